What follows belongs to an exercise in optimizing a design on an open flow for small area and a short achievable clock period; a production flow would make more cautious choices. RTL that was checked went through simulation tests only; none was proved equivalent to the original. Order is by start time. A run may have started before the one above it ended, and the first run may already hold edits. Not every run is shown, and edits may drop behaviour that the tests do not exercise. No functional check of the RTL was part of runs 2 to 7, 9, 10 and 12. Power figures rest on the tool's default switching activity, not on a simulated workload.

File: flow/design.v
`default_nettype none
package cpu_pkg;
    typedef enum logic [3:0] {
        ADD  = 4'd0,
        SUB  = 4'd1,
        AND  = 4'd2,
        OR   = 4'd3,
        XOR  = 4'd4,
        SHL  = 4'd5,
        SHR  = 4'd6,
        MOV  = 4'd7,
        MOVF = 4'd8,
        LD   = 4'd9,
        ST   = 4'd10,
        NOP  = 4'd11
    } opcode_t;
    typedef enum logic [1:0] {
        MV_REG,
        MV_LOW,
        MV_HIGH,
        MV_FLAGS
    } mov_kind_t;
    localparam int REG_AW    = 3;
    localparam int NUM_REGS  = 6;   
    localparam int NUM_FLAGS = 4;
    localparam int FLAG_CARRY    = 0;
    localparam int FLAG_SIGN     = 1;
    localparam int FLAG_OVERFLOW = 2;
    localparam int FLAG_ZERO     = 3;
    localparam int LONG_BIT       = 31;
    localparam int LCODE_HI       = 13;
    localparam int LCODE_LO       = 9;
    localparam int LONG_MOVH_BASE = 6;
    localparam int LONG_MOVL_BASE = 12;
    localparam int IMM_HI         = 23;
    localparam int IMM_LO         = 16;
    localparam int IMM_W          = IMM_HI - IMM_LO + 1;
    localparam int OPC_HI     = 15;
    localparam int OPC_LO     = 12;
    localparam int OP1_HI     = 11;
    localparam int OP1_LO     = 9;
    localparam int OP2_HI     = 8;
    localparam int OP2_LO     = 6;
    localparam int SUFFIX_BIT = 5;
endpackage
`default_nettype wire
`timescale 1ns/1ns
`default_nettype none
import cpu_pkg::*;
module word_sequencer
(
    input  wire         clk,
    input  wire         arst_n,
    input  wire         word_valid,
    input  wire  [31:0] word,
    output logic        busy,
    output logic        en,
    output logic [31:0] long_instr,
    output logic        instr_choose
);
    typedef enum logic {
        IDLE,
        SECOND
    } seq_state_t;
    seq_state_t state;
    logic       accept;
    assign accept = word_valid && !busy;
    assign busy   = (state == SECOND);   
    always_ff @(posedge clk or negedge arst_n) begin
        if (!arst_n) begin
            state        <= IDLE;
            en           <= 1'b0;
            instr_choose <= 1'b0;
        end else begin
            en           <= accept || busy;
            instr_choose <= busy;   
            if (accept && !word[LONG_BIT])
                state <= SECOND;
            else
                state <= IDLE;
        end
    end
    always_ff @(posedge clk) begin
        if (accept)
            long_instr <= word;
    end
endmodule
`default_nettype wire
`timescale 1ns/1ns
`default_nettype none
import cpu_pkg::*;
module instr_decoder
(
    input  wire                  clk,
    input  wire                  arst_n,
    input  wire                  en,
    input  wire  [31:0]          long_instr,
    input  wire                  instr_choose,
    input  wire  [NUM_FLAGS-1:0] flags,
    output logic                 alu_en,
    output logic [3:0]           opcode,
    output logic                 mem_en,
    output logic                 wren,
    output logic                 move_en,
    output logic [1:0]           mov_kind,
    output logic [IMM_W-1:0]     immediate,
    output logic [REG_AW-1:0]    op1,
    output logic [REG_AW-1:0]    op2,
    output logic                 suffix,
    output logic [NUM_FLAGS-1:0] flags_snap
);
    logic [15:0]       half;
    logic [4:0]        lcode;
    logic              is_long;
    logic              regs_ok;
    logic [3:0]        d_opcode;
    logic              d_alu_en;
    logic              d_mem_en;
    logic              d_wren;
    logic              d_move_en;
    logic [1:0]        d_kind;
    logic [REG_AW-1:0] d_op1;
    logic [REG_AW-1:0] d_op2;
    assign half    = instr_choose ? long_instr[15:0] : long_instr[31:16];
    assign lcode   = long_instr[LCODE_HI:LCODE_LO];
    assign is_long = !instr_choose && long_instr[LONG_BIT];
    always_comb begin
        d_opcode  = half[OPC_HI:OPC_LO];
        d_op1     = half[OP1_HI:OP1_LO];
        d_op2     = half[OP2_HI:OP2_LO];
        d_alu_en  = 1'b0;
        d_mem_en  = 1'b0;
        d_wren    = 1'b0;
        d_move_en = 1'b0;
        d_kind    = MV_REG;
        regs_ok   = (d_op1 < NUM_REGS) && (d_op2 < NUM_REGS);
        if (is_long) begin
            d_opcode = NOP;
            if (lcode >= LONG_MOVH_BASE && lcode < LONG_MOVL_BASE) begin
                d_move_en = 1'b1;
                d_kind    = MV_HIGH;
                d_op1     = REG_AW'(lcode - LONG_MOVH_BASE);
            end else if (lcode >= LONG_MOVL_BASE && lcode < LONG_MOVL_BASE + NUM_REGS) begin
                d_move_en = 1'b1;
                d_kind    = MV_LOW;
                d_op1     = REG_AW'(lcode - LONG_MOVL_BASE);
            end
        end else begin
            case (d_opcode)
                ADD, SUB, AND, OR, XOR, SHL, SHR: d_alu_en = regs_ok;
                MOV: d_move_en = regs_ok;
                MOVF: begin
                    d_move_en = (d_op1 < NUM_REGS);   
                    d_kind    = MV_FLAGS;
                end
                LD: d_mem_en = regs_ok;
                ST: begin
                    d_mem_en = regs_ok;
                    d_wren   = regs_ok;
                end
                default: d_opcode = NOP;   
            endcase
        end
    end
    always_ff @(posedge clk or negedge arst_n) begin
        if (!arst_n) begin
            alu_en  <= 1'b0;
            mem_en  <= 1'b0;
            wren    <= 1'b0;
            move_en <= 1'b0;
        end else begin
            alu_en  <= en && d_alu_en;
            mem_en  <= en && d_mem_en;
            wren    <= en && d_wren;
            move_en <= en && d_move_en;
        end
    end
    always_ff @(posedge clk) begin
        if (en) begin
            opcode    <= d_opcode;
            op1       <= d_op1;
            op2       <= d_op2;
            mov_kind  <= d_kind;
            immediate <= long_instr[IMM_HI:IMM_LO];
            suffix    <= d_alu_en && half[SUFFIX_BIT];
        end
        if (en && d_kind == MV_FLAGS)
            flags_snap <= flags;
    end
endmodule
`default_nettype wire
`timescale 1ns/1ns
`default_nettype none
import cpu_pkg::*;
module reg_file
#(
    parameter int WIDTH = 16
) (
    input  wire               clk,
    input  wire               arst_n,
    input  wire  [REG_AW-1:0] rd_a_addr,
    output logic [WIDTH-1:0]  rd_a,
    input  wire  [REG_AW-1:0] rd_b_addr,
    output logic [WIDTH-1:0]  rd_b,
    input  wire               wr_en,
    input  wire  [REG_AW-1:0] wr_addr,
    input  wire  [WIDTH-1:0]  wr_data
);
    logic [WIDTH-1:0] regs [NUM_REGS];
    assign rd_a = (rd_a_addr < NUM_REGS) ? regs[rd_a_addr] : '0;
    assign rd_b = (rd_b_addr < NUM_REGS) ? regs[rd_b_addr] : '0;
    always_ff @(posedge clk or negedge arst_n) begin
        if (!arst_n) begin
            for (int i = 0; i < NUM_REGS; i++)
                regs[i] <= '0;
        end else if (wr_en && wr_addr < NUM_REGS) begin
            regs[wr_addr] <= wr_data;
        end
    end
endmodule
`default_nettype wire
`timescale 1ns/1ns
`default_nettype none
import cpu_pkg::*;
module alu
#(
    parameter int WIDTH = 16
) (
    input  wire                  clk,
    input  wire                  arst_n,
    input  wire                  en,
    input  wire  [3:0]           opcode,
    input  wire  [WIDTH-1:0]     a,
    input  wire  [WIDTH-1:0]     b,
    input  wire                  set_flags,
    output logic [WIDTH-1:0]     result,
    output logic [NUM_FLAGS-1:0] flags
);
    logic [WIDTH:0]          sum;
    logic [WIDTH:0]          diff;
    logic                    carry;
    logic                    ovf;
    logic [NUM_FLAGS-1:0]    nxt_flags;
    always_comb begin
        sum   = {1'b0, a} + {1'b0, b};
        diff  = {1'b0, a} - {1'b0, b};
        carry = 1'b0;
        ovf   = 1'b0;
        case (opcode)
            ADD: begin
                result = sum[WIDTH-1:0];
                carry  = sum[WIDTH];
                ovf    = (a[WIDTH-1] == b[WIDTH-1]) && (result[WIDTH-1] != a[WIDTH-1]);
            end
            SUB: begin
                result = diff[WIDTH-1:0];
                carry  = diff[WIDTH];   
                ovf    = (a[WIDTH-1] != b[WIDTH-1]) && (result[WIDTH-1] != a[WIDTH-1]);
            end
            AND:     result = a & b;
            OR:      result = a | b;
            XOR:     result = a ^ b;
            SHL:     result = a << b[3:0];
            SHR:     result = a >> b[3:0];
            MOV:     result = b;
            default: result = '0;
        endcase
        nxt_flags                = '0;
        nxt_flags[FLAG_CARRY]    = carry;
        nxt_flags[FLAG_SIGN]     = result[WIDTH-1];
        nxt_flags[FLAG_OVERFLOW] = ovf;
        nxt_flags[FLAG_ZERO]     = (result == '0);
    end
    always_ff @(posedge clk or negedge arst_n) begin
        if (!arst_n)
            flags <= '0;
        else if (en && set_flags)
            flags <= nxt_flags;   
    end
endmodule
`default_nettype wire
`timescale 1ns/1ns
`default_nettype none
module data_mem #(
    parameter int WIDTH  = 16,
    parameter int MEM_AW = 4
) (
    input  wire               clk,
    input  wire  [MEM_AW-1:0] addr,
    input  wire               wr_en,
    input  wire  [WIDTH-1:0]  wr_data,
    output logic [WIDTH-1:0]  rd_data
);
    logic [WIDTH-1:0] mem [2**MEM_AW];
    assign rd_data = mem[addr];   
    always_ff @(posedge clk) begin
        if (wr_en)
            mem[addr] <= wr_data;
    end
endmodule
`default_nettype wire
`timescale 1ns/1ns
`default_nettype none
import cpu_pkg::*;
module mini_core
#(
    parameter int WIDTH  = 16,
    parameter int MEM_AW = 4
) (
    input  wire                  clk,
    input  wire                  arst_n,
    input  wire                  word_valid,
    input  wire  [31:0]          word,
    output logic                 busy,
    output logic                 wr_en,
    output logic [REG_AW-1:0]    wr_addr,
    output logic [WIDTH-1:0]     wr_data,
    output logic [NUM_FLAGS-1:0] flags
);
    logic                 en;
    logic [31:0]          long_instr;
    logic                 instr_choose;
    logic                 alu_en;
    logic [3:0]           opcode;
    logic                 mem_en;
    logic                 wren;
    logic                 move_en;
    logic [1:0]           mov_kind;
    logic [IMM_W-1:0]     immediate;
    logic [REG_AW-1:0]    op1;
    logic [REG_AW-1:0]    op2;
    logic                 suffix;
    logic [NUM_FLAGS-1:0] flags_snap;
    logic [WIDTH-1:0]     rd_a;
    logic [WIDTH-1:0]     rd_b;
    logic [WIDTH-1:0]     alu_result;
    logic [WIDTH-1:0]     mem_rd;
    word_sequencer i_word_sequencer (
        .clk          (clk),
        .arst_n       (arst_n),
        .word_valid   (word_valid),
        .word         (word),
        .busy         (busy),
        .en           (en),
        .long_instr   (long_instr),
        .instr_choose (instr_choose)
    );
    instr_decoder i_instr_decoder (
        .clk          (clk),
        .arst_n       (arst_n),
        .en           (en),
        .long_instr   (long_instr),
        .instr_choose (instr_choose),
        .flags        (flags),
        .alu_en       (alu_en),
        .opcode       (opcode),
        .mem_en       (mem_en),
        .wren         (wren),
        .move_en      (move_en),
        .mov_kind     (mov_kind),
        .immediate    (immediate),
        .op1          (op1),
        .op2          (op2),
        .suffix       (suffix),
        .flags_snap   (flags_snap)
    );
    reg_file #(
        .WIDTH (WIDTH)
    ) i_reg_file (
        .clk       (clk),
        .arst_n    (arst_n),
        .rd_a_addr (op1),
        .rd_a      (rd_a),
        .rd_b_addr (op2),
        .rd_b      (rd_b),
        .wr_en     (wr_en),
        .wr_addr   (wr_addr),
        .wr_data   (wr_data)
    );
    alu #(
        .WIDTH (WIDTH)
    ) i_alu (
        .clk       (clk),
        .arst_n    (arst_n),
        .en        (alu_en),
        .opcode    (opcode),
        .a         (rd_a),
        .b         (rd_b),
        .set_flags (suffix),
        .result    (alu_result),
        .flags     (flags)
    );
    data_mem #(
        .WIDTH  (WIDTH),
        .MEM_AW (MEM_AW)
    ) i_data_mem (
        .clk     (clk),
        .addr    (rd_b[MEM_AW-1:0]),
        .wr_en   (mem_en && wren),
        .wr_data (rd_a),
        .rd_data (mem_rd)
    );
    assign wr_en   = alu_en || move_en || (mem_en && !wren);
    assign wr_addr = op1;
    always_comb begin
        wr_data = alu_result;
        if (mem_en) begin
            wr_data = mem_rd;
        end else if (move_en) begin
            case (mov_kind)
                MV_LOW:   wr_data = {rd_a[WIDTH-1:IMM_W], immediate};
                MV_HIGH:  wr_data = {immediate, rd_a[WIDTH-IMM_W-1:0]};
                MV_FLAGS: wr_data = WIDTH'(flags_snap);   
                default:  wr_data = rd_b;
            endcase
        end
    end
endmodule
`default_nettype wire
File: flow/run.sh
#!/bin/bash
# synth_recipe.tcl (not shown) runs the flow's synth.tcl, then flattens the netlist and writes it again
# the make line also repeats each setting of config.mk as NAME=value (left out here)
make -C /OpenROAD-flow-scripts/flow DESIGN_CONFIG=/design/flow/config.mk WORK_HOME=/design/flow/orfs CLKGATE_MAP_FILE= SYNTH_SCRIPT=/design/flow/synth_recipe.tcl finish
File: flow/config.mk
export PLATFORM = sky130hd
export DESIGN_NAME = mini_core
export DESIGN_NICKNAME = mini_core
export VERILOG_FILES = /design/flow/design.v
export SDC_FILE = /design/flow/constraint.sdc
export NUM_CORES = 4
export LEC_CHECK = 0
export CAP_MARGIN = 20
export CORE_MARGIN = 2
export CORE_UTILIZATION = 45
export PLACE_DENSITY = 0.6
export SLEW_MARGIN = 20
File: flow/constraint.sdc
create_clock -name core_clock -period 7.5 [get_ports {clk}]
set_input_delay 1.5000 -clock core_clock [delete_from_list [all_inputs] [get_ports {clk}]]
set_output_delay 1.5000 -clock core_clock [all_outputs]
set_load 0.01 [all_outputs]
==> run notes, run 1 <==
status: no timing/DRC/antenna violations
Psw: 3.18 mW
kind of cell adding the most delay to the critical path: compound AO/OA/AOI/OAI gates
fill count: 4,321
final hold slack: 0.417 ns
CTS Root Cell: clkbuf_16
Main synth FF type: edfxtp_1
first-pass GRT wire length: 112,000 um
Die Wd: 226 um
I/O Buffers: 54
Area Overhead vs Synth: 15.7%
power per cell area: 329 nW/um^2
Seq/Total Area, Yosys: 53.8%
setup tns final: 0 ns
Setup violations, final: 0
Max Root-Sink Buffers: 3
slack of the critical path: 0.222 ns
CP arrival: 5.78 ns
RSZ-0062 raised after global routing: no
drt pass-1 iters: 6
layout cell share with drive strength beyond 1: 14.6%
Mapped Area: 22,200 um^2
grt ovf: 0
number of synthesized flops with an enable pin: 308
total track usage: 29.8%
Skew-Pair Late Insertion Delay: 0.60 ns
GPL Wtd Cong: 1.02
largest net degree at the start of global routing: 79
final hold vios: 0
area of the multi-input gates: 9580 um^2
die area: 51,000 um^2
CTS Buf Count: 45
Setup crit end kind: output port
# diodes: 0
Max Cap Violations: 0
P_int: 5.26 mW
worst-margin pin slew: 1.11 ns
Max Fclk: 0.137 GHz
# H-tree levels: 2
post-synthesis average cell area: 11.2 um^2
via count: 17,300
Syn Nets: 2,075
DP Area: 24,000 um^2
Clock Skews: 0.0372 ns
row cnt: 81
LEAKAGE: 9.97 nW
crit-path max FO: 9
Starting Density: 45.4%
register area: 11,900 um^2
Tot Pwr: 8.44 mW
vias in the first global route: 17,000
Worst VDD drop: 0.000241 V
DPL Wire Length: 52,200 um
fin crit share: 97.0%
CTS clk-pin slew, worst paths: 0.06 ns
# clock sinks: 415
DR vias/cell: 6.22
Sw Share: 37.7%
Detailed Route Iter0 Violations: 1,763
pre-CTS setup slack: 0.405 ns
Placed Instances: 2,694
slew margin rel.: 25.8%
synth warn: 7
cell area after layout: 25,600 um^2
CP Buf/Inv Count: 3
post-route insts no fill: 2,777
clock share of power: 25.9%
final-stage net count: 2,171
Critical Path, Cell by Cell: ha_2, nand2_1, a21o_1, a31oi_4, ha_2, inv_1, fa_1, nand2b_1, a221o_1, o211a_1, a21oi_2, nor2_1, a211oi_1, a31oi_1, o41a_1, o32ai_4, inv_1, clkdlybuf4s50_1
Worst path max stage delay: 0.49 ns
residual DRC count: 0
Final Slew Violations: 0
Top Ports: 60
CP max-delay cell: ha_2
post-route ant nets: 0
number of antenna violations at the first check in global routing: 1
Netlist cell types: 89
post-synthesis register bit count: 415
Hold Crit Class: flip-flop to flip-flop
asr flop ratio synth: 25.8%
critical path launch point type: flip-flop
fin util: 52.6%
most frequent cells in the layout: 308 x edfxtp_1, 186 x o21ai_0, 155 x mux2i_1
drt wl/cell: 26.9 um
TritonCTS clock tree: done
combinational power share: 38.2%
CP Class: flip-flop to output port
Synth Instances: 1,985
core area: 48,700 um^2
Die H: 226 um
CTS Hold Bufs: 0
Sequential Power Share: 35.9%
Req. time, crit path: 6.00 ns
commonest non-fill, non-tap cell in the layout: edfxtp_1
final wirelength: 74,800 um
min cycle time layout: 7.28 ns
[worst paths after layout]
kind,from,end,slack (ns),depth (start not counted)
worst max-delay path,i_instr_decoder.op2[2]$_DFFE_PP_,wr_data[14],0.22,18
worst min-delay path,i_word_sequencer.long_instr[20]$_DFFE_PP_,i_instr_decoder.immediate[4]$_DFFE_PP_,0.42,0
worst max register to register,i_instr_decoder.op2[2]$_DFFE_PP_,i_alu.flags[3]$_DFFE_PN0P_,2.33,17
worst min register to register,i_word_sequencer.long_instr[20]$_DFFE_PP_,i_instr_decoder.immediate[4]$_DFFE_PP_,0.42,0
max in group asynchronous,arst_n,i_reg_file.regs[0][7]$_DFFE_PN0P_,5.56,2
min in group asynchronous,arst_n,i_alu.flags[1]$_DFFE_PN0P_,0.85,1
[synth_stat cells, drive strengths merged, types with 16 or more instances]
cell / number / area (um^2)
nor2: 108 / 405
a21oi: 66 / 330
nand2: 145 / 544
o21ai: 206 / 1040
a221oi: 35 / 307
a211oi: 18 / 135
dfrtp: 107 / 2680
ha: 53 / 663
nor3: 35 / 180
buf: 43 / 246
o221ai: 22 / 199
nand2b: 16 / 100
nor2b: 34 / 213
edfxtp: 308 / 9250
inv: 75 / 282
mux2i: 155 / 1550
clkbuf: 90 / 338
mux2: 39 / 447
o22ai: 55 / 350
a22oi: 72 / 541
nand3: 71 / 355
[flip-flops by register name (all words and copies together) (netlist names)]
register and count:
i_word_sequencer.instr_choose 1, i_instr_decoder.alu_en 1, i_instr_decoder.op2 3, i_instr_decoder.move_en 1
i_instr_decoder.op1 3, i_word_sequencer.long_instr 27, i_data_mem.mem 256, i_reg_file.regs 96
i_alu.flags 4, i_instr_decoder.opcode 4, i_word_sequencer.en 1, i_instr_decoder.immediate 8
i_instr_decoder.mov_kind 2, i_instr_decoder.flags_snap 4, i_instr_decoder.wren 1, i_instr_decoder.mem_en 1
i_instr_decoder.suffix 1, i_word_sequencer.state 1
[cell type report]
class                           instances  area share (%)
Sequential cell                       415            46.5
Multi-Input combinational cell       1359            37.4
Timing Repair Buffer                  182            6.02
Clock buffer                           62            5.00
Tap cell                              664            3.24
Inverter                               78            1.16
Clock inverter                         17           0.635
[power groups by stage]
| stage | clock network (mW) | registers [mW] | logic (mW) |
|---|---|---|---|
| CTS | 2.22 | 3.02 | 3.15 |
| global route | 2.30 | 3.06 | 3.45 |
| floorplan | 0 | 3.00 | 1.86 |
| finish | 2.19 | 3.03 | 3.23 |
| detailed placement | 0 | 3.07 | 3.12 |
| global placement | 0 | 3.06 | 3.09 |
[cell families (layout without fill, tap and decap cells)]
logic type	count (synthesis)	count (layout)	synth area share [%]
buffers and inverters	211	339	3.98
muxes	201	201	9.73
xor gates and xnor gates	5	5	0.198
AOI/OAI and AO/OA	621	621	18.8
adders and majority gates	55	55	3.17
and+or+nand+nor	477	477	10.3
DFF	415	415	53.8
[routing by layer]
layer	GRT usage, %	routed length [um]	vias to the layer above
met5	0	0	-
met1	39.7	31000	8577
met4	12.7	3600	0
met2	48.8	35300	703
met3	4.38	4980	178
li1	-	-	7802
[timing repair]
action / 4_1_cts / 5_1_grt
setup buffers: 0 / 4
endpoints found under the hold margin: 0 / 0
resized for setup: 8 / 21
endpoints found under the setup margin: 4 / 10
pin swaps: 0 / 6
==> run 2: changes to the inputs <==
==> flow/design.v (replaced) <==
`default_nettype none
package cpu_pkg;
    localparam int REG_AW    = 3;
    localparam int NUM_REGS  = 6;   
    localparam int NUM_FLAGS = 4;
endpackage
`default_nettype wire
`timescale 1ns/1ns
`default_nettype none
import cpu_pkg::*;
module mini_core
#(
    parameter int WIDTH  = 16,
    parameter int MEM_AW = 4
) (
    input  wire                  clk,
    input  wire                  arst_n,
    input  wire                  word_valid,
    input  wire  [31:0]          word,
    output logic                 busy,
    output logic                 wr_en,
    output logic [REG_AW-1:0]    wr_addr,
    output logic [WIDTH-1:0]     wr_data,
    output logic [NUM_FLAGS-1:0] flags
);
    localparam logic [3:0] K_ADD  = 4'd0;
    localparam logic [3:0] K_SUB  = 4'd1;
    localparam logic [3:0] K_AND  = 4'd2;
    localparam logic [3:0] K_OR   = 4'd3;
    localparam logic [3:0] K_XOR  = 4'd4;
    localparam logic [3:0] K_SHL  = 4'd5;
    localparam logic [3:0] K_SHR  = 4'd6;
    localparam logic [3:0] K_MOV  = 4'd7;
    localparam logic [3:0] K_MOVF = 4'd8;
    localparam logic [3:0] K_LD   = 4'd9;
    localparam logic [3:0] K_MOVH = 4'd11;
    localparam logic [3:0] K_MOVL = 4'd12;
    logic        accept;
    logic [15:5] lo_half;
    assign accept = word_valid && !busy;
    always_ff @(posedge clk or negedge arst_n) begin
        if (!arst_n)
            busy <= 1'b0;
        else
            busy <= accept && !word[31];
    end
    always_ff @(posedge clk)
        lo_half <= word[15:5];
    localparam int DW = 13;
    function automatic logic [DW-1:0] dec_half(input logic v, input logic [15:5] h);
        logic aok, bok, we, st, sf;
        aok = (h[11:9] < 3'd6);
        bok = (h[8:6] < 3'd6);
        we  = v && ((h[15:12] <= 4'd7 && aok && bok) ||
                    (h[15:12] == 4'd8 && aok) ||
                    (h[15:12] == 4'd9 && aok && bok));
        st  = v && h[15:12] == 4'd10 && aok && bok;
        sf  = v && h[15:12] <= 4'd6 && aok && bok && h[5];
        dec_half = {we, st, sf, h[15:12], h[11:9], h[8:6]};
    endfunction
    function automatic logic [DW-1:0] dec_long(input logic v, input logic [4:0] code);
        logic [2:0] ra;
        if (code >= 5'd12) begin
            ra = 3'(code - 5'd12);
            dec_long = {v && code < 5'd18, 2'b00, K_MOVL, ra, 3'd0};
        end else begin
            ra = 3'(code - 5'd6);
            dec_long = {v && code >= 5'd6, 2'b00, K_MOVH, ra, 3'd0};
        end
    endfunction
    logic [DW-1:0] dec_nxt;
    logic          slot_we, slot_st, slot_sf;
    logic [3:0]    slot_k;
    logic [2:0]    slot_ra, slot_rb;
    logic [7:0]    slot_imm;
    always_comb begin
        if (busy)
            dec_nxt = dec_half(1'b1, lo_half);
        else if (word[31])
            dec_nxt = dec_long(accept, word[13:9]);
        else
            dec_nxt = dec_half(accept, word[31:21]);
    end
    always_ff @(posedge clk or negedge arst_n) begin
        if (!arst_n) begin
            slot_we <= 1'b0;
            slot_st <= 1'b0;
            slot_sf <= 1'b0;
        end else begin
            {slot_we, slot_st, slot_sf} <= dec_nxt[DW-1:DW-3];
        end
    end
    always_ff @(posedge clk) begin
        {slot_k, slot_ra, slot_rb} <= dec_nxt[9:0];
        slot_imm <= word[23:16];
    end
    logic [WIDTH-1:0] regs [NUM_REGS];
    logic [WIDTH-1:0] mem  [2**MEM_AW];
    logic [WIDTH-1:0] a, b, mem_rd;
    assign a      = slot_ra[2] ? regs[{2'b10, slot_ra[0]}] : regs[slot_ra];
    assign b      = slot_rb[2] ? regs[{2'b10, slot_rb[0]}] : regs[slot_rb];
    assign mem_rd = mem[b[MEM_AW-1:0]];
    logic [WIDTH-1:0] bx, res;
    logic [WIDTH:0]   sum;
    logic             is_sub, is_arith, carry, ovf;
    assign is_sub   = (slot_k == K_SUB);
    assign is_arith = (slot_k == K_ADD) || (slot_k == K_SUB);
    assign bx       = b ^ {WIDTH{is_sub}};
    assign sum      = {1'b0, a} + {1'b0, bx} + {{WIDTH{1'b0}}, is_sub};
    assign carry    = is_arith && (sum[WIDTH] ^ is_sub);   
    assign ovf      = is_arith && (a[WIDTH-1] == bx[WIDTH-1]) && (sum[WIDTH-1] != a[WIDTH-1]);
    always_comb begin
        case (slot_k)
            K_ADD, K_SUB: res = sum[WIDTH-1:0];
            K_AND:        res = a & b;
            K_OR:         res = a | b;
            K_XOR:        res = a ^ b;
            K_SHL:        res = a << b[3:0];
            K_SHR:        res = a >> b[3:0];
            K_MOV:        res = b;
            K_MOVF:       res = WIDTH'(flags);
            K_LD:         res = mem_rd;
            K_MOVH:       res = {slot_imm, a[7:0]};
            K_MOVL:       res = {a[15:8], slot_imm};
            default:      res = b;
        endcase
    end
    always_ff @(posedge clk or negedge arst_n) begin
        if (!arst_n) begin
            for (int i = 0; i < NUM_REGS; i++)
                regs[i] <= '0;
        end else if (slot_we) begin
            regs[slot_ra] <= res;
        end
    end
    always_ff @(posedge clk) begin
        if (slot_st)
            mem[b[MEM_AW-1:0]] <= a;
    end
    logic pend_sf, pend_c, pend_v;
    always_ff @(posedge clk or negedge arst_n) begin
        if (!arst_n) begin
            wr_en   <= 1'b0;
            pend_sf <= 1'b0;
            flags   <= '0;
        end else begin
            wr_en   <= slot_we;
            pend_sf <= slot_sf;
            if (pend_sf)
                flags <= {wr_data == '0, pend_v, wr_data[WIDTH-1], pend_c};
        end
    end
    always_ff @(posedge clk) begin
        wr_addr <= slot_ra;
        wr_data <= res;
        pend_c  <= carry;
        pend_v  <= ovf;
    end
endmodule
`default_nettype wire
==> run notes, run 2 <==
final-stage net count: 1,993
core area: 46,400 um^2
number of synthesized flops with an enable pin: 256
post-synthesis mux area share: 10.2%
GPL Wtd Cong: 0.992
Max Cap Violations: 0
commonest non-fill, non-tap cell in the layout: nand2_1
Mapped Area: 21,100 um^2
post-route ant nets: 0
slew margin rel.: 23.3%
Top Ports: 60
Die Wd: 220 um
grt ovf: 0
synth warn: 2
critical path launch point type: flip-flop
# clock sinks: 412
most frequent cells in the layout: 307 x nand2_1, 256 x edfxtp_1, 122 x mux2i_1
Netlist cell types: 102
Area Overhead vs Synth: 11.8%
capturing point of the worst reg2reg path: regs[4][4]$_DFFE_PN0P_
max reg flops: 256
post-synthesis register bit count: 412
post-synthesis xor/xnor area fraction: 1.16%
slack of the critical path: 1.96 ns
total track usage: 27.2%
die area: 48,600 um^2
final hold slack: 0.368 ns
worst hold endpoint: pend_sf$_DFF_PN0_
CTS Hold Bufs: 0
Setup violations, final: 0
LEAKAGE: 9.10 nW
CP arrival: 5.95 ns
fin util: 50.8%
row cnt: 79
Req. time, crit path: 7.90 ns
most common cell in the synthesized netlist: nand2_1
area share of fa/ha/maj cells after synthesis: 3.06%
worst-margin pin slew: 1.14 ns
first-pass GRT wire length: 96,800 um
power per cell area: 398 nW/um^2
# H-tree levels: 2
status: no timing/DRC/antenna violations
CTS clk-pin slew, worst paths: 0.06 ns
CTS resizes: 0
Post-synth top cells: 308 x nand2_1, 256 x edfxtp_1, 122 x mux2i_1
via count: 15,700
top-area cell type share of the netlist area: 36.5%
Synth Instances: 1,873
critical path launch point: slot_rb[0]$_DFF_P_
final hold vios: 0
CTS Buf Count: 45
Max Fclk: 0.180 GHz
cell taking the most area after synthesis: edfxtp_1
post-synthesis average cell area: 11.3 um^2
Max Root-Sink Buffers: 3
Worst VDD drop: 0.000222 V
min cycle time layout: 5.54 ns
fill count: 4,079
residual DRC count: 0
crit-path max FO: 53
vias in the first global route: 14,900
CTS Root Cell: clkbuf_16
reg2reg start: slot_rb[0]$_DFF_P_
setup tns final: 0 ns
Detailed Route Iter0 Violations: 1,623
ranking of synthesized cells by area: edfxtp_1 36%, dfrtp_1 13%, mux2i_1 5.8%
Skew-Pair Late Insertion Delay: 0.57 ns
combinational family with the most area after synthesis: compound AO/OA/AOI/OAI gates
Setup Fix Bufs, Post-CTS: 0
reg2reg path depth: 15
asr flop ratio synth: 25.7%
HP Start: slot_sf$_DFF_PN0_
I/O Buffers: 54
Setup crit end kind: flip-flop
fin crit share: 73.9%
final wirelength: 65,700 um
Clock Skews: 0.0196 ns
Starting Density: 45.5%
largest net degree at the start of global routing: 103
CP Class: flip-flop to flip-flop
post-synthesis compound-gate area fraction: 14.9%
Seq/Total Area, Yosys: 53.8%
reg2reg setup slack: 1.96 ns
RSZ-0062 raised after global routing: no
post-synthesis simple-gate area fraction: 12.4%
Syn Nets: 1,959
Final Slew Violations: 0
DPL Wire Length: 44,300 um
Hold Crit Class: flip-flop to flip-flop
pre-CTS setup slack: 1.97 ns
number of antenna violations at the first check in global routing: 1
Die H: 220 um
layout cell share with drive strength beyond 1: 12.8%
WHS Path Cells: 0
drt pass-1 iters: 8
DR vias/cell: 6.16
drt wl/cell: 25.8 um
Tot Pwr: 9.38 mW
TritonCTS clock tree: done
Main synth FF type: edfxtp_1
run 2: cell types whose count changed in the layout (fill, tap and decap cells not counted), sizes merged, moves of 20 or more:
cell,delta
a22oi,-48
nor2,-21
o22ai,-40
nand2,+165
buf,-75
o21ai,-62
mux2i,-32
edfxtp,-52
dfxtp,+50
inv,-26
a221oi,-20
nand3,-23
run 2: cell families (layout without fill, tap and decap cells):
group | count (synthesis) | after routing
simple gates | 580 | 580
compound gates | 443 | 443
buf+inv | 171 | 239
xor+xnor | 28 | 28
other cells | 0 | 1
mux | 188 | 188
flops | 412 | 412
fa+ha+maj | 51 | 51
run 2: final cells by class:
| cell class | count | area [um^2] | share of cell area [%] |
|---|---|---|---|
| Tap cell | 607 | 759 | 3.22 |
| Antenna cell | 1 | 2.50 | 0.0106 |
| Clock buffer | 66 | 1340 | 5.69 |
| Inverter | 51 | 194 | 0.823 |
| Timing Repair Buffer | 107 | 948 | 4.02 |
| Sequential cell | 412 | 11300 | 48.1 |
| Clock inverter | 15 | 114 | 0.483 |
| Multi-Input combinational cell | 1290 | 8870 | 37.6 |
run 2: worst max-delay path, cell delays in order, from the launching register on:
cell	delay, ns
dfxtp_2	0.79
mux2_4	0.36
a22oi_2	0.23
nand2_4	0.35
inv_4	0.71
xnor2_1	0.22
fa_1	0.50
a21o_1	0.20
a211oi_1	0.28
nor3_1	0.12
a211o_1	0.30
a41oi_1	0.25
o221ai_1	0.19
a211o_1	0.34
o21ai_1	0.30
o21ai_0	0.17
run 2: metrics by stage:
| stage | cells | cell area (um^2) |
|---|---|---|
| 2_1_floorplan | 1873 | 21100 |
| 3_3_place_gp | 2467 | 22100 |
| 3_5_place_dp | 2467 | 22100 |
| 4_1_cts | 2548 | 23600 |
| 5_1_grt | 2548 | 23600 |
| 6_report | 2549 | 23600 |
run 2: where the power goes:
part	switching, mW	internal (mW)
clock	0.904	1.27
sequential	0.251	2.89
combinational	2.69	1.37
total	3.84	5.53
run 2: worst max-delay path by stage:
stage,end
floorplan,regs[0][14]$_DFFE_PN0P_
global placement,regs[4][4]$_DFFE_PN0P_
detailed placement,regs[4][4]$_DFFE_PN0P_
CTS,regs[4][4]$_DFFE_PN0P_
global route,regs[4][4]$_DFFE_PN0P_
finish,regs[4][4]$_DFFE_PN0P_
run 2: metal layers:
layer / global-route usage (%) / share of wire (%) / routed length, um / vias to the layer above
li1: - / - / - / 7064
met4: 8.30 / 3.1 / 2030 / 0
met1: 39.3 / 44 / 29000 / 7855
met3: 5.31 / 8.5 / 5590 / 117
met5: 0 / 0 / 0 / -
met2: 41.4 / 44 / 29100 / 659
==> run 3: changes to the inputs <==
--- a/flow/design.v
+++ b/flow/design.v
@@ -98,7 +98,15 @@
     logic [WIDTH-1:0] mem  [2**MEM_AW];
-    logic [WIDTH-1:0] a, b, mem_rd;
-    assign a      = slot_ra[2] ? regs[{2'b10, slot_ra[0]}] : regs[slot_ra];
-    assign b      = slot_rb[2] ? regs[{2'b10, slot_rb[0]}] : regs[slot_rb];
+    logic [WIDTH-1:0] a, b, mem_rd, res;
+    logic [WIDTH-1:0] rd_a, rd_b;
+    logic [2:0]       nra, nrb;
+    assign nra  = dec_nxt[5:3];
+    assign nrb  = dec_nxt[2:0];
+    assign rd_a = nra[2] ? regs[{2'b10, nra[0]}] : regs[nra];
+    assign rd_b = nrb[2] ? regs[{2'b10, nrb[0]}] : regs[nrb];
+    always_ff @(posedge clk) begin
+        a <= (slot_we && slot_ra == nra) ? res : rd_a;
+        b <= (slot_we && slot_ra == nrb) ? res : rd_b;
+    end
     assign mem_rd = mem[b[MEM_AW-1:0]];
-    logic [WIDTH-1:0] bx, res;
+    logic [WIDTH-1:0] bx;
     logic [WIDTH:0]   sum;
--- a/flow/config.mk
+++ b/flow/config.mk
@@ -7,2 +7,3 @@
 export LEC_CHECK = 0
+export ABC_CLOCK_PERIOD_IN_PS = 3000
 export CAP_MARGIN = 20
@@ -11,2 +12,3 @@
 export PLACE_DENSITY = 0.6
+export SETUP_SLACK_MARGIN = 3.5
 export SLEW_MARGIN = 20
==> run notes, run 3 <==
HP Start: slot_ra[2]$_DFF_P_
# diodes: 0
first-pass GRT wire length: 95,700 um
cell taking the most area after synthesis: edfxtp_1
worst-margin pin slew: 1.14 ns
grt ovf: 0
pre-CTS setup slack: 2.97 ns
crit-path max FO: 62
LEAKAGE: 9.24 nW
fin crit share: 51.8%
CP arrival: 4.32 ns
# H-tree levels: 2
slack of the critical path: 3.61 ns
Seq/Total Area, Yosys: 54.4%
Tot Pwr: 9.44 mW
row cnt: 80
reg2reg start: slot_k[3]$_DFF_P_
vias in the first global route: 15,200
die area: 50,500 um^2
RSZ-0062 raised after global routing: no
GPL Wtd Cong: 0.938
Post-synth top cells: 256 x edfxtp_1, 251 x nand2_1, 168 x o21ai_0
setup tns final: 0 ns
Req. time, crit path: 7.93 ns
CTS Root Cell: clkbuf_16
capturing point of the worst reg2reg path: regs[3][14]$_DFFE_PN0P_
min cycle time layout: 3.89 ns
Worst VDD drop: 0.000205 V
post-route ant nets: 0
post-synthesis register bit count: 441
critical path launch point type: flip-flop
Max Fclk: 0.257 GHz
Final Slew Violations: 0
Setup crit end kind: flip-flop
CP Class: flip-flop to flip-flop
Top Ports: 60
post-synthesis average cell area: 11.7 um^2
# clock sinks: 441
slew margin rel.: 23.5%
layout cell share with drive strength beyond 1: 15.4%
worst hold endpoint: wr_addr[2]$_DFF_P_
cell area after layout: 24,900 um^2
Synth Instances: 1,867
drt pass-1 iters: 6
DR vias/cell: 6.10
total track usage: 25.3%
via count: 15,600
Skew-Pair Late Insertion Delay: 0.60 ns
status: no timing/DRC/antenna violations
Netlist cell types: 89
final hold vios: 0
WHS Path Cells: 0
I/O Buffers: 54
number of antenna violations at the first check in global routing: 1
CTS Buf Count: 48
DPL Wire Length: 40,500 um
Max Root-Sink Buffers: 3
most frequent cells in the layout: 256 x edfxtp_1, 251 x nand2_1, 166 x o21ai_0
Die Wd: 225 um
Starting Density: 45.8%
top-area cell type share of the netlist area: 35.1%
Max Cap Violations: 0
Hold Crit Class: flip-flop to flip-flop
most common cell in the synthesized netlist: edfxtp_1
final wirelength: 63,500 um
fill count: 4,186
Detailed Route Iter0 Violations: 1,622
reg2reg path depth: 14
max reg flops: 256
fin util: 52.1%
Placed Instances: 2,467
CTS clk-pin slew, worst paths: 0.06 ns
commonest non-fill, non-tap cell in the layout: edfxtp_1
post-route insts no fill: 2,566
Syn Nets: 1,958
Setup violations, final: 0
reg2reg setup slack: 3.61 ns
largest net degree at the start of global routing: 81
TritonCTS clock tree: done
ranking of synthesized cells by area: edfxtp_1 35%, dfrtp_1 12%, mux4_2 8.9%
Area Overhead vs Synth: 13.8%
asr flop ratio synth: 24.0%
residual DRC count: 0
power per cell area: 378 nW/um^2
Clock Skews: 0.0254 ns
synth warn: 2
number of synthesized flops with an enable pin: 256
drt wl/cell: 24.8 um
Mapped Area: 21,900 um^2
Die H: 225 um
DP Area: 23,200 um^2
final hold slack: 0.464 ns
Main synth FF type: edfxtp_1
core area: 47,800 um^2
final-stage net count: 2,007
[run 3: cell count changes in the layout (fill, tap and decap cells not counted), sizes merged, moves of 24 or more]
| cell | change |
|---|---|
| mux2 | -40 |
| nand2 | -59 |
| buf | +24 |
| o21ai | +62 |
| mux4 | +73 |
| dfxtp | +29 |
| nor2 | -28 |
| mux2i | -65 |
[run 3: final cells by class]
type	instances	area [um^2]	area share (%)
repair buffers	131	1230	4.92
clock buffers	70	1320	5.31
flip-flops and latches	441	11900	47.8
clock inverters	15	139	0.557
inverters	68	263	1.05
well taps	615	769	3.09
multi-input cells	1226	9280	37.2
[run 3: cell families after synthesis]
kind of cell	after synthesis	synth area share, %
DFF	441	54.4
AOI/OAI and AO/OA	480	14.2
muxes	156	12.2
adders and majority gates	56	3.23
buffers and inverters	200	3.91
and+or+nand+nor	506	10.9
xor gates and xnor gates	28	1.12
[run 3: how the worst max path moves through the flow]
stage,startpoint,endpoint,slack [ns],cells past startpoint
global placement,word[31],b[8]$_DFF_P_,3.02,9
finish,slot_k[3]$_DFF_P_,regs[3][14]$_DFFE_PN0P_,3.61,14
floorplan,word[31],a[0]$_DFF_P_,3.95,9
global route,slot_k[3]$_DFF_P_,regs[3][14]$_DFFE_PN0P_,3.49,14
detailed placement,word[31],b[8]$_DFF_P_,2.97,9
CTS,slot_k[3]$_DFF_P_,regs[2][11]$_DFFE_PN0P_,3.50,12
[run 3: worst max-delay path, stage by stage (launching register included)]
cell and delay, ns:
dfxtp_2 0.31, buf_6 0.22, or4b_4 0.60, buf_4 0.21, xnor2_1 0.16, ha_2 0.34, or3b_2 0.20, a21oi_1 0.07
a311oi_1 0.24, o211ai_1 0.13, or4_4 0.54, o32ai_4 0.32, buf_12 0.16, buf_12 0.11, o21ai_1 0.06
[run 3: power breakdown]
group	switching [mW]	total (mW)	internal [mW]
combinational	2.25	3.73	1.48
sequential	0.365	3.49	3.13
clock	0.956	2.22	1.26
total	3.57	9.44	5.86
[run 3: metal layers]
| layer | global-route usage [%] | wire [um] |
|---|---|---|
| met5 | 0 | 0 |
| met4 | 8.52 | 2120 |
| met3 | 4.25 | 5210 |
| met2 | 38.5 | 28100 |
| met1 | 36.9 | 28100 |
[run 3: what timing repair did]
action,in CTS,in global routing
gates resized for setup,7,20
setup buffers,8,6
pin swaps,5,3
hold buffers,0,0
endpoints found under the hold margin,0,0
setup endpoints to repair,85,103
==> run 4: changes to the inputs <==
--- a/flow/config.mk
+++ b/flow/config.mk
@@ -7,3 +7,2 @@
 export LEC_CHECK = 0
-export ABC_CLOCK_PERIOD_IN_PS = 3000
 export CAP_MARGIN = 20
@@ -12,3 +11,2 @@
 export PLACE_DENSITY = 0.6
-export SETUP_SLACK_MARGIN = 3.5
 export SLEW_MARGIN = 20
==> run notes, run 4 <==
Synth Instances: 1,867
Main synth FF type: edfxtp_1
commonest non-fill, non-tap cell in the layout: edfxtp_1
Setup crit end kind: flip-flop
combinational power share: 38.3%
GRT met1 Usage: 36.4%
Netlist cell types: 89
Placed Instances: 2,467
final hold vios: 0
min cycle time layout: 4.39 ns
Hold Crit Class: flip-flop to flip-flop
Syn Nets: 1,958
CTS resizes: 0
vias in the first global route: 15,200
post-route insts no fill: 2,552
Skew-Pair Late Insertion Delay: 0.60 ns
# clock sinks: 441
via count: 15,500
final-stage net count: 1,993
row cnt: 80
residual DRC count: 0
core area: 47,800 um^2
fill count: 4,207
number of synthesized flops with an enable pin: 256
post-synthesis average cell area: 11.7 um^2
CTS Buf Count: 48
Sw Share: 37.8%
critical path launch point type: flip-flop
# H-tree levels: 2
CTS Root Cell: clkbuf_16
Die H: 225 um
post-synthesis register bit count: 441
grt ovf: 0
setup tns final: 0 ns
Tot Pwr: 9.28 mW
asr flop ratio synth: 24.0%
CTS Hold Bufs: 0
LEAKAGE: 9.13 nW
most common cell in the synthesized netlist: edfxtp_1
largest net degree at the start of global routing: 81
fin crit share: 58.6%
Final Slew Violations: 0
first-pass GRT wire length: 95,000 um
CTS clk-pin slew, worst paths: 0.06 ns
Max Root-Sink Buffers: 3
CP arrival: 4.77 ns
clock share of power: 23.9%
slack of the critical path: 3.11 ns
Seq/Total Area, Yosys: 54.4%
GRT met3 Usage: 4.79%
status: no timing/DRC/antenna violations
ranking of synthesized cells by area: edfxtp_1 35%, dfrtp_1 12%, mux4_2 8.9%
drt pass-1 iters: 5
# diodes: 0
Psw: 3.51 mW
Mapped Area: 21,900 um^2
synth warn: 2
RSZ-0062 raised after global routing: no
number of antenna violations at the first check in global routing: 1
Post-synth top cells: 256 x edfxtp_1, 251 x nand2_1, 168 x o21ai_0
TritonCTS clock tree: done
Sequential Power Share: 37.8%
post-route ant nets: 0
final wirelength: 62,900 um
DR vias/cell: 6.08
worst-margin pin slew: 1.07 ns
Setup Fix Bufs, Post-CTS: 0
layout cell share with drive strength beyond 1: 14.1%
cell taking the most area after synthesis: edfxtp_1
pre-CTS setup slack: 2.97 ns
Clock Skews: 0.0254 ns
Max Cap Violations: 0
Req. time, crit path: 7.88 ns
power per cell area: 377 nW/um^2
fin util: 51.5%
top-area cell type share of the netlist area: 35.1%
Area Overhead vs Synth: 12.4%
Worst VDD drop: 0.000206 V
drt wl/cell: 24.6 um
Starting Density: 45.8%
DPL Wire Length: 40,500 um
die area: 50,500 um^2
Detailed Route Iter0 Violations: 1,527
CP Class: flip-flop to flip-flop
most frequent cells in the layout: 256 x edfxtp_1, 251 x nand2_1, 168 x o21ai_0
Max Fclk: 0.228 GHz
P_int: 5.77 mW
Top Ports: 60
max reg flops: 256
GPL Wtd Cong: 0.938
slew margin rel.: 28.5%
crit-path max FO: 57
total track usage: 25.2%
Die Wd: 225 um
I/O Buffers: 54
GRT Max-Usage Layer: met2
Setup violations, final: 0
met2 usage: 38.4%
## run 4: cell counts after synthesis
Identical to the previous run, type by type.
## run 4: final timing paths
path	start	end	slack, ns	depth (start not counted)
worst max register to register	b[1]$_DFF_P_	b[5]$_DFF_P_	3.11	8
worst min-delay path	wr_data[14]$_DFF_P_	flags[3]$_DFFE_PN0P_	0.46	1
max in group asynchronous	arst_n	wr_en$_DFF_PN0_	5.59	2
worst min register to register	wr_data[14]$_DFF_P_	flags[3]$_DFFE_PN0P_	0.46	1
worst max-delay path	b[1]$_DFF_P_	b[5]$_DFF_P_	3.11	8
min in group asynchronous	arst_n	flags[1]$_DFFE_PN0P_	0.81	1
## run 4: cell families after synthesis
family	count (synthesis)	synth area share, %
buffers and inverters	200	3.91
xor gates and xnor gates	28	1.12
AOI/OAI and AO/OA	480	14.2
DFF	441	54.4
and+or+nand+nor	506	10.9
muxes	156	12.2
adders and majority gates	56	3.23
## run 4: area by class of cell
type	instances	area, um^2	share of cell area [%]
Multi-Input combinational cell	1226	9190	37.3
Sequential cell	441	11900	48.5
Clock inverter	15	139	0.564
Clock buffer	70	1320	5.38
Timing Repair Buffer	117	1010	4.12
Tap cell	615	769	3.13
Inverter	68	255	1.04
## run 4: power by group through the flow
stage	clock network [mW]	logic, mW	registers (mW)
2_1_floorplan	0	2.29	3.53
3_5_place_dp	0	3.50	3.55
4_1_cts	2.27	3.51	3.50
5_1_grt	2.36	3.85	3.56
3_3_place_gp	0	3.44	3.53
6_report	2.22	3.55	3.51
## run 4: critical path: stages, from the launching register on
cell	delay [ns]
dfxtp_4	0.93
buf_4	0.68
mux2i_1	0.32
mux4_2	0.27
nor2_1	0.06
o31ai_1	0.38
nand4b_1	0.24
o22ai_1	0.79
o21ai_0	0.40
## run 4: per-layer routing
layer	up-vias	part of all wire, %
met4	0	3.2
li1	7072	-
met5	-	0
met3	120	8.1
met2	621	45
met1	7715	44
## run 4: stage by stage
| step | instance area (um^2) | hold slack [ns] |
|---|---|---|
| detailed placement | 23200 | 0.441 |
| global route | 24600 | 0.480 |
| floorplan | 21900 | 0.331 |
| finish | 24600 | 0.465 |
| global placement | 23200 | 0.444 |
| CTS | 24600 | 0.458 |
==> run 5: changes to the inputs <==
--- a/flow/design.v
+++ b/flow/design.v
@@ -75,2 +75,3 @@
     logic [7:0]    slot_imm;
+    logic          slot_sub, slot_shr;
     always_comb begin
@@ -94,2 +95,4 @@
         {slot_k, slot_ra, slot_rb} <= dec_nxt[9:0];
+        slot_sub <= (dec_nxt[9:6] == K_SUB);
+        slot_shr <= (dec_nxt[9:6] == K_SHR);
         slot_imm <= word[23:16];
@@ -110,19 +113,43 @@
     assign mem_rd = mem[b[MEM_AW-1:0]];
-    logic [WIDTH-1:0] bx;
-    logic [WIDTH:0]   sum;
-    logic             is_sub, is_arith, carry, ovf;
-    assign is_sub   = (slot_k == K_SUB);
+    logic [WIDTH-1:0] bx, pg_p, pg_g, gg, pp, sum, sh_in, sh_out, sh_rev;
+    logic [WIDTH:0]   cy;
+    logic             carry, ovf, is_arith;
     assign is_arith = (slot_k == K_ADD) || (slot_k == K_SUB);
-    assign bx       = b ^ {WIDTH{is_sub}};
-    assign sum      = {1'b0, a} + {1'b0, bx} + {{WIDTH{1'b0}}, is_sub};
-    assign carry    = is_arith && (sum[WIDTH] ^ is_sub);   
-    assign ovf      = is_arith && (a[WIDTH-1] == bx[WIDTH-1]) && (sum[WIDTH-1] != a[WIDTH-1]);
+    assign bx       = b ^ {WIDTH{slot_sub}};
+    assign pg_p     = a ^ bx;
+    assign pg_g     = a & bx;
+    always_comb begin
+        gg = pg_g;
+        pp = pg_p;
+        gg[0] = pg_g[0] | (pg_p[0] & slot_sub);
+        for (int l = 0; l < $clog2(WIDTH); l++) begin
+            for (int i = WIDTH - 1; i > 0; i--) begin
+                if (i >= (1 << l)) begin
+                    gg[i] = gg[i] | (pp[i] & gg[i-(1<<l)]);
+                    pp[i] = pp[i] & pp[i-(1<<l)];
+                end
+            end
+        end
+    end
+    assign cy    = {gg, slot_sub};
+    assign sum   = pg_p ^ cy[WIDTH-1:0];
+    assign carry = is_arith && (cy[WIDTH] ^ slot_sub);   
+    assign ovf   = is_arith && (cy[WIDTH] ^ cy[WIDTH-1]);
+    always_comb begin
+        for (int i = 0; i < WIDTH; i++)
+            sh_in[i] = slot_shr ? a[WIDTH-1-i] : a[i];
+    end
+    assign sh_out = sh_in << b[3:0];
+    always_comb begin
+        for (int i = 0; i < WIDTH; i++)
+            sh_rev[i] = sh_out[WIDTH-1-i];
+    end
     always_comb begin
         case (slot_k)
-            K_ADD, K_SUB: res = sum[WIDTH-1:0];
-            K_AND:        res = a & b;
-            K_OR:         res = a | b;
-            K_XOR:        res = a ^ b;
-            K_SHL:        res = a << b[3:0];
-            K_SHR:        res = a >> b[3:0];
+            K_ADD, K_SUB: res = sum;
+            K_AND:        res = pg_g;
+            K_OR:         res = pg_g | pg_p;
+            K_XOR:        res = pg_p;
+            K_SHL:        res = sh_out;
+            K_SHR:        res = sh_rev;
             K_MOV:        res = b;
--- a/flow/config.mk
+++ b/flow/config.mk
@@ -7,2 +7,3 @@
 export LEC_CHECK = 0
+export ABC_CLOCK_PERIOD_IN_PS = 2500
 export CAP_MARGIN = 20
@@ -11,2 +12,3 @@
 export PLACE_DENSITY = 0.6
+export SETUP_SLACK_MARGIN = 4.5
 export SLEW_MARGIN = 20
==> run notes, run 5 <==
first-pass GRT wire length: 94,700 um
Synth Instances: 1,680
DPL Wire Length: 37,000 um
final hold slack: 0.347 ns
GRT Max-Usage Layer: met2
Syn Nets: 1,750
Setup violations, final: 0
top-area cell type share of the netlist area: 36.9%
CTS Root Cell: clkbuf_16
Mapped Area: 20,900 um^2
Max Cap Violations: 0
GPL Wtd Cong: 0.928
Starting Density: 45.8%
crit-path max FO: 9
slack of the critical path: 4.36 ns
setup tns final: 0 ns
core area: 45,600 um^2
final hold vios: 0
Final Slew Violations: 0
Top Ports: 60
ranking of synthesized cells by area: edfxtp_1 37%, dfrtp_1 13%, mux4_2 11%
final wirelength: 65,000 um
Main synth FF type: edfxtp_1
max reg flops: 256
via count: 15,300
Skew-Pair Late Insertion Delay: 0.60 ns
CP Class: flip-flop to flip-flop
power per cell area: 392 nW/um^2
RSZ-0062 raised after global routing: yes
most common cell in the synthesized netlist: edfxtp_1
Area Overhead vs Synth: 25.3%
Die Wd: 219 um
commonest non-fill, non-tap cell in the layout: edfxtp_1
total track usage: 26.6%
die area: 48,100 um^2
vias in the first global route: 15,100
Detailed Route Iter0 Violations: 1,447
I/O Buffers: 54
CTS Buf Count: 47
pre-CTS setup slack: 2.59 ns
# H-tree levels: 2
min cycle time layout: 3.14 ns
post-synthesis average cell area: 12.4 um^2
# clock sinks: 443
number of synthesized flops with an enable pin: 256
CTS clk-pin slew, worst paths: 0.06 ns
Max Root-Sink Buffers: 3
layout cell share with drive strength beyond 1: 27.0%
Seq/Total Area, Yosys: 57.4%
Clock Skews: 0.0252 ns
residual DRC count: 0
Setup crit end kind: flip-flop
Post-synth top cells: 256 x edfxtp_1, 245 x nand2_1, 135 x o21ai_0
drt wl/cell: 26.3 um
TritonCTS clock tree: done
DR vias/cell: 6.20
fin crit share: 41.8%
worst-margin pin slew: 1.11 ns
number of antenna violations at the first check in global routing: 0
Hold Crit Class: flip-flop to flip-flop
most frequent cells in the layout: 256 x edfxtp_1, 244 x nand2_1, 105 x dfrtp_1
slew margin rel.: 26.0%
final-stage net count: 1,904
GRT met1 Usage: 35.8%
LEAKAGE: 9.73 nW
drt pass-1 iters: 6
Req. time, crit path: 7.95 ns
fin util: 57.3%
grt ovf: 0
post-route ant nets: 0
largest net degree at the start of global routing: 79
# diodes: 0
Die H: 219 um
row cnt: 78
GRT met3 Usage: 3.96%
CP arrival: 3.59 ns
post-synthesis register bit count: 443
Worst VDD drop: 0.000223 V
critical path launch point type: flip-flop
synth warn: 2
cell taking the most area after synthesis: edfxtp_1
CTS Hold Bufs: 0
asr flop ratio synth: 23.9%
Max Fclk: 0.319 GHz
Netlist cell types: 74
status: no timing/DRC/antenna violations
met2 usage: 43.3%
-- run 5: cell types whose count changed after synthesis, moves of 9 or more --
cell      change
a31oi_1      -11
mux4_2       +16
buf_2        -13
ha_1         -21
a222oi_1      +9
o21ai_0      -33
o21ai_1      -27
xnor2_1      -12
xor2_1       +13
nand3_1      -30
-- run 5: worst paths after layout --
check | cells past startpoint | startpoint | to | slack (ns)
worst min-delay path | 0 | slot_sf$_DFF_PN0_ | pend_sf$_DFF_PN0_ | 0.35
worst min register to register | 0 | slot_sf$_DFF_PN0_ | pend_sf$_DFF_PN0_ | 0.35
worst max-delay path | 9 | slot_shr$_DFF_P_ | regs[1][14]$_DFFE_PN0P_ | 4.36
worst max register to register | 9 | slot_shr$_DFF_P_ | regs[1][14]$_DFFE_PN0P_ | 4.36
max in group asynchronous | 2 | arst_n | busy$_DFF_PN0_ | 5.51
min in group asynchronous | 1 | arst_n | regs[2][6]$_DFFE_PN0P_ | 0.82
-- run 5: per-layer routing --
layer  part of all wire, %  wire (um)
met5                     0          0
met4                   4.3       2790
met3                   7.7       4990
met2                    48      30900
met1                    40      26300
-- run 5: kinds of logic after synthesis --
logic type	synth area share (%)
and+or+nand+nor	9.38
adders and majority gates	2.14
AOI/OAI and AO/OA	12.0
xor gates and xnor gates	1.22
DFF	57.4
buffers and inverters	3.29
muxes	14.7
-- run 5: worst max-delay path, stage by stage, from the launching register on --
cell and delay, ns:
dfxtp_4 0.40, buf_12 0.12, mux4_2 0.50, mux2_2 0.27
mux2_2 0.31, a221o_1 0.37, a2111o_1 0.47, o32ai_4 0.27
buf_12 0.17, o21ai_1 0.08
-- run 5: final cells by class --
type / count / area [um^2]
Tap cell: 600 / 751
Fill cell: 3684 / 19500
Multi-Input combinational cell: 1068 / 9190
Timing Repair Buffer: 207 / 2330
Sequential cell: 443 / 12000
Clock inverter: 27 / 269
Clock buffer: 61 / 1310
Inverter: 67 / 251
-- run 5: metrics by stage --
stage / power [mW] / std cells / cell area [um^2]
after floorplan: 5.68 / 1680 / 21100
after global placement: 6.77 / 2287 / 22400
after detailed placement: 6.81 / 2287 / 22400
after CTS: 9.62 / 2419 / 25000
after global routing: 10.7 / 2473 / 26100
final: 10.2 / 2473 / 26100
-- run 5: power by group --
group / internal, mW / switching [mW] / leakage [nW]
Clock: 1.38 / 1.00 / 0.769
Combinational: 1.93 / 2.29 / 4.57
Sequential: 3.15 / 0.487 / 4.39
-- run 5: repair_timing --
item	CTS	global route
setup buffers	37	44
gates resized for setup	140	127
endpoints found under the hold margin	0	0
setup endpoints to repair	175	139
cloned	7	10
pin swaps	22	42
==> run 6: changes to the inputs <==
--- a/flow/config.mk
+++ b/flow/config.mk
@@ -10,4 +10,4 @@
 export CORE_MARGIN = 2
-export CORE_UTILIZATION = 45
-export PLACE_DENSITY = 0.6
+export CORE_UTILIZATION = 60
+export PLACE_DENSITY = 0.7
 export SETUP_SLACK_MARGIN = 4.5
==> run notes, run 6 <==
status: no timing/DRC/antenna violations
stages on the worst setup path: 11
number of synthesized flops with an enable pin: 256
Main synth FF type: edfxtp_1
CTS Buf Count: 45
fin crit share: 42.8%
reg2reg start: b[0]$_DFF_P_
GPL Wtd Cong: 0.943
most frequent cells in the layout: 256 x edfxtp_1, 244 x nand2_1, 112 x o21ai_0
kind of cell adding the most delay to the critical path: compound AO/OA/AOI/OAI gates
pre-CTS setup slack: 2.70 ns
Mapped Area: 20,900 um^2
final hold vios: 0
drt wl/cell: 27.3 um
critical path launch point type: flip-flop
layout cell share with drive strength beyond 1: 24.7%
worst-margin pin slew: 0.971 ns
cell taking the most area after synthesis: edfxtp_1
max reg flops: 256
DPL Wire Length: 36,100 um
Skew-Pair Late Insertion Delay: 0.58 ns
total track usage: 34.6%
CP arrival: 3.65 ns
post-route ant nets: 0
post-synthesis simple-gate area fraction: 9.38%
combinational power share: 42.1%
Hold Crit Class: flip-flop to flip-flop
Post-synth top cells: 256 x edfxtp_1, 245 x nand2_1, 135 x o21ai_0
slew margin rel.: 34.4%
combinational family with the most area after synthesis: multiplexers
Seq/Total Area, Yosys: 57.4%
reg2reg setup slack: 4.29 ns
top-area cell type share of the netlist area: 36.9%
slack of the critical path: 4.29 ns
Starting Density: 60.7%
# H-tree levels: 2
Sequential Power Share: 36.9%
drt pass-1 iters: 6
core area: 34,400 um^2
ranking of synthesized cells by area: edfxtp_1 37%, dfrtp_1 13%, mux4_2 11%
fin util: 74.4%
capturing point of the worst reg2reg path: regs[2][10]$_DFFE_PN0P_
CTS Root Cell: clkbuf_16
LEAKAGE: 9.63 nW
Tot Pwr: 9.92 mW
Psw: 3.71 mW
CP Class: flip-flop to flip-flop
Clock Skews: 0.0164 ns
largest net degree at the start of global routing: 64
power per cell area: 388 nW/um^2
HP Start: slot_sf$_DFF_PN0_
Max Root-Sink Buffers: 3
vias in the first global route: 14,900
post-synthesis xor/xnor area fraction: 1.22%
reg2reg path depth: 11
Top Ports: 60
residual DRC count: 0
clock share of power: 21.0%
Final Slew Violations: 0
Detailed Route Iter0 Violations: 2,138
first-pass GRT wire length: 92,000 um
Area Overhead vs Synth: 22.6%
asr flop ratio synth: 23.9%
CTS clk-pin slew, worst paths: 0.06 ns
CP max-delay cell: a211oi_1
post-synthesis register bit count: 443
Setup crit end kind: flip-flop
Die Wd: 190 um
Max Cap Violations: 0
setup tns final: 0 ns
Max Fclk: 0.311 GHz
Req. time, crit path: 7.93 ns
crit-path most repeated cell: buf_12
post-synthesis compound-gate area fraction: 12.0%
Synth Instances: 1,680
Die H: 190 um
worst hold endpoint: pend_sf$_DFF_PN0_
commonest non-fill, non-tap cell in the layout: edfxtp_1
final wirelength: 63,600 um
min cycle time layout: 3.21 ns
grt ovf: 0
Syn Nets: 1,750
Netlist cell types: 74
Sw Share: 37.4%
P_int: 6.21 mW
RSZ-0062 raised after global routing: yes
Worst path max stage delay: 0.59 ns
number of antenna violations at the first check in global routing: 0
Setup violations, final: 0
via count: 15,800
CP Buf/Inv Count: 4
# clock sinks: 443
DR vias/cell: 6.80
most common cell in the synthesized netlist: edfxtp_1
final-stage net count: 1,905
Critical Path, Cell by Cell: buf_12, buf_12, buf_16, mux4_2, a22oi_1, a21oi_1, a211oi_1, nor2_1, a221oi_4, buf_12, o21ai_0
area share of fa/ha/maj cells after synthesis: 2.14%
crit-path max FO: 16
WHS Path Cells: 0
Worst VDD drop: 0.000228 V
post-synthesis mux area share: 14.7%
die area: 36,300 um^2
post-synthesis average cell area: 12.4 um^2
synth warn: 2
row cnt: 68
TritonCTS clock tree: done
I/O Buffers: 54
-- run 6: worst max path at each step --
stage                           from                 endpoint  slack (ns)
CTS                 slot_sub$_DFF_P_  regs[0][14]$_DFFE_PN0P_        4.42
global route            b[0]$_DFF_P_  regs[0][10]$_DFFE_PN0P_        4.24
global placement            word[31]             b[9]$_DFF_P_        2.78
detailed placement          word[31]            b[10]$_DFF_P_        2.70
finish                  b[0]$_DFF_P_  regs[2][10]$_DFFE_PN0P_        4.29
floorplan                   word[31]             a[9]$_DFF_P_        4.26
-- run 6: what timing repair did --
item                       CTS  global route
gates resized for setup    130            95
setup buffers               52            34
setup endpoints to repair  181           136
pin swaps                   17            29
hold buffers                 0             0
hold endpoints to repair     0             0
gates cloned                 8             7
-- run 6: layout make-up --
cell class	count	area, um^2
clock inverter	29	173
tap	455	569
antenna	1	2.50
clock buffer	54	1180
timing repair buffer	211	2380
inverter	67	253
sequential	443	12000
fill	2230	8810
multi-input combinational	1067	8990
-- run 6: routing by layer --
metal  share of wire, %  global-route usage, %  vias to the layer above
met5                  0                      0                        -
met4                4.4                   15.2                        0
met3                 12                   7.99                      195
met2                 45                   52.0                     1079
met1                 38                   48.7                     7876
li1                   -                      -                     6671
-- run 6: through the flow --
stage          hold WS, ns  cell area (um^2)  std cells
2_1_floorplan        0.331             21100       1680
3_3_place_gp         0.340             22100       2141
3_5_place_dp         0.341             22100       2141
4_1_cts              0.370             24700       2284
5_1_grt              0.381             25600       2326
6_report             0.366             25600       2327
-- run 6: kinds of logic (layout without fill, tap and decap cells) --
family          Yosys count  in the layout
compound gates          390            392
xor+xnor                 29             29
fa+ha+maj                35             35
buf+inv                 172            361
flops                   443            443
mux                     176            176
other cells               0              1
simple gates            435            435
-- run 6: power by group through the flow --
stage / combinational (mW) / sequential [mW] / clock (mW)
2_1_floorplan: 2.16 / 3.52 / 0
4_1_cts: 3.64 / 3.63 / 2.10
3_5_place_dp: 3.08 / 3.70 / 0
6_report: 4.18 / 3.66 / 2.08
5_1_grt: 4.41 / 3.69 / 2.20
3_3_place_gp: 3.01 / 3.67 / 0
==> run 7: changes to the inputs <==
--- a/flow/config.mk
+++ b/flow/config.mk
@@ -7,8 +7,9 @@
 export LEC_CHECK = 0
-export ABC_CLOCK_PERIOD_IN_PS = 2500
+export ABC_CLOCK_PERIOD_IN_PS = 2000
 export CAP_MARGIN = 20
 export CORE_MARGIN = 2
-export CORE_UTILIZATION = 60
-export PLACE_DENSITY = 0.7
-export SETUP_SLACK_MARGIN = 4.5
+export CORE_UTILIZATION = 45
+export PLACE_DENSITY = 0.6
+export SETUP_SLACK_MARGIN = 5.0
 export SLEW_MARGIN = 20
+export TNS_END_PERCENT = 10
==> run notes, run 7 <==
status: no timing/DRC/antenna violations
reg2reg path depth: 10
drt pass-1 iters: 9
Starting Density: 45.8%
Synth Instances: 1,680
final wirelength: 64,800 um
DPL Wire Length: 36,900 um
Final Slew Violations: 0
capturing point of the worst reg2reg path: regs[2][14]$_DFFE_PN0P_
Max Root-Sink Buffers: 3
Tot Pwr: 10.1 mW
most common cell in the synthesized netlist: edfxtp_1
Post-synth top cells: 256 x edfxtp_1, 245 x nand2_1, 135 x o21ai_0
max reg flops: 256
Die H: 219 um
Hold Crit Class: flip-flop to flip-flop
DR vias/cell: 6.23
WL met2: 31,100 um
Seq/Total Area, Yosys: 57.4%
HP Start: slot_sf$_DFF_PN0_
Psw: 3.68 mW
Detailed Route Iter0 Violations: 1,676
Netlist cell types: 74
min cycle time layout: 3.11 ns
# clock sinks: 443
TritonCTS clock tree: done
ranking of synthesized cells by area: edfxtp_1 37%, dfrtp_1 13%, mux4_2 11%
grt ovf: 0
drt wl/cell: 26.3 um
DRT met1 WL: 25,600 um
CTS clk-pin slew, worst paths: 0.06 ns
worst hold endpoint: pend_sf$_DFF_PN0_
fin util: 56.8%
asr flop ratio synth: 23.9%
Mapped Area: 20,900 um^2
power per cell area: 391 nW/um^2
synth warn: 2
GPL Wtd Cong: 0.920
largest net degree at the start of global routing: 58
combinational power share: 41.0%
CP Class: flip-flop to flip-flop
final-stage net count: 1,901
Sw Share: 36.3%
post-synthesis register bit count: 443
layout cell share with drive strength beyond 1: 24.1%
crit-path max FO: 4
most frequent cells in the layout: 256 x edfxtp_1, 244 x nand2_1, 105 x dfrtp_1
post-synthesis average cell area: 12.4 um^2
reg2reg start: slot_shr$_DFF_P_
Setup crit end kind: flip-flop
clock share of power: 23.5%
RSZ-0062 raised after global routing: yes
cell taking the most area after synthesis: edfxtp_1
post-route ant nets: 0
Top Ports: 60
WHS Path Cells: 0
commonest non-fill, non-tap cell in the layout: edfxtp_1
reg2reg setup slack: 4.39 ns
slack of the critical path: 4.39 ns
Main synth FF type: edfxtp_1
Max Cap Violations: 0
Worst VDD drop: 0.000220 V
Sequential Power Share: 35.6%
Die Wd: 219 um
total track usage: 26.8%
# diodes: 0
first-pass GRT wire length: 95,200 um
I/O Buffers: 54
critical path launch point type: flip-flop
Req. time, crit path: 7.96 ns
vias in the first global route: 14,900
row cnt: 78
via count: 15,400
# H-tree levels: 2
pre-CTS setup slack: 2.71 ns
slew margin rel.: 33.4%
uppermost layer routed: met4
CP arrival: 3.57 ns
number of antenna violations at the first check in global routing: 0
fin crit share: 41.5%
Setup violations, final: 0
worst-margin pin slew: 0.994 ns
Syn Nets: 1,750
die area: 48,100 um^2
Met3 Routed Length: 5310 um
number of synthesized flops with an enable pin: 256
final hold vios: 0
fill count: 3,700
Skew-Pair Late Insertion Delay: 0.59 ns
CTS Root Cell: clkbuf_16
LEAKAGE: 9.66 nW
Clock Skews: 0.0164 ns
setup tns final: 0 ns
P_int: 6.44 mW
CTS Buf Count: 45
Area Overhead vs Synth: 24.2%
core area: 45,600 um^2
residual DRC count: 0
Max Fclk: 0.321 GHz
top-area cell type share of the netlist area: 36.9%
==> run 7: cell count changes in the layout (fill, tap and decap cells not counted), sizes merged, moves of 2 or more <==
cell           delta
bufbuf            +4
clkdlybuf4s50     +7
dlymetal6s2s      -6
buf               -4
inv               -2
clkinv           -11
bufinv            +7
==> run 7: through the flow <==
step	cells	instance area [um^2]	hold WS, ns
global placement	2291	22400	0.333
CTS	2450	25500	0.353
global route	2466	25900	0.367
floorplan	1680	21100	0.331
detailed placement	2291	22400	0.340
finish	2466	25900	0.350
==> run 7: power by group through the flow <==
stage	registers, mW	logic (mW)	clock network, mW
2_1_floorplan	3.52	2.19	0
3_3_place_gp	3.66	3.13	0
3_5_place_dp	3.68	3.18	0
4_1_cts	3.57	3.92	2.40
5_1_grt	3.64	4.39	2.49
6_report	3.60	4.15	2.37
==> run 7: area by class of cell <==
| cell class | count | area, um^2 | area share [%] |
|---|---|---|---|
| clock inverter | 23 | 327 | 1.26 |
| multi-input combinational | 1068 | 8910 | 34.4 |
| inverter | 67 | 251 | 0.971 |
| clock buffer | 59 | 1220 | 4.71 |
| timing repair buffer | 206 | 2430 | 9.39 |
| tap | 600 | 751 | 2.90 |
| sequential | 443 | 12000 | 46.4 |
==> run 7: worst max-delay path by stage <==
stage	slack [ns]	to	startpoint
finish	4.39	regs[2][14]$_DFFE_PN0P_	slot_shr$_DFF_P_
global placement	2.73	b[3]$_DFF_P_	word[31]
floorplan	4.24	a[11]$_DFF_P_	word[31]
CTS	4.43	regs[1][14]$_DFFE_PN0P_	slot_shr$_DFF_P_
global route	4.35	regs[2][15]$_DFFE_PN0P_	slot_sub$_DFF_P_
detailed placement	2.71	b[3]$_DFF_P_	word[31]
==> run 7: metal layers <==
layer	vias to the layer above	track usage, %
met5	-	0
met4	0	10.7
met3	171	4.20
met2	781	43.6
met1	7731	36.1
li1	6686	-
==> run 7: repair_timing <==
action | 4_1_cts | 5_1_grt
endpoints found under the setup margin | 307 | 201
cloned | 13 | 4
setup buffers | 64 | 12
pin swaps | 29 | 22
hold buffers | 0 | 0
resized for setup | 152 | 49
==> run 7: worst max-delay path, stage by stage (launching register included) <==
cell and delay [ns]:
dfxtp_4 0.39, buf_12 0.11, mux4_2 0.49, mux2_2 0.27, mux2_4 0.28, a221o_1 0.37
a2111o_1 0.47, o32ai_4 0.27, buf_6 0.16, buf_16 0.11, o21ai_1 0.07
==> run 7: logic make-up after synthesis <==
kind of cell	Yosys count	synth area share (%)
AOI/OAI and AO/OA	390	12.0
xor gates and xnor gates	29	1.22
adders and majority gates	35	2.14
buffers and inverters	172	3.29
DFF	443	57.4
muxes	176	14.7
and+or+nand+nor	435	9.38
==> run 8: changes to the inputs <==
--- a/flow/design.v
+++ b/flow/design.v
@@ -124,3 +124,3 @@
         gg[0] = pg_g[0] | (pg_p[0] & slot_sub);
-        for (int l = 0; l < $clog2(WIDTH); l++) begin
+        for (int l = 0; l < 4; l++) begin
             for (int i = WIDTH - 1; i > 0; i--) begin
--- a/flow/config.mk
+++ b/flow/config.mk
@@ -7,3 +7,3 @@
 export LEC_CHECK = 0
-export ABC_CLOCK_PERIOD_IN_PS = 2000
+export ABC_CLOCK_PERIOD_IN_PS = 2500
 export CAP_MARGIN = 20
@@ -12,4 +12,3 @@
 export PLACE_DENSITY = 0.6
-export SETUP_SLACK_MARGIN = 5.0
+export SETUP_SLACK_MARGIN = 4.5
 export SLEW_MARGIN = 20
-export TNS_END_PERCENT = 10
==> run notes, run 8 <==
status: no timing/DRC/antenna violations
TritonCTS clock tree: done
drt pass-1 iters: 6
worst-margin pin slew: 1.11 ns
Skew-Pair Late Insertion Delay: 0.60 ns
Area Overhead vs Synth: 25.3%
number of synthesized flops with an enable pin: 256
Syn Nets: 1,750
Detailed Route Iter0 Violations: 1,447
Hold Crit Class: flip-flop to flip-flop
grt ovf: 0
Req. time, crit path: 7.95 ns
Top Ports: 60
post-synthesis register bit count: 443
cell taking the most area after synthesis: edfxtp_1
register area: 12,000 um^2
CTS clk-pin slew, worst paths: 0.06 ns
post-route ant nets: 0
worst hold endpoint: pend_sf$_DFF_PN0_
Mapped Area: 20,900 um^2
crit-path max FO: 9
Post-synth top cells: 256 x edfxtp_1, 245 x nand2_1, 135 x o21ai_0
asr flop ratio synth: 23.9%
DP Area: 22,400 um^2
GPL Wtd Cong: 0.928
most common cell in the synthesized netlist: edfxtp_1
slack of the critical path: 4.36 ns
Worst VDD drop: 0.000223 V
critical path launch point type: flip-flop
setup tns final: 0 ns
CTS Hold Bufs: 0
Setup violations, final: 0
WHS Path Cells: 0
Max Cap Violations: 0
I/O Buffers: 54
fill count: 3,684
HP Start: slot_sf$_DFF_PN0_
Max Fclk: 0.319 GHz
reg2reg start: slot_shr$_DFF_P_
post-synthesis average cell area: 12.4 um^2
# clock sinks: 443
Seq/Total Area, Yosys: 57.4%
DR vias/cell: 6.20
largest net degree at the start of global routing: 79
RSZ-0062 raised after global routing: yes
# diodes: 0
Netlist cell types: 74
first-pass GRT wire length: 94,700 um
ranking of synthesized cells by area: edfxtp_1 37%, dfrtp_1 13%, mux4_2 11%
Setup crit end kind: flip-flop
core area: 45,600 um^2
power per cell area: 392 nW/um^2
Starting Density: 45.8%
final hold vios: 0
CTS Root Cell: clkbuf_16
Max Root-Sink Buffers: 3
via count: 15,300
critical path launch point: slot_shr$_DFF_P_
number of antenna violations at the first check in global routing: 0
synth warn: 2
reg2reg path depth: 9
residual DRC count: 0
CP Class: flip-flop to flip-flop
die area: 48,100 um^2
reg2reg setup slack: 4.36 ns
cell area after layout: 26,100 um^2
Final Slew Violations: 0
DPL Wire Length: 37,000 um
area of the multi-input gates: 9190 um^2
layout cell share with drive strength beyond 1: 27.0%
# H-tree levels: 2
CP arrival: 3.59 ns
Die H: 219 um
Synth Instances: 1,680
commonest non-fill, non-tap cell in the layout: edfxtp_1
max reg flops: 256
fin crit share: 41.8%
final-stage net count: 1,904
total track usage: 26.6%
drt wl/cell: 26.3 um
top-area cell type share of the netlist area: 36.9%
CTS Buf Count: 47
Main synth FF type: edfxtp_1
row cnt: 78
capturing point of the worst reg2reg path: regs[1][14]$_DFFE_PN0P_
LEAKAGE: 9.73 nW
final wirelength: 65,000 um
vias in the first global route: 15,100
most frequent cells in the layout: 256 x edfxtp_1, 244 x nand2_1, 105 x dfrtp_1
min cycle time layout: 3.14 ns
pre-CTS setup slack: 2.59 ns
slew margin rel.: 26.0%
Die Wd: 219 um
Clock Skews: 0.0252 ns
-- run 8: cell counts after synthesis --
No cell type changed its count.
-- run 8: report_power, final --
group          internal [mW]  switching (mW)  total [mW]
Clock                   1.38            1.00        2.39
Sequential              3.15           0.487        3.63
Combinational           1.93            2.29        4.22
Total                   6.46            3.78        10.2
-- run 8: worst max-delay path by stage --
stage                         endpoint
6_report       regs[1][14]$_DFFE_PN0P_
5_1_grt                  b[15]$_DFF_P_
4_1_cts        regs[1][14]$_DFFE_PN0P_
3_5_place_dp              a[9]$_DFF_P_
3_3_place_gp              a[3]$_DFF_P_
2_1_floorplan             a[9]$_DFF_P_
-- run 8: per-stage QoR --
stage	power, mW	util, %	std cells	hold slack, ns
2_1_floorplan	5.68	-	1680	0.331
3_3_place_gp	6.77	49.1	2287	0.335
3_5_place_dp	6.81	49.1	2287	0.336
4_1_cts	9.62	54.8	2419	0.350
5_1_grt	10.7	57.3	2473	0.367
6_report	10.2	57.3	2473	0.347
-- run 8: logic make-up after synthesis --
family / count (synthesis) / share of synthesized area, %
adders and majority gates: 35 / 2.14
muxes: 176 / 14.7
and+or+nand+nor: 435 / 9.38
DFF: 443 / 57.4
AOI/OAI and AO/OA: 390 / 12.0
buffers and inverters: 172 / 3.29
xor gates and xnor gates: 29 / 1.22
-- run 8: cell type report --
type                    count  share of cell area [%]
clock inverters            27                    1.03
repair buffers            207                    8.93
inverters                  67                   0.963
flip-flops and latches    443                    46.0
multi-input cells        1068                    35.2
clock buffers              61                    5.02
well taps                 600                    2.87
-- run 8: what timing repair did --
action / CTS / global route
setup endpoints to repair: 175 / 139
setup buffers: 37 / 44
resized for setup: 140 / 127
gates cloned: 7 / 10
pin swaps: 22 / 42
-- run 8: layer usage --
metal  track usage (%)  vias up  wire length, um
met3              3.96      172             4990
li1                  -     6691                -
met4              10.8        0             2790
met5                 0        -                0
met1              35.8     7701            26300
met2              43.3      771            30900
-- run 8: worst max-delay path, stage by stage, from the launching register on --
cell	delay, ns
dfxtp_4	0.40
buf_12	0.12
mux4_2	0.50
mux2_2	0.27
mux2_2	0.31
a221o_1	0.37
a2111o_1	0.47
o32ai_4	0.27
buf_12	0.17
o21ai_1	0.08
==> run 9: changes to the inputs <==
--- a/flow/design.v
+++ b/flow/design.v
@@ -62,9 +62,9 @@
         logic [2:0] ra;
-        if (code >= 5'd12) begin
-            ra = 3'(code - 5'd12);
+        ra[2] = code[4] | (code[3] & ~code[2] & code[1]);
+        ra[1] = code[3] & ~(code[2] ^ code[1]);
+        ra[0] = code[0];
+        if (code >= 5'd12)
             dec_long = {v && code < 5'd18, 2'b00, K_MOVL, ra, 3'd0};
-        end else begin
-            ra = 3'(code - 5'd6);
+        else
             dec_long = {v && code >= 5'd6, 2'b00, K_MOVH, ra, 3'd0};
-        end
     endfunction
@@ -99,11 +99,38 @@
     end
-    logic [WIDTH-1:0] regs [NUM_REGS];
-    logic [WIDTH-1:0] mem  [2**MEM_AW];
-    logic [WIDTH-1:0] a, b, mem_rd, res;
-    logic [WIDTH-1:0] rd_a, rd_b;
-    logic [2:0]       nra, nrb;
-    assign nra  = dec_nxt[5:3];
-    assign nrb  = dec_nxt[2:0];
-    assign rd_a = nra[2] ? regs[{2'b10, nra[0]}] : regs[nra];
-    assign rd_b = nrb[2] ? regs[{2'b10, nrb[0]}] : regs[nrb];
+    logic [WIDTH-1:0]    regs [NUM_REGS];
+    logic [NUM_REGS-1:0] vld;
+    logic [WIDTH-1:0]    mem  [2**MEM_AW];
+    logic [WIDTH-1:0]    a, b, mem_rd, res;
+    logic [WIDTH-1:0]    rd_a, rd_b;
+    logic [2:0]          nra, nrb;
+    logic [NUM_REGS-1:0] pend, sel_a, sel_b;
+    always_comb begin
+        for (int i = 0; i < NUM_REGS; i++)
+            pend[i] = wr_en && wr_addr == 3'(i);
+    end
+    always_ff @(posedge clk or negedge arst_n) begin
+        if (!arst_n)
+            vld <= '0;
+        else
+            vld <= vld | pend;
+    end
+    always_ff @(posedge clk) begin
+        for (int i = 0; i < NUM_REGS; i++)
+            if (pend[i])
+                regs[i] <= wr_data;
+    end
+    assign nra = dec_nxt[5:3];
+    assign nrb = dec_nxt[2:0];
+    always_comb begin
+        for (int i = 0; i < NUM_REGS; i++) begin
+            sel_a[i] = (nra == 3'(i)) && vld[i] && !pend[i];
+            sel_b[i] = (nrb == 3'(i)) && vld[i] && !pend[i];
+        end
+        rd_a = wr_data & {WIDTH{wr_en && wr_addr == nra}};
+        rd_b = wr_data & {WIDTH{wr_en && wr_addr == nrb}};
+        for (int i = 0; i < NUM_REGS; i++) begin
+            rd_a = rd_a | (regs[i] & {WIDTH{sel_a[i]}});
+            rd_b = rd_b | (regs[i] & {WIDTH{sel_b[i]}});
+        end
+    end
     always_ff @(posedge clk) begin
@@ -112,3 +139,7 @@
     end
-    assign mem_rd = mem[b[MEM_AW-1:0]];
+    always_comb begin
+        mem_rd = '0;
+        for (int i = 0; i < 2**MEM_AW; i++)
+            mem_rd = mem_rd | (mem[i] & {WIDTH{b[MEM_AW-1:0] == MEM_AW'(i)}});
+    end
     logic [WIDTH-1:0] bx, pg_p, pg_g, gg, pp, sum, sh_in, sh_out, sh_rev;
@@ -162,10 +193,2 @@
     end
-    always_ff @(posedge clk or negedge arst_n) begin
-        if (!arst_n) begin
-            for (int i = 0; i < NUM_REGS; i++)
-                regs[i] <= '0;
-        end else if (slot_we) begin
-            regs[slot_ra] <= res;
-        end
-    end
     always_ff @(posedge clk) begin
--- a/flow/config.mk
+++ b/flow/config.mk
@@ -7,3 +7,3 @@
 export LEC_CHECK = 0
-export ABC_CLOCK_PERIOD_IN_PS = 2500
+export ABC_CLOCK_PERIOD_IN_PS = 2000
 export CAP_MARGIN = 20
@@ -12,3 +12,4 @@
 export PLACE_DENSITY = 0.6
-export SETUP_SLACK_MARGIN = 4.5
+export SETUP_SLACK_MARGIN = 5.0
 export SLEW_MARGIN = 20
+export TNS_END_PERCENT = 10
==> run notes, run 9 <==
Netlist cell types: 90
Starting Density: 45.5%
kind of cell adding the most delay to the critical path: buffers and inverters
Top Ports: 60
commonest non-fill, non-tap cell in the layout: edfxtp_1
slew margin rel.: 18.6%
crit-path most repeated cell: buf_6
Max Cap Violations: 0
Setup violations, final: 0
asr flop ratio synth: 3.56%
Req. time, crit path: 8.02 ns
Final Slew Violations: 0
critical path launch point type: input pin
Detailed Route Iter0 Violations: 2,070
Seq/Total Area, Yosys: 59.5%
final wirelength: 76,000 um
Tot Pwr: 8.42 mW
Max Fclk: 0.330 GHz
Die Wd: 221 um
CTS clk-pin slew, worst paths: 0.06 ns
Mapped Area: 21,100 um^2
critical path launch point: word[10]
Worst path max stage delay: 0.31 ns
DP Area: 22,500 um^2
CP max-delay cell: o31ai_4
setup tns final: 0 ns
status: no timing/DRC/antenna violations
final hold vios: 0
row cnt: 79
CP Buf/Inv Count: 6
cell area after layout: 26,600 um^2
drt wl/cell: 30.7 um
CP arrival: 3.56 ns
layout cell share with drive strength beyond 1: 29.6%
CTS Hold Bufs: 0
most frequent cells in the layout: 352 x edfxtp_1, 112 x buf_4, 109 x a22oi_1
Clock Skews: 0.0344 ns
min cycle time layout: 3.03 ns
CTS Root Cell: clkbuf_16
Max Root-Sink Buffers: 3
via count: 16,500
Critical Path, Cell by Cell: buf_8, inv_8, ha_4, and3b_2, o31ai_4, inv_4, nor4_4, buf_4, buf_6, buf_6, a22oi_2, nand3_2, a21oi_2, o22ai_1
GPL Wtd Cong: 0.912
Main synth FF type: edfxtp_1
cell taking the most area after synthesis: edfxtp_1
worst-margin pin slew: 1.22 ns
DR vias/cell: 6.68
post-route ant nets: 0
# diodes: 0
Post-synth top cells: 352 x edfxtp_1, 118 x a22oi_1, 97 x nand2_1
final-stage net count: 1,899
vias in the first global route: 16,300
post-route insts no fill: 2,474
Setup crit end kind: flip-flop
grt ovf: 0
largest net degree at the start of global routing: 37
most common cell in the synthesized netlist: edfxtp_1
TritonCTS clock tree: done
DPL Wire Length: 44,100 um
CTS Buf Count: 46
residual DRC count: 0
max reg flops: 256
# clock sinks: 449
final hold slack: 0.353 ns
# H-tree levels: 2
I/O Buffers: 54
Die H: 221 um
number of antenna violations at the first check in global routing: 3
Hold Crit Class: flip-flop to flip-flop
Synth Instances: 1,663
total track usage: 31.2%
fin crit share: 40.4%
Worst VDD drop: 0.000200 V
synth warn: 2
post-synthesis average cell area: 12.7 um^2
crit-path max FO: 5
core area: 46,500 um^2
Syn Nets: 1,733
Area Overhead vs Synth: 25.8%
CP Class: input pin to flip-flop
power per cell area: 317 nW/um^2
first-pass GRT wire length: 110,000 um
LEAKAGE: 9.29 nW
RSZ-0062 raised after global routing: yes
reg2reg start: b[2]$_DFF_P_
drt pass-1 iters: 6
number of synthesized flops with an enable pin: 352
top-area cell type share of the netlist area: 50.0%
HP Start: slot_sf$_DFF_PN0_
Skew-Pair Late Insertion Delay: 0.60 ns
die area: 48,700 um^2
Placed Instances: 2,275
post-synthesis register bit count: 449
ranking of synthesized cells by area: edfxtp_1 50%, dfxtp_1 7.7%, a22oi_1 4.2%
## run 9: cell count changes in the layout (fill, tap and decap cells not counted), sizes merged, moves of 44 or more
| cell | change |
|---|---|
| nand2 | -148 |
| a22oi | +97 |
| edfxtp | +96 |
| mux4 | -84 |
| mux2 | +44 |
| o21ai | -89 |
| dfrtp | -90 |
## run 9: path summary, 6_finish.rpt
path	depth (start not counted)	slack (ns)	end
worst min register to register	0	0.35	pend_sf$_DFF_PN0_
worst min-delay path	0	0.35	pend_sf$_DFF_PN0_
worst max-delay path	14	4.47	a[8]$_DFF_P_
worst max register to register	9	4.53	b[14]$_DFF_P_
min in group asynchronous	1	1.41	vld[3]$_DFF_PN0_
max in group asynchronous	1	5.43	busy$_DFF_PN0_
## run 9: final cells by class
type	instances	area [um^2]
Clock inverter	29	275
Sequential cell	449	12700
Inverter	62	254
Multi-Input combinational cell	1045	9030
Timing Repair Buffer	225	2330
Tap cell	607	759
Clock buffer	57	1240
Fill cell	3744	19900
## run 9: kinds of logic after synthesis
group / after synthesis / share of synthesized area (%)
mux: 99 / 6.33
fa+ha+maj: 35 / 2.11
xor+xnor: 34 / 1.41
compound gates: 489 / 17.0
simple gates: 383 / 9.97
flops: 449 / 59.5
buf+inv: 174 / 3.61
## run 9: power by group
group	internal, mW	switching, mW
Combinational	1.15	1.66
Sequential	3.00	0.305
Clock	1.29	1.01
Total	5.45	2.98
## run 9: routing by layer
metal / GRT usage (%) / share of wire [%] / vias to the layer above
li1: - / - / 6939
met1: 39.9 / 37 / 8251
met2: 50.2 / 47 / 1081
met3: 6.90 / 10 / 259
met4: 15.5 / 5.7 / 4
met5: 0 / 0.034 / -
## run 9: stage by stage
step | utilization, % | setup WS [ns]
after global placement | 48.4 | 2.64
after global routing | 57.3 | 4.42
final | 57.3 | 4.47
after CTS | 56.5 | 4.49
after detailed placement | 48.5 | 2.77
after floorplan | - | 4.11
## run 9: what timing repair did
action	in CTS	in global routing
pin swaps	46	32
setup buffers	90	10
cloned	11	2
setup endpoints to repair	304	149
resized for setup	330	52
==> run 10: changes to the inputs <==
--- a/flow/design.v
+++ b/flow/design.v
@@ -75,3 +75,2 @@
     logic [7:0]    slot_imm;
-    logic          slot_sub, slot_shr;
     always_comb begin
@@ -95,4 +94,2 @@
         {slot_k, slot_ra, slot_rb} <= dec_nxt[9:0];
-        slot_sub <= (dec_nxt[9:6] == K_SUB);
-        slot_shr <= (dec_nxt[9:6] == K_SHR);
         slot_imm <= word[23:16];
@@ -144,13 +141,9 @@
     end
-    logic [WIDTH-1:0] bx, pg_p, pg_g, gg, pp, sum, sh_in, sh_out, sh_rev;
-    logic [WIDTH:0]   cy;
-    logic             carry, ovf, is_arith;
-    assign is_arith = (slot_k == K_ADD) || (slot_k == K_SUB);
-    assign bx       = b ^ {WIDTH{slot_sub}};
-    assign pg_p     = a ^ bx;
-    assign pg_g     = a & bx;
-    always_comb begin
-        gg = pg_g;
-        pp = pg_p;
-        gg[0] = pg_g[0] | (pg_p[0] & slot_sub);
+    function automatic logic [WIDTH:1] ks_carry(input logic [WIDTH-1:0] p,
+                                                input logic [WIDTH-1:0] g,
+                                                input logic ci);
+        logic [WIDTH-1:0] gg, pp;
+        gg = g;
+        pp = p;
+        gg[0] = g[0] | (p[0] & ci);
         for (int l = 0; l < 4; l++) begin
@@ -163,15 +156,25 @@
         end
-    end
-    assign cy    = {gg, slot_sub};
-    assign sum   = pg_p ^ cy[WIDTH-1:0];
-    assign carry = is_arith && (cy[WIDTH] ^ slot_sub);   
-    assign ovf   = is_arith && (cy[WIDTH] ^ cy[WIDTH-1]);
-    always_comb begin
-        for (int i = 0; i < WIDTH; i++)
-            sh_in[i] = slot_shr ? a[WIDTH-1-i] : a[i];
-    end
-    assign sh_out = sh_in << b[3:0];
-    always_comb begin
-        for (int i = 0; i < WIDTH; i++)
-            sh_rev[i] = sh_out[WIDTH-1-i];
+        ks_carry = gg;
+    endfunction
+    logic [WIDTH-1:0] ad_p, ad_g, sb_p, sb_g, sum, diff;
+    logic [WIDTH:0]   ad_c, sb_c;
+    logic             carry, ovf;
+    assign ad_p = a ^ b;
+    assign ad_g = a & b;
+    assign sb_p = ~(a ^ b);
+    assign sb_g = a & ~b;
+    assign ad_c = {ks_carry(ad_p, ad_g, 1'b0), 1'b0};
+    assign sb_c = {ks_carry(sb_p, sb_g, 1'b1), 1'b1};
+    assign sum  = ad_p ^ ad_c[WIDTH-1:0];
+    assign diff = sb_p ^ sb_c[WIDTH-1:0];
+    always_comb begin
+        carry = 1'b0;
+        ovf   = 1'b0;
+        if (slot_k == K_ADD) begin
+            carry = ad_c[WIDTH];
+            ovf   = ad_c[WIDTH] ^ ad_c[WIDTH-1];
+        end else if (slot_k == K_SUB) begin
+            carry = !sb_c[WIDTH];   
+            ovf   = sb_c[WIDTH] ^ sb_c[WIDTH-1];
+        end
     end
@@ -179,14 +182,15 @@
         case (slot_k)
-            K_ADD, K_SUB: res = sum;
-            K_AND:        res = pg_g;
-            K_OR:         res = pg_g | pg_p;
-            K_XOR:        res = pg_p;
-            K_SHL:        res = sh_out;
-            K_SHR:        res = sh_rev;
-            K_MOV:        res = b;
-            K_MOVF:       res = WIDTH'(flags);
-            K_LD:         res = mem_rd;
-            K_MOVH:       res = {slot_imm, a[7:0]};
-            K_MOVL:       res = {a[15:8], slot_imm};
-            default:      res = b;
+            K_ADD:   res = sum;
+            K_SUB:   res = diff;
+            K_AND:   res = ad_g;
+            K_OR:    res = ad_g | ad_p;
+            K_XOR:   res = ad_p;
+            K_SHL:   res = a << b[3:0];
+            K_SHR:   res = a >> b[3:0];
+            K_MOV:   res = b;
+            K_MOVF:  res = WIDTH'(flags);
+            K_LD:    res = mem_rd;
+            K_MOVH:  res = {slot_imm, a[7:0]};
+            K_MOVL:  res = {a[15:8], slot_imm};
+            default: res = b;
         endcase
--- a/flow/config.mk
+++ b/flow/config.mk
@@ -7,3 +7,3 @@
 export LEC_CHECK = 0
-export ABC_CLOCK_PERIOD_IN_PS = 2000
+export ABC_AREA = 1
 export CAP_MARGIN = 20
==> run notes, run 10 <==
post-synthesis register bit count: 447
row cnt: 81
final hold slack: 0.363 ns
LEAKAGE: 12.0 nW
worst-margin pin slew: 1.02 ns
Post-synth top cells: 869 x nand2_1, 352 x edfxtp_1, 345 x nand3_1
critical path launch point type: input pin
DP Area: 24,100 um^2
most common cell in the synthesized netlist: nand2_1
Tot Pwr: 8.77 mW
crit-path max FO: 6
reg2reg start: b[0]$_DFF_P_
Area Overhead vs Synth: 23.7%
Top Ports: 60
# clock sinks: 447
Worst VDD drop: 0.000183 V
Netlist cell types: 45
Skew-Pair Late Insertion Delay: 0.60 ns
number of synthesized flops with an enable pin: 352
cell area after layout: 27,900 um^2
DPL Wire Length: 51,600 um
post-route ant nets: 0
vias in the first global route: 18,900
CTS Buf Count: 48
Die Wd: 228 um
CTS clk-pin slew, worst paths: 0.07 ns
setup tns final: 0 ns
CP Class: input pin to flip-flop
core area: 49,200 um^2
TritonCTS clock tree: done
RSZ-0062 raised after global routing: yes
Seq/Total Area, Yosys: 55.7%
Max Cap Violations: 0
Mapped Area: 22,500 um^2
Die H: 228 um
Final Slew Violations: 0
Syn Nets: 2,736
layout cell share with drive strength beyond 1: 17.9%
reg2reg setup slack: 4.87 ns
via count: 20,200
number of antenna violations at the first check in global routing: 0
drt wl/cell: 23.2 um
residual DRC count: 0
Detailed Route Iter0 Violations: 2,191
cell taking the most area after synthesis: edfxtp_1
Starting Density: 45.8%
CP arrival: 3.27 ns
GPL Wtd Cong: 0.990
register area: 12,600 um^2
most frequent cells in the layout: 850 x nand2_1, 352 x edfxtp_1, 304 x nand3_1
pre-CTS setup slack: 2.01 ns
Max Fclk: 0.366 GHz
post-route insts no fill: 3,554
ranking of synthesized cells by area: edfxtp_1 47%, nand2_1 14%, nand3_1 7.7%
area of the multi-input gates: 9610 um^2
Clock Skews: 0.0141 ns
Synth Instances: 2,648
fill count: 4,328
# diodes: 0
slew margin rel.: 32.2%
final-stage net count: 2,939
Setup crit end kind: flip-flop
fin crit share: 36.4%
total track usage: 30.9%
asr flop ratio synth: 3.58%
drt pass-1 iters: 8
capturing point of the worst reg2reg path: a[12]$_DFF_P_
power per cell area: 315 nW/um^2
commonest non-fill, non-tap cell in the layout: nand2_1
grt ovf: 0
post-synthesis average cell area: 8.51 um^2
Hold Crit Class: flip-flop to flip-flop
fin util: 56.7%
top-area cell type share of the netlist area: 46.9%
CP endpoint: a[10]$_DFF_P_
Req. time, crit path: 8.04 ns
synth warn: 2
I/O Buffers: 54
# H-tree levels: 2
Placed Instances: 3,344
Max Root-Sink Buffers: 3
min cycle time layout: 2.73 ns
die area: 51,900 um^2
DR vias/cell: 5.68
CTS Root Cell: clkbuf_16
final hold vios: 0
status: no timing/DRC/antenna violations
CTS Hold Bufs: 0
slack of the critical path: 4.77 ns
critical path launch point: word[31]
final wirelength: 82,600 um
max reg flops: 256
Setup violations, final: 0
Main synth FF type: edfxtp_1
largest net degree at the start of global routing: 40
first-pass GRT wire length: 120,000 um
reg2reg path depth: 16
-- run 10: cell count changes after synthesis, sizes merged, moves of 22 or more --
cell / previous run / this run
a22o: 22 / 0
nand3: 38 / 349
inv: 62 / 255
a211oi: 22 / 0
nand4: 13 / 48
clkbuf: 49 / 26
mux2: 52 / 0
nand2: 97 / 872
a32oi: 25 / 0
a221oi: 24 / 1
mux2i: 28 / 0
a22oi: 118 / 1
o21ai: 57 / 84
nor2: 74 / 300
-- run 10: cell families after synthesis --
| group | Yosys count | share of synthesized area [%] |
|---|---|---|
| and+or+nand+nor | 1626 | 30.4 |
| DFF | 447 | 55.7 |
| buffers and inverters | 339 | 5.99 |
| AOI/OAI and AO/OA | 175 | 4.58 |
| adders and majority gates | 53 | 3.01 |
| xor gates and xnor gates | 8 | 0.311 |
-- run 10: what timing repair did --
| action | 4_1_cts | 5_1_grt |
|---|---|---|
| pin swaps | 75 | 46 |
| cloned | 11 | 1 |
| setup endpoints to repair | 221 | 91 |
| gates resized for setup | 424 | 61 |
| setup buffers | 94 | 15 |
-- run 10: layer usage --
metal	global-route usage (%)	vias up	part of all wire [%]	wire length, um
met3	5.42	273	9.6	7890
met1	41.1	9561	39	32500
met4	13.9	0	5.7	4700
met2	49.6	1136	45	37400
met5	0	-	0	0
li1	-	9222	-	-
-- run 10: power by group --
part	internal (mW)	total [mW]	leakage (nW)	switching, mW
clock	1.39	2.39	0.785	0.998
combinational	0.995	3.17	7.08	2.17
sequential	3.02	3.21	4.09	0.194
total	5.40	8.77	12.0	3.37
-- run 10: worst min path at each step --
stage / to / from / slack [ns] / depth (start not counted)
floorplan: wr_addr[2]$_DFF_P_ / slot_ra[2]$_DFF_P_ / 0.33 / 0
global placement: pend_sf$_DFF_PN0_ / slot_sf$_DFF_PN0_ / 0.34 / 0
detailed placement: wr_addr[2]$_DFF_P_ / slot_ra[2]$_DFF_P_ / 0.34 / 0
CTS: wr_addr[2]$_DFF_P_ / slot_ra[2]$_DFF_P_ / 0.35 / 0
global route: pend_sf$_DFF_PN0_ / slot_sf$_DFF_PN0_ / 0.37 / 0
finish: pend_sf$_DFF_PN0_ / slot_sf$_DFF_PN0_ / 0.36 / 0
-- run 10: area by class of cell --
class	count	area share, %
Clock buffer	73	5.25
Clock inverter	16	0.472
Inverter	256	3.62
Multi-Input combinational cell	1866	34.5
Sequential cell	447	45.4
Tap cell	664	2.98
Timing Repair Buffer	232	7.80
-- run 10: worst max-delay path, stage by stage --
cell	delay (ns)
buf_12	0.11
nor2_4	0.20
buf_6	0.13
nand2_4	0.05
nand3_4	0.15
buf_4	0.15
o21ai_2	0.07
a21oi_2	0.20
buf_6	0.17
buf_6	0.14
nand3_1	0.08
nand4_1	0.18
nand2_1	0.08
nand2_1	0.06
==> run 11: changes to the inputs <==
==> flow/design.v: back to that of run 8 <==
==> run notes, run 11 <==
Synth Instances: 2,690
commonest non-fill, non-tap cell in the layout: nand2_1
Seq/Total Area, Yosys: 53.8%
crit-path max FO: 2
Syn Nets: 2,760
Clock Skews: 0.0466 ns
ranking of synthesized cells by area: edfxtp_1 35%, nand2_1 19%, dfrtp_1 12%
most common cell in the synthesized netlist: nand2_1
drt wl/cell: 22.8 um
# clock sinks: 443
# diodes: 0
core area: 48,800 um^2
worst-margin pin slew: 1.00 ns
post-route ant nets: 0
first-pass GRT wire length: 111,000 um
via count: 20,300
number of synthesized flops with an enable pin: 256
max reg flops: 256
synth warn: 2
residual DRC count: 0
GPL Wtd Cong: 0.967
Post-synth top cells: 1,129 x nand2_1, 293 x nand3_1, 256 x edfxtp_1
cell taking the most area after synthesis: edfxtp_1
CTS Buf Count: 47
die area: 51,200 um^2
power per cell area: 349 nW/um^2
CTS Root Cell: clkbuf_16
Top Ports: 60
fin crit share: 35.3%
critical path launch point type: flip-flop
Max Fclk: 0.378 GHz
number of antenna violations at the first check in global routing: 0
slew margin rel.: 33.1%
fin util: 56.1%
post-synthesis average cell area: 8.27 um^2
Worst path max stage delay: 0.42 ns
total track usage: 29.0%
CP arrival: 1.15 ns
LEAKAGE: 12.0 nW
Netlist cell types: 50
Area Overhead vs Synth: 23.2%
Final Slew Violations: 0
kind of cell adding the most delay to the critical path: flip-flops
Detailed Route Iter0 Violations: 2,367
setup tns final: 0 ns
Max Root-Sink Buffers: 3
Req. time, crit path: 6.00 ns
# H-tree levels: 2
final hold vios: 0
Worst VDD drop: 0.000208 V
Setup crit end kind: output port
CTS clk-pin slew, worst paths: 0.06 ns
Max Cap Violations: 0
I/O Buffers: 54
Skew-Pair Late Insertion Delay: 0.61 ns
Main synth FF type: edfxtp_1
CTS Hold Bufs: 0
Die Wd: 226 um
Starting Density: 45.5%
asr flop ratio synth: 23.9%
Critical Path, Cell by Cell: clkbuf_2
DPL Wire Length: 44,700 um
RSZ-0062 raised after global routing: yes
final-stage net count: 2,893
status: no timing/DRC/antenna violations
Hold Crit Class: flip-flop to flip-flop
layout cell share with drive strength beyond 1: 16.4%
post-synthesis register bit count: 443
Setup violations, final: 0
CP Buf/Inv Count: 1
drt pass-1 iters: 6
most frequent cells in the layout: 1,103 x nand2_1, 273 x nand3_1, 256 x edfxtp_1
row cnt: 81
min cycle time layout: 2.65 ns
TritonCTS clock tree: done
vias in the first global route: 18,500
final wirelength: 80,400 um
top-area cell type share of the netlist area: 34.5%
Die H: 226 um
largest net degree at the start of global routing: 69
CP Class: flip-flop to output port
CP max-delay cell: dfrtp_2
Mapped Area: 22,300 um^2
DR vias/cell: 5.77
grt ovf: 0
==> run 11: area by class of cell <==
| cell class | count | area (um^2) |
|---|---|---|
| clock buffers | 73 | 1400 |
| multi-input cells | 1974 | 10300 |
| repair inverters | 2 | 16.3 |
| inverters | 161 | 682 |
| flip-flops and latches | 443 | 12000 |
| fillers | 4387 | 21400 |
| clock inverters | 13 | 115 |
| repair buffers | 194 | 2090 |
| well taps | 664 | 831 |
==> run 11: final timing paths <==
kind | startpoint | endpoint | slack [ns] | cells past startpoint
worst max-delay path | busy$_DFF_PN0_ | busy | 4.85 | 1
worst min-delay path | slot_sf$_DFF_PN0_ | pend_sf$_DFF_PN0_ | 0.37 | 0
worst max register to register | b[1]$_DFF_P_ | wr_data[4]$_DFF_P_ | 4.85 | 12
worst min register to register | slot_sf$_DFF_PN0_ | pend_sf$_DFF_PN0_ | 0.37 | 0
max in group asynchronous | arst_n | regs[1][3]$_DFFE_PN0P_ | 5.25 | 2
min in group asynchronous | arst_n | regs[1][5]$_DFFE_PN0P_ | 0.88 | 1
==> run 11: metal layers <==
metal	global-route usage (%)	vias up	wire length, um	part of all wire (%)
met5	0	-	0	0
met4	13.5	0	4840	6.0
met3	4.77	253	7190	8.9
met2	47.5	1139	37000	46
met1	37.8	9732	31400	39
li1	-	9204	-	-
==> run 11: repair_timing <==
action | in CTS | in global routing
cloned | 9 | 16
gates resized for setup | 185 | 225
endpoints found under the setup margin | 377 | 244
setup buffers | 41 | 45
pin swaps | 26 | 30
==> run 11: power breakdown <==
part | leakage, nW | total, mW | internal (mW) | switching [mW]
registers | 4.40 | 3.59 | 3.12 | 0.469
logic | 6.85 | 3.66 | 1.25 | 2.40
clock network | 0.745 | 2.32 | 1.32 | 0.996
==> run 11: stage by stage <==
stage / instance area [um^2] / worst slack, ns / std cells / hold slack (ns) / power [mW]
floorplan: 22300 / 4.65 / 2690 / 0.331 / 5.46
global placement: 23400 / 2.87 / 3326 / 0.341 / 6.49
detailed placement: 23500 / 2.84 / 3327 / 0.348 / 6.55
CTS: 26000 / 4.72 / 3463 / 0.369 / 9.06
global route: 27400 / 4.81 / 3524 / 0.371 / 10.0
finish: 27400 / 4.85 / 3524 / 0.366 / 9.56
==> run 11: cell families after synthesis <==
logic type	count (synthesis)	synth area share, %
buffers and inverters	284	5.34
and+or+nand+nor	1666	31.5
adders and majority gates	35	2.00
xor gates and xnor gates	17	0.669
muxes	18	0.810
AOI/OAI and AO/OA	227	5.93
DFF	443	53.8
==> run 12: changes to the inputs <==
--- a/flow/design.v
+++ b/flow/design.v
@@ -62,9 +62,9 @@
         logic [2:0] ra;
-        if (code >= 5'd12) begin
-            ra = 3'(code - 5'd12);
+        ra[2] = code[4] | (code[3] & ~code[2] & code[1]);
+        ra[1] = code[3] & ~(code[2] ^ code[1]);
+        ra[0] = code[0];
+        if (code >= 5'd12)
             dec_long = {v && code < 5'd18, 2'b00, K_MOVL, ra, 3'd0};
-        end else begin
-            ra = 3'(code - 5'd6);
+        else
             dec_long = {v && code >= 5'd6, 2'b00, K_MOVH, ra, 3'd0};
-        end
     endfunction
@@ -99,4 +99,5 @@
     end
-    logic [WIDTH-1:0] regs [NUM_REGS];
-    logic [WIDTH-1:0] mem  [2**MEM_AW];
+    logic [WIDTH-1:0] regs  [NUM_REGS];
+    logic [WIDTH-1:0] regs_d[NUM_REGS];
+    logic [WIDTH-1:0] mem   [2**MEM_AW];
     logic [WIDTH-1:0] a, b, mem_rd, res;
@@ -104,6 +105,16 @@
     logic [2:0]       nra, nrb;
+    always_comb begin
+        for (int i = 0; i < NUM_REGS; i++)
+            regs_d[i] = (wr_en && wr_addr == 3'(i)) ? wr_data : regs[i];
+    end
     assign nra  = dec_nxt[5:3];
     assign nrb  = dec_nxt[2:0];
-    assign rd_a = nra[2] ? regs[{2'b10, nra[0]}] : regs[nra];
-    assign rd_b = nrb[2] ? regs[{2'b10, nrb[0]}] : regs[nrb];
+    always_comb begin
+        rd_a = '0;
+        rd_b = '0;
+        for (int i = 0; i < NUM_REGS; i++) begin
+            rd_a = rd_a | (regs_d[i] & {WIDTH{nra == 3'(i)}});
+            rd_b = rd_b | (regs_d[i] & {WIDTH{nrb == 3'(i)}});
+        end
+    end
     always_ff @(posedge clk) begin
@@ -112,3 +123,7 @@
     end
-    assign mem_rd = mem[b[MEM_AW-1:0]];
+    always_comb begin
+        mem_rd = '0;
+        for (int i = 0; i < 2**MEM_AW; i++)
+            mem_rd = mem_rd | (mem[i] & {WIDTH{b[MEM_AW-1:0] == MEM_AW'(i)}});
+    end
     logic [WIDTH-1:0] bx, pg_p, pg_g, gg, pp, sum, sh_in, sh_out, sh_rev;
@@ -166,4 +181,5 @@
                 regs[i] <= '0;
-        end else if (slot_we) begin
-            regs[slot_ra] <= res;
+        end else begin
+            for (int i = 0; i < NUM_REGS; i++)
+                regs[i] <= regs_d[i];
         end
==> run notes, run 12 <==
status: no timing/DRC/antenna violations
commonest non-fill, non-tap cell in the layout: nand2_1
# H-tree levels: 2
Syn Nets: 2,573
critical path launch point: word[11]
post-route insts no fill: 3,321
power per cell area: 380 nW/um^2
post-synthesis register bit count: 443
min cycle time layout: 2.69 ns
top-area cell type share of the netlist area: 36.2%
cell area after layout: 26,200 um^2
Placed Instances: 3,134
register area: 12,100 um^2
total track usage: 29.9%
worst-margin pin slew: 0.995 ns
Clock Skews: 0.0244 ns
CP arrival: 3.24 ns
Worst path max stage delay: 0.30 ns
Max Fclk: 0.371 GHz
Hold Crit Class: flip-flop to flip-flop
first-pass GRT wire length: 110,000 um
Req. time, crit path: 8.04 ns
RSZ-0062 raised after global routing: yes
post-synthesis average cell area: 8.49 um^2
Tot Pwr: 9.93 mW
crit-path most repeated cell: buf_12
pre-CTS setup slack: 2.74 ns
via count: 18,700
CTS Buf Count: 48
final-stage net count: 2,749
final hold vios: 0
Psw: 4.04 mW
Detailed Route Iter0 Violations: 2,033
area of the multi-input gates: 8810 um^2
Die H: 221 um
vias in the first global route: 18,000
# diodes: 0
final wirelength: 75,000 um
drt pass-1 iters: 7
CTS Root Cell: clkbuf_16
Top Ports: 60
Seq/Total Area, Yosys: 56.3%
die area: 49,000 um^2
Setup crit end kind: flip-flop
Skew-Pair Late Insertion Delay: 0.61 ns
most common cell in the synthesized netlist: nand2_1
TritonCTS clock tree: done
reg2reg setup slack: 4.93 ns
Main synth FF type: edfxtp_1
slack of the critical path: 4.81 ns
Post-synth top cells: 833 x nand2_1, 256 x edfxtp_1, 237 x inv_1
reg2reg path depth: 6
capturing point of the worst reg2reg path: mem[1][13]$_DFFE_PP_
kind of cell adding the most delay to the critical path: buffers and inverters
number of synthesized flops with an enable pin: 256
largest net degree at the start of global routing: 68
max reg flops: 256
reg2reg start: b[2]$_DFF_P_
slew margin rel.: 33.4%
Max Cap Violations: 0
DR vias/cell: 5.64
layout cell share with drive strength beyond 1: 17.4%
crit-path max FO: 8
Mapped Area: 21,300 um^2
asr flop ratio synth: 23.9%
combinational power share: 38.7%
Synth Instances: 2,503
post-route ant nets: 0
CP Class: input pin to flip-flop
setup tns final: 0 ns
grt ovf: 0
critical path launch point type: input pin
Final Slew Violations: 0
Sequential Power Share: 36.4%
DP Area: 22,700 um^2
Worst VDD drop: 0.000256 V
Critical Path, Cell by Cell: buf_12, inv_12, ha_4, o31ai_4, buf_4, or2_0, o211ai_1, nor2_4, buf_12, buf_12, buf_16, nand3_2, nand2_1
fill count: 4,138
CP max-delay cell: o31ai_4
Die Wd: 221 um
Sw Share: 40.7%
core area: 46,600 um^2
GPL Wtd Cong: 0.934
HP Start: slot_sf$_DFF_PN0_
Area Overhead vs Synth: 23.1%
number of antenna violations at the first check in global routing: 2
P_int: 5.89 mW
residual DRC count: 0
CP Buf/Inv Count: 6
most frequent cells in the layout: 811 x nand2_1, 256 x edfxtp_1, 228 x inv_1
CTS clk-pin slew, worst paths: 0.06 ns
ranking of synthesized cells by area: edfxtp_1 36%, nand2_1 15%, dfrtp_1 12%
fin crit share: 35.9%
cell taking the most area after synthesis: edfxtp_1
row cnt: 79
LEAKAGE: 11.5 nW
# clock sinks: 443
Netlist cell types: 50
WHS Path Cells: 0
I/O Buffers: 54
clock share of power: 24.9%
synth warn: 3
DPL Wire Length: 46,100 um
worst hold endpoint: pend_sf$_DFF_PN0_
Setup violations, final: 0
drt wl/cell: 22.6 um
Starting Density: 45.7%
Max Root-Sink Buffers: 3
run 12: routing by layer:
layer,global-route usage (%),share of wire (%),up-vias
met5,0,0.017,-
met4,14.4,5.3,2
met3,4.57,7.7,233
met2,49.6,48,935
met1,38.4,39,8975
li1,-,-,8594
run 12: power groups by stage:
stage | Sequential, mW | Combinational, mW | Clock (mW)
2_1_floorplan | 3.48 | 2.04 | 0
3_3_place_gp | 3.64 | 3.15 | 0
3_5_place_dp | 3.66 | 3.19 | 0
4_1_cts | 3.59 | 3.51 | 2.51
5_1_grt | 3.64 | 4.20 | 2.60
6_report | 3.61 | 3.85 | 2.48
run 12: worst max-delay path by stage:
stage / endpoint / slack (ns) / depth (start not counted)
floorplan: a[14]$_DFF_P_ / 4.60 / 10
global route: a[6]$_DFF_P_ / 4.73 / 12
finish: a[4]$_DFF_P_ / 4.81 / 13
global placement: a[6]$_DFF_P_ / 2.78 / 12
detailed placement: a[6]$_DFF_P_ / 2.74 / 12
CTS: busy / 4.81 / 1
run 12: timing repair:
item | in CTS | in global routing
setup endpoints to repair | 161 | 85
hold buffers | 0 | 0
setup buffers | 65 | 30
pin swaps | 64 | 33
resized for setup | 318 | 96
hold endpoints to repair | 0 | 0
cloned | 4 | 3
run 12: kinds of logic after synthesis:
kind of cell    Yosys count  synth area share (%)
flops                   443                  56.3
simple gates           1430                  28.1
xor+xnor                 20                 0.824
mux                       2                 0.106
fa+ha+maj                35                  2.10
buf+inv                 328                  6.15
compound gates          245                  6.46
run 12: layout make-up:
class                           count  share of cell area (%)
Tap cell                          607                    2.90
Timing Repair Buffer              202                    7.08
Clock inverter                     24                    1.11
Inverter                          248                    3.87
Multi-Input combinational cell   1734                    33.7
Clock buffer                       61                    5.17
Timing Repair inverter              2                  0.0335
Sequential cell                   443                    46.1
run 12: metrics by stage:
step,util [%],hold slack (ns)
6_report,56.2,0.351
3_3_place_gp,48.7,0.336
5_1_grt,56.2,0.364
4_1_cts,54.9,0.350
2_1_floorplan,-,0.331
3_5_place_dp,48.7,0.340
==> run 13: changes to the inputs <==
--- a/flow/design.v
+++ b/flow/design.v
@@ -104,3 +104,2 @@
     logic [WIDTH-1:0] rd_a, rd_b;
-    logic [2:0]       nra, nrb;
     always_comb begin
@@ -109,4 +108,24 @@
     end
-    assign nra  = dec_nxt[5:3];
-    assign nrb  = dec_nxt[2:0];
+    logic [NUM_REGS-1:0] sel_a, sel_b, cur_w;
+    logic                hit_a, hit_b;
+    function automatic logic [NUM_REGS-1:0] onehot(input logic [2:0] r);
+        for (int i = 0; i < NUM_REGS; i++)
+            onehot[i] = (r == 3'(i));
+    endfunction
+    function automatic logic [NUM_REGS-1:0] onehot_long(input logic [4:0] code);
+        for (int i = 0; i < NUM_REGS; i++)
+            onehot_long[i] = (code == 5'(6 + i)) || (code == 5'(12 + i));
+    endfunction
+    always_comb begin
+        if (busy)
+            sel_a = onehot(lo_half[11:9]);
+        else if (word[31])
+            sel_a = onehot_long(word[13:9]);
+        else
+            sel_a = onehot(word[27:25]);
+        sel_b = busy ? onehot(lo_half[8:6]) : onehot(word[24:22]);
+        cur_w = slot_we ? onehot(slot_ra) : '0;
+        hit_a = |(sel_a & cur_w);
+        hit_b = |(sel_b & cur_w);
+    end
     always_comb begin
@@ -115,9 +134,9 @@
         for (int i = 0; i < NUM_REGS; i++) begin
-            rd_a = rd_a | (regs_d[i] & {WIDTH{nra == 3'(i)}});
-            rd_b = rd_b | (regs_d[i] & {WIDTH{nrb == 3'(i)}});
-        end
-    end
-    always_ff @(posedge clk) begin
-        a <= (slot_we && slot_ra == nra) ? res : rd_a;
-        b <= (slot_we && slot_ra == nrb) ? res : rd_b;
+            rd_a = rd_a | (regs_d[i] & {WIDTH{sel_a[i]}});
+            rd_b = rd_b | (regs_d[i] & {WIDTH{sel_b[i]}});
+        end
+    end
+    always_ff @(posedge clk) begin
+        a <= hit_a ? res : rd_a;
+        b <= hit_b ? res : rd_b;
     end
==> run notes, run 13 <==
P_int: 5.71 mW
Skew-Pair Late Insertion Delay: 0.61 ns
total track usage: 30.3%
top-area cell type share of the netlist area: 35.9%
crit-path max FO: 2
commonest non-fill, non-tap cell in the layout: nand2_1
status: no timing/DRC/antenna violations
DR vias/cell: 5.66
Main synth FF type: edfxtp_1
fin util: 55.7%
power per cell area: 374 nW/um^2
final hold vios: 0
DPL Wire Length: 48,900 um
# clock sinks: 443
Post-synth top cells: 823 x nand2_1, 256 x edfxtp_1, 244 x nand3_1
Detailed Route Iter0 Violations: 1,943
drt wl/cell: 22.8 um
CP max-delay cell: dfrtp_1
post-synthesis register bit count: 443
# H-tree levels: 2
CTS Root Cell: clkbuf_16
cell taking the most area after synthesis: edfxtp_1
drt pass-1 iters: 8
Final Slew Violations: 0
Max Cap Violations: 0
Sw Share: 41.3%
critical path launch point type: flip-flop
ranking of synthesized cells by area: edfxtp_1 36%, nand2_1 14%, dfrtp_1 12%
post-synthesis average cell area: 8.50 um^2
core area: 46,800 um^2
CP Class: flip-flop to output port
Worst VDD drop: 0.000216 V
vias in the first global route: 18,100
Max Root-Sink Buffers: 3
clock share of power: 24.1%
final-stage net count: 2,744
final hold slack: 0.348 ns
asr flop ratio synth: 23.9%
Area Overhead vs Synth: 21.5%
Mapped Area: 21,400 um^2
die area: 49,400 um^2
TritonCTS clock tree: done
setup tns final: 0 ns
Max Fclk: 0.376 GHz
Syn Nets: 2,589
Critical Path, Cell by Cell: buf_2
Netlist cell types: 54
kind of cell adding the most delay to the critical path: flip-flops
max reg flops: 256
first-pass GRT wire length: 111,000 um
number of synthesized flops with an enable pin: 256
Req. time, crit path: 6.00 ns
most common cell in the synthesized netlist: nand2_1
Die Wd: 222 um
Worst path max stage delay: 0.42 ns
residual DRC count: 0
RSZ-0062 raised after global routing: yes
via count: 18,800
slew margin rel.: 26.7%
combinational power share: 40.1%
min cycle time layout: 2.66 ns
Sequential Power Share: 35.8%
grt ovf: 0
CP arrival: 1.16 ns
synth warn: 3
largest net degree at the start of global routing: 63
Synth Instances: 2,519
number of antenna violations at the first check in global routing: 1
Psw: 4.02 mW
most frequent cells in the layout: 798 x nand2_1, 256 x edfxtp_1, 230 x nand3_1
# diodes: 0
CP Buf/Inv Count: 1
I/O Buffers: 54
Hold Crit Class: flip-flop to flip-flop
Die H: 222 um
Clock Skews: 0.0400 ns
Top Ports: 60
GPL Wtd Cong: 0.909
Seq/Total Area, Yosys: 55.9%
Setup crit end kind: output port
post-route ant nets: 0
CTS Buf Count: 48
layout cell share with drive strength beyond 1: 16.6%
CTS clk-pin slew, worst paths: 0.06 ns
Starting Density: 45.8%
Setup violations, final: 0
fin crit share: 35.5%
LEAKAGE: 11.2 nW
row cnt: 79
worst-margin pin slew: 1.10 ns
final wirelength: 75,800 um
run 13: cell types whose count changed in the layout (fill, tap and decap cells not counted), moves of 9 or more:
cell,delta
buf_4,-21
a21oi_1,-12
nor2_1,-22
nor3_2,-10
o21ai_0,+9
nor2_4,+10
o22ai_1,+12
nand2_1,-13
buf_6,+11
nand3_1,+18
dfxtp_4,-10
nand4_1,+22
o21ai_1,+10
run 13: path summary, 6_finish.rpt:
| path | from | end | slack [ns] | cells after the start |
|---|---|---|---|---|
| worst max-delay path | flags[3]$_DFFE_PN0P_ | flags[3] | 4.84 | 1 |
| worst min-delay path | slot_sf$_DFF_PN0_ | pend_sf$_DFF_PN0_ | 0.35 | 0 |
| worst max register to register | b[3]$_DFF_P_ | wr_data[1]$_DFF_P_ | 4.85 | 10 |
| worst min register to register | slot_sf$_DFF_PN0_ | pend_sf$_DFF_PN0_ | 0.35 | 0 |
| max in group asynchronous | arst_n | regs[3][11]$_DFF_PN0_ | 5.27 | 2 |
| min in group asynchronous | arst_n | flags[0]$_DFFE_PN0P_ | 0.93 | 1 |
run 13: power groups by stage:
stage	Sequential [mW]	Combinational [mW]	Clock, mW
final	3.48	3.90	2.35
after global routing	3.51	4.22	2.48
after CTS	3.47	3.69	2.38
after detailed placement	3.51	3.36	0
after global placement	3.50	3.32	0
after floorplan	3.49	1.95	0
run 13: what timing repair did:
action                                  in CTS  in global routing
endpoints found under the setup margin     167                 86
setup buffers                               64                  9
resized for setup                          350                 79
pin swaps                                   32                 19
cloned                                       3                  3
hold buffers                                 0                  0
run 13: per-layer routing:
metal / global-route usage, % / part of all wire [%] / routed length [um]
met5: 0 / 0 / 0
met3: 5.01 / 7.7 / 5840
met1: 39.0 / 40 / 30300
met4: 15.4 / 5.6 / 4240
met2: 49.4 / 47 / 35400
run 13: kinds of logic (layout without fill, tap and decap cells):
kind of cell	count (synthesis)	count (layout)	share of synthesized area, %
xor+xnor	19	19	0.777
buf+inv	329	520	6.11
flops	443	443	55.9
simple gates	1429	1432	28.2
compound gates	264	264	7.02
fa+ha+maj	35	35	2.08
run 13: cell type report:
cell class | instances | area [um^2]
fillers | 4242 | 20700
flip-flops and latches | 443 | 12000
multi-input cells | 1750 | 8990
repair buffers | 181 | 1700
clock buffers | 64 | 1310
inverters | 248 | 987
well taps | 607 | 759
clock inverters | 25 | 233
repair inverters | 2 | 17.5
run 13: through the flow:
step | cells | total power [mW] | cell area [um^2] | setup WS (ns)
detailed placement | 3151 | 6.87 | 22800 | 2.81
floorplan | 2519 | 5.43 | 21500 | 4.71
global placement | 3151 | 6.82 | 22800 | 2.85
global route | 3320 | 10.2 | 26000 | 4.79
finish | 3320 | 9.73 | 26000 | 4.84
CTS | 3307 | 9.55 | 25700 | 4.81
==> run 14: changes to the inputs <==
--- a/flow/config.mk
+++ b/flow/config.mk
@@ -11,2 +11,4 @@
 export CORE_UTILIZATION = 45
+export CTS_CLUSTER_DIAMETER = 80
+export CTS_CLUSTER_SIZE = 20
 export PLACE_DENSITY = 0.6
==> run notes, run 14 <==
uppermost layer routed: met4
CP Buf/Inv Count: 1
pre-CTS setup slack: 2.81 ns
HP Start: slot_sf$_DFF_PN0_
Mapped Area: 21,400 um^2
worst-margin pin slew: 1.00 ns
Req. time, crit path: 6.00 ns
post-synthesis compound-gate area fraction: 7.02%
largest net degree at the start of global routing: 63
LEAKAGE: 10.9 nW
drt pass-1 iters: 7
worst hold endpoint: pend_sf$_DFF_PN0_
RSZ-0062 raised after global routing: yes
final-stage net count: 2,719
via count: 18,500
most frequent cells in the layout: 797 x nand2_1, 256 x edfxtp_1, 227 x nand3_1
Max Fclk: 0.370 GHz
final hold slack: 0.352 ns
kind of cell adding the most delay to the critical path: flip-flops
residual DRC count: 0
Max Cap Violations: 0
number of antenna violations at the first check in global routing: 1
most common cell in the synthesized netlist: nand2_1
CTS Hold Bufs: 0
grt ovf: 0
CP Class: flip-flop to output port
capturing point of the worst reg2reg path: wr_data[1]$_DFF_P_
min cycle time layout: 2.70 ns
Top Ports: 60
row cnt: 79
core area: 46,800 um^2
GPL Wtd Cong: 0.909
CP arrival: 1.20 ns
reg2reg start: b[2]$_DFF_P_
Setup violations, final: 0
TritonCTS clock tree: done
asr flop ratio synth: 23.9%
DP Area: 22,800 um^2
Post-synth top cells: 823 x nand2_1, 256 x edfxtp_1, 244 x nand3_1
Main synth FF type: edfxtp_1
WHS Path Cells: 0
area share of fa/ha/maj cells after synthesis: 2.08%
Setup crit end kind: output port
vias in the first global route: 17,800
top-area cell type share of the netlist area: 35.9%
DPL Wire Length: 48,900 um
Worst VDD drop: 0.000227 V
Max Root-Sink Buffers: 3
CTS Root Cell: clkbuf_16
reg2reg path depth: 11
Clock Skews: 0.0257 ns
reg2reg setup slack: 4.91 ns
power per cell area: 356 nW/um^2
Starting Density: 45.8%
setup tns final: 0 ns
post-synthesis mux area share: 0%
# diodes: 0
slack of the critical path: 4.80 ns
slew margin rel.: 33.0%
I/O Buffers: 54
Hold Crit Class: flip-flop to flip-flop
CTS Buf Count: 28
Netlist cell types: 54
Seq/Total Area, Yosys: 55.9%
post-synthesis xor/xnor area fraction: 0.777%
final wirelength: 75,100 um
layout cell share with drive strength beyond 1: 16.3%
Die H: 222 um
Synth Instances: 2,519
status: no timing/DRC/antenna violations
cell area after layout: 25,600 um^2
Met3 Routed Length: 5620 um
number of synthesized flops with an enable pin: 256
Detailed Route Iter0 Violations: 1,830
crit-path max FO: 2
Critical Path, Cell by Cell: buf_2
Syn Nets: 2,589
# clock sinks: 443
Worst path max stage delay: 0.43 ns
fin util: 54.8%
total track usage: 29.9%
post-synthesis register bit count: 443
CP max-delay cell: dfrtp_1
max reg flops: 256
WL met2: 34,600 um
synth warn: 3
commonest non-fill, non-tap cell in the layout: nand2_1
critical path launch point type: flip-flop
Skew-Pair Late Insertion Delay: 0.62 ns
DRT met1 WL: 30,000 um
combinational family with the most area after synthesis: simple AND/OR/NAND/NOR gates
DR vias/cell: 5.64
Area Overhead vs Synth: 19.7%
# H-tree levels: 1
Die Wd: 222 um
fin crit share: 36.1%
post-synthesis average cell area: 8.50 um^2
Final Slew Violations: 0
CTS clk-pin slew, worst paths: 0.09 ns
drt wl/cell: 22.9 um
post-synthesis simple-gate area fraction: 28.2%
final hold vios: 0
post-route ant nets: 0
cell taking the most area after synthesis: edfxtp_1
ranking of synthesized cells by area: edfxtp_1 36%, nand2_1 14%, dfrtp_1 12%
first-pass GRT wire length: 110,000 um
die area: 49,400 um^2
run 14: cell families after synthesis:
kind of cell / count (synthesis)
compound gates: 264
xor+xnor: 19
fa+ha+maj: 35
buf+inv: 329
flops: 443
simple gates: 1429
run 14: area by class of cell:
| type | count | area (um^2) |
|---|---|---|
| tap | 607 | 759 |
| clock inverter | 8 | 93.8 |
| inverter | 248 | 983 |
| multi-input combinational | 1750 | 9190 |
| clock buffer | 44 | 803 |
| timing repair inverter | 1 | 8.76 |
| fill | 4272 | 21100 |
| timing repair buffer | 177 | 1750 |
| sequential | 443 | 12000 |
run 14: routing by layer:
metal | up-vias | track usage [%]
met1 | 8839 | 38.8
li1 | 8616 | -
met2 | 816 | 48.9
met5 | - | 0
met3 | 202 | 3.86
met4 | 0 | 16.3
run 14: worst max-delay path by stage:
stage	from	endpoint	slack (ns)	depth (start not counted)
after floorplan	word[31]	a[11]$_DFF_P_	4.71	15
after global placement	word[22]	b[1]$_DFF_P_	2.85	10
after detailed placement	word[22]	b[1]$_DFF_P_	2.81	10
after CTS	flags[1]$_DFFE_PN0P_	flags[1]	4.79	1
after global routing	flags[1]$_DFFE_PN0P_	flags[1]	4.78	1
final	flags[1]$_DFFE_PN0P_	flags[1]	4.80	1
run 14: stage by stage:
step,power [mW],cells
after floorplan,5.43,2519
after global placement,6.82,3151
after detailed placement,6.87,3151
after CTS,8.80,3265
after global routing,9.59,3278
final,9.12,3278
run 14: timing repair:
item / in CTS / in global routing
setup buffers: 58 / 11
pin swaps: 28 / 37
resized for setup: 337 / 130
cloned: 4 / 2
setup endpoints to repair: 175 / 75
run 14: power breakdown:
group | switching [mW] | internal (mW)
combinational | 2.76 | 1.26
sequential | 0.302 | 3.19
clock | 0.859 | 0.759
total | 3.92 | 5.20
==> run 15: changes to the inputs <==
--- a/flow/config.mk
+++ b/flow/config.mk
@@ -11,6 +11,6 @@
 export CORE_UTILIZATION = 45
-export CTS_CLUSTER_DIAMETER = 80
-export CTS_CLUSTER_SIZE = 20
+export CTS_CLUSTER_DIAMETER = 100
+export CTS_CLUSTER_SIZE = 30
 export PLACE_DENSITY = 0.6
-export SETUP_SLACK_MARGIN = 5.0
+export SETUP_SLACK_MARGIN = 4.8
 export SLEW_MARGIN = 20
==> run notes, run 15 <==
ranking of synthesized cells by area: edfxtp_1 36%, nand2_1 14%, dfrtp_1 12%
CTS Hold Bufs: 0
Seq/Total Area, Yosys: 55.9%
Clock Skews: 0.0440 ns
Max Cap Violations: 0
setup tns final: 0 ns
final hold slack: 0.360 ns
final-stage net count: 2,692
CTS Root Cell: clkbuf_16
commonest non-fill, non-tap cell in the layout: nand2_1
total track usage: 29.4%
DR vias/cell: 5.61
CP arrival: 1.27 ns
TritonCTS clock tree: done
max reg flops: 256
kind of cell adding the most delay to the critical path: flip-flops
reg2reg start: b[3]$_DFF_P_
Critical Path, Cell by Cell: dlygate4sd2_1
GPL Wtd Cong: 0.909
post-synthesis register bit count: 443
Worst VDD drop: 0.000233 V
crit-path max FO: 6
slew margin rel.: 26.5%
die area: 49,400 um^2
Die Wd: 222 um
drt wl/cell: 22.6 um
drt pass-1 iters: 6
most common cell in the synthesized netlist: nand2_1
grt ovf: 0
DPL Wire Length: 48,900 um
RSZ-0062 raised after global routing: yes
Top Ports: 60
Netlist cell types: 54
HP Start: slot_sf$_DFF_PN0_
Post-synth top cells: 823 x nand2_1, 256 x edfxtp_1, 244 x nand3_1
critical path launch point: wr_data[4]$_DFF_P_
# diodes: 0
post-route ant nets: 0
number of antenna violations at the first check in global routing: 0
Final Slew Violations: 0
critical path launch point type: flip-flop
Area Overhead vs Synth: 14.4%
Mapped Area: 21,400 um^2
first-pass GRT wire length: 108,000 um
Main synth FF type: edfxtp_1
Max Root-Sink Buffers: 3
Syn Nets: 2,589
status: no timing/DRC/antenna violations
CP Buf/Inv Count: 1
cell taking the most area after synthesis: edfxtp_1
post-synthesis average cell area: 8.50 um^2
fill count: 4,395
Worst path max stage delay: 0.41 ns
power per cell area: 344 nW/um^2
largest net degree at the start of global routing: 63
Synth Instances: 2,519
Max Fclk: 0.361 GHz
asr flop ratio synth: 23.9%
Setup violations, final: 0
Starting Density: 45.8%
Placed Instances: 3,151
synth warn: 3
Skew-Pair Late Insertion Delay: 0.57 ns
number of synthesized flops with an enable pin: 256
most frequent cells in the layout: 812 x nand2_1, 256 x edfxtp_1, 241 x nand3_1
via count: 18,200
final wirelength: 73,200 um
residual DRC count: 0
I/O Buffers: 54
CTS Buf Count: 19
Die H: 222 um
Tot Pwr: 8.44 mW
top-area cell type share of the netlist area: 35.9%
final hold vios: 0
Hold Crit Class: flip-flop to flip-flop
layout cell share with drive strength beyond 1: 11.2%
# H-tree levels: 1
row cnt: 79
worst-margin pin slew: 1.10 ns
CTS clk-pin slew, worst paths: 0.12 ns
CP Class: flip-flop to output port
Detailed Route Iter0 Violations: 1,671
CP max-delay cell: dfxtp_2
min cycle time layout: 2.77 ns
core area: 46,800 um^2
fin util: 52.4%
# clock sinks: 443
fin crit share: 37.0%
post-route insts no fill: 3,239
LEAKAGE: 10.5 nW
vias in the first global route: 17,600
Setup crit end kind: output port
Req. time, crit path: 6.00 ns
run 15: changes by cell type in the layout (fill, tap and decap cells not counted), moves of 10 or more:
cell,previous run,this run
nand2_2,19,6
nand3_2,16,3
clkdlybuf4s15_1,0,11
nand3_1,227,241
nor2_2,25,15
clkbuf_16,31,21
ha_1,18,28
nor2_1,180,196
buf_6,23,11
nand2_1,797,812
buf_2,19,3
dlygate4sd2_1,0,17
run 15: per-stage QoR:
step           cell area (um^2)  worst slack (ns)
3_5_place_dp              22800              2.81
2_1_floorplan             21500              4.71
3_3_place_gp              22800              2.85
4_1_cts                   24300              4.70
5_1_grt                   24500              4.70
6_report                  24500              4.73
run 15: cells by family after synthesis:
group                    count (synthesis)  synth area share, %
adder cells (fa/ha/maj)                 35                 2.08
flip-flops                             443                 55.9
XOR/XNOR                                19                0.777
AO/OA/AOI/OAI                          264                 7.02
buffers and inverters                  329                 6.11
AND/OR/NAND/NOR                       1429                 28.2
run 15: area by class of cell:
cell class	count	area, um^2	share of cell area [%]
Sequential cell	443	12000	49.1
Multi-Input combinational cell	1749	8640	35.3
Timing Repair Buffer	160	1510	6.17
Inverter	248	966	3.94
Tap cell	607	759	3.10
Clock buffer	28	552	2.25
Clock inverter	3	42.5	0.174
Timing Repair inverter	1	6.26	0.0255
run 15: worst paths after layout:
path | to | slack [ns] | depth (start not counted)
max | wr_data[4] | 4.73 | 1
min | pend_sf$_DFF_PN0_ | 0.36 | 0
max reg2reg | wr_data[3]$_DFF_P_ | 4.80 | 10
min reg2reg | pend_sf$_DFF_PN0_ | 0.36 | 0
max in group asynchronous | regs[0][9]$_DFF_PN0_ | 5.28 | 2
min in group asynchronous | regs[2][3]$_DFF_PN0_ | 0.93 | 1
run 15: timing repair:
action / 4_1_cts / 5_1_grt
gates resized for setup: 177 / 70
setup endpoints to repair: 149 / 90
pin swaps: 18 / 13
hold endpoints to repair: 0 / 0
setup buffers: 39 / 14
gates cloned: 4 / 0
run 15: per-layer routing:
layer	wire, um	GRT usage (%)	up-vias
li1	-	-	8528
met1	29800	38.1	8706
met2	34100	48.3	773
met3	5290	4.13	153
met4	4060	15.0	0
met5	0	0	-
run 15: where the power goes:
part	leakage, nW	switching [mW]	internal (mW)
Sequential	4.33	0.305	3.18
Clock	0.285	0.782	0.530
Combinational	5.92	2.58	1.06
==> run 16: changes to the inputs <==
--- a/flow/config.mk
+++ b/flow/config.mk
@@ -14,3 +14,3 @@
 export PLACE_DENSITY = 0.6
-export SETUP_SLACK_MARGIN = 4.8
+export SETUP_SLACK_MARGIN = 5.0
 export SLEW_MARGIN = 20
==> run notes, run 16 <==
status: no timing/DRC/antenna violations
RSZ-0062 raised after global routing: yes
# H-tree levels: 1
Worst path max stage delay: 0.44 ns
reg2reg setup slack: 4.90 ns
first-pass GRT wire length: 110,000 um
GPL Wtd Cong: 0.909
Setup violations, final: 0
Worst VDD drop: 0.000231 V
via count: 18,500
final hold slack: 0.359 ns
I/O Buffers: 54
CP Class: flip-flop to output port
Syn Nets: 2,589
most common cell in the synthesized netlist: nand2_1
layout cell share with drive strength beyond 1: 16.4%
Synth Instances: 2,519
Mapped Area: 21,400 um^2
kind of cell adding the most delay to the critical path: flip-flops
combinational power share: 46.0%
Top Ports: 60
top-area cell type share of the netlist area: 35.9%
Main synth FF type: edfxtp_1
worst-margin pin slew: 1.06 ns
TritonCTS clock tree: done
power per cell area: 348 nW/um^2
Max Root-Sink Buffers: 3
LEAKAGE: 10.8 nW
DPL Wire Length: 48,900 um
Sw Share: 43.5%
Hold Crit Class: flip-flop to flip-flop
ranking of synthesized cells by area: edfxtp_1 36%, nand2_1 14%, dfrtp_1 12%
Tot Pwr: 8.85 mW
# diodes: 0
Critical Path, Cell by Cell: buf_2
number of antenna violations at the first check in global routing: 0
Seq/Total Area, Yosys: 55.9%
Max Fclk: 0.374 GHz
Die Wd: 222 um
vias in the first global route: 17,800
Starting Density: 45.8%
drt pass-1 iters: 5
clock share of power: 14.9%
Post-synth top cells: 823 x nand2_1, 256 x edfxtp_1, 244 x nand3_1
DR vias/cell: 5.65
post-synthesis register bit count: 443
number of synthesized flops with an enable pin: 256
final hold vios: 0
post-route ant nets: 0
CTS clk-pin slew, worst paths: 0.12 ns
Req. time, crit path: 6.00 ns
cell area after layout: 25,400 um^2
Psw: 3.85 mW
Detailed Route Iter0 Violations: 1,836
Die H: 222 um
fin crit share: 35.6%
grt ovf: 0
residual DRC count: 0
synth warn: 3
commonest non-fill, non-tap cell in the layout: nand2_1
Clock Skews: 0.0478 ns
CTS Hold Bufs: 0
critical path launch point type: flip-flop
post-synthesis average cell area: 8.50 um^2
Max Cap Violations: 0
CTS Root Cell: clkbuf_16
Skew-Pair Late Insertion Delay: 0.58 ns
Sequential Power Share: 39.1%
CTS Buf Count: 19
Netlist cell types: 54
CP max-delay cell: dfrtp_1
crit-path max FO: 2
CP arrival: 1.17 ns
die area: 49,400 um^2
drt wl/cell: 23.0 um
final wirelength: 75,300 um
largest net degree at the start of global routing: 63
max reg flops: 256
Setup crit end kind: output port
slew margin rel.: 29.4%
most frequent cells in the layout: 797 x nand2_1, 256 x edfxtp_1, 223 x inv_1, 223 x nand3_1, 185 x nor2_1
fin util: 54.4%
cell taking the most area after synthesis: edfxtp_1
final-stage net count: 2,733
DP Area: 22,800 um^2
min cycle time layout: 2.67 ns
total track usage: 29.8%
Final Slew Violations: 0
# clock sinks: 443
row cnt: 79
core area: 46,800 um^2
CP Buf/Inv Count: 1
setup tns final: 0 ns
Area Overhead vs Synth: 18.7%
P_int: 5.00 mW
asr flop ratio synth: 23.9%
[run 16: cell count changes in the layout (fill, tap and decap cells not counted), sizes merged]
cell           delta
clkdlybuf4s15     -5
dlymetal6s2s      -1
clkinvlp          +1
clkinv            -1
clkbuf            -2
buf              +64
nor2              +2
dlygate4sd2      -17
[run 16: area by class of cell]
cell class | instances | area (um^2)
clock buffers | 28 | 552
well taps | 607 | 759
repair buffers | 199 | 1920
inverters | 248 | 990
flip-flops and latches | 443 | 12000
multi-input cells | 1751 | 9100
repair inverters | 1 | 8.76
fillers | 4320 | 21300
clock inverters | 3 | 42.5
[run 16: cell families after synthesis]
group / Yosys count / share of synthesized area, %
simple gates: 1429 / 28.2
compound gates: 264 / 7.02
flops: 443 / 55.9
xor+xnor: 19 / 0.777
buf+inv: 329 / 6.11
fa+ha+maj: 35 / 2.08
[run 16: path summary, 6_finish.rpt]
kind                       cells after the start                  from                   end
setup / recovery                               1  flags[3]$_DFFE_PN0P_              flags[3]
hold / removal                                 0     slot_sf$_DFF_PN0_     pend_sf$_DFF_PN0_
setup reg to reg                              12          b[0]$_DFF_P_    wr_data[6]$_DFF_P_
hold reg to reg                                0     slot_sf$_DFF_PN0_     pend_sf$_DFF_PN0_
max in group asynchronous                      2                arst_n  regs[0][9]$_DFF_PN0_
min in group asynchronous                      1                arst_n  regs[2][3]$_DFF_PN0_
[run 16: repair_timing]
| action | in CTS | in global routing |
|---|---|---|
| pin swaps | 32 | 29 |
| setup buffers | 68 | 23 |
| resized for setup | 333 | 126 |
| cloned | 5 | 2 |
| endpoints found under the setup margin | 181 | 86 |
[run 16: per-layer routing]
| layer | wire, um | vias to the layer above | global-route usage [%] |
|---|---|---|---|
| met5 | 0 | - | 0 |
| met3 | 5300 | 183 | 3.54 |
| met2 | 35000 | 856 | 48.6 |
| met1 | 30500 | 8878 | 39.1 |
| li1 | - | 8616 | - |
| met4 | 4500 | 0 | 15.8 |
[run 16: power by group through the flow]
stage / clock (mW) / combinational, mW / sequential, mW
after floorplan: 0 / 1.95 / 3.49
after global placement: 0 / 3.32 / 3.50
after detailed placement: 0 / 3.36 / 3.51
after CTS: 1.33 / 3.70 / 3.46
after global routing: 1.41 / 4.39 / 3.49
final: 1.32 / 4.07 / 3.46
[run 16: per-stage QoR]
stage                     worst slack (ns)  std cells
after floorplan                       4.71       2519
after global placement                2.85       3151
after detailed placement              2.81       3151
after CTS                             4.82       3255
after global routing                  4.80       3280
final                                 4.83       3280
==> run 17: changes to the inputs <==
--- a/flow/config.mk
+++ b/flow/config.mk
@@ -10,6 +10,6 @@
 export CORE_MARGIN = 2
-export CORE_UTILIZATION = 45
+export CORE_UTILIZATION = 55
 export CTS_CLUSTER_DIAMETER = 100
 export CTS_CLUSTER_SIZE = 30
-export PLACE_DENSITY = 0.6
+export PLACE_DENSITY = 0.65
 export SETUP_SLACK_MARGIN = 5.0
==> run notes, run 17 <==
synth warn: 3
CTS Hold Bufs: 0
total track usage: 34.8%
cell area after layout: 25,200 um^2
commonest non-fill, non-tap cell in the layout: nand2_1
TritonCTS clock tree: done
GPL Wtd Cong: 0.944
number of synthesized flops with an enable pin: 256
asr flop ratio synth: 23.9%
Starting Density: 55.5%
Seq/Total Area, Yosys: 55.9%
Syn Nets: 2,589
min cycle time layout: 2.67 ns
Detailed Route Iter0 Violations: 1,997
Max Cap Violations: 0
Mapped Area: 21,400 um^2
Critical Path, Cell by Cell: buf_12, buf_4, xnor2_4, inv_1, ha_1, inv_1, nand2_1, inv_1, nand2_1, o21ai_0, nand3_1, and2_1
drt wl/cell: 22.6 um
final hold slack: 0.363 ns
Netlist cell types: 54
Placed Instances: 3,054
status: no timing/DRC/antenna violations
via count: 18,600
vias in the first global route: 17,500
Area Overhead vs Synth: 17.6%
Max Fclk: 0.375 GHz
post-route insts no fill: 3,185
number of antenna violations at the first check in global routing: 0
Setup violations, final: 0
top-area cell type share of the netlist area: 35.9%
Die Wd: 201 um
largest net degree at the start of global routing: 62
CTS Root Cell: clkbuf_16
post-synthesis average cell area: 8.50 um^2
residual DRC count: 0
post-synthesis register bit count: 443
LEAKAGE: 10.8 nW
CP arrival: 3.13 ns
Worst path max stage delay: 0.51 ns
crit-path max FO: 6
Die H: 201 um
Skew-Pair Late Insertion Delay: 0.57 ns
slew margin rel.: 30.7%
DPL Wire Length: 46,900 um
Hold Crit Class: flip-flop to flip-flop
# clock sinks: 443
area of the multi-input gates: 9140 um^2
Req. time, crit path: 7.96 ns
fill count: 3,240
critical path launch point type: flip-flop
# H-tree levels: 1
die area: 40,500 um^2
Clock Skews: 0.0388 ns
DP Area: 22,700 um^2
final hold vios: 0
register area: 12,100 um^2
max reg flops: 256
Main synth FF type: edfxtp_1
Synth Instances: 2,519
Top Ports: 60
power per cell area: 340 nW/um^2
CP Class: flip-flop to flip-flop
RSZ-0062 raised after global routing: yes
Worst VDD drop: 0.000228 V
setup tns final: 0 ns
most frequent cells in the layout: 792 x nand2_1, 256 x edfxtp_1, 231 x nand3_1
fin util: 65.3%
first-pass GRT wire length: 106,000 um
DR vias/cell: 5.84
CTS clk-pin slew, worst paths: 0.12 ns
Max Root-Sink Buffers: 3
worst-margin pin slew: 1.04 ns
grt ovf: 0
post-route ant nets: 0
layout cell share with drive strength beyond 1: 16.8%
I/O Buffers: 54
core area: 38,600 um^2
row cnt: 72
Final Slew Violations: 0
final-stage net count: 2,725
Post-synth top cells: 823 x nand2_1, 256 x edfxtp_1, 244 x nand3_1
most common cell in the synthesized netlist: nand2_1
fin crit share: 35.6%
ranking of synthesized cells by area: edfxtp_1 36%, nand2_1 14%, dfrtp_1 12%
# diodes: 0
final wirelength: 71,900 um
Setup crit end kind: flip-flop
CP max-delay cell: o21ai_0
drt pass-1 iters: 6
CTS Buf Count: 18
cell taking the most area after synthesis: edfxtp_1
crit-path most repeated cell: inv_1
## run 17: cell counts after synthesis
Identical to the previous run, type by type.
## run 17: metrics by stage
step | setup WS, ns | power, mW
2_1_floorplan | 4.71 | 5.43
3_3_place_gp | 2.93 | 6.73
3_5_place_dp | 2.88 | 6.78
4_1_cts | 4.86 | 8.21
5_1_grt | 4.82 | 8.99
6_report | 4.83 | 8.57
## run 17: layer usage
metal	vias to the layer above	part of all wire (%)	track usage [%]	wire length, um
li1	8606	-	-	-
met2	918	48	58.5	34400
met3	199	7.6	3.53	5470
met4	0	6.1	18.3	4360
met1	8865	38	44.9	27600
met5	-	0	0	0
## run 17: what timing repair did
action	4_1_cts	5_1_grt
setup buffers	67	24
resized for setup	374	122
endpoints found under the setup margin	131	118
pin swaps	35	41
gates cloned	4	3
## run 17: area by class of cell
type	instances	area share [%]
sequential	443	47.9
clock inverter	2	0.0894
tap	518	2.57
timing repair inverter	2	0.109
timing repair buffer	194	7.11
inverter	248	3.96
clock buffer	30	2.01
multi-input combinational	1748	36.3
## run 17: cell families (layout without fill, tap and decap cells)
family,Yosys count,count (layout),synth area share [%]
AND/OR/NAND/NOR,1429,1430,28.2
flip-flops,443,443,55.9
adder cells (fa/ha/maj),35,35,2.08
buffers and inverters,329,476,6.11
AO/OA/AOI/OAI,264,264,7.02
XOR/XNOR,19,19,0.777
## run 17: path summary, 6_finish.rpt
path                       cells after the start  slack [ns]                    end               from
min reg2reg                                    0        0.36      pend_sf$_DFF_PN0_  slot_sf$_DFF_PN0_
min in group asynchronous                      1        0.92  regs[3][14]$_DFF_PN0_             arst_n
max in group asynchronous                      2        5.25         busy$_DFF_PN0_             arst_n
min                                            0        0.36      pend_sf$_DFF_PN0_  slot_sf$_DFF_PN0_
max reg2reg                                   12        4.83     wr_data[3]$_DFF_P_   slot_sub$_DFF_P_
max                                           12        4.83     wr_data[3]$_DFF_P_   slot_sub$_DFF_P_
## run 17: worst max-delay path: cells and delay by family (launching register included)
kind / cells / cell delay, ns
compound gates: 1 / 0.51
xor+xnor: 1 / 0.19
fa+ha+maj: 1 / 0.20
buf+inv: 5 / 0.53
flops: 1 / 0.41
simple gates: 4 / 0.73
## run 17: where the power goes
part / leakage [nW] / switching, mW / internal [mW]
logic: 6.24 / 2.60 / 1.18
registers: 4.33 / 0.372 / 3.20
clock network: 0.253 / 0.740 / 0.476
total: 10.8 / 3.71 / 4.86
==> run 18: changes to the inputs <==
--- a/flow/design.v
+++ b/flow/design.v
@@ -74,3 +74,2 @@
     logic [2:0]    slot_ra, slot_rb;
-    logic [7:0]    slot_imm;
     logic          slot_sub, slot_shr;
@@ -97,3 +96,2 @@
         slot_shr <= (dec_nxt[9:6] == K_SHR);
-        slot_imm <= word[23:16];
     end
@@ -125,3 +123,8 @@
             sel_a = onehot(word[27:25]);
-        sel_b = busy ? onehot(lo_half[8:6]) : onehot(word[24:22]);
+        if (busy)
+            sel_b = onehot(lo_half[8:6]);
+        else if (word[31])
+            sel_b = '0;
+        else
+            sel_b = onehot(word[24:22]);
         cur_w = slot_we ? onehot(slot_ra) : '0;
@@ -132,3 +135,3 @@
         rd_a = '0;
-        rd_b = '0;
+        rd_b = {2{word[23:16]}} & {WIDTH{!busy && word[31]}};
         for (int i = 0; i < NUM_REGS; i++) begin
@@ -180,2 +183,5 @@
     end
+    logic [WIDTH-1:0] mv;
+    assign mv[15:8] = (slot_k == K_MOVL) ? a[15:8] : b[15:8];
+    assign mv[7:0]  = (slot_k == K_MOVH) ? a[7:0]  : b[7:0];
     always_comb begin
@@ -188,7 +194,7 @@
             K_SHR:        res = sh_rev;
-            K_MOV:        res = b;
+            K_MOV:        res = mv;
             K_MOVF:       res = WIDTH'(flags);
             K_LD:         res = mem_rd;
-            K_MOVH:       res = {slot_imm, a[7:0]};
-            K_MOVL:       res = {a[15:8], slot_imm};
+            K_MOVH:       res = mv;
+            K_MOVL:       res = mv;
             default:      res = b;
==> run notes, run 18 <==
Sw Share: 39.5%
Setup crit end kind: output port
top-area cell type share of the netlist area: 35.6%
TritonCTS clock tree: done
slew margin rel.: 22.1%
max reg flops: 256
setup tns final: 0 ns
CTS Root Cell: clkbuf_16
Psw: 2.90 mW
Worst path max stage delay: 0.50 ns
Setup violations, final: 0
number of antenna violations at the first check in global routing: 2
Starting Density: 55.8%
drt pass-1 iters: 6
Main synth FF type: edfxtp_1
status: no timing/DRC/antenna violations
min cycle time layout: 2.68 ns
# clock sinks: 435
largest net degree at the start of global routing: 63
Sequential Power Share: 46.1%
crit-path max FO: 2
Syn Nets: 2,665
via count: 18,800
RSZ-0062 raised after global routing: yes
ranking of synthesized cells by area: edfxtp_1 36%, nand2_1 17%, dfrtp_1 12%
CP Buf/Inv Count: 1
critical path launch point type: flip-flop
# H-tree levels: 1
most common cell in the synthesized netlist: nand2_1
Max Root-Sink Buffers: 3
DR vias/cell: 5.79
final-stage net count: 2,789
final wirelength: 71,300 um
post-route ant nets: 0
most frequent cells in the layout: 959 x nand2_1, 256 x edfxtp_1, 214 x nand3_1
cell area after layout: 24,900 um^2
pre-CTS setup slack: 2.77 ns
Critical Path, Cell by Cell: buf_6
vias in the first global route: 17,600
DP Area: 22,800 um^2
grt ovf: 0
post-synthesis average cell area: 8.33 um^2
kind of cell adding the most delay to the critical path: flip-flops
CTS clk-pin slew, worst paths: 0.09 ns
Clock Skews: 0.0242 ns
CP arrival: 1.18 ns
layout cell share with drive strength beyond 1: 14.4%
Mapped Area: 21,600 um^2
Worst VDD drop: 0.000235 V
die area: 40,900 um^2
synth warn: 3
Die H: 202 um
GPL Wtd Cong: 0.985
Hold Crit Class: flip-flop to flip-flop
clock share of power: 17.1%
Final Slew Violations: 0
Post-synth top cells: 978 x nand2_1, 256 x edfxtp_1, 226 x nand3_1
CP Class: flip-flop to output port
post-synthesis register bit count: 435
fin crit share: 35.7%
residual DRC count: 0
Max Fclk: 0.373 GHz
combinational power share: 36.8%
number of synthesized flops with an enable pin: 256
asr flop ratio synth: 24.4%
Die Wd: 202 um
commonest non-fill, non-tap cell in the layout: nand2_1
Req. time, crit path: 6.00 ns
cell taking the most area after synthesis: edfxtp_1
I/O Buffers: 54
first-pass GRT wire length: 106,000 um
drt wl/cell: 22.0 um
power per cell area: 295 nW/um^2
Max Cap Violations: 0
LEAKAGE: 10.9 nW
row cnt: 72
core area: 38,700 um^2
Detailed Route Iter0 Violations: 1,875
Area Overhead vs Synth: 15.2%
Synth Instances: 2,595
total track usage: 34.4%
Netlist cell types: 51
Top Ports: 60
CP max-delay cell: dfrtp_4
slack of the critical path: 4.82 ns
final hold slack: 0.356 ns
Seq/Total Area, Yosys: 54.6%
Skew-Pair Late Insertion Delay: 0.57 ns
CTS Buf Count: 18
worst-margin pin slew: 1.16 ns
P_int: 4.45 mW
# diodes: 0
final hold vios: 0
DPL Wire Length: 46,900 um
==> run 18: metrics by stage <==
stage	utilization, %	cells	power (mW)
global placement	58.7	3128	5.74
detailed placement	58.7	3128	5.79
floorplan	-	2595	4.85
global route	64.3	3249	7.72
finish	64.3	3249	7.34
CTS	62.5	3219	7.13
==> run 18: area by class of cell <==
class / instances / area [um^2]
clock inverter: 3 / 57.6
timing repair buffer: 185 / 1780
clock buffer: 29 / 492
fill: 3376 / 13800
tap: 518 / 648
sequential: 435 / 11900
inverter: 209 / 860
multi-input combinational: 1868 / 9170
timing repair inverter: 2 / 15.0
==> run 18: layer usage <==
layer | vias up | part of all wire, % | track usage [%]
met1 | 8945 | 39 | 44.5
met3 | 194 | 8.1 | 4.92
li1 | 8771 | - | -
met2 | 900 | 47 | 57.3
met5 | - | 0 | 0
met4 | 0 | 5.4 | 16.4
==> run 18: final timing paths <==
check	from	end	slack, ns	cells after the start
min in group asynchronous	arst_n	regs[1][9]$_DFF_PN0_	0.91	1
setup / recovery	busy$_DFF_PN0_	busy	4.82	1
setup reg to reg	b[0]$_DFF_P_	wr_data[1]$_DFF_P_	4.89	10
hold / removal	slot_sf$_DFF_PN0_	pend_sf$_DFF_PN0_	0.36	0
max in group asynchronous	arst_n	busy$_DFF_PN0_	5.22	2
hold reg to reg	slot_sf$_DFF_PN0_	pend_sf$_DFF_PN0_	0.36	0
==> run 18: power groups by stage <==
stage	registers, mW	clock network [mW]	logic, mW
after CTS	3.38	1.26	2.49
after floorplan	3.34	0	1.51
after global placement	3.41	0	2.33
after global routing	3.42	1.34	2.95
final	3.39	1.25	2.70
after detailed placement	3.42	0	2.37
==> run 18: repair_timing <==
action	in CTS	in global routing
cloned	5	3
gates resized for setup	245	145
setup buffers	54	27
pin swaps	22	46
setup endpoints to repair	133	98
hold buffers	0	0
==> run 18: kinds of logic after synthesis <==
| group | synth area share, % |
|---|---|
| flip-flops | 54.6 |
| XOR/XNOR | 0.729 |
| AO/OA/AOI/OAI | 7.07 |
| AND/OR/NAND/NOR | 29.7 |
| adder cells (fa/ha/maj) | 2.06 |
| buffers and inverters | 5.82 |
==> run 19: changes to the inputs <==
--- a/flow/config.mk
+++ b/flow/config.mk
@@ -10,6 +10,6 @@
 export CORE_MARGIN = 2
-export CORE_UTILIZATION = 55
+export CORE_UTILIZATION = 60
 export CTS_CLUSTER_DIAMETER = 100
-export CTS_CLUSTER_SIZE = 30
-export PLACE_DENSITY = 0.65
+export CTS_CLUSTER_SIZE = 25
+export PLACE_DENSITY = 0.7
 export SETUP_SLACK_MARGIN = 5.0
==> run notes, run 19 <==
post-synthesis average cell area: 8.33 um^2
post-route ant nets: 0
worst hold endpoint: pend_sf$_DFF_PN0_
Die H: 194 um
CTS Buf Count: 21
slew margin rel.: 33.6%
critical path launch point type: flip-flop
Sw Share: 39.5%
power per cell area: 298 nW/um^2
synth warn: 3
number of synthesized flops with an enable pin: 256
P_int: 4.45 mW
Setup crit end kind: output port
status: no timing/DRC/antenna violations
top-area cell type share of the netlist area: 35.6%
post-synthesis register bit count: 435
Req. time, crit path: 6.00 ns
slack of the critical path: 4.82 ns
row cnt: 69
combinational power share: 35.1%
crit-path max FO: 2
Final Slew Violations: 0
register area: 11,900 um^2
Detailed Route Iter0 Violations: 2,000
final wirelength: 70,000 um
total track usage: 36.6%
fin crit share: 35.7%
max reg flops: 256
Critical Path, Cell by Cell: clkdlybuf4s15_2
Seq/Total Area, Yosys: 54.6%
layout cell share with drive strength beyond 1: 13.6%
Psw: 2.90 mW
CP max-delay cell: dfxtp_4
Netlist cell types: 51
CP arrival: 1.18 ns
TritonCTS clock tree: done
DR vias/cell: 5.99
WHS Path Cells: 0
drt wl/cell: 22.0 um
Mapped Area: 21,600 um^2
worst-margin pin slew: 0.991 ns
Post-synth top cells: 978 x nand2_1, 256 x edfxtp_1, 226 x nand3_1
first-pass GRT wire length: 105,000 um
Starting Density: 60.8%
cell taking the most area after synthesis: edfxtp_1
number of antenna violations at the first check in global routing: 1
reg2reg path depth: 12
residual DRC count: 0
vias in the first global route: 18,100
min cycle time layout: 2.68 ns
GPL Wtd Cong: 1.01
final-stage net count: 2,769
reg2reg setup slack: 4.89 ns
Max Root-Sink Buffers: 3
CTS Root Cell: clkbuf_16
DP Area: 22,600 um^2
Area Overhead vs Synth: 13.9%
largest net degree at the start of global routing: 78
RSZ-0062 raised after global routing: yes
area of the multi-input gates: 9080 um^2
Hold Crit Class: flip-flop to flip-flop
die area: 37,600 um^2
CP Class: flip-flop to output port
Die Wd: 194 um
core area: 35,600 um^2
CTS clk-pin slew, worst paths: 0.10 ns
asr flop ratio synth: 24.4%
grt ovf: 0
Clock Skews: 0.0279 ns
Synth Instances: 2,595
Syn Nets: 2,665
LEAKAGE: 10.8 nW
DPL Wire Length: 46,400 um
Top Ports: 60
most frequent cells in the layout: 959 x nand2_1, 256 x edfxtp_1, 210 x nand3_1
I/O Buffers: 54
Skew-Pair Late Insertion Delay: 0.56 ns
# clock sinks: 435
reg2reg start: slot_sub$_DFF_P_
setup tns final: 0 ns
Worst path max stage delay: 0.39 ns
fill count: 2,875
cell area after layout: 24,600 um^2
Max Fclk: 0.373 GHz
Worst VDD drop: 0.000214 V
# diodes: 0
capturing point of the worst reg2reg path: wr_data[9]$_DFF_P_
final hold vios: 0
fin util: 69.2%
most common cell in the synthesized netlist: nand2_1
drt pass-1 iters: 6
clock share of power: 17.7%
Sequential Power Share: 47.2%
Main synth FF type: edfxtp_1
HP Start: slot_sf$_DFF_PN0_
ranking of synthesized cells by area: edfxtp_1 36%, nand2_1 17%, dfrtp_1 12%
via count: 19,000
pre-CTS setup slack: 2.78 ns
Max Cap Violations: 0
# H-tree levels: 1
commonest non-fill, non-tap cell in the layout: nand2_1
kind of cell adding the most delay to the critical path: flip-flops
Setup violations, final: 0
CP Buf/Inv Count: 1
-- run 19: metrics by stage --
step | hold slack, ns | cells | power [mW]
finish | 0.357 | 3175 | 7.34
global route | 0.380 | 3175 | 7.70
CTS | 0.357 | 3159 | 7.14
detailed placement | 0.335 | 3064 | 5.77
global placement | 0.333 | 3064 | 5.71
floorplan | 0.331 | 2595 | 4.85
-- run 19: routing by layer --
metal  vias to the layer above  global-route usage (%)  share of wire [%]
met2                      1074                    61.8                 49
met3                       211                    4.00                8.7
met4                         0                    18.9                5.5
met1                      9001                    47.0                 37
li1                       8728                       -                  -
met5                         -                       0                  0
-- run 19: final cells by class --
cell class                 count  share of cell area, %
inverter                     209                   3.46
clock buffer                  36                   2.36
timing repair buffer         165                   6.53
clock inverter                 2                  0.102
sequential                   435                   48.3
multi-input combinational   1867                   36.9
tap                          461                   2.34
-- run 19: kinds of logic (layout without fill, tap and decap cells) --
| family | after synthesis | after routing | synth area share, % |
|---|---|---|---|
| AND/OR/NAND/NOR | 1538 | 1539 | 29.7 |
| flip-flops | 435 | 435 | 54.6 |
| buffers and inverters | 294 | 412 | 5.82 |
| AO/OA/AOI/OAI | 275 | 275 | 7.07 |
| adder cells (fa/ha/maj) | 35 | 35 | 2.06 |
| XOR/XNOR | 18 | 18 | 0.729 |
-- run 19: how the worst max path moves through the flow --
stage                                to               start  depth (start not counted)  slack (ns)
after floorplan           a[10]$_DFF_P_            word[31]                         13        4.67
after global placement     b[1]$_DFF_P_            word[31]                         11        2.76
after detailed placement   b[1]$_DFF_P_            word[31]                         11        2.78
after CTS                          busy      busy$_DFF_PN0_                          1        4.83
after global routing       b[5]$_DFF_P_    slot_sub$_DFF_P_                         19        4.79
final                        wr_data[4]  wr_data[4]$_DFF_P_                          1        4.82
-- run 19: what timing repair did --
action                     4_1_cts  5_1_grt
hold buffers                     0        0
setup buffers                   53       15
gates resized for setup        264      107
cloned                           4        1
setup endpoints to repair      141      108
pin swaps                       20       39
-- run 19: power groups by stage --
stage | combinational, mW | sequential (mW) | clock, mW
after floorplan | 1.51 | 3.34 | 0
after global placement | 2.24 | 3.47 | 0
after detailed placement | 2.29 | 3.49 | 0
after CTS | 2.40 | 3.45 | 1.29
after global routing | 2.82 | 3.50 | 1.38
final | 2.58 | 3.47 | 1.30
==> run 20: changes to the inputs <==
--- a/flow/config.mk
+++ b/flow/config.mk
@@ -10,6 +10,6 @@
 export CORE_MARGIN = 2
-export CORE_UTILIZATION = 60
-export CTS_CLUSTER_DIAMETER = 100
+export CORE_UTILIZATION = 65
+export CTS_CLUSTER_DIAMETER = 80
 export CTS_CLUSTER_SIZE = 25
-export PLACE_DENSITY = 0.7
+export PLACE_DENSITY = 0.75
 export SETUP_SLACK_MARGIN = 5.0
==> run notes, run 20 <==
status: no timing/DRC/antenna violations
# diodes: 0
RSZ-0062 raised after global routing: yes
DPL Wire Length: 44,800 um
Max Cap Violations: 0
vias in the first global route: 18,300
Setup violations, final: 0
Top Ports: 60
final hold slack: 0.366 ns
DR vias/cell: 6.12
Syn Nets: 2,665
WHS Path Cells: 0
synth warn: 3
row cnt: 66
residual DRC count: 0
Critical Path, Cell by Cell: buf_2
max reg flops: 256
DP Area: 22,600 um^2
capturing point of the worst reg2reg path: a[11]$_DFF_P_
most common cell in the synthesized netlist: nand2_1
# H-tree levels: 1
Req. time, crit path: 6.00 ns
area of the multi-input gates: 9290 um^2
cell taking the most area after synthesis: edfxtp_1
final hold vios: 0
critical path launch point type: flip-flop
slew margin rel.: 22.0%
reg2reg path depth: 15
Setup crit end kind: output port
Seq/Total Area, Yosys: 54.6%
final-stage net count: 2,788
min cycle time layout: 2.69 ns
Skew-Pair Late Insertion Delay: 0.58 ns
post-synthesis register bit count: 435
Starting Density: 66.3%
most frequent cells in the layout: 952 x nand2_1, 256 x edfxtp_1, 215 x nand3_1
asr flop ratio synth: 24.4%
core area: 32,600 um^2
ranking of synthesized cells by area: edfxtp_1 36%, nand2_1 17%, dfrtp_1 12%
commonest non-fill, non-tap cell in the layout: nand2_1
drt wl/cell: 22.1 um
post-route ant nets: 0
Worst path max stage delay: 0.44 ns
die area: 34,700 um^2
via count: 19,400
crit-path max FO: 2
CP max-delay cell: dfrtp_1
reg2reg start: b[1]$_DFF_P_
CTS Root Cell: clkbuf_16
register area: 11,900 um^2
TritonCTS clock tree: done
pre-CTS setup slack: 2.82 ns
setup tns final: 0 ns
reg2reg setup slack: 4.88 ns
worst-margin pin slew: 1.17 ns
slack of the critical path: 4.81 ns
top-area cell type share of the netlist area: 35.6%
kind of cell adding the most delay to the critical path: flip-flops
CTS Hold Bufs: 0
Netlist cell types: 51
number of synthesized flops with an enable pin: 256
CP Buf/Inv Count: 1
layout cell share with drive strength beyond 1: 14.8%
fin crit share: 35.8%
GPL Wtd Cong: 1.03
Worst VDD drop: 0.000250 V
HP Start: slot_sf$_DFF_PN0_
Hold Crit Class: flip-flop to flip-flop
Detailed Route Iter0 Violations: 2,435
number of antenna violations at the first check in global routing: 0
Synth Instances: 2,595
Post-synth top cells: 978 x nand2_1, 256 x edfxtp_1, 226 x nand3_1
post-synthesis average cell area: 8.33 um^2
LEAKAGE: 11.0 nW
drt pass-1 iters: 9
Max Root-Sink Buffers: 3
CP Class: flip-flop to output port
largest net degree at the start of global routing: 84
CP arrival: 1.19 ns
Tot Pwr: 7.51 mW
Die H: 186 um
Main synth FF type: edfxtp_1
Max Fclk: 0.372 GHz
Area Overhead vs Synth: 15.7%
fill count: 2,316
# clock sinks: 435
CTS Buf Count: 22
CTS clk-pin slew, worst paths: 0.10 ns
Final Slew Violations: 0
total track usage: 39.1%
Mapped Area: 21,600 um^2
grt ovf: 0
Die Wd: 186 um
worst hold endpoint: pend_sf$_DFF_PN0_
final wirelength: 70,200 um
first-pass GRT wire length: 104,000 um
power per cell area: 300 nW/um^2
cell area after layout: 25,000 um^2
Clock Skews: 0.0366 ns
I/O Buffers: 54
-- run 20: cell count changes in the layout (fill, tap and decap cells not counted), sizes merged, moves of 2 or more --
cell,change
buf,+14
clkbuf,-3
clkdlybuf4s15,-4
clkinv,+2
clkinvlp,+2
nand2,+2
nor2,+3
-- run 20: repair_timing --
| item | 4_1_cts | 5_1_grt |
|---|---|---|
| setup buffers | 44 | 37 |
| gates resized for setup | 237 | 170 |
| pin swaps | 20 | 53 |
| gates cloned | 5 | 5 |
| setup endpoints to repair | 138 | 136 |
-- run 20: power breakdown --
group,switching [mW],internal (mW)
Clock,0.776,0.583
Sequential,0.363,3.09
Combinational,1.82,0.879
-- run 20: cells by family (layout without fill, tap and decap cells) --
kind of cell    Yosys count  in the layout  share of synthesized area (%)
buf+inv                 294            424                           5.82
compound gates          275            275                           7.07
xor+xnor                 18             18                          0.729
flops                   435            435                           54.6
fa+ha+maj                35             35                           2.06
simple gates           1538           1544                           29.7
-- run 20: final cells by class --
type	instances	share of cell area (%)
clock buffer	32	2.35
clock inverter	5	0.315
inverter	209	3.49
multi-input combinational	1872	37.1
sequential	435	47.6
tap	442	2.21
timing repair buffer	177	6.87
timing repair inverter	1	0.0450
-- run 20: worst max path at each step --
stage | slack (ns) | cells past startpoint | end | startpoint
4_1_cts | 4.81 | 1 | busy | busy$_DFF_PN0_
2_1_floorplan | 4.67 | 13 | a[10]$_DFF_P_ | word[31]
5_1_grt | 4.78 | 14 | a[11]$_DFF_P_ | slot_sub$_DFF_P_
3_5_place_dp | 2.82 | 11 | b[1]$_DFF_P_ | word[31]
3_3_place_gp | 2.86 | 11 | b[1]$_DFF_P_ | word[31]
6_report | 4.81 | 1 | flags[3] | flags[3]$_DFFE_PN0P_
-- run 20: per-stage QoR --
step	cells	utilization, %
6_report	3173	76.7
5_1_grt	3173	76.7
3_5_place_dp	3045	69.3
3_3_place_gp	3045	69.3
2_1_floorplan	2595	-
4_1_cts	3131	73.9
-- run 20: worst reg2reg max path: cells and delay by family, from the launching register on --
family                 cells  cell delay (ns)
and+or+nand+nor           11             1.27
buffers and inverters      3             0.63
DFF                        1             0.34
AOI/OAI and AO/OA          1             0.27
-- run 20: layer usage --
| metal | share of wire, % | global-route usage (%) | wire, um | up-vias |
|---|---|---|---|---|
| met5 | 0 | 0 | 0 | - |
| met4 | 7.1 | 22.6 | 5020 | 0 |
| met3 | 11 | 6.77 | 7480 | 328 |
| met2 | 47 | 64.8 | 33100 | 1266 |
| met1 | 35 | 48.8 | 24600 | 9050 |
| li1 | - | - | - | 8760 |

[afterwards: timing with drivers on the ports]
The flow's constraints put no driver on any port. The routed layouts listed below were extracted and timed again, unchanged, in two steps.
Step 1: set_driving_cell puts a clkbuf_16 on clk and a buf_2 on each other input, an assumption about the parent block.
Step 2 adds t to the input delays and takes it off the output delays; t is the mean of the earliest and latest rising clock arrival at the registers after step 1. Input paths then give back, and output paths get back, about the clock's delay inside the block.
a / b / c = ideal / step 1 / step 2; a / b = the first two.
| run | t, ns | slack for setup (ns) | worst slew at a driven data input, ns |
|---|---|---|---|
| run 1 | 0.638 | 0.222 / 0.162 / 0.800 | 0.04 |
| run 2 | 0.621 | 1.956 / 1.956 / 1.956 | 0.04 |
| run 3 | 0.643 | 3.614 / 3.614 / 3.136 | 0.04 |
| run 4 | 0.643 | 3.108 / 3.108 / 2.975 | 0.05 |
| run 5 | 0.645 | 4.363 / 4.363 / 3.842 | 0.04 |
| run 6 | 0.624 | 4.288 / 4.288 / 3.992 | 0.05 |
| run 7 | 0.633 | 4.385 / 4.385 / 3.957 | 0.05 |
| run 8 | 0.645 | 4.363 / 4.363 / 3.842 | 0.04 |
| run 9 | 0.643 | 4.467 / 4.470 / 3.827 | 0.05 |
| run 10 | 0.649 | 4.766 / 4.781 / 4.133 | 0.06 |
| run 11 | 0.649 | 4.852 / 4.791 / 4.235 | 0.11 |
| run 12 | 0.652 | 4.805 / 4.782 / 4.152 | 0.06 |
| run 13 | 0.653 | 4.840 / 4.780 / 4.374 | 0.05 |
| run 14 | 0.665 | 4.796 / 4.736 / 4.389 | 0.04 |
| run 15 | 0.609 | 4.726 / 4.669 / 4.207 | 0.03 |
| run 16 | 0.613 | 4.829 / 4.768 / 4.428 | 0.05 |
| run 17 | 0.609 | 4.833 / 4.810 / 4.311 | 0.06 |
| run 18 | 0.619 | 4.819 / 4.761 / 4.271 | 0.06 |
| run 19 | 0.605 | 4.819 / 4.762 / 4.276 | 0.06 |
| run 20 | 0.623 | 4.813 / 4.754 / 4.318 | 0.06 |
After both steps every run listed still meets setup and hold. The setup slack of run 12, which loses most, moves by -0.023 ns with the drivers and by -0.653 ns with both steps.
